Context: an optimization exercise on an open-source flow, tuned for small area and a short achievable clock period. The choices shown serve that exercise and are no tape-out recipe. RTL that was checked went through simulation tests only; none was proved equivalent to the original. Runs are listed by start time; runs that overlapped did not see each other's results, and the first one shown may already differ from the original design. Not every run is shown, and edits may drop behaviour that the tests do not exercise. The RTL of runs 2, 3 and 6 to 10 was laid out without a check of its function. Power and IR drop assume default switching activity.

### flow/design.v
package i2c_slave_pkg;
    localparam int unsigned ADDR_W = 7;
    localparam int unsigned CNT_W  = 32;
    typedef logic [7:0] byte_t;
    typedef struct packed {
        logic [CNT_W-1:0] count;
        logic             empty;
        logic             full;
        logic             ovf;
        logic             udf;
    } fifo_status_t;
    function automatic integer ptr_width(input integer depth);
        ptr_width = $clog2(depth) + 1;
    endfunction
endpackage
import i2c_slave_pkg::*;
module i2c_byte_fifo
#(
    parameter int unsigned Depth = 256
) (
    input  logic         clk,
    input  logic         rst_n,
    input  logic         wr_en_i,
    input  logic [7:0]   wdata_i,
    input  logic         rd_en_i,
    input  logic         flush_i,
    output logic [7:0]   rdata_o,
    output logic         rvalid_o,
    output i2c_slave_pkg::fifo_status_t status_o
);
    localparam int unsigned W  = $clog2(Depth);
    localparam int unsigned PW = $clog2(Depth) + 1;
    logic [PW-1:0] wptr_q, wptr_d, rptr_q, rptr_d;
    i2c_slave_pkg::byte_t rdata_q, rdata_d;
    logic          rvalid_q, rvalid_d;
    logic          ovf_q, ovf_d, udf_q, udf_d;
    i2c_slave_pkg::byte_t mem_q [Depth];
    logic empty, full, push, pop;
    always_comb begin
        empty = (wptr_q == rptr_q);
        full  = (wptr_q[W-1:0] == rptr_q[W-1:0]) && (wptr_q[W] != rptr_q[W]);
        pop   = rd_en_i && !empty && !flush_i;
        push  = wr_en_i && (!full || pop) && !flush_i;
        wptr_d   = wptr_q;
        rptr_d   = rptr_q;
        rdata_d  = rdata_q;
        rvalid_d = 1'b0;
        ovf_d    = ovf_q;
        udf_d    = udf_q;
        if (flush_i) begin
            wptr_d = '0;
            rptr_d = '0;
            ovf_d  = 1'b0;
            udf_d  = 1'b0;
        end else begin
            if (pop) begin
                rptr_d   = rptr_q + PW'(1);
                rdata_d  = mem_q[rptr_q[W-1:0]];
                rvalid_d = 1'b1;
            end else if (rd_en_i) begin
                udf_d = 1'b1;
            end
            if (push) begin
                wptr_d = wptr_q + PW'(1);
            end else if (wr_en_i) begin
                ovf_d = 1'b1;
            end
        end
    end
    always_ff @(posedge clk or negedge rst_n) begin
        if (!rst_n) begin
            wptr_q   <= '0;
            rptr_q   <= '0;
            rdata_q  <= '0;
            rvalid_q <= 1'b0;
            ovf_q    <= 1'b0;
            udf_q    <= 1'b0;
        end else begin
            wptr_q   <= wptr_d;
            rptr_q   <= rptr_d;
            rdata_q  <= rdata_d;
            rvalid_q <= rvalid_d;
            ovf_q    <= ovf_d;
            udf_q    <= udf_d;
        end
    end
    always_ff @(posedge clk) begin
        if (push) begin
            mem_q[wptr_q[W-1:0]] <= wdata_i;
        end
    end
    always_comb begin
        status_o.count = CNT_W'(wptr_q - rptr_q);
        status_o.empty = empty;
        status_o.full  = full;
        status_o.ovf   = ovf_q;
        status_o.udf   = udf_q;
    end
    assign rdata_o  = rdata_q;
    assign rvalid_o = rvalid_q;
endmodule
import i2c_slave_pkg::*;
module i2c_slave_intf
#(
    parameter int unsigned        G_SLAVE_I2C_FIFO_WIDTH = 256,
    parameter logic [ADDR_W-1:0]  G_SLAVE_ADDR_RST       = 7'h00,
    localparam int unsigned       W                      = $clog2(G_SLAVE_I2C_FIFO_WIDTH)
) (
    input  logic              clk,
    input  logic              rst_n,
    input  logic              addr_wr_i,
    input  logic [ADDR_W-1:0] addr_wdata_i,
    output logic [ADDR_W-1:0] slave_addr_o,
    input  logic              rx_wr_en_i,
    input  logic [7:0]        rx_wdata_i,
    input  logic              rx_rd_en_i,
    output logic [7:0]        rx_rdata_o,
    output logic              rx_rvalid_o,
    input  logic              rx_flush_i,
    output logic [W:0]        rx_count_o,
    output logic              rx_empty_o,
    output logic              rx_full_o,
    output logic              rx_ovf_o,
    output logic              rx_udf_o,
    input  logic              tx_wr_en_i,
    input  logic [7:0]        tx_wdata_i,
    input  logic              tx_rd_en_i,
    output logic [7:0]        tx_rdata_o,
    output logic              tx_rvalid_o,
    input  logic              tx_flush_i,
    output logic [W:0]        tx_count_o,
    output logic              tx_empty_o,
    output logic              tx_full_o,
    output logic              tx_ovf_o,
    output logic              tx_udf_o
);
    logic [ADDR_W-1:0] slave_addr_q, slave_addr_d;
    i2c_slave_pkg::fifo_status_t rx_st, tx_st;
    logic              unused_cnt_bits;
    always_comb begin
        slave_addr_d = slave_addr_q;
        if (addr_wr_i) begin
            slave_addr_d = addr_wdata_i;
        end
    end
    always_ff @(posedge clk or negedge rst_n) begin
        if (!rst_n) begin
            slave_addr_q <= G_SLAVE_ADDR_RST;
        end else begin
            slave_addr_q <= slave_addr_d;
        end
    end
    assign slave_addr_o = slave_addr_q;
    i2c_byte_fifo #(
        .Depth (G_SLAVE_I2C_FIFO_WIDTH)
    ) u_rx_fifo (
        .clk      (clk),
        .rst_n    (rst_n),
        .wr_en_i  (rx_wr_en_i),
        .wdata_i  (rx_wdata_i),
        .rd_en_i  (rx_rd_en_i),
        .flush_i  (rx_flush_i),
        .rdata_o  (rx_rdata_o),
        .rvalid_o (rx_rvalid_o),
        .status_o (rx_st)
    );
    i2c_byte_fifo #(
        .Depth (G_SLAVE_I2C_FIFO_WIDTH)
    ) u_tx_fifo (
        .clk      (clk),
        .rst_n    (rst_n),
        .wr_en_i  (tx_wr_en_i),
        .wdata_i  (tx_wdata_i),
        .rd_en_i  (tx_rd_en_i),
        .flush_i  (tx_flush_i),
        .rdata_o  (tx_rdata_o),
        .rvalid_o (tx_rvalid_o),
        .status_o (tx_st)
    );
    assign rx_count_o = rx_st.count[W:0];
    assign rx_empty_o = rx_st.empty;
    assign rx_full_o  = rx_st.full;
    assign rx_ovf_o   = rx_st.ovf;
    assign rx_udf_o   = rx_st.udf;
    assign tx_count_o = tx_st.count[W:0];
    assign tx_empty_o = tx_st.empty;
    assign tx_full_o  = tx_st.full;
    assign tx_ovf_o   = tx_st.ovf;
    assign tx_udf_o   = tx_st.udf;
    assign unused_cnt_bits = ^{rx_st.count[CNT_W-1:W+1], tx_st.count[CNT_W-1:W+1]};
endmodule
### flow/run.sh
#!/bin/bash
# synth_recipe.tcl (not shown) runs the flow's synth.tcl, then flattens the netlist and writes it again
# the make line also repeats each setting of config.mk as NAME=value (left out here)
make -C /OpenROAD-flow-scripts/flow DESIGN_CONFIG=/design/flow/config.mk WORK_HOME=/design/flow/orfs CLKGATE_MAP_FILE= SYNTH_SCRIPT=/design/flow/synth_recipe.tcl finish
### flow/config.mk
export PLATFORM = sky130hd
export DESIGN_NAME = i2c_slave_intf
export DESIGN_NICKNAME = i2c_slave_intf
export VERILOG_FILES = /design/flow/design.v
export SDC_FILE = /design/flow/constraint.sdc
export NUM_CORES = 4
export LEC_CHECK = 0
export CAP_MARGIN = 20
export CORE_MARGIN = 2
export CORE_UTILIZATION = 40
export SLEW_MARGIN = 20
### flow/constraint.sdc
create_clock -name core_clock -period 5.5 [get_ports {clk}]
set_input_delay 1.1000 -clock core_clock [delete_from_list [all_inputs] [get_ports {clk}]]
set_output_delay 1.1000 -clock core_clock [all_outputs]
set_load 0.01 [all_outputs]
==> results of run 1 <==
## synth_stat cells (12+ instances only)
master,count
edfxtp_1,4096
mux4_2,855
nor2_1,653
mux2i_1,502
nand2_1,210
clkbuf_1,202
a221oi_1,160
a21oi_1,154
a22oi_1,120
o21ai_0,116
buf_2,109
buf_6,80
nand3_1,74
dfrtp_1,65
nor3_1,48
nor2b_1,35
a221o_1,32
a31oi_1,32
buf_4,30
a211oi_1,27
xnor2_1,27
ha_1,26
nand2b_1,25
inv_1,24
o31ai_1,23
buf_1,22
o22ai_1,21
nand4_1,18
nor4_1,17
mux2_2,16
o211ai_1,16
buf_12,15
xor2_1,15
buf_8,14
o221ai_1,12
## power breakdown
part / total (mW) / leakage (nW) / switching, mW / internal (mW)
clock network: 27.6 / 6.42 / 12.0 / 15.6
registers: 35.1 / 37.6 / 0.166 / 34.9
logic: 8.13 / 11.1 / 4.51 / 3.62
## cells by family after synthesis
family                     Yosys count  synth area share
muxes                             1373             0.150
adders and majority gates           28           0.00224
buffers and inverters              502            0.0192
DFF                               4161             0.763
AOI/OAI and AO/OA                  792            0.0341
and+or+nand+nor                   1127            0.0291
xor gates and xnor gates            42           0.00225
## layout make-up
class                      count  area (sq um)  share of cell area
clock buffer                 514         10900              0.0592
sequential                  4161        125000               0.678
tap                         5428          6790              0.0370
clock inverter               253          2320              0.0126
timing repair buffer         327          3300              0.0180
multi-input combinational   3362         35700               0.194
antenna                        8          20.0            0.000109
inverter                      30           123            0.000667
## routing by layer
metal  vias to the layer above  wire length, um  GRT usage
met5                         -               40          0
met4                         6            13800     0.0624
met3                       718            43700     0.0422
met2                      4578           204000      0.324
met1                     44400           181000      0.302
li1                      33800                -          -
## flip-flops by register name, summed over array words and instances, names as in the netlist, 7 cells and up
name,cells
u_rx_fifo.mem_q,2048
u_tx_fifo.mem_q,2048
u_rx_fifo.rptr_q,9
u_rx_fifo.wptr_q,9
u_tx_fifo.rptr_q,9
u_tx_fifo.wptr_q,9
u_rx_fifo.rdata_q,8
u_tx_fifo.rdata_q,8
slave_addr_q,7
## worst max-delay path by stage
| stage | from | end | slack, ns | depth (start not counted) |
|---|---|---|---|---|
| after floorplan | u_tx_fifo.rptr_q[2] | u_tx_fifo.mem_q[128][0] | 1.44 | 15 |
| after global placement | tx_rd_en_i | u_tx_fifo.mem_q[88][2] | -0.04 | 8 |
| after detailed placement | tx_rd_en_i | u_tx_fifo.mem_q[53][7] | 0.41 | 8 |
| after CTS | u_rx_fifo.rptr_q[0] | rx_count_o[8] | 0.18 | 10 |
| after global routing | u_tx_fifo.rptr_q[2] | tx_count_o[7] | 0.06 | 10 |
| final | u_tx_fifo.rptr_q[2] | tx_count_o[7] | 0.17 | 10 |
==> summary.txt, run 1 <==
Die
  • Initial core utilization: 0.402
  • Die area: 413000 sq um
  • Die Ht: 643 um
  • DIE WIDTH: 643 um
  • Core box area: 406000 sq um
  • Number of I/O pins: 83
  • # rows: 234

Worst setup path
  • Worst Path Required: 4.40 ns
  • Reg2reg path depth: 10
  • Critical Path End Type: output pin
  • CP top delay family: buffers and inverters
  • Max stage delay on crit path: 0.68 ns
  • Kind of critical path: flop to output pin
  • Cells along the critical path: clkinv_2 -> ha_1 -> o21ai_0 -> a21boi_0 -> o21ai_0 -> nand2b_1 -> a21o_1 -> a21oi_1 -> xnor2_1 -> clkdlybuf4s50_1
  • Critical-path top delay cell: clkdlybuf4s50_1
  • Reg2reg start: u_tx_fifo.rptr_q[7]
  • Startpoint Class: flop
  • Worst flop-to-flop path endpoint: u_tx_fifo.mem_q[20][6]
  • Critical Path AT: 4.23 ns
  • Critical path buffers and inverters: 2
  • Most Frequent Cell on Critical Path: o21ai_0
  • CP Max Fanout: 14
  • Reg2reg setup slack: 0.31 ns

Yosys
  • Mapped Cells: 8025
  • Cell taking the most area after synthesis: edfxtp_1
  • Yosys reg bits: 4161
  • Syn Area/Cell: 20.3 sq um
  • Syn Nets: 8085
  • Top_reg_cell synth: edfxtp_1
  • Sequential share of the synthesized area: 0.763
  • Synth area leaders: edfxtp_1, mux4_2, mux2i_1, nor2_1, dfrtp_1
  • Ys async rst share: 0.0156
  • Post-synth design cell area: 163000 sq um
  • Number of synthesized flops with an enable pin: 4096
  • Distinct cell type count after synthesis: 72
  • Synth top area share: 0.753
  • Yosys warnings: 2

Route
  • Post-route DRC: 0
  • ANT nets after route: 0
  • Routed vias: 83500
  • Final wirelength: 443 mm
  • DR iter-0 viols: 11400
  • Routed WL per cell: 31.4 um
  • Mean number of vias per cell: 5.93
  • DR pass1 iterations: 6

CTS
  • CTS tree: done
  • Clk slew on worst S/H paths: 0.06 ns
  • Total clock sinks: 4161
  • Post-CTS Setup Inserts: 0
  • Worst-Skew Late Latency: 0.99 ns
  • Hold Buf Count CTS: 0
  • Total CTS buffers: 416
  • CTS Buffer Depth: 4
  • H-tree depth: 5
  • CTS Root Cell: clkbuf_16
  • PostCTS Resize Cnt: 0

Power
  • Leak pwr: 55.2 nW
  • Peak VDD IR: 298 uV
  • Tot Pwr: 70.8 mW
  • Pwr Density: 385 nW/um^2

Outcome
  • Status: finished clean

Global routing
  • Initial antenna violation count: 19
  • GR Util All Layers: 0.210
  • Vias in the first global route: 82900
  • Largest net degree at the start of global routing: 173
  • Total grt overflow: 0
  • First-pass GRT wire length: 628 mm

STA
  • Worst slew margin: 0.185
  • RSZ-0062 raised after global routing: no
  • Min cycle time layout: 5.33 ns
  • Hold WS: 0.237 ns
  • Max-slew violations: 0
  • Max Fclk: 0.188 GHz
  • Final Skew: 0.0620 ns
  • Setup TNS: 0 ns
  • Slew @ Worst Pin: 1.22 ns
  • Final setup vio count: 0
  • Crit share post-route: 0.969
  • Final setup margin: 0.173 ns
  • Final hold viol count: 0

Finish
  • Layout area overhead: 12.5%
  • Utilization after layout: 0.452
  • Post-route insts no fill: 14100
  • Fraction of layout cells with a size suffix above 1: 0.204
  • Fin nets: 8358
  • FILL cells: 33900
  • Most frequent cells in the layout: edfxtp_1, mux4_2, nor2_1
  • Design area: 184000 sq um
  • Commonest non-fill, non-tap cell in the layout: edfxtp_1

Place
  • Post-Place Setup Slack: 0.406 ns
  • I/O Buffers: 82
  • Post-DP Area: 170000 sq um
  • GPL Wtd Cong: 0.897
  • Post-DP HPWL: 267 mm
  • Inst Count DP: 13300

Flow run
  • Max-cap violations: 0

Worst hold path
  • Hold Path Class: primary input to asynchronous set/reset pin
==> run 2: changes to the inputs <==
==> flow/design.v (replaced) <==
package i2c_slave_pkg;
    localparam int unsigned ADDR_W = 7;
    typedef logic [7:0] byte_t;
endpackage
module i2c_byte_fifo (
    input  logic         clk,
    input  logic         rst_n,
    input  logic         wr_en_i,
    input  logic [7:0]   wdata_i,
    input  logic         rd_en_i,
    input  logic         flush_i,
    output logic [7:0]   rdata_o,
    output logic         rvalid_o,
    output logic [8:0]   count_o,
    output logic         empty_o,
    output logic         full_o,
    output logic         ovf_o,
    output logic         udf_o
);
    logic [15:0] wrow_q, wcol_q, rrow_q, rcol_q;
    logic [15:0] wrow_d, wcol_d, rrow_d, rcol_d;
    logic [8:0]  count_q, count_d;
    logic        empty_q, empty_d, full_q, full_d;
    logic [7:0]  rdata_q, rdata_d;
    logic        rvalid_q, ovf_q, ovf_d, udf_q, udf_d;
    logic [2047:0] mem_q;
    logic push, pop, wen;
    logic cnt_is1, cnt_is255;
    logic [7:0] head;
    assign pop  = rd_en_i & ~empty_q & ~flush_i;
    assign push = wr_en_i & (~full_q | pop) & ~flush_i;
    assign wen = ~full_q | (wr_en_i & rd_en_i);
    assign cnt_is1   = (count_q == 9'd1);
    assign cnt_is255 = (count_q == 9'd255);
    always_comb begin
        wrow_d  = wrow_q;
        wcol_d  = wcol_q;
        rrow_d  = rrow_q;
        rcol_d  = rcol_q;
        count_d = count_q;
        empty_d = empty_q;
        full_d  = full_q;
        ovf_d   = ovf_q;
        udf_d   = udf_q;
        if (flush_i) begin
            wrow_d  = 16'd1;
            wcol_d  = 16'd1;
            rrow_d  = 16'd1;
            rcol_d  = 16'd1;
            count_d = '0;
            empty_d = 1'b1;
            full_d  = 1'b0;
            ovf_d   = 1'b0;
            udf_d   = 1'b0;
        end else begin
            if (push) begin
                wcol_d = {wcol_q[14:0], wcol_q[15]};
                if (wcol_q[15]) wrow_d = {wrow_q[14:0], wrow_q[15]};
            end
            if (pop) begin
                rcol_d = {rcol_q[14:0], rcol_q[15]};
                if (rcol_q[15]) rrow_d = {rrow_q[14:0], rrow_q[15]};
            end
            if (push && !pop) begin
                count_d = count_q + 9'd1;
                empty_d = 1'b0;
                full_d  = cnt_is255;
            end else if (pop && !push) begin
                count_d = count_q - 9'd1;
                empty_d = cnt_is1;
                full_d  = 1'b0;
            end
            if (rd_en_i && empty_q) udf_d = 1'b1;
            if (wr_en_i && !push)   ovf_d = 1'b1;
        end
    end
    always_comb begin
        logic [7:0] grp;
        head = '0;
        for (int r = 0; r < 16; r++) begin
            grp = '0;
            for (int c = 0; c < 16; c++) begin
                grp = grp | (mem_q[(16*r+c)*8 +: 8] & {8{rcol_q[c]}});
            end
            head = head | (grp & {8{rrow_q[r]}});
        end
    end
    assign rdata_d = pop ? head : rdata_q;
    always_ff @(posedge clk or negedge rst_n) begin
        if (!rst_n) begin
            wrow_q   <= 16'd1;
            wcol_q   <= 16'd1;
            rrow_q   <= 16'd1;
            rcol_q   <= 16'd1;
            count_q  <= '0;
            empty_q  <= 1'b1;
            full_q   <= 1'b0;
            rdata_q  <= '0;
            rvalid_q <= 1'b0;
            ovf_q    <= 1'b0;
            udf_q    <= 1'b0;
        end else begin
            wrow_q   <= wrow_d;
            wcol_q   <= wcol_d;
            rrow_q   <= rrow_d;
            rcol_q   <= rcol_d;
            count_q  <= count_d;
            empty_q  <= empty_d;
            full_q   <= full_d;
            rdata_q  <= rdata_d;
            rvalid_q <= pop;
            ovf_q    <= ovf_d;
            udf_q    <= udf_d;
        end
    end
    logic [15:0] wrow_en;
    assign wrow_en = wrow_q & {16{wen}};
    always_ff @(posedge clk) begin
        for (int r = 0; r < 16; r++) begin
            for (int c = 0; c < 16; c++) begin
                if (wrow_en[r] && wcol_q[c]) mem_q[(16*r+c)*8 +: 8] <= wdata_i;
            end
        end
    end
    assign rdata_o  = rdata_q;
    assign rvalid_o = rvalid_q;
    assign count_o  = count_q;
    assign empty_o  = empty_q;
    assign full_o   = full_q;
    assign ovf_o    = ovf_q;
    assign udf_o    = udf_q;
endmodule
module i2c_slave_intf
#(
    parameter int unsigned G_SLAVE_I2C_FIFO_WIDTH = 256,
    parameter logic [6:0]  G_SLAVE_ADDR_RST       = 7'h00,
    localparam int unsigned W                     = $clog2(G_SLAVE_I2C_FIFO_WIDTH)
) (
    input  logic         clk,
    input  logic         rst_n,
    input  logic         addr_wr_i,
    input  logic [6:0]   addr_wdata_i,
    output logic [6:0]   slave_addr_o,
    input  logic         rx_wr_en_i,
    input  logic [7:0]   rx_wdata_i,
    input  logic         rx_rd_en_i,
    output logic [7:0]   rx_rdata_o,
    output logic         rx_rvalid_o,
    input  logic         rx_flush_i,
    output logic [W:0]   rx_count_o,
    output logic         rx_empty_o,
    output logic         rx_full_o,
    output logic         rx_ovf_o,
    output logic         rx_udf_o,
    input  logic         tx_wr_en_i,
    input  logic [7:0]   tx_wdata_i,
    input  logic         tx_rd_en_i,
    output logic [7:0]   tx_rdata_o,
    output logic         tx_rvalid_o,
    input  logic         tx_flush_i,
    output logic [W:0]   tx_count_o,
    output logic         tx_empty_o,
    output logic         tx_full_o,
    output logic         tx_ovf_o,
    output logic         tx_udf_o
);
    logic [6:0] slave_addr_q;
    always_ff @(posedge clk or negedge rst_n) begin
        if (!rst_n) begin
            slave_addr_q <= G_SLAVE_ADDR_RST;
        end else if (addr_wr_i) begin
            slave_addr_q <= addr_wdata_i;
        end
    end
    assign slave_addr_o = slave_addr_q;
    i2c_byte_fifo u_rx_fifo (
        .clk      (clk),
        .rst_n    (rst_n),
        .wr_en_i  (rx_wr_en_i),
        .wdata_i  (rx_wdata_i),
        .rd_en_i  (rx_rd_en_i),
        .flush_i  (rx_flush_i),
        .rdata_o  (rx_rdata_o),
        .rvalid_o (rx_rvalid_o),
        .count_o  (rx_count_o),
        .empty_o  (rx_empty_o),
        .full_o   (rx_full_o),
        .ovf_o    (rx_ovf_o),
        .udf_o    (rx_udf_o)
    );
    i2c_byte_fifo u_tx_fifo (
        .clk      (clk),
        .rst_n    (rst_n),
        .wr_en_i  (tx_wr_en_i),
        .wdata_i  (tx_wdata_i),
        .rd_en_i  (tx_rd_en_i),
        .flush_i  (tx_flush_i),
        .rdata_o  (tx_rdata_o),
        .rvalid_o (tx_rvalid_o),
        .count_o  (tx_count_o),
        .empty_o  (tx_empty_o),
        .full_o   (tx_full_o),
        .ovf_o    (tx_ovf_o),
        .udf_o    (tx_udf_o)
    );
endmodule
==> summary.txt, run 2 <==
Yosys
  • Yosys reg bits: 4275 (+2.7%)
  • Syn Area/Cell: 18.5 sq um (-8.9%)
  • Cell taking the most area after synthesis: edfxtp_1
  • Synth top area share: 0.783 (+0.0299)
  • Top_reg_cell synth: edfxtp_1
  • Distinct cell type count after synthesis: 60 (-17%)
  • Synth area leaders: edfxtp_1, a22o_1, a221oi_1, dfrtp_1, and2_1
  • Syn Nets: 8516 (+5.3%)
  • Yosys warnings: 2 (unchanged)
  • Number of synthesized flops with an enable pin: 4096 (unchanged)
  • Sequential share of the synthesized area: 0.812 (+0.0485)
  • Mapped Cells: 8476 (+5.6%)
  • Post-synth design cell area: 157000 sq um (-3.8%)
  • Count leader, synth: edfxtp_1
  • Synth cell count leaders: edfxtp_1, a22o_1, a221oi_1, and2_1, clkbuf_1
  • Ys async rst share: 0.0419 (+0.0263)

Worst setup path
  • Critical Path AT: 4.45 ns (+0.22 ns)
  • Reg2reg path depth: 8 (-2)
  • Critical-path top delay cell: dfrtp_4
  • Reg2reg setup slack: 1.92 ns (+1.61 ns)
  • Max stage delay on crit path: 0.85 ns (+0.17 ns)
  • Startpoint Class: flop
  • Most Frequent Cell on Critical Path: buf_4
  • Worst flop-to-flop path endpoint: u_rx_fifo.rdata_q[3]
  • Reg2reg start: u_rx_fifo.rcol_q[1]
  • Critical Path End Type: flop
  • Worst Path Required: 6.37 ns (+1.97 ns)
  • Cells along the critical path: buf_4 -> buf_4 -> a22o_1 -> a221oi_1 -> nand4_1 -> a22oi_1 -> and4_1 -> a31oi_1
  • Critical path buffers and inverters: 2 (unchanged)
  • CP Max Fanout: 63 (+49)
  • CP top delay family: buffers and inverters
  • Kind of critical path: flop to flop

CTS
  • Total CTS buffers: 418 (+0.48%)
  • CTS Root Cell: clkbuf_16
  • Clk slew on worst S/H paths: 0.06 ns (about the same)
  • CTS Buffer Depth: 4 (unchanged)
  • Post-CTS Setup Inserts: 0 (unchanged)
  • PostCTS Resize Cnt: 0 (unchanged)
  • Total clock sinks: 4275 (+2.7%)
  • H-tree depth: 5 (unchanged)
  • Hold Buf Count CTS: 0 (unchanged)
  • Worst-Skew Late Latency: 1.08 ns (+0.09 ns)
  • CTS tree: done

STA
  • Final setup margin: 1.92 ns (+1.75 ns)
  • Max-slew violations: 0 (unchanged)
  • Slew @ Worst Pin: 1.24 ns (+0.0200 ns)
  • Final setup vio count: 0 (unchanged)
  • Min cycle time layout: 3.58 ns (-1.75 ns)
  • Worst slew margin: 0.175 (-0.0103)
  • RSZ-0062 raised after global routing: no
  • Crit share post-route: 0.651 (-0.318)
  • Final Skew: 0.130 ns (+0.0675 ns)
  • Max Fclk: 0.279 GHz (+49%)
  • Final hold viol count: 0 (unchanged)
  • Hold WS: 0.109 ns (-0.128 ns)
  • Setup TNS: 0 ns (unchanged)

Route
  • Routed WL per cell: 32.3 um (+2.6%)
  • Routed vias: 88900 (+6.4%)
  • Final wirelength: 459 mm (+3.6%)
  • DR pass1 iterations: 6 (unchanged)
  • DR iter-0 viols: 13800 (+20%)
  • Mean number of vias per cell: 6.25 (+5.3%)
  • ANT nets after route: 0 (unchanged)
  • Post-route DRC: 0 (unchanged)

Finish
  • Most frequent cells in the layout: edfxtp_1, a22o_1, a221oi_1
  • Utilization after layout: 0.455 (+0.00260)
  • Fraction of layout cells with a size suffix above 1: 0.104 (-0.100)
  • Commonest non-fill, non-tap cell in the layout: edfxtp_1
  • Design area: 178000 sq um (-3.1%)
  • Sequential Area: 128000 sq um (+2.4%)
  • Layout area overhead: 13.4%
  • FILL cells: 32600 (-3.8%)
  • Fin nets: 8647 (+3.5%)
  • Post-route insts no fill: 14200 (+1.0%)
  • Multi-input logic area: 27100 sq um (-24%)

Global routing
  • Met3 Use GR: 0.0404 (-0.00179)
  • GRT busiest layer: met2
  • Met1 Use GR: 0.322 (+0.0199)
  • First-pass GRT wire length: 648 mm (+3.2%)
  • GR Util All Layers: 0.224 (+0.0140)
  • Initial antenna violation count: 55 (+36)
  • Largest net degree at the start of global routing: 131 (-24%)
  • Vias in the first global route: 85400 (+3.0%)
  • GRT met2 Usage: 0.351 (+0.0270)
  • Total grt overflow: 0 (unchanged)

Place
  • I/O Buffers: 82 (unchanged)
  • Inst Count DP: 13400 (+0.77%)
  • Post-Place Setup Slack: 1.40 ns (+0.994 ns)
  • Post-DP HPWL: 274 mm (+2.8%)
  • Post-DP Area: 164000 sq um (-3.6%)
  • GPL Wtd Cong: 0.910 (+1.5%)

Die
  • Number of I/O pins: 83 (unchanged)
  • DIE WIDTH: 631 um (-1.9%)
  • Die area: 398000 sq um (-3.8%)
  • Initial core utilization: 0.401 (-0.000808)
  • Core box area: 392000 sq um (-3.6%)
  • # rows: 230 (-1.7%)
  • Die Ht: 631 um (-1.9%)

Power
  • Peak VDD IR: 291 uV (-2.5%)
  • Switching Share: 0.209 (-0.0271)
  • Leak pwr: 55.3 nW (+0.14%)
  • Combinational share of power: 0.024 (-0.091)
  • Pwr Density: 372 nW/um^2 (-3.6%)
  • Sequential Power Share: 0.543 (+0.048)
  • Tot Pwr: 66.2 mW (-6.5%)
  • Clock network fraction of total power: 0.433 (+0.043)
  • Internal power: 52.4 mW (-3.2%)
  • P_sw: 13.8 mW (-17%)

Worst hold path
  • Hold Path Class: primary input to asynchronous set/reset pin

Outcome
  • Status: finished clean

Flow run
  • Max-cap violations: 0 (unchanged)
run 2: cell count changes after synthesis, moves of 502 or more:
cell      delta
a22o_1     +996
and2_1     +505
nor2_1     -610
a221oi_1   +839
mux4_2     -855
mux2i_1    -502
run 2: power by group through the flow:
stage               clock network (mW)  registers (mW)  logic (mW)
finish                            28.7            35.9        1.62
global route                      30.2            35.9        1.70
CTS                               28.9            35.9        1.62
detailed placement                   0            36.6        1.62
global placement                     0            36.6        1.60
floorplan                            0            36.5       0.480
run 2: worst max path at each step:
stage	from	end	slack, ns	depth (start not counted)
2_1_floorplan	rx_flush_i	u_rx_fifo.count_q[7]	2.91	6
3_3_place_gp	rx_wr_en_i	u_rx_fifo.mem_q[46]	1.42	5
3_5_place_dp	tx_wr_en_i	u_tx_fifo.mem_q[1958]	1.40	5
4_1_cts	u_tx_fifo.rdata_q[4]	tx_rdata_o[4]	1.91	1
5_1_grt	u_rx_fifo.rcol_q[0]	u_rx_fifo.rdata_q[1]	1.80	7
6_report	u_rx_fifo.rcol_q[1]	u_rx_fifo.rdata_q[3]	1.92	8
run 2: kinds of logic (layout without fill, tap and decap cells):
| group | Yosys count | count (layout) | share of synthesized area |
|---|---|---|---|
| fa+ha+maj | 8 | 8 | 0.000637 |
| simple gates | 1199 | 1199 | 0.0433 |
| buf+inv | 606 | 1099 | 0.0160 |
| compound gates | 2361 | 2361 | 0.127 |
| mux | 7 | 7 | 0.000502 |
| xor+xnor | 20 | 20 | 0.00112 |
| flops | 4275 | 4275 | 0.812 |
| other cells | 0 | 37 | 0 |
run 2: area by class of cell:
| type | count | area share |
|---|---|---|
| Clock buffer | 497 | 0.0611 |
| Clock inverter | 285 | 0.0159 |
| Tap cell | 5220 | 0.0367 |
| Inverter | 10 | 0.000211 |
| Timing Repair Buffer | 307 | 0.0173 |
| Sequential cell | 4275 | 0.716 |
| Antenna cell | 37 | 0.000520 |
| Multi-Input combinational cell | 3595 | 0.152 |
run 2: per-layer routing:
layer | share of wire | routed length, um
met1 | 0.40 | 183000
met2 | 0.46 | 213000
met3 | 0.11 | 49300
met4 | 0.028 | 12900
met5 | 0.00010 | 47
==> run 3: changes to the inputs <==
--- a/flow/config.mk
+++ b/flow/config.mk
@@ -8,4 +8,5 @@
 export CAP_MARGIN = 20
 export CORE_MARGIN = 2
 export CORE_UTILIZATION = 40
+export SETUP_SLACK_MARGIN = 3.0
 export SLEW_MARGIN = 20
==> summary.txt, run 3 <==
Worst setup path
  • CP top delay family: compound AO/OA/AOI/OAI gates
  • Worst Path Required: 6.38 ns (about the same)
  • CP Max Fanout: 6 (-90%)
  • Critical Path End Type: flop
  • Critical path buffers and inverters: 1 (-1)
  • Critical Path AT: 4.29 ns (-0.16 ns)
  • Cells along the critical path: buf_12 -> a22o_1 -> a221oi_2 -> nand4_1 -> a22oi_2 -> nand4_1 -> o41a_1
  • Kind of critical path: flop to flop
  • Max stage delay on crit path: 0.70 ns (-0.15 ns)
  • Most Frequent Cell on Critical Path: nand4_1
  • Critical-path top delay cell: nand4_1
  • Reg2reg path depth: 7 (-1)
  • Startpoint Class: flop
  • WP depth: 7 (-1)

Die
  • Die Ht: 631 um (unchanged)
  • Die area: 398000 sq um (unchanged)
  • DIE WIDTH: 631 um (unchanged)
  • # rows: 230 (unchanged)
  • Number of I/O pins: 83 (unchanged)
  • Initial core utilization: 0.401 (unchanged)
  • Core box area: 392000 sq um (unchanged)

Yosys
  • Sequential share of the synthesized area: 0.812 (unchanged)
  • Synth cell count leaders: edfxtp_1, a22o_1, a221oi_1, and2_1, clkbuf_1
  • Synth area leaders: edfxtp_1, a22o_1, a221oi_1, dfrtp_1, and2_1
  • Yosys reg bits: 4275 (unchanged)
  • Yosys warnings: 2 (unchanged)
  • Synth top area share: 0.783 (unchanged)
  • Number of synthesized flops with an enable pin: 4096 (unchanged)
  • Syn Area/Cell: 18.5 sq um (unchanged)
  • Count leader, synth: edfxtp_1
  • Post-synth design cell area: 157000 sq um (unchanged)
  • Ys async rst share: 0.0419 (unchanged)
  • Cell taking the most area after synthesis: edfxtp_1
  • Distinct cell type count after synthesis: 60 (unchanged)
  • Top_reg_cell synth: edfxtp_1
  • Syn Nets: 8516 (unchanged)
  • Mapped Cells: 8476 (unchanged)

CTS
  • CTS Root Cell: clkbuf_16
  • Total CTS buffers: 416 (-0.48%)
  • Clk slew on worst S/H paths: 0.07 ns (about the same)
  • Worst-Skew Late Latency: 1.05 ns (-0.03 ns)
  • Total clock sinks: 4275 (unchanged)
  • CTS Buffer Depth: 4 (unchanged)
  • CTS tree: done
  • H-tree depth: 5 (unchanged)

Power
  • Tot Pwr: 65.5 mW (-1.0%)
  • Peak VDD IR: 269 uV (-7.4%)
  • Clock network fraction of total power: 0.423 (-0.010)
  • Switching Share: 0.213 (+0.00431)
  • P_sw: 14.0 mW (+1.0%)
  • Internal power: 51.5 mW (-1.6%)
  • Combinational share of power: 0.029 (+0.005)
  • Sequential Power Share: 0.547 (+0.004)
  • Leak pwr: 58.2 nW (+5.4%)
  • Pwr Density: 355 nW/um^2 (-4.6%)

Finish
  • Commonest non-fill, non-tap cell in the layout: edfxtp_1
  • Utilization after layout: 0.472 (+0.0169)
  • Most frequent cells in the layout: edfxtp_1, a22o_1, a221oi_1
  • Layout area overhead: 17.6%
  • Fin nets: 8937 (+3.4%)
  • Fraction of layout cells with a size suffix above 1: 0.192 (+0.0881)
  • Design area: 185000 sq um (+3.7%)

Route
  • Met3 WL: 63.0 mm (+28%)
  • Met2 WL: 230 mm (+8.2%)
  • Routed vias: 93300 (+5.0%)
  • DR pass1 iterations: 7 (+1)
  • ANT nets after route: 0 (unchanged)
  • Mean number of vias per cell: 6.43 (+2.9%)
  • Post-route DRC: 0 (unchanged)
  • Final wirelength: 509 mm (+11%)
  • Routed WL per cell: 35.1 um (+8.9%)
  • DR iter-0 viols: 15000 (+8.8%)
  • Met1 Wirelength: 196 mm (+7.1%)
  • Top Metal Used: met5

STA
  • Max Fclk: 0.293 GHz (+4.9%)
  • Final hold viol count: 0 (unchanged)
  • Final setup margin: 2.09 ns (+0.167 ns)
  • Slew @ Worst Pin: 1.16 ns (-0.0758 ns)
  • Min cycle time layout: 3.41 ns (-0.167 ns)
  • Setup TNS: 0 ns (unchanged)
  • Crit share post-route: 0.620 (-0.0303)
  • Max-slew violations: 0 (unchanged)
  • RSZ-0062 raised after global routing: yes
  • Final Skew: 0.101 ns (-0.0284 ns)
  • Final setup vio count: 0 (unchanged)
  • Worst slew margin: 0.225 (+0.0506)

Global routing
  • Total grt overflow: 0 (unchanged)
  • Largest net degree at the start of global routing: 115 (-12%)
  • GR Util All Layers: 0.244 (+0.0203)
  • Vias in the first global route: 88400 (+3.5%)
  • Initial antenna violation count: 56 (+1.8%)
  • First-pass GRT wire length: 693 mm (+7.0%)

Place
  • Post-DP HPWL: 276 mm (+0.79%)
  • GPL Wtd Cong: 0.906 (-0.52%)
  • Post-Place Setup Slack: 1.18 ns (-0.216 ns)
  • I/O Buffers: 82 (unchanged)
  • Post-DP Area: 164000 sq um (about the same)

Worst hold path
  • Hold Path Class: primary input to asynchronous set/reset pin

Outcome
  • Status: finished clean

Flow run
  • Max-cap violations: 0 (unchanged)
[run 3: cell type report]
type | instances | area (sq um)
Inverter | 10 | 45.0
Sequential cell | 4275 | 128000
Antenna cell | 48 | 120
Timing Repair Buffer | 599 | 7600
Tap cell | 5220 | 6530
Clock inverter | 228 | 1960
Fill cell | 31800 | 207000
Multi-Input combinational cell | 3595 | 29700
Clock buffer | 534 | 11100
[run 3: kinds of logic (layout without fill, tap and decap cells)]
logic type,after synthesis,in the layout,share of synthesized area
flops,4275,4275,0.812
buf+inv,606,1371,0.0160
fa+ha+maj,8,8,0.000637
simple gates,1199,1199,0.0433
compound gates,2361,2361,0.127
xor+xnor,20,20,0.00112
mux,7,7,0.000502
other cells,0,48,0
[run 3: per-layer routing]
metal  vias to the layer above  track usage
met5                         -            0
met4                        22       0.0893
met3                       988       0.0553
met2                      7069        0.371
met1                     48500        0.344
li1                      36800            -
[run 3: what timing repair did]
item	in CTS	in global routing
gates resized for setup	715	186
setup buffers	197	63
endpoints found under the hold margin	0	0
endpoints found under the setup margin	2914	712
hold buffers	0	0
gates cloned	13	16
pin swaps	154	107
[run 3: power groups by stage]
stage          Combinational, mW  Clock (mW)  Sequential [mW]
4_1_cts                     1.83        27.9             35.9
5_1_grt                     1.98        29.1             35.8
2_1_floorplan              0.480           0             36.5
6_report                    1.91        27.7             35.9
3_3_place_gp                1.61           0             36.6
3_5_place_dp                1.63           0             36.6
[run 3: metrics by stage]
stage | cells | hold slack [ns]
CTS | 14400 | 0.117
global route | 14500 | 0.152
finish | 14500 | 0.141
detailed placement | 13400 | 0.484
global placement | 13400 | 0.482
floorplan | 8476 | 0.469
[run 3: final timing paths]
kind                                      start                    to  slack [ns]
setup / recovery           u_tx_fifo.rcol_q[10]  u_tx_fifo.rdata_q[4]        2.09
hold / removal                            rst_n  u_rx_fifo.count_q[6]        0.14
setup reg to reg           u_tx_fifo.rcol_q[10]  u_tx_fifo.rdata_q[4]        2.09
hold reg to reg                 u_tx_fifo.ovf_q       u_tx_fifo.ovf_q        0.50
max in group asynchronous                 rst_n    u_tx_fifo.rvalid_q        4.19
min in group core_clock         u_tx_fifo.ovf_q       u_tx_fifo.ovf_q        0.50
==> run 4: changes to the inputs <==
--- a/flow/design.v
+++ b/flow/design.v
@@ -20,18 +20,18 @@
     logic [15:0] wrow_q, wcol_q, rrow_q, rcol_q;
     logic [15:0] wrow_d, wcol_d, rrow_d, rcol_d;
     logic [8:0]  count_q, count_d;
-    logic        empty_q, empty_d, full_q, full_d;
+    logic        empty_q, empty_d, full;
     logic [7:0]  rdata_q, rdata_d;
     logic        rvalid_q, ovf_q, ovf_d, udf_q, udf_d;
     logic [2047:0] mem_q;
     logic push, pop, wen;
-    logic cnt_is1, cnt_is255;
+    logic cnt_is1;
     logic [7:0] head;
+    assign full = count_q[8];
     assign pop  = rd_en_i & ~empty_q & ~flush_i;
-    assign push = wr_en_i & (~full_q | pop) & ~flush_i;
-    assign wen = ~full_q | (wr_en_i & rd_en_i);
+    assign push = wr_en_i & (~full | pop) & ~flush_i;
+    assign wen = ~full | (wr_en_i & rd_en_i);
     assign cnt_is1   = (count_q == 9'd1);
-    assign cnt_is255 = (count_q == 9'd255);
     always_comb begin
         wrow_d  = wrow_q;
         wcol_d  = wcol_q;
@@ -39,7 +39,6 @@
         rcol_d  = rcol_q;
         count_d = count_q;
         empty_d = empty_q;
-        full_d  = full_q;
         ovf_d   = ovf_q;
         udf_d   = udf_q;
         if (flush_i) begin
@@ -49,7 +48,6 @@
             rcol_d  = 16'd1;
             count_d = '0;
             empty_d = 1'b1;
-            full_d  = 1'b0;
             ovf_d   = 1'b0;
             udf_d   = 1'b0;
         end else begin
@@ -64,12 +62,10 @@
             if (push && !pop) begin
                 count_d = count_q + 9'd1;
                 empty_d = 1'b0;
-                full_d  = cnt_is255;
             end else if (pop && !push) begin
                 count_d = count_q - 9'd1;
                 empty_d = cnt_is1;
-                full_d  = 1'b0;
-            end
+                end
             if (rd_en_i && empty_q) udf_d = 1'b1;
             if (wr_en_i && !push)   ovf_d = 1'b1;
         end
@@ -94,7 +90,6 @@
             rcol_q   <= 16'd1;
             count_q  <= '0;
             empty_q  <= 1'b1;
-            full_q   <= 1'b0;
             rdata_q  <= '0;
             rvalid_q <= 1'b0;
             ovf_q    <= 1'b0;
@@ -106,7 +101,6 @@
             rcol_q   <= rcol_d;
             count_q  <= count_d;
             empty_q  <= empty_d;
-            full_q   <= full_d;
             rdata_q  <= rdata_d;
             rvalid_q <= pop;
             ovf_q    <= ovf_d;
@@ -126,7 +120,7 @@
     assign rvalid_o = rvalid_q;
     assign count_o  = count_q;
     assign empty_o  = empty_q;
-    assign full_o   = full_q;
+    assign full_o   = full;
     assign ovf_o    = ovf_q;
     assign udf_o    = udf_q;
 endmodule
--- a/flow/config.mk
+++ b/flow/config.mk
@@ -7,6 +7,9 @@
 export LEC_CHECK = 0
 export CAP_MARGIN = 20
 export CORE_MARGIN = 2
-export CORE_UTILIZATION = 40
+export CORE_UTILIZATION = 60
+export CTS_BUF_LIST = sky130_fd_sc_hd__clkbuf_8
+export CTS_CLUSTER_SIZE = 30
+export PLACE_DENSITY = 0.72
 export SETUP_SLACK_MARGIN = 3.0
 export SLEW_MARGIN = 20
==> summary.txt, run 4 <==
Worst setup path
  • Worst Path Required: 4.40 ns (-1.98 ns)
  • WP depth: 1 (-6)
  • CP Max Fanout: 2 (-4)
  • Kind of critical path: flop to output pin
  • Max stage delay on crit path: 0.59 ns (-0.11 ns)
  • Critical Path End Type: output pin
  • CP top delay family: flip-flops
  • Reg2reg path depth: 8 (+1)
  • Critical-path top delay cell: dfstp_2
  • Cells along the critical path: buf_6
  • Critical Path AT: 1.93 ns (-2.36 ns)
  • Startpoint Class: flop
  • Critical path buffers and inverters: 1 (unchanged)

Place
  • I/O Buffers: 82 (unchanged)
  • Post-DP HPWL: 262 mm (-5.3%)
  • Inst Count DP: 11700 (-13%)
  • GPL Wtd Cong: 0.939 (+3.7%)

Global routing
  • Total grt overflow: 0 (unchanged)
  • First-pass GRT wire length: 693 mm (about the same)
  • GR Util All Layers: 0.371 (+0.127)
  • Initial antenna violation count: 48 (-14%)
  • Largest net degree at the start of global routing: 120 (+4.3%)
  • Vias in the first global route: 92300 (+4.5%)

CTS
  • Worst-Skew Late Latency: 1.29 ns (+0.24 ns)
  • CTS tree: done
  • H-tree depth: 6 (+1)
  • Total CTS buffers: 645 (+55%)
  • Clk slew on worst S/H paths: 0.07 ns (about the same)
  • CTS Root Cell: clkbuf_8
  • Total clock sinks: 4273 (-0.047%)
  • CTS Buffer Depth: 4 (unchanged)

Worst hold path
  • Hold Path Class: primary input to flop
  • Worst Hold Path Cells: 3

Yosys
  • Distinct cell type count after synthesis: 52 (-13%)
  • Synth cell count leaders: edfxtp_1, a221oi_1, a22o_1, and2_1, clkbuf_1
  • Yosys warnings: 2 (unchanged)
  • Number of synthesized flops with an enable pin: 4096 (unchanged)
  • Synth top area share: 0.784 (about the same)
  • Synth area leaders: edfxtp_1, a221oi_1, a22o_1, dfrtp_1, and2_1
  • Yosys reg bits: 4273 (-0.047%)
  • Mapped Cells: 8511 (+0.41%)
  • Post-synthesis mux area share: 0.000566 (+0.0000642)
  • Simple-Gate Fraction of Synth Area: 0.0438 (+0.000569)
  • Post-synth design cell area: 157000 sq um (about the same)
  • Largest family of logic cells by synthesized area: compound AO/OA/AOI/OAI gates
  • Xor and xnor area share after synthesis: 0.000223 (-0.000892)
  • Top_reg_cell synth: edfxtp_1
  • Post-synthesis compound-gate area fraction: 0.127 (+0.000611)
  • Cell taking the most area after synthesis: edfxtp_1
  • Syn Nets: 8549 (+0.39%)
  • Count leader, synth: edfxtp_1
  • Ys async rst share: 0.0414 (-0.000448)
  • Syn Area/Cell: 18.4 sq um (-0.49%)
  • Sequential share of the synthesized area: 0.812 (about the same)
  • Adder-cell share of the synthesized area: 0.000478 (-0.000159)

STA
  • Final Skew: 0.0941 ns (-0.00703 ns)
  • Max-slew violations: 0 (unchanged)
  • Final setup vio count: 0 (unchanged)
  • RSZ-0062 raised after global routing: yes
  • Final hold viol count: 0 (unchanged)
  • Min cycle time layout: 3.03 ns (-0.381 ns)
  • Slew @ Worst Pin: 1.22 ns (+0.0569 ns)
  • Max Fclk: 0.330 GHz (+13%)
  • Setup TNS: 0 ns (unchanged)
  • Crit share post-route: 0.551 (-0.0694)
  • Worst slew margin: 0.187 (-0.0379)

Die
  • Number of I/O pins: 83 (unchanged)
  • DIE WIDTH: 515 um (-18%)
  • # rows: 187 (-19%)
  • Core box area: 260000 sq um (-34%)
  • Die Ht: 515 um (-18%)
  • Initial core utilization: 0.604 (+0.203)
  • Die area: 266000 sq um (-33%)

Power
  • Tot Pwr: 63.1 mW (-3.7%)
  • Leak pwr: 59.9 nW (+2.9%)
  • Pwr Density: 342 nW/um^2 (-3.6%)
  • Peak VDD IR: 298 uV (+11%)

Finish
  • Post-route insts no fill: 13300 (-8.4%)
  • Fin nets: 9220 (+3.2%)
  • FILL cells: 14900 (-53%)
  • Commonest non-fill, non-tap cell in the layout: edfxtp_1
  • Sequential Area: 128000 sq um (about the same)
  • Layout area overhead: 17.7% (about the same)
  • Fraction of layout cells with a size suffix above 1: 0.251 (+0.0586)
  • Most frequent cells in the layout: edfxtp_1, a22o_1, clkbuf_8
  • Multi-input logic area: 31400 sq um (+5.6%)

Route
  • DR pass1 iterations: 7 (unchanged)
  • Post-route DRC: 0 (unchanged)
  • Routed WL per cell: 39.1 um (+11%)
  • Mean number of vias per cell: 7.41 (+15%)
  • Routed vias: 98500 (+5.6%)
  • DR iter-0 viols: 17700 (+18%)
  • Final wirelength: 520 mm (+2.1%)
  • ANT nets after route: 0 (unchanged)

Outcome
  • Status: finished clean

Flow run
  • Max-cap violations: 0 (unchanged)
==> run 4: cell types whose count changed after synthesis, sizes merged, moves of 6 or more <==
cell,before,now
a221oi,1004,997
or3,2,9
nor3,4,10
o22ai,8,2
xnor2,14,2
a22o,1003,997
a22oi,165,176
clkbuf,340,417
buf,256,191
o21ai,14,33
==> run 4: report_power, final <==
part | leakage [nW] | switching [mW] | internal [mW]
registers | 39.1 | 0.148 | 35.8
clock network | 6.93 | 12.8 | 12.0
logic | 13.9 | 1.60 | 0.705
==> run 4: final timing paths <==
kind                                      start                   end  slack, ns
max                           u_rx_fifo.empty_q            rx_empty_o       2.47
min                                  tx_flush_i    u_tx_fifo.rvalid_q       0.38
max reg2reg                u_tx_fifo.rcol_q[12]  u_tx_fifo.rdata_q[5]       2.54
min reg2reg                     slave_addr_q[4]       slave_addr_q[4]       0.52
max in group asynchronous                 rst_n  u_tx_fifo.rdata_q[0]       3.54
min in group asynchronous                 rst_n  u_rx_fifo.rcol_q[12]       0.52
==> run 4: repair_timing <==
| action | CTS | global route |
|---|---|---|
| resized for setup | 985 | 293 |
| hold buffers | 1 | 0 |
| pin swaps | 204 | 168 |
| hold endpoints to repair | 51 | 0 |
| gates cloned | 31 | 36 |
| setup endpoints to repair | 1798 | 2782 |
| setup buffers | 231 | 62 |
==> run 4: layout make-up <==
cell class | count | area share
diodes | 99 | 0.00134
flip-flops and latches | 4273 | 0.691
clock inverters | 504 | 0.0156
repair buffers | 632 | 0.0488
multi-input cells | 3621 | 0.170
clock buffers | 662 | 0.0493
well taps | 3496 | 0.0237
inverters | 9 | 0.000203
==> run 4: cell families after synthesis <==
| family | Yosys count |
|---|---|
| compound gates | 2386 |
| xor+xnor | 4 |
| fa+ha+maj | 6 |
| buf+inv | 617 |
| flops | 4273 |
| mux | 8 |
| simple gates | 1217 |
==> run 4: per-layer routing <==
| metal | part of all wire | routed length (um) | track usage | vias to the layer above |
|---|---|---|---|---|
| li1 | - | - | - | 37600 |
| met1 | 0.32 | 167000 | 0.473 | 48900 |
| met2 | 0.45 | 234000 | 0.561 | 9890 |
| met3 | 0.15 | 76200 | 0.100 | 2113 |
| met4 | 0.083 | 43200 | 0.253 | 20 |
| met5 | 0.00043 | 224 | 0 | - |
==> run 4: stage by stage <==
step / hold WS [ns] / util / worst slack [ns] / area (sq um)
after global routing: 0.377 / 0.709 / 2.46 / 184000
after CTS: 0.272 / 0.699 / 2.40 / 182000
after global placement: 0.480 / 0.623 / 1.41 / 162000
after floorplan: 0.469 / - / 3.01 / 157000
after detailed placement: 0.485 / 0.623 / 1.58 / 162000
final: 0.376 / 0.710 / 2.47 / 185000
==> run 5: changes to the inputs <==
--- a/flow/config.mk
+++ b/flow/config.mk
@@ -8,8 +8,6 @@
 export CAP_MARGIN = 20
 export CORE_MARGIN = 2
 export CORE_UTILIZATION = 60
-export CTS_BUF_LIST = sky130_fd_sc_hd__clkbuf_8
-export CTS_CLUSTER_SIZE = 30
 export PLACE_DENSITY = 0.72
 export SETUP_SLACK_MARGIN = 3.0
 export SLEW_MARGIN = 20
==> summary.txt, run 5 <==
STA
  • Max-slew violations: 0 (unchanged)
  • Final hold viol count: 0 (unchanged)
  • Min cycle time layout: 2.88 ns (-0.151 ns)
  • RSZ-0062 raised after global routing: yes
  • Final Skew: 0.0759 ns (-0.0183 ns)
  • Crit share post-route: 0.523 (-0.0275)
  • Worst slew margin: 0.243 (+0.0552)
  • Max Fclk: 0.347 GHz (+5.2%)
  • Setup TNS: 0 ns (unchanged)
  • Final setup vio count: 0 (unchanged)
  • Slew @ Worst Pin: 1.14 ns (-0.0828 ns)

Die
  • Initial core utilization: 0.604 (unchanged)
  • Die Ht: 515 um (unchanged)
  • Number of I/O pins: 83 (unchanged)
  • Die area: 266000 sq um (unchanged)
  • DIE WIDTH: 515 um (unchanged)
  • Core box area: 260000 sq um (unchanged)
  • # rows: 187 (unchanged)

Finish
  • Multi-input logic area: 30600 sq um (-2.6%)
  • Fraction of layout cells with a size suffix above 1: 0.218 (-0.0323)
  • Sequential Area: 128000 sq um (about the same)
  • Commonest non-fill, non-tap cell in the layout: edfxtp_1
  • FILL cells: 15000 (+0.92%)
  • Fin nets: 8900 (-3.5%)
  • Utilization after layout: 0.705 (-0.00561)
  • Most frequent cells in the layout: edfxtp_1, a22o_1, a221oi_1
  • Layout area overhead: 16.7%

Global routing
  • Initial antenna violation count: 39 (-19%)
  • First-pass GRT wire length: 679 mm (-2.1%)
  • Largest net degree at the start of global routing: 120 (unchanged)
  • Total grt overflow: 0 (unchanged)
  • Vias in the first global route: 89500 (-3.0%)
  • GR Util All Layers: 0.362 (-0.00873)

CTS
  • CTS tree: done
  • H-tree depth: 5 (-1)
  • Clk slew on worst S/H paths: 0.07 ns (about the same)
  • Total CTS buffers: 406 (-37%)
  • Hold Buf Count CTS: 0 (-1)
  • CTS Buffer Depth: 4 (unchanged)
  • CTS Root Cell: clkbuf_16
  • Total clock sinks: 4273 (unchanged)
  • Worst-Skew Late Latency: 1.01 ns (-0.28 ns)

Outcome
  • Status: finished clean

Yosys
  • Yosys warnings: 2 (unchanged)
  • Ys async rst share: 0.0414 (unchanged)
  • Synth cell count leaders: edfxtp_1, a221oi_1, a22o_1, and2_1, clkbuf_1
  • Distinct cell type count after synthesis: 52 (unchanged)
  • Syn Nets: 8549 (unchanged)
  • Syn Area/Cell: 18.4 sq um (unchanged)
  • Mapped Cells: 8511 (unchanged)
  • Yosys reg bits: 4273 (unchanged)
  • Cell taking the most area after synthesis: edfxtp_1
  • Sequential share of the synthesized area: 0.812 (unchanged)
  • Top_reg_cell synth: edfxtp_1
  • Synth top area share: 0.784 (unchanged)
  • Number of synthesized flops with an enable pin: 4096 (unchanged)
  • Count leader, synth: edfxtp_1
  • Post-synth design cell area: 157000 sq um (unchanged)
  • Synth area leaders: edfxtp_1, a221oi_1, a22o_1, dfrtp_1, and2_1

Place
  • GPL Wtd Cong: 0.939 (unchanged)
  • Post-DP HPWL: 262 mm (unchanged)
  • I/O Buffers: 82 (unchanged)

Worst setup path
  • Startpoint Class: flop
  • Kind of critical path: flop to flop
  • Critical Path AT: 3.67 ns (+1.74 ns)
  • Critical Path End Type: flop
  • Worst Path Required: 6.29 ns (+1.89 ns)
  • CP Max Fanout: 39 (+37)

Power
  • Pwr Density: 360 nW/um^2 (+5.4%)
  • Peak VDD IR: 445 uV (+49%)
  • Leak pwr: 58.4 nW (-2.6%)

Route
  • Mean number of vias per cell: 7.50 (+1.3%)
  • Routed vias: 95600 (-2.9%)
  • DR pass1 iterations: 7 (unchanged)
  • Post-route DRC: 0 (unchanged)
  • Routed WL per cell: 39.2 um (+0.19%)
  • ANT nets after route: 0 (unchanged)
  • DR iter-0 viols: 17500 (-1.4%)
  • Final wirelength: 499 mm (-4.0%)

Flow run
  • Max-cap violations: 0 (unchanged)

Worst hold path
  • Hold Path Class: primary input to asynchronous set/reset pin
==> run 5: cell counts after synthesis <==
No cell type changed its count.
==> run 5: stage by stage <==
stage                     worst slack (ns)  hold slack, ns  power, mW  cells  cell area (sq um)
after floorplan                       3.01           0.469       37.1   8511             157000
after global placement                1.41           0.480       38.4  11700             162000
after detailed placement              1.58           0.485       38.4  11700             162000
after CTS                             2.68           0.213       65.7  12600             181000
after global routing                  2.68           0.264       67.1  12700             183000
final                                 2.62           0.215       65.9  12700             183000
==> run 5: path summary, 6_finish.rpt <==
check | from | to | slack, ns | cells past startpoint
worst max-delay path | u_tx_fifo.rcol_q[8] | u_tx_fifo.rdata_q[2] | 2.62 | 7
worst min-delay path | rst_n | u_rx_fifo.rcol_q[6] | 0.21 | 1
worst max register to register | u_tx_fifo.rcol_q[8] | u_tx_fifo.rdata_q[2] | 2.62 | 7
worst min register to register | slave_addr_q[4] | slave_addr_q[4] | 0.51 | 1
max in group asynchronous | rst_n | u_tx_fifo.rdata_q[3] | 3.91 | 2
min in group core_clock | slave_addr_q[4] | slave_addr_q[4] | 0.51 | 1
==> run 5: layout make-up <==
type / count / area share
tap: 3496 / 0.0239
clock buffer: 476 / 0.0575
inverter: 9 / 0.000184
clock inverter: 262 / 0.0141
antenna: 58 / 0.000792
timing repair buffer: 551 / 0.0401
multi-input combinational: 3621 / 0.167
sequential: 4273 / 0.697
==> run 5: what timing repair did <==
action	CTS	global route
setup buffers	200	49
endpoints found under the setup margin	2544	2546
resized for setup	819	284
pin swaps	166	152
gates cloned	14	17
==> run 5: critical path, stage by stage, from the launching register on <==
cell	delay [ns]
dfrtp_4	0.55
buf_6	0.23
buf_4	0.31
a221oi_2	0.35
nand4_1	0.29
a22oi_2	0.49
and4_1	0.29
a41oi_1	0.12
==> run 5: routing by layer <==
metal,track usage,share of wire
met1,0.466,0.33
met2,0.555,0.46
met3,0.0882,0.13
met4,0.238,0.081
met5,0,0.00018
==> run 5: cells by family (layout without fill, tap and decap cells) <==
family | count (synthesis) | after routing | share of synthesized area
other | 0 | 58 | 0
XOR/XNOR | 4 | 4 | 0.000223
flip-flops | 4273 | 4273 | 0.812
AO/OA/AOI/OAI | 2386 | 2386 | 0.127
multiplexers | 8 | 8 | 0.000566
adder cells (fa/ha/maj) | 6 | 6 | 0.000478
buffers and inverters | 617 | 1298 | 0.0155
AND/OR/NAND/NOR | 1217 | 1217 | 0.0438
==> run 5: power by group <==
part / switching (mW) / total (mW) / internal [mW]
Clock: 12.3 / 27.9 / 15.5
Combinational: 1.54 / 2.18 / 0.643
Sequential: 0.146 / 35.9 / 35.7
Total: 14.0 / 65.9 / 51.9
==> run 6: changes to the inputs <==
--- a/flow/design.v
+++ b/flow/design.v
@@ -17,8 +17,10 @@
     output logic         ovf_o,
     output logic         udf_o
 );
-    logic [15:0] wrow_q, wcol_q, rrow_q, rcol_q;
-    logic [15:0] wrow_d, wcol_d, rrow_d, rcol_d;
+    logic [7:0]  wptr_q, wptr_d;
+    logic [15:0] wrow, wcol;
+    logic [15:0] rrow_q, rcol_q;
+    logic [15:0] rrow_d, rcol_d;
     logic [8:0]  count_q, count_d;
     logic        empty_q, empty_d, full;
     logic [7:0]  rdata_q, rdata_d;
@@ -33,8 +35,7 @@
     assign wen = ~full | (wr_en_i & rd_en_i);
     assign cnt_is1   = (count_q == 9'd1);
     always_comb begin
-        wrow_d  = wrow_q;
-        wcol_d  = wcol_q;
+        wptr_d  = wptr_q;
         rrow_d  = rrow_q;
         rcol_d  = rcol_q;
         count_d = count_q;
@@ -42,8 +43,7 @@
         ovf_d   = ovf_q;
         udf_d   = udf_q;
         if (flush_i) begin
-            wrow_d  = 16'd1;
-            wcol_d  = 16'd1;
+            wptr_d  = '0;
             rrow_d  = 16'd1;
             rcol_d  = 16'd1;
             count_d = '0;
@@ -52,8 +52,7 @@
             udf_d   = 1'b0;
         end else begin
             if (push) begin
-                wcol_d = {wcol_q[14:0], wcol_q[15]};
-                if (wcol_q[15]) wrow_d = {wrow_q[14:0], wrow_q[15]};
+                wptr_d = wptr_q + 8'd1;
             end
             if (pop) begin
                 rcol_d = {rcol_q[14:0], rcol_q[15]};
@@ -84,8 +83,7 @@
     assign rdata_d = pop ? head : rdata_q;
     always_ff @(posedge clk or negedge rst_n) begin
         if (!rst_n) begin
-            wrow_q   <= 16'd1;
-            wcol_q   <= 16'd1;
+            wptr_q   <= '0;
             rrow_q   <= 16'd1;
             rcol_q   <= 16'd1;
             count_q  <= '0;
@@ -95,8 +93,7 @@
             ovf_q    <= 1'b0;
             udf_q    <= 1'b0;
         end else begin
-            wrow_q   <= wrow_d;
-            wcol_q   <= wcol_d;
+            wptr_q   <= wptr_d;
             rrow_q   <= rrow_d;
             rcol_q   <= rcol_d;
             count_q  <= count_d;
@@ -108,11 +105,17 @@
         end
     end
     logic [15:0] wrow_en;
-    assign wrow_en = wrow_q & {16{wen}};
+    always_comb begin
+        for (int i = 0; i < 16; i++) begin
+            wrow[i] = (wptr_q[7:4] == 4'(i));
+            wcol[i] = (wptr_q[3:0] == 4'(i));
+        end
+    end
+    assign wrow_en = wrow & {16{wen}};
     always_ff @(posedge clk) begin
         for (int r = 0; r < 16; r++) begin
             for (int c = 0; c < 16; c++) begin
-                if (wrow_en[r] && wcol_q[c]) mem_q[(16*r+c)*8 +: 8] <= wdata_i;
+                if (wrow_en[r] && wcol[c]) mem_q[(16*r+c)*8 +: 8] <= wdata_i;
             end
         end
     end
--- a/flow/config.mk
+++ b/flow/config.mk
@@ -8,6 +8,8 @@
 export CAP_MARGIN = 20
 export CORE_MARGIN = 2
 export CORE_UTILIZATION = 60
+export CTS_CLUSTER_DIAMETER = 120
+export CTS_CLUSTER_SIZE = 28
 export PLACE_DENSITY = 0.72
 export SETUP_SLACK_MARGIN = 3.0
 export SLEW_MARGIN = 20
==> summary.txt, run 6 <==
Place
  • Post-DP HPWL: 255 mm (-2.5%)
  • Inst Count DP: 11400 (-2.3%)
  • GPL Wtd Cong: 0.929 (-1.1%)
  • I/O Buffers: 82 (unchanged)

Yosys
  • Synth top area share: 0.798 (+0.0141)
  • Ys async rst share: 0.0305 (-0.0109)
  • Yosys warnings: 2 (unchanged)
  • Synth area leaders: edfxtp_1, a22o_1, a221oi_1, dfrtp_1, nor2_1
  • Syn Area/Cell: 18.5 sq um (+0.39%)
  • Top_reg_cell synth: edfxtp_1
  • Mapped Cells: 8328 (-2.2%)
  • Count leader, synth: edfxtp_1
  • Sequential share of the synthesized area: 0.819 (+0.00682)
  • Number of synthesized flops with an enable pin: 4096 (unchanged)
  • Syn Nets: 8374 (-2.0%)
  • Synth cell count leaders: edfxtp_1, a22o_1, a221oi_1, nor2_1, clkbuf_1
  • Cell taking the most area after synthesis: edfxtp_1
  • Distinct cell type count after synthesis: 54 (+3.8%)
  • Yosys reg bits: 4225 (-1.1%)
  • Post-synth design cell area: 154000 sq um (-1.8%)

Worst setup path
  • CP Max Fanout: 72 (+85%)
  • Startpoint Class: flop
  • Max stage delay on crit path: 0.57 ns (+0.02 ns)
  • CP top delay family: compound AO/OA/AOI/OAI gates
  • Critical Path End Type: flop
  • Critical Path AT: 3.80 ns (+0.13 ns)
  • Critical path buffers and inverters: 1 (-1)
  • Most Frequent Cell on Critical Path: nand4_1
  • Cells along the critical path: buf_12 -> a22o_1 -> a221oi_2 -> nand4_1 -> a22oi_2 -> nand4_1 -> o41a_1
  • Kind of critical path: flop to flop
  • Worst Path Required: 6.26 ns (-0.03 ns)
  • Critical-path top delay cell: dfrtp_4

Global routing
  • Total grt overflow: 0 (unchanged)
  • Met3 Use GR: 0.0707 (-0.0175)
  • Largest net degree at the start of global routing: 138 (+15%)
  • Met1 Use GR: 0.462 (-0.00457)
  • GR Util All Layers: 0.347 (-0.0150)
  • GRT busiest layer: met2
  • First-pass GRT wire length: 644 mm (-5.1%)
  • GRT met2 Usage: 0.540 (-0.0151)
  • Vias in the first global route: 84800 (-5.3%)
  • Initial antenna violation count: 8 (-79%)

STA
  • Final setup vio count: 0 (unchanged)
  • RSZ-0062 raised after global routing: yes
  • Setup TNS: 0 ns (unchanged)
  • Final hold viol count: 0 (unchanged)
  • Max Fclk: 0.329 GHz (-5.3%)
  • Min cycle time layout: 3.04 ns (+0.162 ns)
  • Final Skew: 0.0351 ns (-0.0407 ns)
  • Slew @ Worst Pin: 1.20 ns (+0.0612 ns)
  • Hold WS: 0.145 ns (-0.0703 ns)
  • Worst slew margin: 0.202 (-0.0408)
  • Max-slew violations: 0 (unchanged)
  • Crit share post-route: 0.553 (+0.0295)

Worst hold path
  • Hold Path Class: primary input to asynchronous set/reset pin

Route
  • DR iter-0 viols: 15800 (-9.4%)
  • ANT nets after route: 0 (unchanged)
  • Routed WL per cell: 39.4 um (+0.52%)
  • Post-route DRC: 0 (unchanged)
  • Final wirelength: 471 mm (-5.6%)
  • Routed vias: 90500 (-5.4%)
  • Mean number of vias per cell: 7.56 (+0.80%)
  • DR pass1 iterations: 6 (-1)

Die
  • DIE WIDTH: 511 um (-0.88%)
  • Number of I/O pins: 83 (unchanged)
  • Die area: 261000 sq um (-1.8%)
  • Die Ht: 511 um (-0.88%)
  • # rows: 186 (-0.53%)
  • Core box area: 256000 sq um (-1.4%)
  • Initial core utilization: 0.602 (-0.00209)

Finish
  • Most frequent cells in the layout: edfxtp_1, a22o_1, a221oi_1
  • Commonest non-fill, non-tap cell in the layout: edfxtp_1
  • FILL cells: 15400 (+2.7%)
  • Fin nets: 8518 (-4.3%)
  • Fraction of layout cells with a size suffix above 1: 0.219 (about the same)
  • Layout area overhead: 14.0%
  • Post-route insts no fill: 12000 (-6.1%)

Flow run
  • Max-cap violations: 0 (unchanged)

Power
  • Leak pwr: 52.5 nW (-10%)
  • Pwr Density: 312 nW/um^2 (-13%)
  • Tot Pwr: 54.9 mW (-17%)
  • Peak VDD IR: 419 uV (-5.7%)

CTS
  • Total clock sinks: 4225 (-1.1%)
  • H-tree depth: 4 (-1)
  • Clk slew on worst S/H paths: 0.11 ns (+0.04 ns)
  • CTS Root Cell: clkbuf_16
  • CTS tree: done
  • Total CTS buffers: 168 (-59%)
  • Hold Buf Count CTS: 0 (unchanged)
  • CTS Buffer Depth: 3 (-1)
  • Worst-Skew Late Latency: 0.89 ns (-0.12 ns)

Outcome
  • Status: finished clean
==> run 6: changes by cell type in the layout (fill, tap and decap cells not counted), sizes merged, moves of 13 or more <==
cell	previous run	this run
bufinv	38	0
and2	521	2
clkinvlp	14	0
clkbuf	505	296
a22oi	176	160
a21oi	139	77
o21ai	33	20
nor2b	37	10
nor2	43	572
clkinv	193	3
dfrtp	167	123
nand2	267	201
diode	58	5
==> run 6: final timing paths <==
check | start | end | slack (ns) | cells after the start
max | u_tx_fifo.rcol_q[10] | u_tx_fifo.rdata_q[4] | 2.46 | 7
min | rst_n | u_tx_fifo.rcol_q[14] | 0.14 | 1
max reg2reg | u_tx_fifo.rcol_q[10] | u_tx_fifo.rdata_q[4] | 2.46 | 7
min reg2reg | u_tx_fifo.udf_q | u_tx_fifo.udf_q | 0.52 | 2
max in group asynchronous | rst_n | u_tx_fifo.rdata_q[5] | 4.12 | 2
min in group core_clock | u_tx_fifo.udf_q | u_tx_fifo.udf_q | 0.52 | 2
==> run 6: per-stage QoR <==
| stage | setup slack (ns) | utilization | instance area (sq um) |
|---|---|---|---|
| CTS | 2.70 | 0.677 | 173000 |
| detailed placement | 0.893 | 0.625 | 160000 |
| global placement | 0.963 | 0.625 | 160000 |
| global route | 2.53 | 0.686 | 176000 |
| floorplan | 2.86 | - | 155000 |
| finish | 2.46 | 0.686 | 176000 |
==> run 6: worst register-to-register path, cell delays in order, from the launching register on <==
cell and delay [ns]:
dfrtp_4 0.57, buf_12 0.21, a22o_1 0.47, a221oi_2 0.23, nand4_1 0.16, a22oi_2 0.28
nand4_1 0.46, o41a_1 0.54
==> run 6: kinds of logic after synthesis <==
group           count (synthesis)  synth area share
flops                        4225             0.819
compound gates               2303             0.127
simple gates                 1152            0.0348
buf+inv                       600            0.0160
xor+xnor                       27           0.00153
fa+ha+maj                      14           0.00114
mux                             7          0.000511
==> run 6: timing repair <==
action                     in CTS  in global routing
gates cloned                   15                 17
setup buffers                 181                 70
pin swaps                     174                112
resized for setup            1495                229
setup endpoints to repair    3693               2640
==> run 6: cell type report <==
type | instances | area [sq um] | share of cell area
Sequential cell | 4225 | 126000 | 0.719
Multi-Input combinational cell | 3503 | 32800 | 0.187
Timing Repair Buffer | 563 | 7570 | 0.0431
Clock buffer | 263 | 4620 | 0.0263
Tap cell | 3384 | 4230 | 0.0241
Clock inverter | 11 | 106 | 0.000605
Inverter | 11 | 41.3 | 0.000235
Antenna cell | 5 | 12.5 | 0.0000712
==> run 6: per-layer routing <==
metal | up-vias | part of all wire | routed length (um)
met3 | 1353 | 0.12 | 58600
li1 | 35400 | - | -
met1 | 45900 | 0.34 | 159000
met5 | - | 0.00014 | 67
met4 | 8 | 0.074 | 34900
met2 | 7793 | 0.46 | 218000
==> run 6: power by group <==
group / switching (mW) / internal, mW / total, mW
sequential: 0.267 / 35.5 / 35.8
clock: 9.33 / 5.89 / 15.2
combinational: 2.68 / 1.23 / 3.91
==> run 7: changes to the inputs <==
--- a/flow/design.v
+++ b/flow/design.v
@@ -19,8 +19,8 @@
 );
     logic [7:0]  wptr_q, wptr_d;
     logic [15:0] wrow, wcol;
-    logic [15:0] rrow_q, rcol_q;
-    logic [15:0] rrow_d, rcol_d;
+    logic [7:0]  rrow_q, rrow_d;
+    logic [31:0] rcol_q, rcol_d;
     logic [8:0]  count_q, count_d;
     logic        empty_q, empty_d, full;
     logic [7:0]  rdata_q, rdata_d;
@@ -44,8 +44,8 @@
         udf_d   = udf_q;
         if (flush_i) begin
             wptr_d  = '0;
-            rrow_d  = 16'd1;
-            rcol_d  = 16'd1;
+            rrow_d  = 8'd1;
+            rcol_d  = 32'd1;
             count_d = '0;
             empty_d = 1'b1;
             ovf_d   = 1'b0;
@@ -55,8 +55,8 @@
                 wptr_d = wptr_q + 8'd1;
             end
             if (pop) begin
-                rcol_d = {rcol_q[14:0], rcol_q[15]};
-                if (rcol_q[15]) rrow_d = {rrow_q[14:0], rrow_q[15]};
+                rcol_d = {rcol_q[30:0], rcol_q[31]};
+                if (rcol_q[31]) rrow_d = {rrow_q[6:0], rrow_q[7]};
             end
             if (push && !pop) begin
                 count_d = count_q + 9'd1;
@@ -72,10 +72,10 @@
     always_comb begin
         logic [7:0] grp;
         head = '0;
-        for (int r = 0; r < 16; r++) begin
+        for (int r = 0; r < 8; r++) begin
             grp = '0;
-            for (int c = 0; c < 16; c++) begin
-                grp = grp | (mem_q[(16*r+c)*8 +: 8] & {8{rcol_q[c]}});
+            for (int c = 0; c < 32; c++) begin
+                grp = grp | (mem_q[(32*r+c)*8 +: 8] & {8{rcol_q[c]}});
             end
             head = head | (grp & {8{rrow_q[r]}});
         end
@@ -84,8 +84,8 @@
     always_ff @(posedge clk or negedge rst_n) begin
         if (!rst_n) begin
             wptr_q   <= '0;
-            rrow_q   <= 16'd1;
-            rcol_q   <= 16'd1;
+            rrow_q   <= 8'd1;
+            rcol_q   <= 32'd1;
             count_q  <= '0;
             empty_q  <= 1'b1;
             rdata_q  <= '0;
==> summary.txt, run 7 <==
Worst setup path
  • CP top delay family: compound AO/OA/AOI/OAI gates
  • Critical Path End Type: flop
  • Max stage delay on crit path: 0.79 ns (+0.22 ns)
  • Worst Path Required: 6.29 ns (+0.03 ns)
  • Critical path buffers and inverters: 1 (unchanged)
  • Cells along the critical path: buf_6 -> a22oi_1 -> nand4_1 -> o41ai_4 -> nand4_1 -> o32a_1
  • Kind of critical path: flop to flop
  • Critical-path top delay cell: o41ai_4
  • Startpoint Class: flop
  • Most Frequent Cell on Critical Path: nand4_1
  • Reg2reg setup slack: 2.19 ns (-0.26 ns)
  • CP Max Fanout: 24 (-67%)
  • Critical Path AT: 4.09 ns (+0.29 ns)

Yosys
  • Synth area leaders: edfxtp_1, a22oi_1, a22o_1, dfrtp_1, a221oi_1
  • Synth top area share: 0.793 (-0.00522)
  • Post-synth design cell area: 155000 sq um (+0.66%)
  • Yosys reg bits: 4241 (+0.38%)
  • Yosys warnings: 2 (unchanged)
  • Cell taking the most area after synthesis: edfxtp_1
  • Mapped Cells: 8543 (+2.6%)
  • Distinct cell type count after synthesis: 62 (+15%)
  • Count leader, synth: edfxtp_1
  • Number of synthesized flops with an enable pin: 4096 (unchanged)
  • Ys async rst share: 0.0342 (+0.00366)
  • Sequential share of the synthesized area: 0.816 (-0.00277)
  • Syn Nets: 8589 (+2.6%)
  • Top_reg_cell synth: edfxtp_1
  • Syn Area/Cell: 18.2 sq um (-1.9%)
  • Synth cell count leaders: edfxtp_1, a22oi_1, nor2_1, a22o_1, a221oi_1

STA
  • Slew @ Worst Pin: 1.22 ns (+0.0191 ns)
  • Max-slew violations: 0 (unchanged)
  • Final setup vio count: 0 (unchanged)
  • Min cycle time layout: 3.31 ns (+0.265 ns)
  • Crit share post-route: 0.601 (+0.0481)
  • Final setup margin: 2.19 ns (-0.265 ns)
  • Final hold viol count: 0 (unchanged)
  • Final Skew: 0.0324 ns (-0.00275 ns)
  • Setup TNS: 0 ns (unchanged)
  • Hold WS: 0.0975 ns (-0.0471 ns)
  • Max Fclk: 0.302 GHz (-8.0%)
  • Worst slew margin: 0.189 (-0.0127)
  • RSZ-0062 raised after global routing: yes

Place
  • Post-Place Setup Slack: 0.952 ns (+0.0585 ns)
  • Post-DP HPWL: 291 mm (+14%)
  • I/O Buffers: 82 (unchanged)
  • Post-DP Area: 162000 sq um (+0.81%)
  • Inst Count DP: 11700 (+2.3%)
  • GPL Wtd Cong: 0.987 (+6.3%)

Route
  • DR pass1 iterations: 14 (+8)
  • ANT nets after route: 0 (unchanged)
  • Final wirelength: 551 mm (+17%)
  • Routed WL per cell: 44.3 um (+12%)
  • Routed vias: 98700 (+9.0%)
  • DR iter-0 viols: 21600 (+37%)
  • Post-route DRC: 0 (unchanged)
  • Mean number of vias per cell: 7.94 (+5.0%)

Die
  • DIE WIDTH: 513 um (+0.33%)
  • Die area: 263000 sq um (+0.65%)
  • Core box area: 257000 sq um (+0.27%)
  • Die Ht: 513 um (+0.33%)
  • Number of I/O pins: 83 (unchanged)
  • # rows: 186 (unchanged)
  • Initial core utilization: 0.604 (+0.00231)

Finish
  • FILL cells: 15400 (+0.0065%)
  • Fraction of layout cells with a size suffix above 1: 0.219 (+0.000490)
  • Most frequent cells in the layout: edfxtp_1, a22oi_1, a22o_1
  • Design area: 177000 sq um (+0.94%)
  • Fin nets: 8968 (+5.3%)
  • Post-route insts no fill: 12400 (+3.9%)
  • Commonest non-fill, non-tap cell in the layout: edfxtp_1
  • Utilization after layout: 0.691 (+0.00459)
  • Layout area overhead: 14.3%

Power
  • Tot Pwr: 53.7 mW (-2.1%)
  • Internal power: 42.1 mW (-1.1%)
  • Clock network fraction of total power: 0.288 (+0.011)
  • Leak pwr: 53.6 nW (+2.2%)
  • P_sw: 11.6 mW (-5.7%)
  • Switching Share: 0.215 (-0.00816)
  • Combinational share of power: 0.048 (-0.023)
  • Peak VDD IR: 432 uV (+3.1%)
  • Sequential Power Share: 0.664 (+0.013)
  • Pwr Density: 303 nW/um^2 (-3.0%)

CTS
  • Hold Buf Count CTS: 0 (unchanged)
  • CTS Buffer Depth: 3 (unchanged)
  • CTS tree: done
  • Clk slew on worst S/H paths: 0.11 ns (about the same)
  • Worst-Skew Late Latency: 0.92 ns (+0.03 ns)
  • Total clock sinks: 4241 (+0.38%)
  • CTS Root Cell: clkbuf_16
  • H-tree depth: 4 (unchanged)
  • Total CTS buffers: 169 (+0.60%)

Global routing
  • Total grt overflow: 0 (unchanged)
  • Initial antenna violation count: 29 (+21)
  • First-pass GRT wire length: 733 mm (+14%)
  • Vias in the first global route: 90400 (+6.6%)
  • Largest net degree at the start of global routing: 167 (+21%)
  • GR Util All Layers: 0.406 (+0.0588)

Outcome
  • Status: finished clean

Flow run
  • Max-cap violations: 0 (unchanged)

Worst hold path
  • Hold Path Class: primary input to asynchronous set/reset pin
[run 7: worst paths after layout]
kind | start | end | cells past startpoint
hold reg to reg | slave_addr_q[1] | slave_addr_q[1] | 1
setup / recovery | u_tx_fifo.rcol_q[26] | u_tx_fifo.rdata_q[7] | 6
hold / removal | rst_n | u_tx_fifo.count_q[0] | 1
setup reg to reg | u_tx_fifo.rcol_q[26] | u_tx_fifo.rdata_q[7] | 6
min in group core_clock | slave_addr_q[1] | slave_addr_q[1] | 1
max in group asynchronous | rst_n | u_rx_fifo.rcol_q[22] | 2
[run 7: routing by layer]
metal | vias up | share of wire | track usage | wire (um)
met5 | - | 0.0026 | 0.0133 | 1440
li1 | 36300 | - | - | -
met2 | 11100 | 0.41 | 0.552 | 225000
met1 | 48900 | 0.32 | 0.539 | 176000
met4 | 55 | 0.070 | 0.212 | 38700
met3 | 2212 | 0.20 | 0.201 | 110000
[run 7: logic make-up (layout without fill, tap and decap cells)]
family | count (synthesis) | after routing | share of synthesized area
AO/OA/AOI/OAI | 2313 | 2313 | 0.121
XOR/XNOR | 26 | 26 | 0.00147
adder cells (fa/ha/maj) | 14 | 14 | 0.00113
buffers and inverters | 593 | 1068 | 0.0189
flip-flops | 4241 | 4241 | 0.816
multiplexers | 9 | 9 | 0.000637
other | 0 | 26 | 0
AND/OR/NAND/NOR | 1347 | 1347 | 0.0405
[run 7: area by class of cell]
class	instances	area, sq um	area share
flip-flops and latches	4241	127000	0.715
clock buffers	255	4620	0.0260
repair buffers	786	9900	0.0558
well taps	3384	4230	0.0239
inverters	15	63.8	0.000360
diodes	26	65.1	0.000367
multi-input cells	3709	31500	0.178
clock inverters	12	143	0.000804
[run 7: worst reg2reg max path, delay by kind of cell, from the launching register on]
kind | cells | cell delay, ns
flops | 1 | 0.56
compound gates | 3 | 1.58
simple gates | 2 | 0.82
buf+inv | 1 | 0.23
[run 7: power by group through the flow]
stage | Sequential [mW] | Combinational [mW] | Clock [mW]
floorplan | 36.4 | 0.667 | 0
global placement | 36.4 | 2.03 | 0
detailed placement | 36.4 | 2.06 | 0
CTS | 35.6 | 2.37 | 15.3
global route | 35.7 | 2.58 | 16.3
finish | 35.6 | 2.58 | 15.5
[run 7: timing repair]
action	in CTS	in global routing
setup endpoints to repair	4113	2553
cloned	10	10
pin swaps	141	141
gates resized for setup	1014	239
setup buffers	358	93
==> run 8: changes to the inputs <==
--- a/flow/design.v
+++ b/flow/design.v
@@ -19,8 +19,8 @@
 );
     logic [7:0]  wptr_q, wptr_d;
     logic [15:0] wrow, wcol;
-    logic [7:0]  rrow_q, rrow_d;
-    logic [31:0] rcol_q, rcol_d;
+    logic [15:0] rrow_q, rcol_q;
+    logic [15:0] rrow_d, rcol_d;
     logic [8:0]  count_q, count_d;
     logic        empty_q, empty_d, full;
     logic [7:0]  rdata_q, rdata_d;
@@ -44,8 +44,8 @@
         udf_d   = udf_q;
         if (flush_i) begin
             wptr_d  = '0;
-            rrow_d  = 8'd1;
-            rcol_d  = 32'd1;
+            rrow_d  = 16'd1;
+            rcol_d  = 16'd1;
             count_d = '0;
             empty_d = 1'b1;
             ovf_d   = 1'b0;
@@ -55,8 +55,8 @@
                 wptr_d = wptr_q + 8'd1;
             end
             if (pop) begin
-                rcol_d = {rcol_q[30:0], rcol_q[31]};
-                if (rcol_q[31]) rrow_d = {rrow_q[6:0], rrow_q[7]};
+                rcol_d = {rcol_q[14:0], rcol_q[15]};
+                if (rcol_q[15]) rrow_d = {rrow_q[14:0], rrow_q[15]};
             end
             if (push && !pop) begin
                 count_d = count_q + 9'd1;
@@ -72,10 +72,10 @@
     always_comb begin
         logic [7:0] grp;
         head = '0;
-        for (int r = 0; r < 8; r++) begin
+        for (int r = 0; r < 16; r++) begin
             grp = '0;
-            for (int c = 0; c < 32; c++) begin
-                grp = grp | (mem_q[(32*r+c)*8 +: 8] & {8{rcol_q[c]}});
+            for (int c = 0; c < 16; c++) begin
+                grp = grp | (mem_q[(16*r+c)*8 +: 8] & {8{rcol_q[c]}});
             end
             head = head | (grp & {8{rrow_q[r]}});
         end
@@ -84,8 +84,8 @@
     always_ff @(posedge clk or negedge rst_n) begin
         if (!rst_n) begin
             wptr_q   <= '0;
-            rrow_q   <= 8'd1;
-            rcol_q   <= 32'd1;
+            rrow_q   <= 16'd1;
+            rcol_q   <= 16'd1;
             count_q  <= '0;
             empty_q  <= 1'b1;
             rdata_q  <= '0;
--- a/flow/config.mk
+++ b/flow/config.mk
@@ -11,5 +11,5 @@
 export CTS_CLUSTER_DIAMETER = 120
 export CTS_CLUSTER_SIZE = 28
 export PLACE_DENSITY = 0.72
-export SETUP_SLACK_MARGIN = 3.0
+export SETUP_SLACK_MARGIN = 2.6
 export SLEW_MARGIN = 20
==> summary.txt, run 8 <==
STA
  • Min cycle time layout: 3.03 ns (-0.272 ns)
  • Crit share post-route: 0.552 (-0.0495)
  • Final Skew: 0.0683 ns (+0.0359 ns)
  • Hold WS: 0.117 ns (+0.0196 ns)
  • Slew @ Worst Pin: 1.05 ns (-0.168 ns)
  • Max Fclk: 0.330 GHz (+9.0%)
  • RSZ-0062 raised after global routing: yes
  • Worst slew margin: 0.301 (+0.112)
  • Final hold viol count: 0 (unchanged)
  • Final setup margin: 2.47 ns (+0.272 ns)
  • Setup TNS: 0 ns (unchanged)
  • Final setup vio count: 0 (unchanged)
  • Max-slew violations: 0 (unchanged)

CTS
  • Worst-Skew Late Latency: 0.92 ns (about the same)
  • Total CTS buffers: 169 (unchanged)
  • Clk slew on worst S/H paths: 0.10 ns (about the same)
  • CTS tree: done
  • CTS Buffer Depth: 3 (unchanged)
  • H-tree depth: 4 (unchanged)
  • CTS Root Cell: clkbuf_16
  • Hold Buf Count CTS: 0 (unchanged)
  • Total clock sinks: 4225 (-0.38%)

Yosys
  • Synth top area share: 0.798 (+0.00522)
  • Number of synthesized flops with an enable pin: 4096 (unchanged)
  • Post-synth design cell area: 154000 sq um (-0.65%)
  • Top_reg_cell synth: edfxtp_1
  • Ys async rst share: 0.0305 (-0.00366)
  • Syn Nets: 8374 (-2.5%)
  • Synth area leaders: edfxtp_1, a22o_1, a221oi_1, dfrtp_1, nor2_1
  • Sequential share of the synthesized area: 0.819 (+0.00277)
  • Yosys warnings: 2 (unchanged)
  • Distinct cell type count after synthesis: 54 (-13%)
  • Synth cell count leaders: edfxtp_1, a22o_1, a221oi_1, nor2_1, clkbuf_1
  • Cell taking the most area after synthesis: edfxtp_1
  • Syn Area/Cell: 18.5 sq um (+1.9%)
  • Count leader, synth: edfxtp_1
  • Yosys reg bits: 4225 (-0.38%)
  • Mapped Cells: 8328 (-2.5%)

Route
  • DR iter-0 viols: 16100 (-25%)
  • Mean number of vias per cell: 7.50 (-5.6%)
  • Post-route DRC: 0 (unchanged)
  • ANT nets after route: 0 (unchanged)
  • DR pass1 iterations: 7 (-7)
  • Final wirelength: 453 mm (-18%)
  • Routed vias: 89000 (-9.8%)
  • Routed WL per cell: 38.1 um (-14%)

Power
  • Internal power: 42.3 mW (+0.39%)
  • P_sw: 12.0 mW (+3.7%)
  • Switching Share: 0.221 (+0.00549)
  • Peak VDD IR: 414 uV (-4.1%)
  • Clock network fraction of total power: 0.282 (-0.006)
  • Combinational share of power: 0.059 (+0.011)
  • Pwr Density: 323 nW/um^2 (+6.5%)
  • Tot Pwr: 54.3 mW (+1.1%)
  • Leak pwr: 50.4 nW (-6.0%)
  • Sequential Power Share: 0.659 (-0.005)

Finish
  • Design area: 168000 sq um (-5.1%)
  • Sequential Area: 126000 sq um (-0.40%)
  • Fin nets: 8436 (-5.9%)
  • Commonest non-fill, non-tap cell in the layout: edfxtp_1
  • Fraction of layout cells with a size suffix above 1: 0.145 (-0.0744)
  • FILL cells: 16300 (+5.4%)
  • Most frequent cells in the layout: edfxtp_1, a22o_1, a221oi_1
  • Layout area overhead: 9.24%
  • Multi-input logic area: 27700 sq um (-12%)

Worst hold path
  • Hold Path Class: primary input to asynchronous set/reset pin

Global routing
  • Vias in the first global route: 84000 (-7.1%)
  • Initial antenna violation count: 10 (-66%)
  • Largest net degree at the start of global routing: 109 (-35%)
  • GR Util All Layers: 0.340 (-0.0666)
  • First-pass GRT wire length: 629 mm (-14%)
  • Total grt overflow: 0 (unchanged)

Worst setup path
  • Critical Path End Type: flop
  • CP Max Fanout: 16 (-33%)
  • Cells along the critical path: clkdlybuf4s50_1 -> a21oi_1 -> nor3b_2 -> buf_4 -> nand2_2 -> nor2_1
  • Kind of critical path: primary input to flop
  • Worst Path Required: 6.06 ns (-0.23 ns)
  • Critical-path top delay cell: clkdlybuf4s50_1
  • Startpoint Class: primary input
  • Critical path buffers and inverters: 2 (+1)
  • Critical Path AT: 3.59 ns (-0.50 ns)
  • CP top delay family: simple AND/OR/NAND/NOR gates
  • Max stage delay on crit path: 0.72 ns (-0.07 ns)

Place
  • I/O Buffers: 82 (unchanged)
  • Post-Place Setup Slack: 1.00 ns (+0.0478 ns)
  • GPL Wtd Cong: 0.959 (-2.8%)
  • Post-DP Area: 159000 sq um (-1.3%)
  • Post-DP HPWL: 258 mm (-12%)

Die
  • Number of I/O pins: 83 (unchanged)
  • Core box area: 256000 sq um (-0.27%)
  • # rows: 186 (unchanged)
  • Die area: 261000 sq um (-0.65%)
  • Die Ht: 511 um (-0.33%)
  • Initial core utilization: 0.602 (-0.00231)
  • DIE WIDTH: 511 um (-0.33%)

Flow run
  • Max-cap violations: 0 (unchanged)

Outcome
  • Status: finished clean
run 8: changes by cell type after synthesis, sizes merged, moves of 84 or more:
cell / previous run / this run
nand3: 221 / 28
a22oi: 1136 / 160
clkbuf: 202 / 355
a221oi: 456 / 1006
o41ai: 84 / 0
buf: 376 / 234
a22o: 456 / 1006
run 8: stage by stage:
| stage | instances | util |
|---|---|---|
| 2_1_floorplan | 8328 | - |
| 3_3_place_gp | 11500 | 0.622 |
| 3_5_place_dp | 11500 | 0.622 |
| 4_1_cts | 11900 | 0.652 |
| 5_1_grt | 11900 | 0.657 |
| 6_report | 11900 | 0.657 |
run 8: metal layers:
metal  share of wire  vias up  GRT usage
met5         0.00012        -          0
met4           0.067        8      0.203
met3            0.13     1260     0.0697
met2            0.46     7888      0.523
met1            0.34    44700      0.454
li1                -    35200          -
run 8: area by class of cell:
class | count | share of cell area
Antenna cell | 2 | 0.0000297
Clock buffer | 254 | 0.0271
Clock inverter | 17 | 0.00186
Inverter | 11 | 0.000245
Multi-Input combinational cell | 3503 | 0.165
Sequential cell | 4225 | 0.751
Tap cell | 3384 | 0.0251
Timing Repair Buffer | 480 | 0.0303
run 8: logic make-up after synthesis:
group                      after synthesis  share of synthesized area
xor gates and xnor gates                27                    0.00153
buffers and inverters                  600                     0.0160
DFF                                   4225                      0.819
muxes                                    7                   0.000511
AOI/OAI and AO/OA                     2303                      0.127
adders and majority gates               14                    0.00114
and+or+nand+nor                       1152                     0.0348
run 8: power groups by stage:
stage | Combinational, mW | Sequential (mW) | Clock [mW]
4_1_cts | 3.06 | 35.8 | 15.3
6_report | 3.21 | 35.8 | 15.3
3_3_place_gp | 2.81 | 36.6 | 0
3_5_place_dp | 2.84 | 36.6 | 0
5_1_grt | 3.29 | 35.8 | 16.4
2_1_floorplan | 1.09 | 36.4 | 0
run 8: path summary, 6_finish.rpt:
path,slack (ns),cells past startpoint,end,startpoint
setup / recovery,2.47,6,u_rx_fifo.mem_q[206],rx_rd_en_i
hold / removal,0.12,1,slave_addr_q[0],rst_n
setup reg to reg,2.52,7,u_rx_fifo.rdata_q[4],u_rx_fifo.rcol_q[8]
hold reg to reg,0.51,1,slave_addr_q[1],slave_addr_q[1]
max in group asynchronous,4.29,2,u_tx_fifo.rcol_q[2],rst_n
min in group core_clock,0.51,1,slave_addr_q[1],slave_addr_q[1]
run 8: what timing repair did:
action | 4_1_cts | 5_1_grt
setup buffers | 99 | 21
gates resized for setup | 454 | 319
hold endpoints to repair | 0 | 0
cloned | 1 | 0
setup endpoints to repair | 2708 | 2766
pin swaps | 12 | 28
==> run 9: changes to the inputs <==
--- a/flow/design.v
+++ b/flow/design.v
@@ -17,46 +17,92 @@
     output logic         ovf_o,
     output logic         udf_o
 );
-    logic [7:0]  wptr_q, wptr_d;
-    logic [15:0] wrow, wcol;
-    logic [15:0] rrow_q, rcol_q;
-    logic [15:0] rrow_d, rcol_d;
-    logic [8:0]  count_q, count_d;
-    logic        empty_q, empty_d, full;
-    logic [7:0]  rdata_q, rdata_d;
-    logic        rvalid_q, ovf_q, ovf_d, udf_q, udf_d;
+    logic [7:0]    wptr_q, wptr_d;           
+    logic [7:0]    fptr_q, fptr_d;           
+    logic [31:0]   fcol_q, fcol_d;           
+    logic [7:0]    frow_q, frow_d;           
+    logic          fetch_q, fetch_d;         
+    logic [63:0]   part_q, part_d;           
+    logic [7:0]    prow_q;                   
+    logic [1:0]    qn_q, qn_d;               
+    logic [7:0]    q0_q, q1_q, q2_q, q0_d, q1_d, q2_d;
+    logic [8:0]    count_q, count_d;
+    logic          empty_q, empty_d, full;
+    logic [7:0]    rdata_q, rdata_d;
+    logic          rvalid_q, ovf_q, ovf_d, udf_q, udf_d;
     logic [2047:0] mem_q;
-    logic push, pop, wen;
-    logic cnt_is1;
-    logic [7:0] head;
-    assign full = count_q[8];
-    assign pop  = rd_en_i & ~empty_q & ~flush_i;
-    assign push = wr_en_i & (~full | pop) & ~flush_i;
-    assign wen = ~full | (wr_en_i & rd_en_i);
-    assign cnt_is1   = (count_q == 9'd1);
+    logic       push, pop, cnt_is1, ram_nz, bypass, to_ram, issue;
+    logic [1:0] qa, qb;
+    logic [7:0] fbyte;
+    assign full    = count_q[8];
+    assign cnt_is1 = (count_q == 9'd1);
+    assign pop     = rd_en_i & ~empty_q & ~flush_i;
+    assign push    = wr_en_i & (~full | pop) & ~flush_i;
+    assign ram_nz = (wptr_q != fptr_q);
+    assign qa     = qn_q - {1'b0, pop};
+    assign qb     = qa + {1'b0, fetch_q};
+    assign bypass = push & ~ram_nz & (qb != 2'd3);
+    assign to_ram = push & ~bypass;
+    assign issue  = ram_nz & (qb != 2'd3);
+    always_comb begin
+        fbyte = '0;
+        for (int r = 0; r < 8; r++) begin
+            fbyte = fbyte | (part_q[r*8 +: 8] & {8{prow_q[r]}});
+        end
+    end
+    always_comb begin
+        logic [7:0] grp;
+        for (int r = 0; r < 8; r++) begin
+            grp = '0;
+            for (int c = 0; c < 32; c++) begin
+                grp = grp | (mem_q[(32*r+c)*8 +: 8] & {8{fcol_q[c]}});
+            end
+            part_d[r*8 +: 8] = grp;
+        end
+    end
+    always_comb begin
+        logic [7:0] k0, k1, k2, nx0, nx1;
+        k0 = pop ? q1_q : q0_q;
+        k1 = pop ? q2_q : q1_q;
+        k2 = q2_q;
+        nx0 = fetch_q ? fbyte : wdata_i;
+        nx1 = wdata_i;
+        case (qa)
+            2'd0: begin q0_d = nx0; q1_d = nx1; q2_d = q2_q; end
+            2'd1: begin q0_d = k0;  q1_d = nx0; q2_d = nx1;  end
+            2'd2: begin q0_d = k0;  q1_d = k1;  q2_d = nx0;  end
+            default: begin q0_d = k0; q1_d = k1; q2_d = k2; end
+        endcase
+    end
     always_comb begin
         wptr_d  = wptr_q;
-        rrow_d  = rrow_q;
-        rcol_d  = rcol_q;
+        fptr_d  = fptr_q;
+        fcol_d  = fcol_q;
+        frow_d  = frow_q;
+        fetch_d = 1'b0;
+        qn_d    = qn_q;
         count_d = count_q;
         empty_d = empty_q;
         ovf_d   = ovf_q;
         udf_d   = udf_q;
         if (flush_i) begin
             wptr_d  = '0;
-            rrow_d  = 16'd1;
-            rcol_d  = 16'd1;
+            fptr_d  = '0;
+            fcol_d  = 32'd1;
+            frow_d  = 8'd1;
+            qn_d    = '0;
             count_d = '0;
             empty_d = 1'b1;
             ovf_d   = 1'b0;
             udf_d   = 1'b0;
         end else begin
-            if (push) begin
-                wptr_d = wptr_q + 8'd1;
-            end
-            if (pop) begin
-                rcol_d = {rcol_q[14:0], rcol_q[15]};
-                if (rcol_q[15]) rrow_d = {rrow_q[14:0], rrow_q[15]};
+            qn_d = qb + {1'b0, bypass};
+            if (to_ram) wptr_d = wptr_q + 8'd1;
+            if (issue) begin
+                fetch_d = 1'b1;
+                fptr_d  = fptr_q + 8'd1;
+                fcol_d  = {fcol_q[30:0], fcol_q[31]};
+                if (fcol_q[31]) frow_d = {frow_q[6:0], frow_q[7]};
             end
             if (push && !pop) begin
                 count_d = count_q + 9'd1;
@@ -64,28 +110,20 @@
             end else if (pop && !push) begin
                 count_d = count_q - 9'd1;
                 empty_d = cnt_is1;
-                end
+            end
             if (rd_en_i && empty_q) udf_d = 1'b1;
             if (wr_en_i && !push)   ovf_d = 1'b1;
         end
     end
-    always_comb begin
-        logic [7:0] grp;
-        head = '0;
-        for (int r = 0; r < 16; r++) begin
-            grp = '0;
-            for (int c = 0; c < 16; c++) begin
-                grp = grp | (mem_q[(16*r+c)*8 +: 8] & {8{rcol_q[c]}});
-            end
-            head = head | (grp & {8{rrow_q[r]}});
-        end
-    end
-    assign rdata_d = pop ? head : rdata_q;
+    assign rdata_d = pop ? q0_q : rdata_q;
     always_ff @(posedge clk or negedge rst_n) begin
         if (!rst_n) begin
             wptr_q   <= '0;
-            rrow_q   <= 16'd1;
-            rcol_q   <= 16'd1;
+            fptr_q   <= '0;
+            fcol_q   <= 32'd1;
+            frow_q   <= 8'd1;
+            fetch_q  <= 1'b0;
+            qn_q     <= '0;
             count_q  <= '0;
             empty_q  <= 1'b1;
             rdata_q  <= '0;
@@ -94,8 +132,11 @@
             udf_q    <= 1'b0;
         end else begin
             wptr_q   <= wptr_d;
-            rrow_q   <= rrow_d;
-            rcol_q   <= rcol_d;
+            fptr_q   <= fptr_d;
+            fcol_q   <= fcol_d;
+            frow_q   <= frow_d;
+            fetch_q  <= fetch_d;
+            qn_q     <= qn_d;
             count_q  <= count_d;
             empty_q  <= empty_d;
             rdata_q  <= rdata_d;
@@ -104,19 +145,16 @@
             udf_q    <= udf_d;
         end
     end
-    logic [15:0] wrow_en;
-    always_comb begin
-        for (int i = 0; i < 16; i++) begin
-            wrow[i] = (wptr_q[7:4] == 4'(i));
-            wcol[i] = (wptr_q[3:0] == 4'(i));
-        end
-    end
-    assign wrow_en = wrow & {16{wen}};
     always_ff @(posedge clk) begin
-        for (int r = 0; r < 16; r++) begin
-            for (int c = 0; c < 16; c++) begin
-                if (wrow_en[r] && wcol[c]) mem_q[(16*r+c)*8 +: 8] <= wdata_i;
-            end
+        part_q <= part_d;
+        prow_q <= frow_q;
+        q0_q   <= q0_d;
+        q1_q   <= q1_d;
+        q2_q   <= q2_d;
+    end
+    always_ff @(posedge clk) begin
+        for (int i = 0; i < 256; i++) begin
+            if (wptr_q == 8'(i)) mem_q[i*8 +: 8] <= wdata_i;
         end
     end
     assign rdata_o  = rdata_q;
--- a/flow/config.mk
+++ b/flow/config.mk
@@ -11,5 +11,5 @@
 export CTS_CLUSTER_DIAMETER = 120
 export CTS_CLUSTER_SIZE = 28
 export PLACE_DENSITY = 0.72
-export SETUP_SLACK_MARGIN = 2.6
+export SETUP_SLACK_MARGIN = 3.0
 export SLEW_MARGIN = 20
==> summary.txt, run 9 <==
STA
  • Setup TNS: 0 ns (unchanged)
  • Final setup vio count: 0 (unchanged)
  • RSZ-0062 raised after global routing: yes
  • Worst slew margin: 0.232 (-0.0690)
  • Max-slew violations: 0 (unchanged)
  • Min cycle time layout: 2.87 ns (-0.161 ns)
  • Crit share post-route: 0.522 (-0.0293)
  • Max Fclk: 0.348 GHz (+5.6%)
  • Final Skew: 0.0734 ns (+0.00510 ns)
  • Final hold viol count: 0 (unchanged)
  • Slew @ Worst Pin: 1.15 ns (+0.0982 ns)

Power
  • Peak VDD IR: 268 uV (-35%)
  • Leak pwr: 53.6 nW (+6.3%)
  • Tot Pwr: 62.0 mW (+14%)
  • Pwr Density: 346 nW/um^2 (+7.4%)

CTS
  • CTS tree: done
  • Clk slew on worst S/H paths: 0.11 ns (about the same)
  • H-tree depth: 4 (unchanged)
  • Worst-Skew Late Latency: 0.95 ns (+0.03 ns)
  • Total clock sinks: 4455 (+5.4%)
  • CTS Buffer Depth: 4 (+1)
  • Total CTS buffers: 185 (+9.5%)
  • CTS Root Cell: clkbuf_16

Route
  • Post-route DRC: 0 (unchanged)
  • Routed vias: 98700 (+11%)
  • DR pass1 iterations: 9 (+2)
  • DR iter-0 viols: 20700 (+28%)
  • ANT nets after route: 0 (unchanged)
  • Final wirelength: 528 mm (+17%)
  • Mean number of vias per cell: 7.68 (+2.4%)
  • Routed WL per cell: 41.1 um (+7.9%)

Finish
  • FILL cells: 16800 (+3.3%)
  • Layout area overhead: 11.4%
  • Fin nets: 9215 (+9.2%)
  • Commonest non-fill, non-tap cell in the layout: edfxtp_1
  • Fraction of layout cells with a size suffix above 1: 0.164 (+0.0192)
  • Most frequent cells in the layout: edfxtp_1, a22oi_1, nand4_1

Yosys
  • Distinct cell type count after synthesis: 69 (+28%)
  • Synth cell count leaders: edfxtp_1, a22oi_1, nor2_1, nand4_1, clkbuf_1
  • Cell taking the most area after synthesis: edfxtp_1
  • Syn Area/Cell: 17.7 sq um (-4.3%)
  • Yosys warnings: 2 (unchanged)
  • Yosys reg bits: 4455 (+5.4%)
  • Synth area leaders: edfxtp_1, a22oi_1, dfrtp_1, nand4_1, dfxtp_1
  • Mapped Cells: 9069 (+8.9%)
  • Post-synth design cell area: 161000 sq um (+4.2%)
  • Sequential share of the synthesized area: 0.818 (about the same)
  • Synth top area share: 0.774 (-0.0235)
  • Number of synthesized flops with an enable pin: 4144 (+1.2%)
  • Count leader, synth: edfxtp_1
  • Syn Nets: 9129 (+9.0%)
  • Ys async rst share: 0.0375 (+0.00695)
  • Top_reg_cell synth: edfxtp_1

Die
  • # rows: 190 (+2.2%)
  • Die area: 272000 sq um (+4.2%)
  • DIE WIDTH: 522 um (+2.1%)
  • Die Ht: 522 um (+2.1%)
  • Core box area: 267000 sq um (+4.3%)
  • Number of I/O pins: 83 (unchanged)
  • Initial core utilization: 0.601 (about the same)

Global routing
  • GR Util All Layers: 0.378 (+0.0381)
  • GRT busiest layer: met2
  • Met3 Use GR: 0.140 (+0.0699)
  • First-pass GRT wire length: 717 mm (+14%)
  • Met1 Use GR: 0.520 (+0.0669)
  • Initial antenna violation count: 34 (+24)
  • Vias in the first global route: 91500 (+8.9%)
  • Largest net degree at the start of global routing: 201 (+84%)
  • GRT met2 Usage: 0.544 (+0.0217)
  • Total grt overflow: 0 (unchanged)

Worst setup path
  • Critical Path AT: 3.44 ns (-0.15 ns)
  • CP Max Fanout: 12 (-4)
  • Critical Path End Type: flop
  • Worst Path Required: 6.07 ns (about the same)
  • Kind of critical path: flop to flop
  • Startpoint Class: flop

Place
  • I/O Buffers: 82 (unchanged)
  • Post-DP HPWL: 283 mm (+9.9%)
  • GPL Wtd Cong: 0.921 (-3.9%)

Flow run
  • Max-cap violations: 0 (unchanged)

Outcome
  • Status: finished clean

Worst hold path
  • Hold Path Class: primary input to asynchronous set/reset pin
-- run 9: final timing paths --
check / slack, ns / start / depth (start not counted) / endpoint
setup / recovery: 2.63 / u_tx_fifo.wptr_q[2] / 4 / u_tx_fifo.mem_q[1338]
hold / removal: 0.21 / rst_n / 1 / u_rx_fifo.rdata_q[3]
setup reg to reg: 2.63 / u_tx_fifo.wptr_q[2] / 4 / u_tx_fifo.mem_q[1338]
hold reg to reg: 0.44 / u_tx_fifo.frow_q[1] / 0 / u_tx_fifo.prow_q[1]
max in group asynchronous: 4.10 / rst_n / 2 / u_tx_fifo.fcol_q[25]
min in group core_clock: 0.44 / u_tx_fifo.frow_q[1] / 0 / u_tx_fifo.prow_q[1]
-- run 9: power breakdown --
part           leakage, nW  internal (mW)  total, mW  switching, mW
combinational         10.5           2.48       6.84           4.36
clock                 2.46           6.46       16.4           9.91
sequential            40.6           38.0       38.8          0.822
-- run 9: layer usage --
layer	wire, um	part of all wire
met1	173000	0.33
met5	227	0.00043
met3	99200	0.19
met2	228000	0.43
met4	27500	0.052
-- run 9: what timing repair did --
item	4_1_cts	5_1_grt
endpoints found under the setup margin	4412	2142
pin swaps	36	51
gates cloned	5	1
setup buffers	137	91
gates resized for setup	1346	189
endpoints found under the hold margin	0	0
hold buffers	0	0
-- run 9: metrics by stage --
step | instance area (sq um) | util | hold slack [ns] | cells | setup slack (ns)
2_1_floorplan | 161000 | - | 0.366 | 9069 | 2.08
3_3_place_gp | 166000 | 0.621 | 0.382 | 12300 | 1.15
3_5_place_dp | 166000 | 0.621 | 0.388 | 12300 | 1.12
4_1_cts | 177000 | 0.662 | 0.233 | 12700 | 2.65
5_1_grt | 179000 | 0.670 | 0.276 | 12800 | 2.63
6_report | 179000 | 0.670 | 0.206 | 12900 | 2.63
-- run 9: area by class of cell --
cell class | instances | area, sq um | area share
Antenna cell | 29 | 72.6 | 0.000405
Clock buffer | 301 | 5110 | 0.0285
Clock inverter | 3 | 62.6 | 0.000349
Inverter | 23 | 106 | 0.000594
Multi-Input combinational cell | 4003 | 31800 | 0.178
Sequential cell | 4455 | 132000 | 0.736
Tap cell | 3552 | 4440 | 0.0248
Timing Repair Buffer | 487 | 5620 | 0.0314
-- run 9: cell families (layout without fill, tap and decap cells) --
kind of cell,after synthesis,after routing,share of synthesized area
AND/OR/NAND/NOR,1573,1573,0.0500
multiplexers,130,130,0.00853
adder cells (fa/ha/maj),28,28,0.00218
buffers and inverters,614,814,0.0146
AO/OA/AOI/OAI,2230,2233,0.104
XOR/XNOR,39,39,0.00231
other,0,29,0
flip-flops,4455,4455,0.818
-- run 9: worst max-delay path, cell delays in order (launching register included) --
cell and delay, ns:
dfrtp_1 0.71, nor2b_2 0.44, nand2_1 0.45, buf_4 0.50
nor2_4 0.42
==> run 10: changes to the inputs <==
--- a/flow/design.v
+++ b/flow/design.v
@@ -31,19 +31,21 @@
     logic [7:0]    rdata_q, rdata_d;
     logic          rvalid_q, ovf_q, ovf_d, udf_q, udf_d;
     logic [2047:0] mem_q;
-    logic       push, pop, cnt_is1, ram_nz, bypass, to_ram, issue;
-    logic [1:0] qa, qb;
+    logic       push, pop, cnt_is1, ram_nz, bypass, to_ram, issue, full3, room;
+    logic [1:0] qa, qnf;
     logic [7:0] fbyte;
     assign full    = count_q[8];
     assign cnt_is1 = (count_q == 9'd1);
     assign pop     = rd_en_i & ~empty_q & ~flush_i;
     assign push    = wr_en_i & (~full | pop) & ~flush_i;
     assign ram_nz = (wptr_q != fptr_q);
+    assign qnf    = qn_q + {1'b0, fetch_q};
+    assign full3  = (qnf == 2'd3);
+    assign room   = ~full3 | pop;
     assign qa     = qn_q - {1'b0, pop};
-    assign qb     = qa + {1'b0, fetch_q};
-    assign bypass = push & ~ram_nz & (qb != 2'd3);
-    assign to_ram = push & ~bypass;
-    assign issue  = ram_nz & (qb != 2'd3);
+    assign bypass = push & ~ram_nz & room;
+    assign to_ram = push & (ram_nz | ~room);
+    assign issue  = ram_nz & room;
     always_comb begin
         fbyte = '0;
         for (int r = 0; r < 8; r++) begin
@@ -96,7 +98,7 @@
             ovf_d   = 1'b0;
             udf_d   = 1'b0;
         end else begin
-            qn_d = qb + {1'b0, bypass};
+            qn_d = qnf - {1'b0, pop} + {1'b0, bypass};
             if (to_ram) wptr_d = wptr_q + 8'd1;
             if (issue) begin
                 fetch_d = 1'b1;
==> summary.txt, run 10 <==
CTS
  • CTS Root Cell: clkbuf_16
  • Total CTS buffers: 177 (-4.3%)
  • Worst-Skew Late Latency: 0.94 ns (about the same)
  • CTS tree: done
  • Total clock sinks: 4455 (unchanged)
  • Hold Buf Count CTS: 0 (unchanged)
  • CTS Buffer Depth: 3 (-1)
  • H-tree depth: 4 (unchanged)
  • Clk slew on worst S/H paths: 0.11 ns (about the same)

Yosys
  • Yosys warnings: 2 (unchanged)
  • Syn Area/Cell: 17.8 sq um (+0.23%)
  • Mapped Cells: 9047 (-0.24%)
  • Number of synthesized flops with an enable pin: 4144 (unchanged)
  • Synth cell count leaders: edfxtp_1, a22oi_1, nor2_1, nand4_1, clkbuf_1
  • Yosys reg bits: 4455 (unchanged)
  • Synth top area share: 0.774 (about the same)
  • Top_reg_cell synth: edfxtp_1
  • Synth area leaders: edfxtp_1, a22oi_1, dfrtp_1, nand4_1, dfxtp_1
  • Post-synth design cell area: 161000 sq um (about the same)
  • Distinct cell type count after synthesis: 62 (-10%)
  • Cell taking the most area after synthesis: edfxtp_1
  • Syn Nets: 9107 (-0.24%)
  • Sequential share of the synthesized area: 0.818 (about the same)
  • Count leader, synth: edfxtp_1
  • Ys async rst share: 0.0375 (unchanged)

STA
  • Max Fclk: 0.314 GHz (-9.7%)
  • Setup TNS: 0 ns (unchanged)
  • Slew @ Worst Pin: 1.28 ns (+0.134 ns)
  • Final setup vio count: 0 (unchanged)
  • Crit share post-route: 0.579 (+0.0564)
  • Min cycle time layout: 3.18 ns (+0.310 ns)
  • RSZ-0062 raised after global routing: yes
  • Final Skew: 0.0571 ns (-0.0163 ns)
  • Worst slew margin: 0.142 (-0.0899)
  • Final hold viol count: 0 (unchanged)
  • Max-slew violations: 0 (unchanged)

Power
  • Clock network fraction of total power: 0.264 (about the same)
  • Leak pwr: 53.2 nW (-0.73%)
  • Sequential Power Share: 0.627 (about the same)
  • Internal power: 46.5 mW (-0.93%)
  • Pwr Density: 350 nW/um^2 (+0.95%)
  • Switching Share: 0.249 (+0.00549)
  • Combinational share of power: 0.109 (about the same)
  • Peak VDD IR: 369 uV (+38%)
  • P_sw: 15.4 mW (+2.0%)

Place
  • I/O Buffers: 82 (unchanged)
  • Post-DP HPWL: 293 mm (+3.4%)
  • Post-DP Area: 166000 sq um (about the same)
  • GPL Wtd Cong: 0.958 (+4.0%)

Route
  • ANT nets after route: 0 (unchanged)
  • Routed WL per cell: 41.8 um (+1.8%)
  • Mean number of vias per cell: 7.70 (+0.26%)
  • Final wirelength: 536 mm (+1.5%)
  • Post-route DRC: 0 (unchanged)
  • DR pass1 iterations: 12 (+3)
  • DR iter-0 viols: 20400 (-1.1%)
  • Routed vias: 98600 (-0.011%)

Worst hold path
  • Hold Path Class: primary input to asynchronous set/reset pin

Die
  • Number of I/O pins: 83 (unchanged)
  • Initial core utilization: 0.604 (+0.00310)
  • Die Ht: 521 um (about the same)
  • Die area: 272000 sq um (about the same)
  • DIE WIDTH: 521 um (about the same)
  • # rows: 189 (-0.53%)
  • Core box area: 266000 sq um (-0.53%)

Worst setup path
  • Reg2reg path depth: 3 (-1)
  • Worst Path Required: 6.04 ns (-0.03 ns)
  • Critical Path End Type: flop
  • Kind of critical path: flop to flop
  • Startpoint Class: flop
  • Critical Path AT: 3.73 ns (+0.29 ns)
  • CP Max Fanout: 16 (+4)

Finish
  • Commonest non-fill, non-tap cell in the layout: edfxtp_1
  • Layout area overhead: 10.1%
  • Fraction of layout cells with a size suffix above 1: 0.151 (-0.0129)
  • Most frequent cells in the layout: edfxtp_1, a22oi_1, nand4_1
  • Fin nets: 9175 (-0.43%)
  • Design area: 177000 sq um (-1.1%)

Global routing
  • Largest net degree at the start of global routing: 220 (+9.5%)
  • Initial antenna violation count: 30 (-12%)
  • Vias in the first global route: 92000 (+0.62%)
  • First-pass GRT wire length: 729 mm (+1.7%)
  • GR Util All Layers: 0.387 (+0.00939)
  • Total grt overflow: 0 (unchanged)

Outcome
  • Status: finished clean

Flow run
  • Max-cap violations: 0 (unchanged)
run 10: power groups by stage:
stage                     sequential, mW  combinational (mW)  clock [mW]
after global routing                38.8                6.79        17.2
after detailed placement            39.7                5.48           0
after global placement              39.6                5.38           0
after floorplan                     39.0                3.17           0
final                               38.8                6.73        16.4
after CTS                           38.8                6.17        16.2
run 10: worst paths after layout:
| kind | startpoint | to | slack [ns] |
|---|---|---|---|
| min in group core_clock | u_tx_fifo.frow_q[0] | u_tx_fifo.prow_q[0] | 0.40 |
| worst max-delay path | u_rx_fifo.wptr_q[4] | u_rx_fifo.mem_q[1562] | 2.32 |
| worst max register to register | u_rx_fifo.wptr_q[4] | u_rx_fifo.mem_q[1562] | 2.32 |
| worst min register to register | u_tx_fifo.frow_q[0] | u_tx_fifo.prow_q[0] | 0.40 |
| worst min-delay path | rst_n | u_rx_fifo.fcol_q[31] | 0.03 |
| max in group asynchronous | rst_n | u_rx_fifo.wptr_q[6] | 4.56 |
run 10: area by class of cell:
cell class / instances / area [sq um]
repair buffers: 484 / 5110
fillers: 17100 / 88800
inverters: 29 / 131
flip-flops and latches: 4455 / 132000
well taps: 3533 / 4420
multi-input cells: 3968 / 30300
clock buffers: 309 / 4920
clock inverters: 15 / 288
diodes: 25 / 62.6
run 10: repair_timing:
action	4_1_cts	5_1_grt
setup buffers	141	68
gates resized for setup	1031	150
cloned	1	1
endpoints found under the setup margin	4237	2870
pin swaps	16	8
run 10: layer usage:
metal  global-route usage  wire length, um  part of all wire
met1                0.500           169000              0.32
met2                0.573           237000              0.44
met3                0.114            83900              0.16
met4                0.263            46400             0.087
met5                    0              109           0.00020
run 10: through the flow:
step / util / power [mW] / std cells / worst slack [ns] / hold slack, ns
6_report: 0.666 / 61.9 / 12800 / 2.32 / 0.0324
5_1_grt: 0.666 / 62.8 / 12800 / 2.35 / 0.0280
4_1_cts: 0.661 / 61.1 / 12700 / 2.51 / 0.377
3_5_place_dp: 0.624 / 45.1 / 12300 / 1.51 / 0.389
3_3_place_gp: 0.624 / 45.0 / 12300 / 1.57 / 0.389
2_1_floorplan: - / 42.2 / 9047 / 2.31 / 0.366
run 10: logic make-up (layout without fill, tap and decap cells):
| group | count (synthesis) | after routing | synth area share |
|---|---|---|---|
| flops | 4455 | 4455 | 0.818 |
| compound gates | 2234 | 2234 | 0.104 |
| simple gates | 1519 | 1521 | 0.0484 |
| buf+inv | 626 | 837 | 0.0150 |
| mux | 141 | 141 | 0.00924 |
| xor+xnor | 44 | 44 | 0.00240 |
| fa+ha+maj | 28 | 28 | 0.00218 |
| other cells | 0 | 25 | 0 |
run 10: worst max-delay path, cell delays in order (launching register included):
cell,delay (ns)
dfrtp_1,0.58
nor2_1,0.43
nand3_1,0.70
nor2_1,1.11
==> run 11: changes to the inputs <==
--- a/flow/design.v
+++ b/flow/design.v
@@ -17,8 +17,8 @@
     output logic         ovf_o,
     output logic         udf_o
 );
-    logic [7:0]    wptr_q, wptr_d;           
-    logic [7:0]    fptr_q, fptr_d;           
+    logic [31:0]   wcoln_q, wcoln_d;         
+    logic [7:0]    wrown_q, wrown_d;         
     logic [31:0]   fcol_q, fcol_d;           
     logic [7:0]    frow_q, frow_d;           
     logic          fetch_q, fetch_d;         
@@ -34,11 +34,14 @@
     logic       push, pop, cnt_is1, ram_nz, bypass, to_ram, issue, full3, room;
     logic [1:0] qa, qnf;
     logic [7:0] fbyte;
+    logic [8:0] cnt_inc, cnt_dec;
+    assign cnt_inc = count_q + 9'd1;
+    assign cnt_dec = count_q - 9'd1;
     assign full    = count_q[8];
     assign cnt_is1 = (count_q == 9'd1);
     assign pop     = rd_en_i & ~empty_q & ~flush_i;
     assign push    = wr_en_i & (~full | pop) & ~flush_i;
-    assign ram_nz = (wptr_q != fptr_q);
+    assign ram_nz = (count_q != {7'd0, qnf});
     assign qnf    = qn_q + {1'b0, fetch_q};
     assign full3  = (qnf == 2'd3);
     assign room   = ~full3 | pop;
@@ -77,8 +80,8 @@
         endcase
     end
     always_comb begin
-        wptr_d  = wptr_q;
-        fptr_d  = fptr_q;
+        wcoln_d = wcoln_q;
+        wrown_d = wrown_q;
         fcol_d  = fcol_q;
         frow_d  = frow_q;
         fetch_d = 1'b0;
@@ -88,8 +91,8 @@
         ovf_d   = ovf_q;
         udf_d   = udf_q;
         if (flush_i) begin
-            wptr_d  = '0;
-            fptr_d  = '0;
+            wcoln_d = ~32'd1;
+            wrown_d = ~8'd1;
             fcol_d  = 32'd1;
             frow_d  = 8'd1;
             qn_d    = '0;
@@ -99,18 +102,20 @@
             udf_d   = 1'b0;
         end else begin
             qn_d = qnf - {1'b0, pop} + {1'b0, bypass};
-            if (to_ram) wptr_d = wptr_q + 8'd1;
+            if (to_ram) begin
+                wcoln_d = {wcoln_q[30:0], wcoln_q[31]};
+                if (!wcoln_q[31]) wrown_d = {wrown_q[6:0], wrown_q[7]};
+            end
             if (issue) begin
                 fetch_d = 1'b1;
-                fptr_d  = fptr_q + 8'd1;
                 fcol_d  = {fcol_q[30:0], fcol_q[31]};
                 if (fcol_q[31]) frow_d = {frow_q[6:0], frow_q[7]};
             end
+            count_d = ({9{push & ~pop}} & cnt_inc) | ({9{pop & ~push}} & cnt_dec) |
+                      ({9{~(push ^ pop)}} & count_q);
             if (push && !pop) begin
-                count_d = count_q + 9'd1;
                 empty_d = 1'b0;
             end else if (pop && !push) begin
-                count_d = count_q - 9'd1;
                 empty_d = cnt_is1;
             end
             if (rd_en_i && empty_q) udf_d = 1'b1;
@@ -120,8 +125,8 @@
     assign rdata_d = pop ? q0_q : rdata_q;
     always_ff @(posedge clk or negedge rst_n) begin
         if (!rst_n) begin
-            wptr_q   <= '0;
-            fptr_q   <= '0;
+            wcoln_q  <= ~32'd1;
+            wrown_q  <= ~8'd1;
             fcol_q   <= 32'd1;
             frow_q   <= 8'd1;
             fetch_q  <= 1'b0;
@@ -133,8 +138,8 @@
             ovf_q    <= 1'b0;
             udf_q    <= 1'b0;
         end else begin
-            wptr_q   <= wptr_d;
-            fptr_q   <= fptr_d;
+            wcoln_q  <= wcoln_d;
+            wrown_q  <= wrown_d;
             fcol_q   <= fcol_d;
             frow_q   <= frow_d;
             fetch_q  <= fetch_d;
@@ -155,8 +160,10 @@
         q2_q   <= q2_d;
     end
     always_ff @(posedge clk) begin
-        for (int i = 0; i < 256; i++) begin
-            if (wptr_q == 8'(i)) mem_q[i*8 +: 8] <= wdata_i;
+        for (int r = 0; r < 8; r++) begin
+            for (int c = 0; c < 32; c++) begin
+                if (!(wrown_q[r] || wcoln_q[c])) mem_q[(32*r+c)*8 +: 8] <= wdata_i;
+            end
         end
     end
     assign rdata_o  = rdata_q;
--- a/flow/config.mk
+++ b/flow/config.mk
@@ -11,5 +11,5 @@
 export CTS_CLUSTER_DIAMETER = 120
 export CTS_CLUSTER_SIZE = 28
 export PLACE_DENSITY = 0.72
-export SETUP_SLACK_MARGIN = 3.0
+export SETUP_SLACK_MARGIN = 2.9
 export SLEW_MARGIN = 20
==> summary.txt, run 11 <==
Yosys
  • Yosys warnings: 2 (unchanged)
  • Synth area leaders: edfxtp_1, a22oi_1, dfrtp_1, nand4_1, dfxtp_1
  • Syn Nets: 9229 (+1.3%)
  • Top_reg_cell synth: edfxtp_1
  • Distinct cell type count after synthesis: 57 (-8.1%)
  • Sequential share of the synthesized area: 0.818 (about the same)
  • Number of synthesized flops with an enable pin: 4144 (unchanged)
  • Syn Area/Cell: 17.7 sq um (-0.32%)
  • Ys async rst share: 0.0477 (+0.0103)
  • Yosys reg bits: 4503 (+1.1%)
  • Cell taking the most area after synthesis: edfxtp_1
  • Post-synth design cell area: 162000 sq um (+1.1%)
  • Mapped Cells: 9175 (+1.4%)
  • Synth cell count leaders: edfxtp_1, a22oi_1, nor2_1, nand4_1, clkbuf_1
  • Synth top area share: 0.766 (-0.00832)
  • Count leader, synth: edfxtp_1

Die
  • Die Ht: 524 um (+0.54%)
  • DIE WIDTH: 524 um (+0.54%)
  • Die area: 275000 sq um (+1.1%)
  • Initial core utilization: 0.601 (-0.00304)
  • # rows: 191 (+1.1%)
  • Number of I/O pins: 83 (unchanged)
  • Core box area: 270000 sq um (+1.6%)

Worst setup path
  • Startpoint Class: flop
  • Cells along the critical path: buf_6
  • CP Max Fanout: 5 (-11)
  • Critical Path AT: 1.65 ns (-2.08 ns)
  • Worst Path Required: 4.40 ns (-1.64 ns)
  • Critical path buffers and inverters: 1 (+1)
  • Kind of critical path: flop to output pin
  • Critical-path top delay cell: dfstp_2
  • Max stage delay on crit path: 0.61 ns (-0.50 ns)
  • Critical Path End Type: output pin
  • CP top delay family: flip-flops

STA
  • Final setup margin: 2.75 ns (+0.436 ns)
  • Final hold viol count: 0 (unchanged)
  • Crit share post-route: 0.500 (-0.0792)
  • Final Skew: 0.0524 ns (-0.00467 ns)
  • RSZ-0062 raised after global routing: yes
  • Setup TNS: 0 ns (unchanged)
  • Min cycle time layout: 2.75 ns (-0.436 ns)
  • Max Fclk: 0.364 GHz (+16%)
  • Hold WS: 0.120 ns (+0.0873 ns)
  • Final setup vio count: 0 (unchanged)
  • Slew @ Worst Pin: 1.29 ns (+0.0120 ns)
  • Max-slew violations: 0 (unchanged)
  • Worst slew margin: 0.135 (-0.00720)

Route
  • Routed WL per cell: 41.6 um (-0.46%)
  • Final wirelength: 533 mm (-0.68%)
  • Post-route DRC: 0 (unchanged)
  • DR pass1 iterations: 9 (-3)
  • Mean number of vias per cell: 7.66 (-0.51%)
  • ANT nets after route: 0 (unchanged)
  • DR iter-0 viols: 20100 (-1.5%)
  • Routed vias: 97900 (-0.73%)

Global routing
  • First-pass GRT wire length: 717 mm (-1.6%)
  • Total grt overflow: 0 (unchanged)
  • Initial antenna violation count: 27 (-10%)
  • Largest net degree at the start of global routing: 204 (-7.3%)
  • Vias in the first global route: 91500 (-0.58%)
  • GR Util All Layers: 0.378 (-0.00929)

Power
  • P_sw: 15.4 mW (-0.25%)
  • Combinational share of power: 0.093 (-0.016)
  • Tot Pwr: 62.3 mW (+0.71%)
  • Internal power: 46.9 mW (+1.0%)
  • Pwr Density: 358 nW/um^2 (+2.4%)
  • Sequential Power Share: 0.640 (+0.013)
  • Clock network fraction of total power: 0.267 (+0.003)
  • Peak VDD IR: 292 uV (-21%)
  • Switching Share: 0.247 (-0.00238)
  • Leak pwr: 52.7 nW (-1.0%)

CTS
  • CTS Buffer Depth: 4 (+1)
  • Total CTS buffers: 186 (+5.1%)
  • H-tree depth: 4 (unchanged)
  • CTS tree: done
  • Clk slew on worst S/H paths: 0.12 ns (about the same)
  • CTS Root Cell: clkbuf_16
  • Total clock sinks: 4503 (+1.1%)
  • Hold Buf Count CTS: 0 (unchanged)
  • Worst-Skew Late Latency: 0.96 ns (+0.02 ns)

Finish
  • Fin nets: 9095 (-0.87%)
  • Fraction of layout cells with a size suffix above 1: 0.0971 (-0.0539)
  • Most frequent cells in the layout: edfxtp_1, a22oi_1, nor2_1
  • Layout area overhead: 7.21%
  • Commonest non-fill, non-tap cell in the layout: edfxtp_1

Place
  • I/O Buffers: 82 (unchanged)
  • GPL Wtd Cong: 0.948 (-1.1%)
  • Post-DP HPWL: 291 mm (-0.46%)
  • Post-Place Setup Slack: 1.51 ns (+0.00696 ns)

Flow run
  • Max-cap violations: 0 (unchanged)

Worst hold path
  • Hold Path Class: primary input to asynchronous set/reset pin

Outcome
  • Status: finished clean
-- run 11: path summary, 6_finish.rpt --
kind / start / endpoint / slack (ns) / cells past startpoint
setup / recovery: u_tx_fifo.empty_q / tx_empty_o / 2.75 / 1
hold / removal: rst_n / u_rx_fifo.udf_q / 0.12 / 1
setup reg to reg: u_tx_fifo.fcol_q[3] / u_tx_fifo.part_q[8] / 2.78 / 4
hold reg to reg: u_tx_fifo.frow_q[1] / u_tx_fifo.prow_q[1] / 0.39 / 0
max in group asynchronous: rst_n / u_rx_fifo.fcol_q[19] / 4.21 / 2
min in group core_clock: u_tx_fifo.frow_q[1] / u_tx_fifo.prow_q[1] / 0.39 / 0
-- run 11: final cells by class --
class	instances	area [sq um]
multi-input combinational	3970	27500
antenna	32	80.1
clock buffer	332	5270
tap	3570	4470
inverter	22	124
clock inverter	3	40.0
timing repair buffer	358	3600
fill	17900	95900
sequential	4503	133000
-- run 11: repair_timing --
action	4_1_cts	5_1_grt
setup buffers	46	29
setup endpoints to repair	289	237
pin swaps	3	5
cloned	0	2
resized for setup	293	57
-- run 11: per-layer routing --
layer  up-vias  global-route usage  wire [um]
li1      37300                   -          -
met3      2038               0.106      81200
met4        30               0.244      42600
met1     48800               0.483     168000
met2      9710               0.574     240000
met5         -                   0        217
-- run 11: cell families (layout without fill, tap and decap cells) --
logic type | after synthesis | count (layout) | share of synthesized area
buf+inv | 704 | 715 | 0.0170
simple gates | 1433 | 1434 | 0.0458
compound gates | 2418 | 2419 | 0.112
fa+ha+maj | 22 | 22 | 0.00169
mux | 81 | 81 | 0.00529
other cells | 0 | 32 | 0
xor+xnor | 14 | 14 | 0.000924
flops | 4503 | 4503 | 0.818
-- run 11: power groups by stage --
stage	Clock (mW)	Combinational, mW	Sequential, mW
floorplan	0	3.14	39.4
global placement	0	5.03	40.5
detailed placement	0	5.18	40.5
CTS	16.5	5.38	39.7
global route	17.6	5.95	39.8
finish	16.6	5.80	39.9
-- run 11: stage by stage --
| step | util | cells | cell area [sq um] |
|---|---|---|---|
| 6_report | 0.645 | 12800 | 174000 |
| 5_1_grt | 0.645 | 12800 | 174000 |
| 4_1_cts | 0.641 | 12700 | 173000 |
| 3_5_place_dp | 0.619 | 12300 | 167000 |
| 3_3_place_gp | 0.618 | 12300 | 167000 |
| 2_1_floorplan | - | 9175 | 163000 |
==> run 12: changes to the inputs <==
--- a/flow/config.mk
+++ b/flow/config.mk
@@ -7,9 +7,9 @@
 export LEC_CHECK = 0
 export CAP_MARGIN = 20
 export CORE_MARGIN = 2
-export CORE_UTILIZATION = 60
+export CORE_UTILIZATION = 55
 export CTS_CLUSTER_DIAMETER = 120
 export CTS_CLUSTER_SIZE = 28
-export PLACE_DENSITY = 0.72
-export SETUP_SLACK_MARGIN = 2.9
+export PLACE_DENSITY = 0.68
+export SETUP_SLACK_MARGIN = 2.85
 export SLEW_MARGIN = 20
==> summary.txt, run 12 <==
Outcome
  • Status: finished clean

Die
  • Die area: 300000 sq um (+9.0%)
  • Number of I/O pins: 83 (unchanged)
  • Core box area: 294000 sq um (+8.8%)
  • Initial core utilization: 0.553 (-0.0486)
  • # rows: 199 (+4.2%)
  • Die Ht: 547 um (+4.4%)
  • DIE WIDTH: 547 um (+4.4%)

STA
  • Final Skew: 0.0589 ns (+0.00653 ns)
  • RSZ-0062 raised after global routing: yes
  • Slew @ Worst Pin: 1.27 ns (-0.0259 ns)
  • Max Fclk: 0.357 GHz (-1.9%)
  • Final setup vio count: 0 (unchanged)
  • Max-slew violations: 0 (unchanged)
  • Min cycle time layout: 2.80 ns (+0.0537 ns)
  • Crit share post-route: 0.509 (+0.00976)
  • Setup TNS: 0 ns (unchanged)
  • Worst slew margin: 0.152 (+0.0173)
  • Final hold viol count: 0 (unchanged)

Worst setup path
  • Cells along the critical path: a22o_1 -> a221oi_1 -> a31oi_1 -> mux2_2
  • Max stage delay on crit path: 0.91 ns (+0.30 ns)
  • Reg2reg start: u_rx_fifo.prow_q[4]
  • Kind of critical path: flop to flop
  • CP top delay family: compound AO/OA/AOI/OAI gates
  • Worst Path Required: 6.21 ns (+1.81 ns)
  • Startpoint Class: flop
  • CP startpoint: u_rx_fifo.prow_q[4]
  • Critical Path AT: 3.51 ns (+1.86 ns)
  • CP Max Fanout: 8 (+3)
  • Critical path buffers and inverters: 0 (-1)
  • Critical Path End Type: flop
  • Critical-path top delay cell: a221oi_1

CTS
  • CTS Buffer Depth: 4 (unchanged)
  • H-tree depth: 4 (unchanged)
  • Total CTS buffers: 186 (unchanged)
  • Clk slew on worst S/H paths: 0.11 ns (about the same)
  • Hold Buf Count CTS: 0 (unchanged)
  • Worst-Skew Late Latency: 0.95 ns (about the same)
  • CTS tree: done
  • CTS Root Cell: clkbuf_16
  • Total clock sinks: 4503 (unchanged)

Global routing
  • GR Util All Layers: 0.345 (-0.0329)
  • Largest net degree at the start of global routing: 209 (+2.5%)
  • Total grt overflow: 0 (unchanged)
  • First-pass GRT wire length: 721 mm (+0.50%)
  • Met3 Use GR: 0.0822 (-0.0235)
  • Vias in the first global route: 90600 (-0.97%)
  • GRT met2 Usage: 0.534 (-0.0405)
  • GRT busiest layer: met2
  • Met1 Use GR: 0.451 (-0.0317)
  • Initial antenna violation count: 20 (-26%)

Yosys
  • Synth cell count leaders: edfxtp_1, a22oi_1, nor2_1, nand4_1, clkbuf_1
  • Number of synthesized flops with an enable pin: 4144 (unchanged)
  • Yosys reg bits: 4503 (unchanged)
  • Yosys warnings: 2 (unchanged)
  • Mapped Cells: 9175 (unchanged)
  • Post-synth design cell area: 162000 sq um (unchanged)
  • Top_reg_cell synth: edfxtp_1
  • Sequential share of the synthesized area: 0.818 (unchanged)
  • Synth area leaders: edfxtp_1, a22oi_1, dfrtp_1, nand4_1, dfxtp_1
  • Distinct cell type count after synthesis: 57 (unchanged)
  • Synth top area share: 0.766 (unchanged)
  • Ys async rst share: 0.0477 (unchanged)
  • Syn Area/Cell: 17.7 sq um (unchanged)
  • Syn Nets: 9229 (unchanged)
  • Count leader, synth: edfxtp_1
  • Cell taking the most area after synthesis: edfxtp_1

Power
  • Leak pwr: 52.7 nW (about the same)
  • P_sw: 15.4 mW (+0.34%)
  • Internal power: 46.8 mW (-0.22%)
  • Switching Share: 0.248 (+0.00104)
  • Pwr Density: 357 nW/um^2 (-0.12%)
  • Clock network fraction of total power: 0.267 (about the same)
  • Combinational share of power: 0.094 (about the same)
  • Tot Pwr: 62.2 mW (about the same)
  • Sequential Power Share: 0.639 (about the same)
  • Peak VDD IR: 344 uV (+18%)

Finish
  • Fin nets: 9113 (+0.20%)
  • Most frequent cells in the layout: edfxtp_1, a22oi_1, nor2_1
  • Fraction of layout cells with a size suffix above 1: 0.100 (+0.00310)
  • Utilization after layout: 0.593 (-0.0519)
  • Layout area overhead: 7.25% (about the same)
  • Commonest non-fill, non-tap cell in the layout: edfxtp_1
  • Design area: 174000 sq um (about the same)

Route
  • DR iter-0 viols: 19300 (-4.0%)
  • Routed WL per cell: 40.6 um (-2.4%)
  • ANT nets after route: 0 (unchanged)
  • Mean number of vias per cell: 7.41 (-3.3%)
  • Post-route DRC: 0 (unchanged)
  • Routed vias: 97200 (-0.74%)
  • DR pass1 iterations: 19 (+10)
  • Final wirelength: 533 mm (+0.14%)

Worst hold path
  • Hold Path Class: primary input to asynchronous set/reset pin

Flow run
  • Max-cap violations: 0 (unchanged)

Place
  • Post-DP HPWL: 295 mm (+1.1%)
  • I/O Buffers: 82 (unchanged)
  • GPL Wtd Cong: 0.954 (+0.69%)
  • Post-DP Area: 168000 sq um (+0.42%)
## run 12: cell counts after synthesis
No cell type changed its count.
## run 12: logic make-up (layout without fill, tap and decap cells)
logic type / after synthesis / in the layout / synth area share
compound gates: 2418 / 2420 / 0.112
xor+xnor: 14 / 14 / 0.000924
fa+ha+maj: 22 / 22 / 0.00169
buf+inv: 704 / 708 / 0.0170
flops: 4503 / 4503 / 0.818
mux: 81 / 81 / 0.00529
other cells: 0 / 21 / 0
simple gates: 1433 / 1435 / 0.0458
## run 12: area by class of cell
type	instances	area (sq um)
well taps	3919	4900
repair buffers	374	3330
diodes	21	52.6
clock inverters	4	48.8
fillers	21300	120000
inverters	22	113
clock buffers	308	5180
multi-input cells	3972	27500
flip-flops and latches	4503	133000
## run 12: per-layer routing
metal	vias up	share of wire
li1	37300	-
met1	49200	0.33
met2	8912	0.46
met3	1717	0.14
met4	16	0.070
met5	-	0.00021
## run 12: timing repair
| item | 4_1_cts | 5_1_grt |
|---|---|---|
| resized for setup | 273 | 33 |
| pin swaps | 8 | 2 |
| gates cloned | 4 | 0 |
| setup endpoints to repair | 263 | 129 |
| setup buffers | 42 | 17 |
## run 12: power by group through the flow
stage	logic, mW	clock network, mW	registers, mW
floorplan	3.14	0	39.4
global placement	5.13	0	40.5
detailed placement	5.27	0	40.5
CTS	5.51	16.5	39.7
global route	6.03	17.5	39.7
finish	5.87	16.6	39.8
## run 12: path summary, 6_finish.rpt
kind | slack (ns) | to | cells past startpoint
min | 0.1 | slave_addr_q[2] | 1
min in group core_clock | 0.38 | u_rx_fifo.prow_q[1] | 0
max | 2.70 | u_rx_fifo.q0_q[7] | 4
min reg2reg | 0.38 | u_rx_fifo.prow_q[1] | 0
max in group asynchronous | 4.36 | u_rx_fifo.fcol_q[29] | 2
max reg2reg | 2.70 | u_rx_fifo.q0_q[7] | 4
## run 12: metrics by stage
stage          setup WS [ns]  hold slack [ns]  cells
2_1_floorplan           2.31            0.348   9175
3_3_place_gp            1.59            0.356  12700
3_5_place_dp            1.56            0.358  12700
4_1_cts                 2.61            0.125  13100
5_1_grt                 2.72            0.136  13100
6_report                2.70           0.0994  13100
==> run 13: changes to the inputs <==
--- a/flow/config.mk
+++ b/flow/config.mk
@@ -7,9 +7,9 @@
 export LEC_CHECK = 0
 export CAP_MARGIN = 20
 export CORE_MARGIN = 2
-export CORE_UTILIZATION = 55
+export CORE_UTILIZATION = 60
 export CTS_CLUSTER_DIAMETER = 120
 export CTS_CLUSTER_SIZE = 28
-export PLACE_DENSITY = 0.68
-export SETUP_SLACK_MARGIN = 2.85
+export PLACE_DENSITY = 0.72
+export SETUP_SLACK_MARGIN = 2.75
 export SLEW_MARGIN = 20
==> summary.txt, run 13 <==
Power
  • Tot Pwr: 62.2 mW (-0.10%)
  • Leak pwr: 52.4 nW (-0.41%)
  • Pwr Density: 359 nW/um^2 (+0.37%)
  • Peak VDD IR: 363 uV (+5.4%)

Yosys
  • Synth cell count leaders: edfxtp_1, a22oi_1, nor2_1, nand4_1, clkbuf_1
  • Yosys reg bits: 4503 (unchanged)
  • Distinct cell type count after synthesis: 57 (unchanged)
  • Yosys warnings: 2 (unchanged)
  • Count leader, synth: edfxtp_1
  • Sequential share of the synthesized area: 0.818 (unchanged)
  • Cell taking the most area after synthesis: edfxtp_1
  • Number of synthesized flops with an enable pin: 4144 (unchanged)
  • Ys async rst share: 0.0477 (unchanged)
  • Post-synth design cell area: 162000 sq um (unchanged)
  • Syn Area/Cell: 17.7 sq um (unchanged)
  • Synth top area share: 0.766 (unchanged)
  • Top_reg_cell synth: edfxtp_1
  • Syn Nets: 9229 (unchanged)
  • Synth area leaders: edfxtp_1, a22oi_1, dfrtp_1, nand4_1, dfxtp_1
  • Mapped Cells: 9175 (unchanged)

Worst hold path
  • Hold Path Class: primary input to asynchronous set/reset pin

Outcome
  • Status: finished clean

Worst setup path
  • CP Max Fanout: 38 (+30)
  • Critical Path End Type: flop
  • Startpoint Class: flop
  • Kind of critical path: flop to flop
  • Critical Path AT: 3.60 ns (+0.09 ns)
  • Worst Path Required: 6.30 ns (+0.09 ns)

Global routing
  • Initial antenna violation count: 30 (+50%)
  • First-pass GRT wire length: 706 mm (-2.0%)
  • Largest net degree at the start of global routing: 194 (-7.2%)
  • Total grt overflow: 0 (unchanged)
  • GR Util All Layers: 0.370 (+0.0251)
  • Vias in the first global route: 91000 (+0.43%)

Place
  • GPL Wtd Cong: 0.953 (-0.10%)
  • Post-DP Area: 167000 sq um (-0.38%)
  • I/O Buffers: 82 (unchanged)
  • Post-DP HPWL: 290 mm (-1.5%)
  • Post-Place Setup Slack: 1.65 ns (+0.0952 ns)
  • Inst Count DP: 12300 (-2.9%)

STA
  • Final setup vio count: 0 (unchanged)
  • Min cycle time layout: 2.81 ns (+0.00484 ns)
  • Max-slew violations: 0 (unchanged)
  • Final hold viol count: 0 (unchanged)
  • Max Fclk: 0.356 GHz (-0.17%)
  • Setup TNS: 0 ns (unchanged)
  • Slew @ Worst Pin: 1.28 ns (+0.0148 ns)
  • Hold WS: 0.171 ns (+0.0715 ns)
  • Worst slew margin: 0.145 (-0.00672)
  • Final Skew: 0.0407 ns (-0.0182 ns)
  • RSZ-0062 raised after global routing: yes
  • Crit share post-route: 0.510 (+0.000880)
  • Final setup margin: 2.69 ns (-0.00484 ns)

Finish
  • Commonest non-fill, non-tap cell in the layout: edfxtp_1
  • Layout area overhead: 6.74%
  • Post-route insts no fill: 12800 (-2.7%)
  • Design area: 173000 sq um (-0.47%)
  • Most frequent cells in the layout: edfxtp_1, a22oi_1, nor2_1
  • Fin nets: 9078 (-0.38%)
  • Utilization after layout: 0.642 (+0.0491)
  • Fraction of layout cells with a size suffix above 1: 0.0905 (-0.00970)

CTS
  • Total CTS buffers: 186 (unchanged)
  • CTS Root Cell: clkbuf_16
  • Total clock sinks: 4503 (unchanged)
  • CTS tree: done
  • Worst-Skew Late Latency: 0.95 ns (about the same)
  • H-tree depth: 4 (unchanged)
  • CTS Buffer Depth: 4 (unchanged)
  • Clk slew on worst S/H paths: 0.11 ns (about the same)

Route
  • DR iter-0 viols: 19400 (+0.14%)
  • ANT nets after route: 0 (unchanged)
  • Mean number of vias per cell: 7.62 (+2.9%)
  • DR pass1 iterations: 10 (-9)
  • Routed vias: 97300 (+0.11%)
  • Routed WL per cell: 40.4 um (-0.68%)
  • Post-route DRC: 0 (unchanged)
  • Final wirelength: 515 mm (-3.4%)

Flow run
  • Max-cap violations: 0 (unchanged)

Die
  • Number of I/O pins: 83 (unchanged)
  • Die area: 275000 sq um (-8.3%)
  • DIE WIDTH: 524 um (-4.2%)
  • Initial core utilization: 0.601 (+0.0486)
  • Die Ht: 524 um (-4.2%)
  • Core box area: 270000 sq um (-8.1%)
  • # rows: 191 (-4.0%)
run 13: routing by layer:
layer	GRT usage	share of wire	wire length, um
met2	0.568	0.45	234000
met3	0.0904	0.15	76500
met5	0	0.00035	178
met4	0.221	0.074	38200
met1	0.485	0.32	166000
run 13: logic make-up after synthesis:
| group | synth area share |
|---|---|
| simple gates | 0.0458 |
| flops | 0.818 |
| compound gates | 0.112 |
| fa+ha+maj | 0.00169 |
| mux | 0.00529 |
| buf+inv | 0.0170 |
| xor+xnor | 0.000924 |
run 13: area by class of cell:
type                            instances  area [sq um]
Tap cell                             3570          4470
Inverter                               22           113
Timing Repair Buffer                  341          2940
Antenna cell                           21          52.6
Clock inverter                          3          25.0
Clock buffer                          334          5320
Sequential cell                      4503        133000
Fill cell                           18100         96700
Multi-Input combinational cell       3970         27400
run 13: critical path, stage by stage, from the launching register on:
cell and delay [ns]:
dfstp_4 0.95, buf_4 0.85, a22oi_1 0.24, nand4_1 0.18, or4_1 0.39
run 13: path summary, 6_finish.rpt:
path                                     start                    to  slack [ns]  cells past startpoint
min                                      rst_n       u_rx_fifo.udf_q        0.17                      1
max                        u_tx_fifo.fcol_q[0]  u_tx_fifo.part_q[55]        2.69                      4
min in group core_clock    u_tx_fifo.frow_q[6]   u_tx_fifo.prow_q[6]        0.39                      0
max reg2reg                u_tx_fifo.fcol_q[0]  u_tx_fifo.part_q[55]        2.69                      4
max in group asynchronous                rst_n   u_tx_fifo.fcol_q[6]        4.16                      2
min reg2reg                u_tx_fifo.frow_q[6]   u_tx_fifo.prow_q[6]        0.39                      0
run 13: timing repair:
item	in CTS	in global routing
hold buffers	0	0
pin swaps	1	5
setup endpoints to repair	195	146
resized for setup	124	39
cloned	1	1
setup buffers	32	9
run 13: power by group:
| part | total, mW | switching (mW) | internal, mW |
|---|---|---|---|
| clock network | 16.7 | 10.0 | 6.65 |
| registers | 39.7 | 1.35 | 38.4 |
| logic | 5.74 | 3.91 | 1.83 |
| total | 62.2 | 15.3 | 46.9 |
==> run 14: changes to the inputs <==
--- a/flow/design.v
+++ b/flow/design.v
@@ -25,13 +25,13 @@
     logic [63:0]   part_q, part_d;           
     logic [7:0]    prow_q;                   
     logic [1:0]    qn_q, qn_d;               
-    logic [7:0]    q0_q, q1_q, q2_q, q0_d, q1_d, q2_d;
+    logic [7:0]    q0_q, q1_q, q0_d, q1_d;
     logic [8:0]    count_q, count_d;
     logic          empty_q, empty_d, full;
     logic [7:0]    rdata_q, rdata_d;
     logic          rvalid_q, ovf_q, ovf_d, udf_q, udf_d;
     logic [2047:0] mem_q;
-    logic       push, pop, cnt_is1, ram_nz, bypass, to_ram, issue, full3, room;
+    logic       push, pop, cnt_is1, ram_nz, bypass, to_ram, issue, full2, room;
     logic [1:0] qa, qnf;
     logic [7:0] fbyte;
     logic [8:0] cnt_inc, cnt_dec;
@@ -43,8 +43,8 @@
     assign push    = wr_en_i & (~full | pop) & ~flush_i;
     assign ram_nz = (count_q != {7'd0, qnf});
     assign qnf    = qn_q + {1'b0, fetch_q};
-    assign full3  = (qnf == 2'd3);
-    assign room   = ~full3 | pop;
+    assign full2  = (qnf == 2'd2);
+    assign room   = ~full2 | pop;
     assign qa     = qn_q - {1'b0, pop};
     assign bypass = push & ~ram_nz & room;
     assign to_ram = push & (ram_nz | ~room);
@@ -66,17 +66,12 @@
         end
     end
     always_comb begin
-        logic [7:0] k0, k1, k2, nx0, nx1;
-        k0 = pop ? q1_q : q0_q;
-        k1 = pop ? q2_q : q1_q;
-        k2 = q2_q;
+        logic [7:0] nx0;
         nx0 = fetch_q ? fbyte : wdata_i;
-        nx1 = wdata_i;
         case (qa)
-            2'd0: begin q0_d = nx0; q1_d = nx1; q2_d = q2_q; end
-            2'd1: begin q0_d = k0;  q1_d = nx0; q2_d = nx1;  end
-            2'd2: begin q0_d = k0;  q1_d = k1;  q2_d = nx0;  end
-            default: begin q0_d = k0; q1_d = k1; q2_d = k2; end
+            2'd0: begin q0_d = nx0;                   q1_d = wdata_i; end
+            2'd1: begin q0_d = pop ? q1_q : q0_q;     q1_d = nx0;     end
+            default: begin q0_d = q0_q;               q1_d = q1_q;    end
         endcase
     end
     always_comb begin
@@ -157,7 +152,6 @@
         prow_q <= frow_q;
         q0_q   <= q0_d;
         q1_q   <= q1_d;
-        q2_q   <= q2_d;
     end
     always_ff @(posedge clk) begin
         for (int r = 0; r < 8; r++) begin
--- a/flow/config.mk
+++ b/flow/config.mk
@@ -11,5 +11,5 @@
 export CTS_CLUSTER_DIAMETER = 120
 export CTS_CLUSTER_SIZE = 28
 export PLACE_DENSITY = 0.72
-export SETUP_SLACK_MARGIN = 2.75
+export SETUP_SLACK_MARGIN = 2.9
 export SLEW_MARGIN = 20
==> summary.txt, run 14 <==
Worst setup path
  • Critical path buffers and inverters: 1 (unchanged)
  • CP Max Fanout: 2 (-95%)
  • Startpoint Class: flop
  • Max stage delay on crit path: 0.59 ns (-0.36 ns)
  • CP top delay family: flip-flops
  • Critical-path top delay cell: dfstp_2
  • Reg2reg setup slack: 2.79 ns (+0.10 ns)
  • Critical Path End Type: output pin
  • Kind of critical path: flop to output pin
  • Critical Path AT: 1.68 ns (-1.92 ns)
  • Worst Path Required: 4.40 ns (-1.90 ns)
  • Cells along the critical path: buf_6

STA
  • Final hold viol count: 0 (unchanged)
  • Min cycle time layout: 2.78 ns (-0.0240 ns)
  • Crit share post-route: 0.506 (-0.00436)
  • Slew @ Worst Pin: 1.31 ns (+0.0268 ns)
  • Max-slew violations: 0 (unchanged)
  • Setup TNS: 0 ns (unchanged)
  • Final Skew: 0.0499 ns (+0.00917 ns)
  • RSZ-0062 raised after global routing: yes
  • Final setup vio count: 0 (unchanged)
  • Worst slew margin: 0.124 (-0.0211)
  • Max Fclk: 0.359 GHz (+0.86%)

Place
  • GPL Wtd Cong: 0.942 (-1.2%)
  • I/O Buffers: 82 (unchanged)
  • Post-DP Area: 166000 sq um (-0.53%)
  • Post-DP HPWL: 293 mm (+0.88%)

Power
  • Leak pwr: 52.3 nW (-0.20%)
  • Peak VDD IR: 274 uV (-25%)
  • Combinational share of power: 0.091 (about the same)
  • Sequential Power Share: 0.642 (+0.003)
  • Internal power: 46.5 mW (-0.80%)
  • P_sw: 15.7 mW (+2.9%)
  • Switching Share: 0.253 (+0.00682)
  • Pwr Density: 359 nW/um^2 (+0.14%)
  • Clock network fraction of total power: 0.268 (about the same)

CTS
  • CTS Buffer Depth: 4 (unchanged)
  • Hold Buf Count CTS: 0 (unchanged)
  • H-tree depth: 4 (unchanged)
  • CTS Root Cell: clkbuf_16
  • Worst-Skew Late Latency: 0.96 ns (about the same)
  • Total clock sinks: 4487 (-0.36%)
  • Clk slew on worst S/H paths: 0.12 ns (about the same)
  • Total CTS buffers: 186 (unchanged)
  • CTS tree: done

Die
  • Number of I/O pins: 83 (unchanged)
  • # rows: 190 (-0.52%)
  • Die Ht: 523 um (-0.27%)
  • Core box area: 268000 sq um (-0.79%)
  • Die area: 273000 sq um (-0.55%)
  • Initial core utilization: 0.603 (+0.00144)
  • DIE WIDTH: 523 um (-0.27%)

Finish
  • Design area: 173000 sq um (about the same)
  • Layout area overhead: 7.29%
  • Most frequent cells in the layout: edfxtp_1, a22oi_1, nor2_1
  • Fraction of layout cells with a size suffix above 1: 0.0970 (+0.00649)
  • Commonest non-fill, non-tap cell in the layout: edfxtp_1
  • Fin nets: 9079 (+0.011%)

Global routing
  • Largest net degree at the start of global routing: 173 (-11%)
  • First-pass GRT wire length: 716 mm (+1.3%)
  • Initial antenna violation count: 28 (-6.7%)
  • Total grt overflow: 0 (unchanged)
  • Vias in the first global route: 90800 (-0.18%)
  • GR Util All Layers: 0.379 (+0.00863)

Yosys
  • Sequential share of the synthesized area: 0.819 (+0.00155)
  • Syn Nets: 9200 (-0.31%)
  • Distinct cell type count after synthesis: 64 (+12%)
  • Mapped Cells: 9152 (-0.25%)
  • Top_reg_cell synth: edfxtp_1
  • Cell taking the most area after synthesis: edfxtp_1
  • Post-synth design cell area: 162000 sq um (-0.55%)
  • Synth top area share: 0.767 (+0.00126)
  • Synth area leaders: edfxtp_1, a22oi_1, dfrtp_1, nand4_1, dfxtp_1
  • Synth cell count leaders: edfxtp_1, a22oi_1, nor2_1, nand4_1, clkbuf_1
  • Ys async rst share: 0.0479 (+0.000170)
  • Count leader, synth: edfxtp_1
  • Number of synthesized flops with an enable pin: 4128 (-0.39%)
  • Syn Area/Cell: 17.6 sq um (-0.30%)
  • Yosys warnings: 2 (unchanged)
  • Yosys reg bits: 4487 (-0.36%)

Route
  • Mean number of vias per cell: 7.74 (+1.5%)
  • Routed WL per cell: 41.9 um (+3.9%)
  • DR pass1 iterations: 7 (-3)
  • DR iter-0 viols: 20700 (+7.1%)
  • Final wirelength: 536 mm (+4.0%)
  • ANT nets after route: 0 (unchanged)
  • Routed vias: 98900 (+1.6%)
  • Post-route DRC: 0 (unchanged)

Flow run
  • Max-cap violations: 0 (unchanged)

Outcome
  • Status: finished clean

Worst hold path
  • Hold Path Class: primary input to asynchronous set/reset pin
[run 14: logic make-up after synthesis]
kind of cell             count (synthesis)  share of synthesized area
XOR/XNOR                                13                   0.000875
flip-flops                            4487                      0.819
buffers and inverters                  702                     0.0168
AND/OR/NAND/NOR                       1459                     0.0467
adder cells (fa/ha/maj)                 16                    0.00124
multiplexers                            49                    0.00309
AO/OA/AOI/OAI                         2426                      0.112
[run 14: repair_timing]
action	CTS	global route
setup buffers	40	31
gates resized for setup	342	30
cloned	0	2
pin swaps	2	6
endpoints found under the setup margin	257	233
[run 14: worst paths after layout]
kind                                 startpoint                   end  cells after the start
setup reg to reg           u_tx_fifo.fcol_q[18]  u_tx_fifo.part_q[52]                      4
hold reg to reg             u_rx_fifo.frow_q[1]   u_rx_fifo.prow_q[1]                      0
hold / removal                            rst_n       u_tx_fifo.udf_q                      1
setup / recovery              u_rx_fifo.empty_q            rx_empty_o                      1
max in group asynchronous                 rst_n  u_rx_fifo.fcol_q[13]                      2
min in group core_clock     u_rx_fifo.frow_q[1]   u_rx_fifo.prow_q[1]                      0
[run 14: per-layer routing]
layer  wire [um]  GRT usage
met1      179000      0.526
met2      228000      0.534
met3      101000      0.153
met4       27500      0.159
met5         641    0.00537
[run 14: layout make-up]
class	instances	area (sq um)
fillers	17700	94600
repair buffers	368	3760
flip-flops and latches	4487	133000
multi-input cells	3965	27000
clock inverters	5	61.3
clock buffers	330	5240
diodes	39	97.6
well taps	3552	4440
inverters	23	111
[run 14: per-stage QoR]
| stage | util | hold WS (ns) | setup WS [ns] | total power, mW | instances |
|---|---|---|---|---|---|
| 2_1_floorplan | - | 0.348 | 2.66 | 42.0 | 9152 |
| 3_3_place_gp | 0.620 | 0.359 | 1.44 | 45.3 | 12300 |
| 3_5_place_dp | 0.621 | 0.363 | 1.56 | 45.4 | 12300 |
| 4_1_cts | 0.643 | 0.0705 | 2.64 | 61.4 | 12700 |
| 5_1_grt | 0.647 | 0.0851 | 2.71 | 63.1 | 12700 |
| 6_report | 0.647 | 0.0780 | 2.72 | 62.2 | 12800 |
[run 14: power by group through the flow]
stage / Combinational, mW / Clock (mW) / Sequential, mW
after floorplan: 2.88 / 0 / 39.2
after global placement: 4.75 / 0 / 40.5
after detailed placement: 4.87 / 0 / 40.5
after CTS: 5.19 / 16.5 / 39.7
after global routing: 5.76 / 17.5 / 39.8
final: 5.64 / 16.7 / 39.9
==> run 15: changes to the inputs <==
--- a/flow/config.mk
+++ b/flow/config.mk
@@ -11,5 +11,5 @@
 export CTS_CLUSTER_DIAMETER = 120
 export CTS_CLUSTER_SIZE = 28
 export PLACE_DENSITY = 0.72
-export SETUP_SLACK_MARGIN = 2.9
+export SETUP_SLACK_MARGIN = 3.1
 export SLEW_MARGIN = 20
==> summary.txt, run 15 <==
Place
  • Post-DP HPWL: 292 mm (-0.28%)
  • Inst Count DP: 12300 (-0.032%)
  • I/O Buffers: 82 (unchanged)
  • GPL Wtd Cong: 0.937 (-0.57%)

Worst setup path
  • Critical Path End Type: output pin
  • Startpoint Class: flop
  • Worst Path Required: 4.40 ns (about the same)
  • Max stage delay on crit path: 0.59 ns (about the same)
  • Kind of critical path: flop to output pin
  • Cells along the critical path: buf_6
  • Critical Path AT: 1.63 ns (-0.05 ns)
  • CP top delay family: flip-flops
  • Critical-path top delay cell: dfstp_2
  • Critical path buffers and inverters: 1 (unchanged)
  • CP Max Fanout: 2 (unchanged)

Worst hold path
  • Hold Path Class: flop to flop

Route
  • DR pass1 iterations: 9 (+2)
  • Mean number of vias per cell: 7.77 (+0.40%)
  • Routed WL per cell: 43.0 um (+2.5%)
  • DR iter-0 viols: 21500 (+3.6%)
  • ANT nets after route: 0 (unchanged)
  • Routed vias: 100000 (+1.4%)
  • Final wirelength: 554 mm (+3.5%)
  • Post-route DRC: 0 (unchanged)

Die
  • Core box area: 268000 sq um (unchanged)
  • DIE WIDTH: 523 um (unchanged)
  • Die Ht: 523 um (unchanged)
  • Initial core utilization: 0.603 (unchanged)
  • Die area: 273000 sq um (unchanged)
  • # rows: 190 (unchanged)
  • Number of I/O pins: 83 (unchanged)

Yosys
  • Yosys reg bits: 4487 (unchanged)
  • Synth area leaders: edfxtp_1, a22oi_1, dfrtp_1, nand4_1, dfxtp_1
  • Top_reg_cell synth: edfxtp_1
  • Ys async rst share: 0.0479 (unchanged)
  • Distinct cell type count after synthesis: 64 (unchanged)
  • Mapped Cells: 9152 (unchanged)
  • Syn Nets: 9200 (unchanged)
  • Sequential share of the synthesized area: 0.819 (unchanged)
  • Count leader, synth: edfxtp_1
  • Synth top area share: 0.767 (unchanged)
  • Number of synthesized flops with an enable pin: 4128 (unchanged)
  • Synth cell count leaders: edfxtp_1, a22oi_1, nor2_1, nand4_1, clkbuf_1
  • Syn Area/Cell: 17.6 sq um (unchanged)
  • Yosys warnings: 2 (unchanged)
  • Cell taking the most area after synthesis: edfxtp_1
  • Post-synth design cell area: 162000 sq um (unchanged)

Finish
  • FILL cells: 17500 (-1.1%)
  • Fin nets: 9231 (+1.7%)
  • Post-route insts no fill: 12900 (+0.96%)
  • Commonest non-fill, non-tap cell in the layout: edfxtp_1
  • Fraction of layout cells with a size suffix above 1: 0.115 (+0.0177)
  • Most frequent cells in the layout: edfxtp_1, a22oi_1, nand4_1
  • Layout area overhead: 8.57%

STA
  • Hold WS: 0.396 ns (+0.318 ns)
  • Final Skew: 0.0505 ns (+0.000615 ns)
  • Min cycle time layout: 2.73 ns (-0.0498 ns)
  • Final setup vio count: 0 (unchanged)
  • Worst slew margin: 0.127 (+0.00301)
  • Crit share post-route: 0.497 (-0.00906)
  • Final hold viol count: 0 (unchanged)
  • Max-slew violations: 0 (unchanged)
  • Max Fclk: 0.366 GHz (+1.8%)
  • Slew @ Worst Pin: 1.30 ns (-0.00450 ns)
  • Setup TNS: 0 ns (unchanged)
  • RSZ-0062 raised after global routing: yes

CTS
  • Total CTS buffers: 186 (unchanged)
  • CTS Root Cell: clkbuf_16
  • Total clock sinks: 4487 (unchanged)
  • CTS Buffer Depth: 4 (unchanged)
  • Worst-Skew Late Latency: 0.96 ns (about the same)
  • H-tree depth: 4 (unchanged)
  • CTS tree: done
  • Clk slew on worst S/H paths: 0.12 ns (about the same)

Power
  • Leak pwr: 53.3 nW (+1.9%)
  • Peak VDD IR: 321 uV (+17%)
  • Pwr Density: 357 nW/um^2 (-0.49%)

Global routing
  • GR Util All Layers: 0.394 (+0.0152)
  • First-pass GRT wire length: 738 mm (+3.2%)
  • Total grt overflow: 0 (unchanged)
  • Vias in the first global route: 92100 (+1.4%)
  • Initial antenna violation count: 41 (+46%)
  • Largest net degree at the start of global routing: 161 (-6.9%)

Outcome
  • Status: finished clean

Flow run
  • Max-cap violations: 0 (unchanged)
-- run 15: cell counts after synthesis --
No cell type changed its count.
-- run 15: metrics by stage --
stage | worst slack [ns] | instance area, sq um | total power [mW] | utilization
floorplan | 2.67 | 162000 | 42.1 | -
global placement | 1.49 | 166000 | 45.2 | 0.620
detailed placement | 1.52 | 166000 | 45.3 | 0.621
CTS | 2.74 | 174000 | 61.7 | 0.649
global route | 2.74 | 175000 | 63.5 | 0.654
finish | 2.77 | 175000 | 62.7 | 0.655
-- run 15: worst paths after layout --
| kind | from | slack [ns] | cells past startpoint | to |
|---|---|---|---|---|
| worst max-delay path | u_rx_fifo.empty_q | 2.77 | 1 | rx_empty_o |
| worst max register to register | u_rx_fifo.fcol_q[27] | 2.98 | 4 | u_rx_fifo.part_q[11] |
| worst min register to register | u_rx_fifo.frow_q[4] | 0.40 | 0 | u_rx_fifo.prow_q[4] |
| worst min-delay path | u_rx_fifo.frow_q[4] | 0.40 | 0 | u_rx_fifo.prow_q[4] |
| max in group asynchronous | rst_n | 4.07 | 3 | u_rx_fifo.fcol_q[17] |
| min in group asynchronous | rst_n | 0.59 | 2 | u_tx_fifo.count_q[3] |
-- run 15: area by class of cell --
class	instances	area, sq um	area share
well taps	3552	4440	0.0253
clock inverters	4	63.8	0.000364
diodes	14	35.0	0.000200
repair buffers	512	5560	0.0317
clock buffers	326	5220	0.0298
inverters	23	139	0.000792
flip-flops and latches	4487	133000	0.756
multi-input cells	3973	27300	0.156
-- run 15: layer usage --
| metal | part of all wire | global-route usage | vias to the layer above |
|---|---|---|---|
| met5 | 0.00063 | 0 | - |
| met4 | 0.087 | 0.269 | 42 |
| met3 | 0.16 | 0.119 | 2424 |
| met2 | 0.44 | 0.587 | 10600 |
| met1 | 0.31 | 0.502 | 49600 |
| li1 | - | - | 37500 |
-- run 15: logic make-up (layout without fill, tap and decap cells) --
group	after synthesis	count (layout)	synth area share
other	0	14	0
buffers and inverters	702	865	0.0168
XOR/XNOR	13	13	0.000875
AND/OR/NAND/NOR	1459	1465	0.0467
AO/OA/AOI/OAI	2426	2430	0.112
multiplexers	49	49	0.00309
adder cells (fa/ha/maj)	16	16	0.00124
flip-flops	4487	4487	0.819
-- run 15: repair_timing --
action | 4_1_cts | 5_1_grt
hold endpoints to repair | 0 | 6
hold buffers | 0 | 1
pin swaps | 16 | 12
setup buffers | 124 | 97
cloned | 5 | 5
gates resized for setup | 374 | 63
setup endpoints to repair | 388 | 223
-- run 15: where the power goes --
part / internal [mW] / leakage [nW] / switching, mW
Sequential: 38.2 / 40.9 / 1.22
Clock: 6.56 / 2.51 / 10.1
Combinational: 2.08 / 9.94 / 4.55

-- re-timing with driven ports --
Ports are ideal in the flow. The routed layouts listed here were re-timed in OpenROAD. Step 1 sets driving cells, clkbuf_16 on the clock port and buf_2 on the other inputs (assumed; they add their load-dependent delay and slew). Step 2 adds t to the input delays and takes it off the output delays; t is the mean of the earliest and latest rising clock arrival at the registers after step 1. Input paths then give back, and output paths get back, about the clock's delay inside the block. Slacks: ideal ports / drivers / drivers and shift; pairs: ideal ports / drivers.
run	shift t [ns]	setup WS [ns]	hold slack, ns	clock arrival spread, ns	worst slew at a driven data input, ns
run 1	1.058	0.173 / 0.070 / 0.225	0.237 / 0.162 / 0.500	0.073 / 0.074	0.06
run 2	1.105	1.922 / 1.922 / 1.377	0.109 / 0.074 / 0.505	0.154 / 0.154	0.08
run 3	1.098	2.088 / 2.088 / 1.921	0.141 / 0.088 / 0.502	0.122 / 0.122	0.10
run 4	1.323	2.470 / 2.377 / 1.850	0.376 / 0.321 / 0.516	0.114 / 0.113	0.08
run 5	1.062	2.621 / 2.620 / 1.947	0.215 / 0.175 / 0.513	0.096 / 0.096	0.07
run 6	0.966	2.459 / 2.459 / 2.021	0.145 / 0.095 / 0.516	0.044 / 0.044	0.15
run 7	0.994	2.194 / 2.194 / 2.084	0.098 / 0.038 / 0.512	0.039 / 0.038	0.09
run 8	0.986	2.466 / 2.517 / 1.551	0.117 / 0.054 / 0.512	0.075 / 0.075	0.05
run 9	1.021	2.627 / 2.621 / 1.776	0.206 / 0.188 / 0.443	0.073 / 0.074	0.08
run 10	1.008	2.317 / 2.317 / 2.188	0.032 / -0.022 / 0.399	0.076 / 0.077	0.06
run 11	1.046	2.753 / 2.643 / 2.032	0.120 / 0.059 / 0.386	0.061 / 0.060	0.22
run 12	1.026	2.699 / 2.648 / 1.977	0.099 / 0.059 / 0.378	0.068 / 0.068	0.14
run 13	1.031	2.694 / 2.678 / 1.903	0.171 / 0.119 / 0.392	0.048 / 0.048	0.17
run 14	1.029	2.718 / 2.619 / 1.903	0.078 / 0.033 / 0.388	0.052 / 0.052	0.18
run 15	1.036	2.768 / 2.663 / 2.134	0.396 / 0.322 / 0.396	0.060 / 0.059	0.07
After both steps every run listed still meets setup and hold. For run 8, which loses most, drivers alone change the setup slack by +0.051 ns; drivers and shift together by -0.915 ns.
